This design comes from an exercise in tuning for small area and a short achievable clock period on the open sky130 flow, not from production work.
At most, simulation tests tie the RTL to the original design; equivalence was not proved.
Order is by start time. A run may have started before the one above it ended, and the first run may already hold edits.
Some runs may be left out. An edit can pass the tests and still lose a function that they never use.
The RTL of runs 2 to 4, 6 to 11 and 16 was laid out without a check of its function.
Power and IR drop assume default switching activity.

$ cat design/flow/config.mk
export PLATFORM = sky130hd
export DESIGN_NAME = mem_io_responder
export DESIGN_NICKNAME = mem_io_responder
export VERILOG_FILES = /design/flow/design.v
export SDC_FILE = /design/flow/constraint.sdc
export NUM_CORES = 4
export LEC_CHECK = 0
export CAP_MARGIN = 20
export CORE_MARGIN = 2
export CORE_UTILIZATION = 40
export SLEW_MARGIN = 20
$ cat design/flow/constraint.sdc
create_clock -name core_clock -period 10.0 [get_ports {Clock}]
set_input_delay 2.0000 -clock core_clock [delete_from_list [all_inputs] [get_ports {Clock}]]
set_output_delay 2.0000 -clock core_clock [all_outputs]
set_load 0.01 [all_outputs]
$ cat design/flow/design.v
module mem_io_responder #(
  parameter int MEM_AW   = 7,
  parameter int N_LED    = 10,
  parameter int N_SW     = 10,
  parameter int PRESCALE = 100,
  parameter int PS_W     = 16
) (
  input  logic              Clock,
  input  logic              Resetn,
  input  logic [15:0]       ADDR,
  input  logic [15:0]       DOUT,
  input  logic              W,
  output logic [15:0]       DIN,
  input  logic [N_SW-1:0]   SW,
  output logic [N_LED-1:0]  LEDR,
  output logic              Tick_flag
);
  logic [15:0] mem [2**MEM_AW];
  logic [15:0] din_q, din_d, cnt_q, cnt_d, rld_q, rld_d;
  logic [N_LED-1:0] led_q, led_d;
  logic [N_SW-1:0] sw1_q, sw2_q;
  logic [PS_W-1:0] ps_q, ps_d;
  logic en_q, en_d, ar_q, ar_d, flag_q, flag_d;
  logic sel_ram, sel_led, sel_sw, sel_tmr, wr_cnt, wr_ctl, run, tick, unused_addr;
  logic [MEM_AW-1:0] idx;
  assign idx         = ADDR[MEM_AW-1:0];
  assign sel_ram     = ADDR[15:12] == 4'h0;
  assign sel_led     = ADDR[15:12] == 4'h1;
  assign sel_sw      = ADDR[15:12] == 4'h2;
  assign sel_tmr     = ADDR[15:12] == 4'h3;
  assign wr_cnt      = W && sel_tmr && !ADDR[0];
  assign wr_ctl      = W && sel_tmr && ADDR[0];
  assign run         = en_q && cnt_q != '0;
  assign tick        = run && ps_q == PS_W'(PRESCALE - 1);
  assign unused_addr = ^ADDR[11:MEM_AW];
  always_comb begin
    led_d  = W && sel_led ? DOUT[N_LED-1:0] : led_q;
    ps_d   = (wr_cnt || tick || !run) ? '0 : ps_q + PS_W'(1);
    cnt_d  = wr_cnt ? DOUT : !tick ? cnt_q : cnt_q == 16'd1 ? (ar_q ? rld_q : '0) : cnt_q - 16'd1;
    rld_d  = wr_cnt ? DOUT : rld_q;
    en_d   = wr_ctl ? DOUT[0] : en_q;
    ar_d   = wr_ctl ? DOUT[1] : ar_q;
    flag_d = (tick && cnt_q == 16'd1) || (flag_q && !(wr_ctl && DOUT[2]));
    din_d  = sel_ram ? (W ? DOUT : mem[idx]) :
             sel_led ? 16'(led_d) :
             sel_sw  ? 16'(sw2_q) :
             sel_tmr ? (ADDR[0] ? {13'b0, flag_d, ar_d, en_d} : cnt_d) : '0;
  end
  always_ff @(posedge Clock or negedge Resetn)
    if (!Resetn) begin
      din_q  <= '0;
      led_q  <= '0;
      sw1_q  <= '0;
      sw2_q  <= '0;
      cnt_q  <= '0;
      rld_q  <= '0;
      ps_q   <= '0;
      en_q   <= 1'b0;
      ar_q   <= 1'b0;
      flag_q <= 1'b0;
    end else begin
      din_q  <= din_d;
      led_q  <= led_d;
      sw1_q  <= SW;
      sw2_q  <= sw1_q;
      cnt_q  <= cnt_d;
      rld_q  <= rld_d;
      ps_q   <= ps_d;
      en_q   <= en_d;
      ar_q   <= ar_d;
      flag_q <= flag_d;
    end
  always_ff @(posedge Clock)
    if (W && sel_ram) mem[idx] <= DOUT;
  assign DIN       = din_q;
  assign LEDR      = led_q;
  assign Tick_flag = flag_q;
endmodule
$ cat design/flow/run.sh
#!/bin/bash
# synth_recipe.tcl (not shown) runs the flow's synth.tcl, then flattens the netlist and writes it again
# the make line also repeats each setting of config.mk as NAME=value (left out here)
make -C /OpenROAD-flow-scripts/flow DESIGN_CONFIG=/design/flow/config.mk WORK_HOME=/design/flow/orfs CLKGATE_MAP_FILE= SYNTH_SCRIPT=/design/flow/synth_recipe.tcl finish
==> results of run 1 <==
-- kinds of logic (layout without fill, tap and decap cells) --
logic type / after synthesis / after routing / share of synthesized area, %
other: 0 / 8 / 0
xor gates and xnor gates: 15 / 15 / 0.1594
DFF: 2145 / 2145 / 77.57
AOI/OAI and AO/OA: 1253 / 1253 / 11.18
muxes: 360 / 360 / 5.311
adders and majority gates: 4 / 4 / 0.06073
and+or+nand+nor: 708 / 708 / 3.808
buffers and inverters: 352 / 725 / 1.911
-- routing by layer --
metal  vias to the layer above  share of wire [%]  track usage [%]
li1                      20180                  -                -
met1                     26070                 39            35.61
met2                      3407                 44            38.25
met3                       606                 13            6.638
met4                        14                4.4            10.25
met5                         -              0.034                0
-- stage by stage --
step                setup WS (ns)  instance area [um2]
finish                      3.432                93880
detailed placement          3.134                87150
floorplan                   5.072                82420
global placement            3.177                87120
CTS                         3.999                93810
global route                3.645                93870
-- where the power goes --
part           internal [W]  switching, W
registers           0.00988     0.0000489
logic              0.000299      0.000825
clock network       0.00435       0.00343
total                0.0145       0.00430
-- placed cells by master, fill, tap and decap left out, types with 47 or more instances in the layout --
cell type | Yosys | layout
mux2_2 | 147 | 147
a221oi_1 | 243 | 243
clkbuf_16 | 0 | 211
mux4_2 | 47 | 47
clkbuf_1 | 154 | 48
buf_4 | 24 | 266
dfrtp_1 | 97 | 97
nand2_1 | 196 | 195
a22o_1 | 73 | 73
nor2_1 | 319 | 295
mux2i_1 | 165 | 165
a21oi_1 | 202 | 202
edfxtp_1 | 2048 | 2048
o21ai_0 | 126 | 126
clkinv_1 | 0 | 47
a22oi_1 | 262 | 262
a31oi_1 | 58 | 58
-- layout make-up --
class | count | area (um2) | share of cell area, %
Antenna cell | 8 | 20.02 | 0.02132
Clock buffer | 263 | 5515 | 5.875
Clock inverter | 119 | 1147 | 1.222
Inverter | 19 | 78.83 | 0.08396
Multi-Input combinational cell | 2340 | 17150 | 18.27
Sequential cell | 2145 | 63930 | 68.09
Tap cell | 2688 | 3363 | 3.582
Timing Repair Buffer | 324 | 2678 | 2.852
-- flip-flops by register name, summed over array words and instances, names as in the netlist, 10 cells and up --
signal and flops:
led_q 10, din_q 16, rld_q 16, ps_q 16, sw2_q 10, cnt_q 16
mem 2048, sw1_q 10
-- worst paths after layout --
check,slack [ns],end,start,depth (start not counted)
worst max-delay path,3.43,din_q[13]$_DFF_PN0_,ADDR[2],10
max in group asynchronous,7.65,rld_q[1]$_DFFE_PN0P_,Resetn,2
worst min register to register,0.35,sw2_q[6]$_DFF_PN0_,sw1_q[6]$_DFF_PN0_,0
worst max register to register,5.81,din_q[13]$_DFF_PN0_,mem[90][13]$_DFFE_PP_,8
min in group asynchronous,1.17,sw2_q[8]$_DFF_PN0_,Resetn,1
worst min-delay path,0.35,sw2_q[6]$_DFF_PN0_,sw1_q[6]$_DFF_PN0_,0
==> results.ini, run 1 <==
[status]
outcome=timing/DRC/antenna clean

[floorplanning]
coreArea_mm2=0.2048
chipWidth_um=457.9
die-area_mm2=0.2097
rows=166
num_io_pins=72
start_util_pct=40.24
die_h_um=457.9

[worst_setup_path]
crit_type=input port to flop
crit_family=simple AND/OR/NAND/NOR gates
worst-path-buf-inv=2
crit_arrival_ns=7.26
worstSetupStartpointType=input port
critPathMaxFanout=47
endpoint_kind=flop
crit_required_ns=10.70
slowest_stage=nor4_1
path_cells=buf_8, buf_4, and3b_4, a22o_1, o31ai_1, o211ai_1, nor4_1, nand3_1, a32oi_1, o21ai_0
slowest_delay_ns=0.99

[finish]
fill_cells=17440
fin_cells=7906
postLayoutCoreUtil_pct=45.84
layout.nets=5087
syn_to_final_growth_pct=13.91
drive_above_1_share_pct=15.99

[global_route]
antenna_found_initial=25
grt.total_usage_pct=25.55
grt_max_degree=89
grt_pass1_vias=47530
grt_first_pass_wirelength_um=379000
grt_overflow=0

[worst_hold_path]
hp-class=flop to flop

[synth]
synthArstFlopShare_pct=4.522
ys_seq_area_share_pct=77.57
syn_area_mm2=0.08242
synthMostInstantiatedCell=edfxtp_1
postSynthCellCount=4837
yosysTopAreaCellShare_pct=74.62
syn_nets=4886
ys.flop_type=edfxtp_1
synth_edf_count=2048
synth_area_per_cell_um2=17.04
synth_area_leaders=edfxtp_1, dfrtp_1, a221oi_1
ys_types=85
synth_warnings=1
synthTopCellsByCount=edfxtp_1, nor2_1, a22oi_1
synth-seq-cells=2145
synth_top_area_cell=edfxtp_1

[detailed_routing]
vias_per_cell=6.360
vias=50280
wl_per_cell_um=34.58
drc=0
drt_iter0_drc=7837
drt_wl_total_um=273400
antenna_left=0
dr.pass1.iters=8

[place]
placedCellCount=7516
port_buffers=66
hpwl_um=160300
place.gp.congestion=0.9267

[cts]
postCtsResizedCells=0
cts-root-buf=clkbuf_16
clock_sinks=2145
cts_buffers=208
clockBufferDepth=3
clock_latency_ns=0.87
cts_setup_buffers=0
cts_tree=built
postCtsHoldBufs=0
clk_pin_slew_ns=0.06
cts_max_level=4

[timing]
whs_ns=0.3515
finClkSkew_ns=0.04549
hold_violations=0
slew-limit-headroom_pct=9.983
drv_slew=0
fin_crit_sh_pct=65.68
period_minus_slack_ns=6.568
max_slew.worst_pin.slew_ns=1.316
setup_viol=0
fmax_ghz=0.1523
timing.setup.tns_ns=0
rsz0062_at_grt=no

[flow_run]
drv_cap=0

[power_and_ir_drop]
p_leak_nw=29.82
p_per_area_mw_per_mm2=200.6
irDropWorstVdd_v=0.0001781
p_total_w=0.01883

==> run 2, diff against run 1 <==
==> design/flow/design.v (replaced) <==
module mio_ao8 (
  input  logic [7:0] s,
  input  logic [7:0] d,
  output logic       y
);
  assign y = |(s & d);
endmodule
module mem_io_responder #(
  parameter int MEM_AW   = 7,
  parameter int N_LED    = 10,
  parameter int N_SW     = 10,
  parameter int PRESCALE = 100,
  parameter int PS_W     = $clog2(PRESCALE)
) (
  input  logic              Clock,
  input  logic              Resetn,
  input  logic [15:0]       ADDR,
  input  logic [15:0]       DOUT,
  input  logic              W,
  output logic [15:0]       DIN,
  input  logic [N_SW-1:0]   SW,
  output logic [N_LED-1:0]  LEDR,
  output logic              Tick_flag
);
  localparam int NW = 2**MEM_AW;
  localparam int NG = NW / 8;
  logic [NW-1:0][15:0] mem;
  logic [15:0] din_q, din_d, cnt_q, cnt_d, rld_q, rld_d, rd;
  logic [N_LED-1:0] led_q, led_d;
  logic [N_SW-1:0] sw1_q, sw2_q;
  logic [PS_W-1:0] ps_q, ps_d;
  logic en_q, en_d, ar_q, ar_d, flag_q, flag_d;
  logic sel_ram, sel_led, sel_sw, sel_tmr, wr_cnt, wr_ctl, run, tick, cnt_one;
  logic [NW-1:0] rsel, wsel;
  logic [15:0][NG-1:0] grp;
  assign sel_ram = ADDR[15:12] == 4'h0;
  assign sel_led = ADDR[15:12] == 4'h1;
  assign sel_sw  = ADDR[15:12] == 4'h2;
  assign sel_tmr = ADDR[15:12] == 4'h3;
  assign wr_cnt  = W && sel_tmr && !ADDR[0];
  assign wr_ctl  = W && sel_tmr && ADDR[0];
  assign cnt_one = cnt_q == 16'd1;
  assign run     = en_q && cnt_q != '0;
  assign tick    = run && ps_q == PS_W'(PRESCALE - 1);
  always_comb
    for (int i = 0; i < NW; i++) begin
      rsel[i] = sel_ram && !W && ADDR[MEM_AW-1:0] == MEM_AW'(i);
      wsel[i] = sel_ram &&  W && ADDR[MEM_AW-1:0] == MEM_AW'(i);
    end
  for (genvar b = 0; b < 16; b++) begin : g_bit
    for (genvar g = 0; g < NG; g++) begin : g_grp
      logic [7:0] d;
      for (genvar j = 0; j < 8; j++) begin : g_w
        assign d[j] = mem[g*8 + j][b];
      end
      mio_ao8 u_ao (.s(rsel[g*8 +: 8]), .d(d), .y(grp[b][g]));
    end
    assign rd[b] = |grp[b];
  end
  always_comb begin
    led_d  = W && sel_led ? DOUT[N_LED-1:0] : led_q;
    ps_d   = (wr_cnt || tick || !run) ? '0 : ps_q + PS_W'(1);
    cnt_d  = wr_cnt ? DOUT : !tick ? cnt_q : cnt_one ? (ar_q ? rld_q : '0) : cnt_q - 16'd1;
    rld_d  = wr_cnt ? DOUT : rld_q;
    en_d   = wr_ctl ? DOUT[0] : en_q;
    ar_d   = wr_ctl ? DOUT[1] : ar_q;
    flag_d = (tick && cnt_one) || (flag_q && !(wr_ctl && DOUT[2]));
    din_d  = rd |
             ({16{sel_ram && W}} & DOUT) |
             ({16{sel_led}} & 16'(led_d)) |
             ({16{sel_sw}}  & 16'(sw2_q)) |
             ({16{sel_tmr && ADDR[0]}} & {13'b0, flag_d, ar_d, en_d}) |
             ({16{sel_tmr && !ADDR[0]}} & cnt_d);
  end
  always_ff @(posedge Clock or negedge Resetn)
    if (!Resetn) begin
      din_q  <= '0;
      led_q  <= '0;
      sw1_q  <= '0;
      sw2_q  <= '0;
      cnt_q  <= '0;
      rld_q  <= '0;
      ps_q   <= '0;
      en_q   <= 1'b0;
      ar_q   <= 1'b0;
      flag_q <= 1'b0;
    end else begin
      din_q  <= din_d;
      led_q  <= led_d;
      sw1_q  <= SW;
      sw2_q  <= sw1_q;
      cnt_q  <= cnt_d;
      rld_q  <= rld_d;
      ps_q   <= ps_d;
      en_q   <= en_d;
      ar_q   <= ar_d;
      flag_q <= flag_d;
    end
  always_ff @(posedge Clock)
    for (int i = 0; i < NW; i++)
      if (wsel[i]) mem[i] <= DOUT;
  assign DIN       = din_q;
  assign LEDR      = led_q;
  assign Tick_flag = flag_q;
endmodule
--- a/design/flow/config.mk
+++ b/design/flow/config.mk
@@ -7,5 +7,7 @@
 export LEC_CHECK = 0
 export CAP_MARGIN = 20
 export CORE_MARGIN = 2
-export CORE_UTILIZATION = 40
+export CORE_UTILIZATION = 50
+export CTS_BUF_LIST = sky130_fd_sc_hd__clkbuf_8
 export SLEW_MARGIN = 20
+export SYNTH_HIERARCHICAL = 1
==> results.ini, run 2 <==
[cts]
cts_tree=built
postCtsHoldBufs=0
cts_buffers=353
clockBufferDepth=4
cts_max_level=5
cts-root-buf=clkbuf_8
clk_pin_slew_ns=0.06
cts_setup_buffers=0
postCtsResizedCells=0
clock_sinks=2136
clock_latency_ns=0.97

[worst_hold_path]
hold_path_startpoint=sw1_q[3]$_DFF_PN0_
worstHoldEndpoint=sw2_q[3]$_DFF_PN0_
hp-class=flop to flop
min_path_cells=0

[worst_setup_path]
worstSetupStartpointType=input port
slowest_delay_ns=1.11
crit_arrival_ns=7.23
reg2regPathDepth=6
endpoint_kind=flop
reg2reg_from=mem[1961]$_DFFE_PP_
worst-path-buf-inv=3
critPathMaxFanout=16
rrSetupSlack_ns=6.90
crit_type=input port to flop
reg2reg_to=din_q[9]$_DFF_PN0_
crit_family=simple AND/OR/NAND/NOR gates
crit_required_ns=10.83
slowest_stage=nor4_1
path_cells=clkdlybuf4s50_1, nor2_1, nor4b_1, buf_4, nand2_1, nor2_1, buf_4, a22oi_1, nand4_1, nor4_1, nand4_1, a21oi_1, o211ai_1
crit_cells=13

[timing]
drv_slew=0
layout_setup_ws_ns=3.600
timing.setup.tns_ns=0
fmax_ghz=0.1563
hold_violations=0
rsz0062_at_grt=no
fin_crit_sh_pct=64.00
max_slew.worst_pin.slew_ns=1.249
setup_viol=0
slew-limit-headroom_pct=16.00
finClkSkew_ns=0.05388
period_minus_slack_ns=6.400

[synth]
yosysTopAreaCellShare_pct=80.16
synth_top_area_cell=edfxtp_1
synth_edf_count=2048
synthTopCellsByCount=edfxtp_1, a22oi_1, nor2_1
synth_comb_area_leader=compound AO/OA/AOI/OAI gates
synthArstFlopShare_pct=4.120
syn_area_mm2=0.07672
synth-simple-area-share_pct=5.434
ys_types=65
postSynthCellCount=4151
synthAdderAreaFrac_pct=0.04892
synth-seq-cells=2136
synth_area_per_cell_um2=18.48
synth_warnings=7
ys.flop_type=edfxtp_1
ys_seq_area_share_pct=83.03
synth_xor_area_share_pct=0.06849
synth-compound-area-share_pct=10.83
synthMostInstantiatedCell=edfxtp_1
synth.mux.area_fraction_pct=0.2919
syn_nets=4199
synth_area_leaders=edfxtp_1, a22oi_1, dfrtp_1

[finish]
syn_to_final_growth_pct=14.94
final_common_cell=edfxtp_1
drive_above_1_share_pct=15.36
fin_cells=7098
largest_reg_flops=2048
register_area_mm2=0.06370
final_cell_mix=edfxtp_1, a22oi_1, clkbuf_8, buf_4, nor2_1
fill_cells=11620
multi_input_area_mm2=0.01291
largest-register=mem
layout.nets=4870

[detailed_routing]
drc=0
antenna_left=0
drt_wl_total_um=210700
vias=44410
wl_per_cell_um=29.68
dr.pass1.iters=6
drt_iter0_drc=4950
vias_per_cell=6.256

[global_route]
grt.total_usage_pct=26.64
grt_pass1_vias=42990
antenna_found_initial=7
grt_overflow=0
grt_first_pass_wirelength_um=300300
grt_max_degree=87

[floorplanning]
start_util_pct=50.45
die_h_um=395.7
coreArea_mm2=0.1521
rows=143
chipWidth_um=395.7
die-area_mm2=0.1566
num_io_pins=72

[place]
hpwl_um=127700
placedCellCount=6497
place.gp.congestion=0.8633
port_buffers=66
place_ws_ns=2.793

[power_and_ir_drop]
p_per_area_mw_per_mm2=193.0
irDropWorstVdd_v=0.0001345
p_leak_nw=28.04

[flow_run]
drv_cap=0

[status]
outcome=timing/DRC/antenna clean

-- run 2: cells by family after synthesis --
family,Yosys count
simple gates,812
fa+ha+maj,3
compound gates,1118
buf+inv,56
xor+xnor,6
flops,2136
mux,20
-- run 2: metrics by stage --
stage | util (%) | hold slack (ns) | total power (W) | area (um2)
2_1_floorplan | - | 0.3312 | 0.01018 | 76720
3_3_place_gp | 53.95 | 0.3346 | 0.01045 | 82050
3_5_place_dp | 53.96 | 0.3356 | 0.01046 | 82070
4_1_cts | 57.97 | 0.3482 | 0.01714 | 88170
5_1_grt | 57.98 | 0.3610 | 0.01754 | 88180
6_report | 57.99 | 0.3461 | 0.01702 | 88190
-- run 2: cell type report --
type / instances / share of cell area, %
timing repair buffer: 368 / 3.306
antenna: 2 / 0.005675
multi-input combinational: 1959 / 14.65
clock buffer: 370 / 5.775
clock inverter: 229 / 1.136
inverter: 4 / 0.01703
sequential: 2136 / 72.24
tap: 2030 / 2.880
-- run 2: where the power goes --
| group | leakage, nW | internal [W] | switching [W] | total [W] |
|---|---|---|---|---|
| Sequential | 19.5 | 0.00985 | 0.0000518 | 0.00990 |
| Combinational | 4.90 | 0.0000944 | 0.000281 | 0.000375 |
| Clock | 3.64 | 0.00349 | 0.00325 | 0.00674 |
| Total | 28.0 | 0.0134 | 0.00359 | 0.0170 |
-- run 2: how the worst max path moves through the flow --
stage                         from                 end  slack, ns
after floorplan           ADDR[15]  din_q[0]$_DFF_PN0_       5.27
after global placement    ADDR[12]  din_q[9]$_DFF_PN0_       2.84
after detailed placement  ADDR[12]  din_q[9]$_DFF_PN0_       2.79
after CTS                 ADDR[12]  din_q[5]$_DFF_PN0_       3.85
after global routing      ADDR[13]  din_q[5]$_DFF_PN0_       3.72
final                     ADDR[12]  din_q[5]$_DFF_PN0_       3.60
-- run 2: Yosys stat by module, one instance, submodules excluded --
module	cells	flip-flops and latches	cell area, um2
mio_ao8	5	0	36.28
mem_io_responder	2871	2136	67440
-- run 2: per-layer routing --
metal  global-route usage (%)  vias to the layer above  wire, um  part of all wire [%]
met4                    9.024                        2      6480                   3.1
met1                    37.82                    22810     86390                    41
met5                        0                        -        13                0.0062
met3                    4.924                      377     17680                   8.4
met2                    41.86                     2102    100100                    48
li1                         -                    19120         -                     -
==> run 3, diff against run 2 <==
--- a/design/flow/config.mk
+++ b/design/flow/config.mk
@@ -8,6 +8,9 @@
 export CAP_MARGIN = 20
 export CORE_MARGIN = 2
 export CORE_UTILIZATION = 50
-export CTS_BUF_LIST = sky130_fd_sc_hd__clkbuf_8
+export CTS_BUF_LIST = sky130_fd_sc_hd__clkbuf_16
+export CTS_CLUSTER_DIAMETER = 100
+export CTS_CLUSTER_SIZE = 30
+export SETUP_SLACK_MARGIN = 5
 export SLEW_MARGIN = 20
 export SYNTH_HIERARCHICAL = 1
==> results.ini, run 3 <==
[status]
outcome=timing/DRC/antenna clean

[detailed_routing]
drt_iter0_drc=5129
drt_wl_total_um=206700
drc=0
wl_per_cell_um=31.25
vias_per_cell=6.471
dr.pass1.iters=5
antenna_left=0
vias=42810

[worst_setup_path]
reg2reg_to=din_q[2]$_DFF_PN0_
rrSetupSlack_ns=6.96
crit_arrival_ns=5.52
worstSetupStartpointType=input port
crit_type=input port to flop
reg2regPathDepth=7
crit_required_ns=10.45
critPathMaxFanout=16
reg2reg_from=cnt_q[0]$_DFF_PN0_
endpoint_kind=flop

[place]
hpwl_um=127700
placed_area_mm2=0.08207
place.gp.congestion=0.8633
place_ws_ns=2.793
placedCellCount=6497
port_buffers=66

[cts]
clk_pin_slew_ns=0.11
cts_max_level=3
cts_buffers=82
cts-root-buf=clkbuf_16
cts_tree=built
clock_sinks=2136
clock_latency_ns=0.73
clockBufferDepth=3

[synth]
synthTopCellsByCount=edfxtp_1, a22oi_1, nor2_1
postSynthCellCount=4151
yosysTopAreaCellShare_pct=80.16
synth_warnings=7
ys_types=65
synth_top_area_cell=edfxtp_1
syn_nets=4199
synth_area_per_cell_um2=18.48
syn_area_mm2=0.07672
synth_edf_count=2048
synthArstFlopShare_pct=4.120
synth-seq-cells=2136
ys_seq_area_share_pct=83.03
ys.flop_type=edfxtp_1
synthMostInstantiatedCell=edfxtp_1
synth_area_leaders=edfxtp_1, a22oi_1, dfrtp_1

[timing]
max_slew.worst_pin.slew_ns=1.060
hold_violations=0
period_minus_slack_ns=5.075
fin_crit_sh_pct=50.75
slew-limit-headroom_pct=29.23
layout_setup_ws_ns=4.925
fmax_ghz=0.1970
drv_slew=0
timing.setup.tns_ns=0
finClkSkew_ns=0.03992
setup_viol=0
rsz0062_at_grt=yes

[global_route]
grt_first_pass_wirelength_um=294600
antenna_found_initial=6
grt_max_degree=87
grt_pass1_vias=40550
grt.total_usage_pct=26.10
grt_overflow=0

[finish]
fin_area_mm2=0.08516
fin_cells=6615
fill_cells=11710
final_common_cell=edfxtp_1
layout.nets=4612
antenna_cells=0
drive_above_1_share_pct=12.08
syn_to_final_growth_pct=10.99
final_cell_mix=edfxtp_1, a22oi_1, buf_4, nand4_1, nor2_1
largest-register=mem
largest_reg_flops=2048

[worst_hold_path]
min_path_cells=0
hp-class=flop to flop
worstHoldEndpoint=sw2_q[3]$_DFF_PN0_
hold_path_startpoint=sw1_q[3]$_DFF_PN0_

[power_and_ir_drop]
internal_power_w=0.01146
pwr-share-clk_pct=28.5
p_per_area_mw_per_mm2=168.6
irDropWorstVdd_v=0.0001425
p_leak_nw=25.96
seq_power_share_pct=68.9
power_switching_w=0.002891
sw_frac_of_total_pct=20.14
pwr-share-comb_pct=2.7

[floorplanning]
rows=143
coreArea_mm2=0.1521
chipWidth_um=395.7
start_util_pct=50.45
num_io_pins=72
die_h_um=395.7
die-area_mm2=0.1566

[flow_run]
drv_cap=0

## run 3: timing repair
item,in CTS,in global routing
resized for setup,133,29
gates cloned,1,1
setup buffers,7,4
setup endpoints to repair,92,92
hold buffers,0,0
pin swaps,18,18
## run 3: layer usage
layer | vias to the layer above | global-route usage [%] | part of all wire, % | wire, um
met3 | 238 | 3.719 | 7.9 | 16340
met1 | 22370 | 38.15 | 41 | 85410
met2 | 1809 | 41.60 | 48 | 99200
met4 | 4 | 6.837 | 2.8 | 5766
met5 | - | 0 | 0.013 | 27
li1 | 18390 | - | - | -
## run 3: logic make-up after synthesis
group	after synthesis	share of synthesized area (%)
fa+ha+maj	3	0.04893
xor+xnor	6	0.06849
flops	2136	83.03
simple gates	812	5.434
mux	20	0.2919
buf+inv	56	0.3066
compound gates	1118	10.83
## run 3: stage by stage
stage | total power [W] | util (%) | hold slack [ns]
after floorplan | 0.01018 | - | 0.3312
after global placement | 0.01045 | 53.95 | 0.3346
after detailed placement | 0.01046 | 53.96 | 0.3356
after CTS | 0.01443 | 55.90 | 0.3620
after global routing | 0.01474 | 55.99 | 0.3750
final | 0.01436 | 55.99 | 0.3576
## run 3: power groups by stage
stage | Combinational (W) | Sequential [W] | Clock, W
2_1_floorplan | 0.000105 | 0.0101 | 0
3_3_place_gp | 0.000361 | 0.0101 | 0
5_1_grt | 0.000411 | 0.00989 | 0.00444
6_report | 0.000384 | 0.00989 | 0.00409
3_5_place_dp | 0.000374 | 0.0101 | 0
4_1_cts | 0.000381 | 0.00988 | 0.00416
## run 3: per-module statistics from Yosys (local to each module, per instance)
module,flip-flops and latches,times used,area (um2),cells inside
mem_io_responder,2136,1,67440,2871
mio_ao8,0,256,36.28,5
## run 3: worst max-delay path by stage
stage / from / end / depth (start not counted)
3_5_place_dp: ADDR[12] / din_q[9]$_DFF_PN0_ / 11
4_1_cts: ADDR[4] / din_q[0]$_DFF_PN0_ / 13
6_report: ADDR[15] / mem[844]$_DFFE_PP_ / 7
3_3_place_gp: ADDR[12] / din_q[9]$_DFF_PN0_ / 11
5_1_grt: ADDR[15] / mem[844]$_DFFE_PP_ / 7
2_1_floorplan: ADDR[15] / din_q[0]$_DFF_PN0_ / 13
## run 3: cell type report
| type | instances | area (um2) | area share, % |
|---|---|---|---|
| Clock inverter | 22 | 142.6 | 0.1675 |
| Timing Repair Buffer | 379 | 3078 | 3.614 |
| Multi-Input combinational cell | 1961 | 13600 | 15.97 |
| Inverter | 4 | 15.01 | 0.01763 |
| Clock buffer | 83 | 2077 | 2.439 |
| Sequential cell | 2136 | 63700 | 74.80 |
| Tap cell | 2030 | 2540 | 2.983 |
## run 3: critical path, stage by stage
cell and delay, ns:
clkdlybuf4s50_1 0.46, or3b_1 0.53, nor4_1 0.43, buf_4 0.29, nand3_1 0.60, nor2_1 0.89
buf_4 0.31
==> run 4, diff against run 3 <==
--- a/design/flow/design.v
+++ b/design/flow/design.v
@@ -4,6 +4,12 @@
   output logic       y
 );
   assign y = |(s & d);
+endmodule
+module mio_or16 (
+  input  logic [15:0] a,
+  output logic        y
+);
+  assign y = |a;
 endmodule
 module mem_io_responder #(
   parameter int MEM_AW   = 7,
@@ -42,10 +48,13 @@
   assign cnt_one = cnt_q == 16'd1;
   assign run     = en_q && cnt_q != '0;
   assign tick    = run && ps_q == PS_W'(PRESCALE - 1);
+  logic ram_rd, ram_wr;
+  assign ram_rd = sel_ram && !W;
+  assign ram_wr = sel_ram && W;
   always_comb
     for (int i = 0; i < NW; i++) begin
-      rsel[i] = sel_ram && !W && ADDR[MEM_AW-1:0] == MEM_AW'(i);
-      wsel[i] = sel_ram &&  W && ADDR[MEM_AW-1:0] == MEM_AW'(i);
+      rsel[i] = ADDR[MEM_AW-1:0] == MEM_AW'(i);
+      wsel[i] = ram_wr && ADDR[MEM_AW-1:0] == MEM_AW'(i);
     end
   for (genvar b = 0; b < 16; b++) begin : g_bit
     for (genvar g = 0; g < NG; g++) begin : g_grp
@@ -55,7 +64,7 @@
       end
       mio_ao8 u_ao (.s(rsel[g*8 +: 8]), .d(d), .y(grp[b][g]));
     end
-    assign rd[b] = |grp[b];
+    mio_or16 u_or (.a(grp[b]), .y(rd[b]));
   end
   always_comb begin
     led_d  = W && sel_led ? DOUT[N_LED-1:0] : led_q;
@@ -65,8 +74,8 @@
     en_d   = wr_ctl ? DOUT[0] : en_q;
     ar_d   = wr_ctl ? DOUT[1] : ar_q;
     flag_d = (tick && cnt_one) || (flag_q && !(wr_ctl && DOUT[2]));
-    din_d  = rd |
-             ({16{sel_ram && W}} & DOUT) |
+    din_d  = ({16{ram_rd}} & rd) |
+             ({16{ram_wr}} & DOUT) |
              ({16{sel_led}} & 16'(led_d)) |
              ({16{sel_sw}}  & 16'(sw2_q)) |
              ({16{sel_tmr && ADDR[0]}} & {13'b0, flag_d, ar_d, en_d}) |
==> design/flow/flow/run.sh (new file) <==
#!/bin/bash
set -euo pipefail
MARGIN=$(cat flow/margin.txt)
bash standard.sh SETUP_SLACK_MARGIN=$MARGIN finish > flow_make.log 2>&1 || { tail -50 flow_make.log; exit 1; }
tail -5 flow_make.log
==> design/flow/flow/margin.txt (new file) <==
6.5
==> design/flow/standard.sh (new file) <==
#!/bin/bash
# synth_recipe.tcl (not shown) runs the flow's synth.tcl, then flattens the netlist and writes it again
# the make line also repeats each setting of config.mk as NAME=value (left out here)
make -C /OpenROAD-flow-scripts/flow DESIGN_CONFIG=/design/flow/config.mk WORK_HOME=/design/flow/orfs CLKGATE_MAP_FILE= SYNTH_SCRIPT=/design/flow/synth_recipe.tcl "${@:-finish}"
--- a/design/flow/config.mk
+++ b/design/flow/config.mk
@@ -11,6 +11,5 @@
 export CTS_BUF_LIST = sky130_fd_sc_hd__clkbuf_16
 export CTS_CLUSTER_DIAMETER = 100
 export CTS_CLUSTER_SIZE = 30
-export SETUP_SLACK_MARGIN = 5
 export SLEW_MARGIN = 20
 export SYNTH_HIERARCHICAL = 1
removed: design/flow/run.sh
==> results.ini, run 4 <==
[synth]
synthAdderAreaFrac_pct=0.04879
yosysTopAreaCellShare_pct=79.94
synth-simple-area-share_pct=5.313
ys.flop_type=edfxtp_1
synth_top_area_cell=edfxtp_1
synth_area_per_cell_um2=18.48
synthTopCellsByCount=edfxtp_1, a22oi_1, nor2_1
synth_edf_count=2048
ys_seq_area_share_pct=82.80
ys_types=65
synth_area_leaders=edfxtp_1, a22oi_1, dfrtp_1
postSynthCellCount=4164
syn_area_mm2=0.07693
syn_nets=4212
synth_warnings=7
synth_xor_area_share_pct=0.05692
synth.mux.area_fraction_pct=0.1903
synth-seq-cells=2136
synthMostInstantiatedCell=edfxtp_1
synthArstFlopShare_pct=4.120
synth_comb_area_leader=compound AO/OA/AOI/OAI gates
synth-compound-area-share_pct=11.18

[finish]
postLayoutCoreUtil_pct=60.84
fill_cells=10930
largest_reg_flops=2048
antenna_cells=0
largest-register=mem
final_common_cell=edfxtp_1
drive_above_1_share_pct=25.01
final_cell_mix=edfxtp_1, a22oi_1, buf_4, nand4_1, nor2_4
syn_to_final_growth_pct=20.56
layout.nets=4928

[power_and_ir_drop]
p_total_w=0.01472
irDropWorstVdd_v=0.0001499
p_per_area_mw_per_mm2=158.7
p_leak_nw=28.41

[floorplanning]
rows=143
die_h_um=396.3
chipWidth_um=396.3
coreArea_mm2=0.1524
num_io_pins=72
start_util_pct=50.47
die-area_mm2=0.1570

[worst_setup_path]
worstSetupStartpointType=input port
endpoint_kind=flop
reg2regPathDepth=6
crit_arrival_ns=4.97
critPathMaxFanout=6
crit_required_ns=10.60
crit_type=input port to flop

[worst_hold_path]
min_path_cells=0
hp-class=flop to flop

[timing]
timing.setup.tns_ns=0
period_minus_slack_ns=4.366
layout_setup_ws_ns=5.634
slew-limit-headroom_pct=23.93
fmax_ghz=0.2290
finClkSkew_ns=0.02525
fin_crit_sh_pct=43.66
drv_slew=0
hold_violations=0
rsz0062_at_grt=yes
setup_viol=0
max_slew.worst_pin.slew_ns=1.141

[cts]
cts-root-buf=clkbuf_16
cts_buffers=81
cts_tree=built
clock_latency_ns=0.75
clk_pin_slew_ns=0.12
clock_sinks=2136
cts_max_level=3
clockBufferDepth=3

[global_route]
grt_first_pass_wirelength_um=307700
grt_overflow=0
grt_max_degree=131
grt_pass1_vias=42480
antenna_found_initial=7
grt.total_usage_pct=27.36

[detailed_routing]
drt_wl_total_um=218300
drt_iter0_drc=5284
antenna_left=0
vias_per_cell=6.453
dr.pass1.iters=6
wl_per_cell_um=31.49
vias=44730
drc=0

[status]
outcome=timing/DRC/antenna clean

[place]
place_ws_ns=2.903
hpwl_um=124400
place.gp.congestion=0.8762
port_buffers=66

[flow_run]
drv_cap=0

run 4: changes by cell type after synthesis, moves of 8 or more:
cell,previous run,this run
o211ai_1,4,31
nand2_1,87,66
nand3_1,26,18
a21oi_1,29,10
nor2_1,300,288
clkbuf_1,44,59
run 4: modules after synthesis, one instance, submodules excluded:
module,flip-flops and latches,copies in the design,cell area (um2),cells inside
mem_io_responder,2136,1,67140,2804
mio_ao8,0,256,36.28,5
mio_or16,0,16,31.28,5
run 4: layout make-up:
| cell class | instances | area, um2 | share of cell area (%) |
|---|---|---|---|
| Sequential cell | 2136 | 63700 | 68.68 |
| Timing Repair Buffer | 688 | 7990 | 8.615 |
| Multi-Input combinational cell | 1962 | 16220 | 17.49 |
| Inverter | 11 | 41.29 | 0.04452 |
| Clock buffer | 85 | 2127 | 2.293 |
| Clock inverter | 20 | 128.9 | 0.1389 |
| Tap cell | 2030 | 2540 | 2.738 |
run 4: kinds of logic (layout without fill, tap and decap cells):
group	after synthesis	after routing
AO/OA/AOI/OAI	1144	1144
AND/OR/NAND/NOR	787	797
adder cells (fa/ha/maj)	3	3
flip-flops	2136	2136
multiplexers	13	13
buffers and inverters	76	804
XOR/XNOR	5	5
run 4: worst paths after layout:
check / slack [ns] / to / startpoint
setup reg to reg: 7.01 / din_q[8]$_DFF_PN0_ / cnt_q[0]$_DFF_PN0_
max in group asynchronous: 7.78 / ar_q$_DFF_PN0_ / Resetn
setup / recovery: 5.63 / din_q[10]$_DFF_PN0_ / ADDR[3]
hold reg to reg: 0.36 / sw2_q[8]$_DFF_PN0_ / sw1_q[8]$_DFF_PN0_
hold / removal: 0.36 / sw2_q[8]$_DFF_PN0_ / sw1_q[8]$_DFF_PN0_
min in group asynchronous: 1.18 / din_q[3]$_DFF_PN0_ / Resetn
run 4: timing repair:
item,in CTS,in global routing
setup buffers,401,106
hold endpoints to repair,0,0
setup endpoints to repair,2118,602
gates resized for setup,479,91
gates cloned,14,3
pin swaps,278,127
hold buffers,0,0
run 4: power by group:
group,switching (W),internal [W],leakage (nW)
sequential,0.0000446,0.00983,19.5
combinational,0.000468,0.000226,7.74
clock,0.00257,0.00158,1.16
run 4: through the flow:
stage	instances	hold WS, ns	instance area [um2]
after floorplan	4164	0.3312	79000
after global placement	6298	0.3368	82080
after detailed placement	6299	0.3347	82100
after CTS	6819	0.3576	91240
after global routing	6932	0.3676	92750
final	6932	0.3597	92750
run 4: layer usage:
metal / vias up / GRT usage, % / share of wire, %
met2: 1951 / 43.87 / 48
met5: - / 0 / 0.027
met4: 12 / 7.937 / 3.3
li1: 19160 / - / -
met3: 278 / 4.457 / 7.7
met1: 23330 / 39.02 / 41
run 4: worst max-delay path, stage by stage:
cell      delay (ns)
buf_12          0.11
nor2b_4         0.17
nand3_4         0.15
buf_12          0.17
nor2_4          0.05
buf_6           0.14
buf_6           0.12
buf_4           0.13
a22oi_2         0.14
nand4_1         0.46
nor4_4          0.55
buf_4           0.20
nand4_1         0.15
a22oi_2         0.22
o211ai_1        0.17
==> run 5, diff against run 4 <==
--- a/design/flow/design.v
+++ b/design/flow/design.v
@@ -16,7 +16,7 @@
   parameter int N_LED    = 10,
   parameter int N_SW     = 10,
   parameter int PRESCALE = 100,
-  parameter int PS_W     = $clog2(PRESCALE)
+  parameter int PS_W     = 7
 ) (
   input  logic              Clock,
   input  logic              Resetn,
==> results.ini, run 5 <==
[status]
outcome=timing/DRC/antenna clean

[place]
port_buffers=66
hpwl_um=124400
place.gp.congestion=0.8762

[floorplanning]
coreArea_mm2=0.1524
rows=143
die-area_mm2=0.1570
chipWidth_um=396.3
start_util_pct=50.47
die_h_um=396.3
num_io_pins=72

[finish]
final_cell_mix=edfxtp_1, a22oi_1, buf_4, nand4_1, nor2_4
largest_reg_flops=2048
final_common_cell=edfxtp_1
syn_to_final_growth_pct=20.56
layout.nets=4928
drive_above_1_share_pct=25.01
postLayoutCoreUtil_pct=60.84
fill_cells=10930
antenna_cells=0
largest-register=mem

[power_and_ir_drop]
p_per_area_mw_per_mm2=158.7
irDropWorstVdd_v=0.0001499
p_leak_nw=28.41
p_total_w=0.01472

[detailed_routing]
drt_iter0_drc=5284
drc=0
dr.pass1.iters=6
vias_per_cell=6.453
wl_per_cell_um=31.49
antenna_left=0
vias=44730
drt_wl_total_um=218300

[global_route]
grt_pass1_vias=42480
grt_first_pass_wirelength_um=307700
grt.total_usage_pct=27.36
antenna_found_initial=7
grt_overflow=0
grt_max_degree=131

[timing]
hold_violations=0
fmax_ghz=0.2290
finClkSkew_ns=0.02525
setup_viol=0
rsz0062_at_grt=yes
max_slew.worst_pin.slew_ns=1.141
fin_crit_sh_pct=43.66
slew-limit-headroom_pct=23.93
timing.setup.tns_ns=0
whs_ns=0.3597
drv_slew=0
period_minus_slack_ns=4.366

[worst_setup_path]
crit_arrival_ns=4.97
reg2regPathDepth=6
worstSetupStartpointType=input port
crit_required_ns=10.60
critPathMaxFanout=6
reg2reg_from=cnt_q[0]$_DFF_PN0_
endpoint_kind=flop
crit_type=input port to flop
rrSetupSlack_ns=7.01
reg2reg_to=din_q[8]$_DFF_PN0_

[synth]
ys_types=65
synth-compound-area-share_pct=11.18
synthMostInstantiatedCell=edfxtp_1
syn_area_mm2=0.07693
syn_nets=4212
synth_edf_count=2048
synth_comb_area_leader=compound AO/OA/AOI/OAI gates
synth-seq-cells=2136
synthAdderAreaFrac_pct=0.04879
synth.mux.area_fraction_pct=0.1903
ys_seq_area_share_pct=82.80
synth_xor_area_share_pct=0.05692
synth_top_area_cell=edfxtp_1
synthArstFlopShare_pct=4.120
yosysTopAreaCellShare_pct=79.94
ys.flop_type=edfxtp_1
synth_area_per_cell_um2=18.48
synth_warnings=7
postSynthCellCount=4164
synth-simple-area-share_pct=5.313
synthTopCellsByCount=edfxtp_1, a22oi_1, nor2_1
synth_area_leaders=edfxtp_1, a22oi_1, dfrtp_1

[cts]
clockBufferDepth=3
cts_tree=built
cts_buffers=81
cts_max_level=3
postCtsHoldBufs=0
clock_sinks=2136
clk_pin_slew_ns=0.12
clock_latency_ns=0.75
cts-root-buf=clkbuf_16

[worst_hold_path]
min_path_cells=0
worstHoldEndpoint=sw2_q[8]$_DFF_PN0_
hold_path_startpoint=sw1_q[8]$_DFF_PN0_
hp-class=flop to flop

[flow_run]
drv_cap=0

[run 5: how the worst max path moves through the flow]
stage / cells past startpoint / end / from / slack [ns]
after floorplan: 11 / din_q[7]$_DFF_PN0_ / ADDR[5] / 5.87
after global placement: 13 / din_q[4]$_DFF_PN0_ / ADDR[0] / 2.57
after detailed placement: 11 / din_q[4]$_DFF_PN0_ / ADDR[0] / 2.90
after CTS: 13 / din_q[4]$_DFF_PN0_ / ADDR[3] / 5.72
after global routing: 12 / din_q[4]$_DFF_PN0_ / ADDR[4] / 5.64
final: 15 / din_q[10]$_DFF_PN0_ / ADDR[3] / 5.63
[run 5: what timing repair did]
item / in CTS / in global routing
gates cloned: 14 / 3
pin swaps: 278 / 127
gates resized for setup: 479 / 91
setup endpoints to repair: 2118 / 602
setup buffers: 401 / 106
[run 5: power by group]
| part | total (W) | internal (W) | switching [W] |
|---|---|---|---|
| logic | 0.000693 | 0.000226 | 0.000468 |
| clock network | 0.00415 | 0.00158 | 0.00257 |
| registers | 0.00988 | 0.00983 | 0.0000446 |
[run 5: logic make-up after synthesis]
kind of cell,count (synthesis)
xor+xnor,5
fa+ha+maj,3
flops,2136
buf+inv,76
compound gates,1144
mux,13
simple gates,787
[run 5: layout make-up]
| class | count | area (um2) | share of cell area [%] |
|---|---|---|---|
| inverter | 11 | 41.29 | 0.04452 |
| timing repair buffer | 688 | 7990 | 8.615 |
| clock buffer | 85 | 2127 | 2.293 |
| sequential | 2136 | 63700 | 68.68 |
| multi-input combinational | 1962 | 16220 | 17.49 |
| clock inverter | 20 | 128.9 | 0.1389 |
| tap | 2030 | 2540 | 2.738 |
[run 5: through the flow]
step                std cells  cell area, um2  worst slack (ns)
finish                   6932           92750             5.634
global route             6932           92750             5.644
CTS                      6819           91240             5.720
detailed placement       6299           82100             2.903
global placement         6298           82080             2.568
floorplan                4164           79000             5.869
[run 5: critical path, stage by stage]
cell and delay (ns):
buf_12 0.11, nor2b_4 0.17, nand3_4 0.15, buf_12 0.17, nor2_4 0.05, buf_6 0.14, buf_6 0.12, buf_4 0.13
a22oi_2 0.14, nand4_1 0.46, nor4_4 0.55, buf_4 0.20, nand4_1 0.15, a22oi_2 0.22, o211ai_1 0.17
[run 5: layer usage]
layer	global-route usage (%)	wire length, um	vias up
met2	43.87	104900	1951
met1	39.02	89260	23330
met4	7.937	7167	12
met3	4.457	16900	278
li1	-	-	19160
met5	0	60	-
[run 5: modules after synthesis, one instance, submodules excluded]
module            area (um2)  cells
mio_ao8                36.28      5
mem_io_responder       67140   2804
mio_or16               31.28      5
==> run 6, diff against run 5 <==
--- a/design/flow/design.v
+++ b/design/flow/design.v
@@ -1,15 +1,45 @@
-module mio_ao8 (
-  input  logic [7:0] s,
-  input  logic [7:0] d,
-  output logic       y
+module mio_aoi #(
+  parameter int N = 3
+) (
+  input  logic [N-1:0] s,
+  input  logic [N-1:0] d,
+  output logic         y_n
 );
-  assign y = |(s & d);
+  assign y_n = ~|(s & d);
 endmodule
-module mio_or16 (
-  input  logic [15:0] a,
-  output logic        y
+module mio_and #(
+  parameter int N = 43
+) (
+  input  logic [N-1:0] a_n,
+  output logic         y_n
 );
-  assign y = |a;
+  assign y_n = &a_n;
+endmodule
+module mio_hold (
+  input  logic q,
+  input  logic we,
+  input  logic we_n,
+  input  logic d,
+  output logic y
+);
+  assign y = (q | we) & (we_n | d);
+endmodule
+module mio_fin (
+  input  logic rd_n,
+  input  logic ram_rd_n,
+  input  logic oth_n,
+  output logic y
+);
+  assign y = ~((ram_rd_n | rd_n) & oth_n);
+endmodule
+module mio_predec #(
+  parameter int N = 3
+) (
+  input  logic [N-1:0]    a,
+  output logic [2**N-1:0] y_n
+);
+  always_comb
+    for (int k = 0; k < 2**N; k++) y_n[k] = a != N'(k);
 endmodule
 module mem_io_responder #(
   parameter int MEM_AW   = 7,
@@ -31,14 +61,16 @@
   localparam int NW = 2**MEM_AW;
   localparam int NG = NW / 8;
   logic [NW-1:0][15:0] mem;
-  logic [15:0] din_q, din_d, cnt_q, cnt_d, rld_q, rld_d, rd;
+  logic [15:0] din_q, din_d, cnt_q, cnt_d, rld_q, rld_d, rd_n, oth;
   logic [N_LED-1:0] led_q, led_d;
   logic [N_SW-1:0] sw1_q, sw2_q;
   logic [PS_W-1:0] ps_q, ps_d;
   logic en_q, en_d, ar_q, ar_d, flag_q, flag_d;
   logic sel_ram, sel_led, sel_sw, sel_tmr, wr_cnt, wr_ctl, run, tick, cnt_one;
-  logic [NW-1:0] rsel, wsel;
-  logic [15:0][NG-1:0] grp;
+  logic [NW-1:0] rsel, wsel, wsel_n;
+  logic [NW-1:0][15:0] mem_d;
+  localparam int NT = (NW + 2) / 3;
+  logic [15:0][NT-1:0] trm_n;
   assign sel_ram = ADDR[15:12] == 4'h0;
   assign sel_led = ADDR[15:12] == 4'h1;
   assign sel_sw  = ADDR[15:12] == 4'h2;
@@ -51,20 +83,27 @@
   logic ram_rd, ram_wr;
   assign ram_rd = sel_ram && !W;
   assign ram_wr = sel_ram && W;
+  logic [7:0] pl_n, pw_n;
+  logic [NG-1:0] ph_n;
+  mio_predec #(.N(3)) u_pl (.a(ADDR[2:0]), .y_n(pl_n));
+  mio_predec #(.N(MEM_AW-3)) u_ph (.a(ADDR[MEM_AW-1:3]), .y_n(ph_n));
+  assign pw_n = pl_n | {8{!ram_wr}};
   always_comb
     for (int i = 0; i < NW; i++) begin
-      rsel[i] = ADDR[MEM_AW-1:0] == MEM_AW'(i);
-      wsel[i] = ram_wr && ADDR[MEM_AW-1:0] == MEM_AW'(i);
+      rsel[i]   = !(pl_n[i%8] || ph_n[i/8]);
+      wsel[i]   = !(pw_n[i%8] || ph_n[i/8]);
+      wsel_n[i] = pw_n[i%8] || ph_n[i/8];
     end
   for (genvar b = 0; b < 16; b++) begin : g_bit
-    for (genvar g = 0; g < NG; g++) begin : g_grp
-      logic [7:0] d;
-      for (genvar j = 0; j < 8; j++) begin : g_w
-        assign d[j] = mem[g*8 + j][b];
+    for (genvar t = 0; t < NT; t++) begin : g_trm
+      localparam int N = (NW - 3*t) < 3 ? (NW - 3*t) : 3;
+      logic [N-1:0] d;
+      for (genvar j = 0; j < N; j++) begin : g_w
+        assign d[j] = mem[t*3 + j][b];
       end
-      mio_ao8 u_ao (.s(rsel[g*8 +: 8]), .d(d), .y(grp[b][g]));
+      mio_aoi #(.N(N)) u_ao (.s(rsel[t*3 +: N]), .d(d), .y_n(trm_n[b][t]));
     end
-    mio_or16 u_or (.a(grp[b]), .y(rd[b]));
+    mio_and #(.N(NT)) u_and (.a_n(trm_n[b]), .y_n(rd_n[b]));
   end
   always_comb begin
     led_d  = W && sel_led ? DOUT[N_LED-1:0] : led_q;
@@ -74,12 +113,14 @@
     en_d   = wr_ctl ? DOUT[0] : en_q;
     ar_d   = wr_ctl ? DOUT[1] : ar_q;
     flag_d = (tick && cnt_one) || (flag_q && !(wr_ctl && DOUT[2]));
-    din_d  = ({16{ram_rd}} & rd) |
-             ({16{ram_wr}} & DOUT) |
+    oth    = ({16{ram_wr}} & DOUT) |
              ({16{sel_led}} & 16'(led_d)) |
              ({16{sel_sw}}  & 16'(sw2_q)) |
              ({16{sel_tmr && ADDR[0]}} & {13'b0, flag_d, ar_d, en_d}) |
              ({16{sel_tmr && !ADDR[0]}} & cnt_d);
+  end
+  for (genvar b = 0; b < 16; b++) begin : g_fin
+    mio_fin u_fin (.rd_n(rd_n[b]), .ram_rd_n(!ram_rd), .oth_n(!oth[b]), .y(din_d[b]));
   end
   always_ff @(posedge Clock or negedge Resetn)
     if (!Resetn) begin
@@ -105,9 +146,13 @@
       ar_q   <= ar_d;
       flag_q <= flag_d;
     end
+  for (genvar i = 0; i < NW; i++) begin : g_word
+    for (genvar b = 0; b < 16; b++) begin : g_b
+      mio_hold u_hold (.q(mem[i][b]), .we(wsel[i]), .we_n(wsel_n[i]), .d(DOUT[b]), .y(mem_d[i][b]));
+    end
+  end
   always_ff @(posedge Clock)
-    for (int i = 0; i < NW; i++)
-      if (wsel[i]) mem[i] <= DOUT;
+    mem <= mem_d;
   assign DIN       = din_q;
   assign LEDR      = led_q;
   assign Tick_flag = flag_q;
--- a/design/flow/config.mk
+++ b/design/flow/config.mk
@@ -10,6 +10,6 @@
 export CORE_UTILIZATION = 50
 export CTS_BUF_LIST = sky130_fd_sc_hd__clkbuf_16
 export CTS_CLUSTER_DIAMETER = 100
-export CTS_CLUSTER_SIZE = 30
+export CTS_CLUSTER_SIZE = 25
 export SLEW_MARGIN = 20
 export SYNTH_HIERARCHICAL = 1
==> results.ini, run 6 <==
[synth]
synth_warnings=9
syn_area_mm2=0.07389
yosysTopAreaCellShare_pct=55.49
ys_types=79
synth_top_area_cell=dfxtp_1
synth_edf_count=0
synth_area_leaders=dfxtp_1, o22a_1, a222oi_1
synth-seq-cells=2136
synthTopCellsByCount=o22a_1, dfxtp_1, a222oi_1
postSynthCellCount=5905
synthMostInstantiatedCell=o22a_1
ys_seq_area_share_pct=58.47
syn_nets=5953
ys.flop_type=dfxtp_1
synth_area_per_cell_um2=12.51
synthArstFlopShare_pct=4.120

[timing]
finClkSkew_ns=0.02781
max_slew.worst_pin.slew_ns=1.113
hold_violations=0
setup_viol=0
slew-limit-headroom_pct=25.80
drv_slew=0
fmax_ghz=0.2264
timing.setup.tns_ns=0
whs_ns=0.3552
fin_crit_sh_pct=44.17
rsz0062_at_grt=yes
period_minus_slack_ns=4.417

[finish]
syn_to_final_growth_pct=23.18
largest-register=mem
fill_cells=11900
layout.nets=6861
antenna_cells=0
final_cell_mix=o22a_1, dfxtp_1, a222oi_1, buf_4, buf_12
register_area_mm2=0.04320
final_common_cell=o22a_1
multi_input_area_mm2=0.03204
largest_reg_flops=2048
drive_above_1_share_pct=21.44

[worst_setup_path]
critPathMaxFanout=8
crit_arrival_ns=5.02
reg2reg_from=cnt_q[1]$_DFF_PN0_
crit_required_ns=10.61
endpoint_kind=flop
crit_start=ADDR[5]
worstSetupStartpointType=input port
crit_type=input port to flop

[cts]
postCtsHoldBufs=0
clk_pin_slew_ns=0.11
cts_tree=built
clock_latency_ns=0.76
cts_max_level=3
cts_buffers=95
clock_sinks=2136
cts-root-buf=clkbuf_16
clockBufferDepth=3

[global_route]
grt_overflow=0
grt.total_usage_pct=35.06
grt_first_pass_wirelength_um=398400
antenna_found_initial=5
grt_pass1_vias=58180
grt_max_degree=94

[detailed_routing]
drt_iter0_drc=9143
wl_per_cell_um=32.14
vias_per_cell=7.232
drt_wl_total_um=281200
dr.pass1.iters=10
vias=63280
antenna_left=0
drc=0

[floorplanning]
coreArea_mm2=0.1473
start_util_pct=50.16
die_h_um=388.4
chipWidth_um=388.4
rows=141
die-area_mm2=0.1509
num_io_pins=72

[power_and_ir_drop]
p_total_w=0.01395
p_leak_nw=32.48
irDropWorstVdd_v=0.0001455
p_per_area_mw_per_mm2=153.2

[place]
place.gp.congestion=0.8776
port_buffers=66
hpwl_um=157300

[flow_run]
drv_cap=0

[worst_hold_path]
hold_path_startpoint=sw1_q[1]$_DFF_PN0_
hp-class=flop to flop

[status]
outcome=timing/DRC/antenna clean

[run 6: changes by cell type in the layout (fill, tap and decap cells not counted), moves of 116 or more]
cell	change
nor2_4	-117
or2_4	+144
a22oi_1	-921
o22a_1	+2049
dfxtp_1	+2048
edfxtp_1	-2048
clkinvlp_4	+116
a222oi_1	+670
[run 6: path summary, 6_finish.rpt]
path                                       end  slack, ns  cells past startpoint
setup / recovery            din_q[0]$_DFF_PN0_       5.58                      9
hold / removal              sw2_q[1]$_DFF_PN0_       0.36                      0
setup reg to reg            din_q[9]$_DFF_PN0_       6.67                      8
hold reg to reg             sw2_q[1]$_DFF_PN0_       0.36                      0
max in group asynchronous  cnt_q[10]$_DFF_PN0_       7.73                      2
min in group asynchronous   sw1_q[2]$_DFF_PN0_       1.07                      1
[run 6: stage by stage]
step	cells	cell area [um2]	util, %	setup WS (ns)
5_1_grt	8750	91020	61.79	5.754
2_1_floorplan	5905	75910	-	6.091
3_3_place_gp	7891	78690	53.42	2.669
4_1_cts	8558	88850	60.32	5.823
6_report	8750	91020	61.79	5.583
3_5_place_dp	7891	78690	53.42	2.637
[run 6: Yosys stat by module (local to each module, per instance), a selection]
module	cell area [um2]	cells inside	copies in the design
mio_hold	8.758	1	2048
mio_fin	5.005	1	16
mem_io_responder	47240	2885	1
[run 6: metal layers]
metal / up-vias / routed length, um / global-route usage (%)
li1: 27300 / - / -
met1: 32540 / 118800 / 49.16
met2: 3019 / 127500 / 55.24
met3: 421 / 24510 / 5.671
met4: 0 / 10390 / 11.27
met5: - / 0 / 0
[run 6: final cells by class]
class	instances	area share (%)
Tap cell	1930	2.653
Clock inverter	9	0.05361
Clock buffer	95	2.612
Inverter	137	1.167
Timing Repair Buffer	819	10.73
Sequential cell	2136	47.47
Timing Repair inverter	13	0.1141
Multi-Input combinational cell	3611	35.20
[run 6: report_power, final]
group,internal (W),leakage (nW),switching (W)
logic,0.000304,13.6,0.000453
clock network,0.00171,1.22,0.00269
registers,0.00868,17.6,0.000109
[run 6: critical path, cell delays in order]
cell and delay, ns:
buf_12 0.11, buf_12 0.15, nand4bb_4 0.31, nor2_2 0.17, a222oi_1 0.93, nand4_1 0.43, nor4_4 0.47, and3_4 0.34
o21ai_2 0.06
[run 6: logic make-up (layout without fill, tap and decap cells)]
logic type	count (synthesis)	count (layout)	synth area share, %
AO/OA/AOI/OAI	2842	2842	34.69
XOR/XNOR	5	5	0.05928
adder cells (fa/ha/maj)	3	3	0.05081
buffers and inverters	207	1073	1.131
flip-flops	2136	2136	58.47
multiplexers	22	22	0.3302
AND/OR/NAND/NOR	690	739	5.273
[run 6: what timing repair did]
action / CTS / global route
pin swaps: 230 / 248
endpoints found under the hold margin: 0 / 0
setup buffers: 507 / 172
cloned: 56 / 20
setup endpoints to repair: 2103 / 1769
gates resized for setup: 348 / 111
==> run 7, diff against run 6 <==
--- a/design/flow/design.v
+++ b/design/flow/design.v
@@ -40,6 +40,25 @@
 );
   always_comb
     for (int k = 0; k < 2**N; k++) y_n[k] = a != N'(k);
+endmodule
+module mio_predec_en #(
+  parameter int N = 3
+) (
+  input  logic [N-1:0]    a,
+  input  logic            en,
+  output logic [2**N-1:0] y_n
+);
+  always_comb
+    for (int k = 0; k < 2**N; k++) y_n[k] = !(en && a == N'(k));
+endmodule
+module mio_wl (
+  input  logic a_n,
+  input  logic b_n,
+  output logic we,
+  output logic we_n
+);
+  assign we   = !(a_n || b_n);
+  assign we_n = a_n || b_n;
 endmodule
 module mem_io_responder #(
   parameter int MEM_AW   = 7,
@@ -87,13 +106,12 @@
   logic [NG-1:0] ph_n;
   mio_predec #(.N(3)) u_pl (.a(ADDR[2:0]), .y_n(pl_n));
   mio_predec #(.N(MEM_AW-3)) u_ph (.a(ADDR[MEM_AW-1:3]), .y_n(ph_n));
-  assign pw_n = pl_n | {8{!ram_wr}};
+  mio_predec_en #(.N(3)) u_pw (.a(ADDR[2:0]), .en(ram_wr), .y_n(pw_n));
   always_comb
-    for (int i = 0; i < NW; i++) begin
-      rsel[i]   = !(pl_n[i%8] || ph_n[i/8]);
-      wsel[i]   = !(pw_n[i%8] || ph_n[i/8]);
-      wsel_n[i] = pw_n[i%8] || ph_n[i/8];
-    end
+    for (int i = 0; i < NW; i++) rsel[i] = !(pl_n[i%8] || ph_n[i/8]);
+  for (genvar i = 0; i < NW; i++) begin : g_wl
+    mio_wl u_wl (.a_n(pw_n[i%8]), .b_n(ph_n[i/8]), .we(wsel[i]), .we_n(wsel_n[i]));
+  end
   for (genvar b = 0; b < 16; b++) begin : g_bit
     for (genvar t = 0; t < NT; t++) begin : g_trm
       localparam int N = (NW - 3*t) < 3 ? (NW - 3*t) : 3;
==> results.ini, run 7 <==
[status]
outcome=timing/DRC/antenna clean

[timing]
drv_slew=0
fmax_ghz=0.2194
max_slew.worst_pin.slew_ns=1.186
setup_viol=0
finClkSkew_ns=0.02889
period_minus_slack_ns=4.559
slew-limit-headroom_pct=20.93
hold_violations=0
fin_crit_sh_pct=45.59
layout_setup_ws_ns=5.441
rsz0062_at_grt=yes
timing.setup.tns_ns=0

[worst_hold_path]
worstHoldEndpoint=sw2_q[3]$_DFF_PN0_
hp-class=flop to flop
hold_path_startpoint=sw1_q[3]$_DFF_PN0_
min_path_cells=0

[global_route]
grt_first_pass_wirelength_um=385300
grt.total_usage_pct=33.84
grt_overflow=0
antenna_found_initial=6
grt_max_degree=85
grt_pass1_vias=56460

[place]
port_buffers=66
hpwl_um=159200
place.gp.congestion=0.8664
place_ws_ns=2.926
placed_area_mm2=0.07860

[power_and_ir_drop]
p_total_w=0.01396
p_per_area_mw_per_mm2=164.6
pwr-share-comb_pct=4.8
power_switching_w=0.003214
p_leak_nw=30.02
pwr-share-clk_pct=32.2
internal_power_w=0.01075
sw_frac_of_total_pct=23.02
irDropWorstVdd_v=0.0001392
seq_power_share_pct=62.9

[worst_setup_path]
reg2regPathDepth=9
slowest_stage=nor4_4
crit_arrival_ns=5.17
reg2reg_from=cnt_q[0]$_DFF_PN0_
crit_type=input port to flop
slowest_delay_ns=0.63
critPathMaxFanout=8
reg2reg_to=din_q[2]$_DFF_PN0_
endpoint_kind=flop
worstSetupStartpointType=input port
crit_family=simple AND/OR/NAND/NOR gates
rrSetupSlack_ns=6.80
cpMostUsedCell=buf_12
path_cells=buf_12, or3b_4, buf_12, buf_12, buf_8, nor2_4, buf_6, clkbuf_4, a222oi_1, nand4_1, nor4_4, and3_4, o21ai_1
crit_cells=13
worst-path-buf-inv=6
crit_required_ns=10.61

[detailed_routing]
vias=61350
drt_iter0_drc=9860
vias_per_cell=7.354
route.met3.wl_um=21560
wl_met2_um=122800
wl_per_cell_um=32.41
dr.pass1.iters=10
wl_met1_um=115200
drt_wl_total_um=270400
highest_layer=met4
drc=0
antenna_left=0

[synth]
synth_edf_count=0
synth_area_per_cell_um2=12.54
yosysTopAreaCellShare_pct=55.72
ys_types=68
ys_seq_area_share_pct=58.71
syn_area_mm2=0.07358
ys.flop_type=dfxtp_1
synth_warnings=10
synthTopCellsByCount=dfxtp_1, o22a_1, a222oi_1
synthArstFlopShare_pct=4.120
synth-seq-cells=2136
synth_top_area_cell=dfxtp_1
postSynthCellCount=5869
synth_area_leaders=dfxtp_1, o22a_1, a222oi_1
syn_nets=5917

[cts]
clock_sinks=2136
cts_max_level=3
cts_buffers=95
cts-root-buf=clkbuf_16
clk_pin_slew_ns=0.10
clock_latency_ns=0.78
postCtsHoldBufs=0
clockBufferDepth=3
cts_tree=built

[finish]
syn_to_final_growth_pct=15.28
fin_area_mm2=0.08483
layout.nets=6458
fill_cells=12440
largest-register=mem
antenna_cells=0
largest_reg_flops=2048
final_cell_mix=o22a_1, dfxtp_1, a222oi_1, buf_4, nand4_1
drive_above_1_share_pct=13.59

[floorplanning]
die-area_mm2=0.1502
die_h_um=387.6
chipWidth_um=387.6
coreArea_mm2=0.1459
start_util_pct=50.43
rows=140
num_io_pins=72

[flow_run]
drv_cap=0

[run 7: layer usage]
layer	vias to the layer above	track usage, %
met5	-	0
met2	2891	52.92
met4	0	12.43
met3	426	4.022
met1	31490	48.13
li1	26550	-
[run 7: layout make-up]
class,count,area [um2],area share (%)
timing repair buffer,483,5004,5.899
sequential,2136,43200,50.93
tap,1917,2399,2.828
clock inverter,13,96.34,0.1136
clock buffer,99,2477,2.921
inverter,6,22.52,0.02655
multi-input combinational,3688,31630,37.28
[run 7: power groups by stage]
stage	logic [W]	registers [W]	clock network (W)
2_1_floorplan	0.000262	0.00895	0
3_3_place_gp	0.000597	0.00897	0
3_5_place_dp	0.000606	0.00898	0
4_1_cts	0.000643	0.00878	0.00457
5_1_grt	0.000702	0.00881	0.00484
6_report	0.000676	0.00879	0.00450
[run 7: cell families (layout without fill, tap and decap cells)]
kind of cell / Yosys count / in the layout / synth area share [%]
buf+inv: 58 / 601 / 0.3350
mux: 20 / 20 / 0.3044
simple gates: 810 / 823 / 5.780
compound gates: 2836 / 2836 / 34.75
flops: 2136 / 2136 / 58.71
xor+xnor: 6 / 6 / 0.07143
fa+ha+maj: 3 / 3 / 0.05102
[run 7: per-stage QoR]
step	hold slack (ns)	util, %	std cells
final	0.3627	58.13	8342
after floorplan	0.3312	-	5869
after detailed placement	0.3371	53.87	8034
after global placement	0.3354	53.77	8027
after CTS	0.3657	57.23	8252
after global routing	0.3688	58.13	8342
[run 7: worst max-delay path by stage]
| stage | from | to | slack, ns |
|---|---|---|---|
| 2_1_floorplan | ADDR[3] | din_q[0]$_DFF_PN0_ | 5.78 |
| 3_3_place_gp | ADDR[0] | din_q[14]$_DFF_PN0_ | 2.80 |
| 3_5_place_dp | ADDR[0] | din_q[15]$_DFF_PN0_ | 2.93 |
| 4_1_cts | ADDR[0] | din_q[10]$_DFF_PN0_ | 5.65 |
| 5_1_grt | ADDR[1] | din_q[12]$_DFF_PN0_ | 5.59 |
| 6_report | ADDR[1] | din_q[13]$_DFF_PN0_ | 5.44 |
[run 7: per-module statistics from Yosys (local to each module, per instance), a selection]
module            area, um2  flip-flops and latches  cells inside  times used
mio_wl                10.01                       0             2         128
mio_hold              8.758                       0             1        2048
mio_fin               5.005                       0             1          16
mem_io_responder      45570                    2136          2585           1
[run 7: worst register-to-register path: stages (launching register included)]
cell,delay [ns]
dfrtp_1,0.45
inv_1,0.10
ha_1,0.31
or4b_1,0.69
nor4_4,0.42
nor2_2,0.20
a22o_1,0.26
a211o_1,0.30
o21ba_1,0.23
o21ai_1,0.08
[run 7: timing repair]
action | 4_1_cts | 5_1_grt
setup buffers | 85 | 74
gates resized for setup | 380 | 131
endpoints found under the setup margin | 2099 | 1387
gates cloned | 21 | 16
pin swaps | 131 | 128
==> run 8, diff against run 7 <==
--- a/design/flow/design.v
+++ b/design/flow/design.v
@@ -1,19 +1,15 @@
-module mio_aoi #(
-  parameter int N = 3
-) (
-  input  logic [N-1:0] s,
-  input  logic [N-1:0] d,
-  output logic         y_n
+module mio_ao8 (
+  input  logic [7:0] s,
+  input  logic [7:0] d,
+  output logic       y
 );
-  assign y_n = ~|(s & d);
+  assign y = |(s & d);
 endmodule
-module mio_and #(
-  parameter int N = 43
-) (
-  input  logic [N-1:0] a_n,
-  output logic         y_n
+module mio_nor16 (
+  input  logic [15:0] a,
+  output logic        y_n
 );
-  assign y_n = &a_n;
+  assign y_n = ~|a;
 endmodule
 module mio_hold (
   input  logic q,
@@ -88,8 +84,7 @@
   logic sel_ram, sel_led, sel_sw, sel_tmr, wr_cnt, wr_ctl, run, tick, cnt_one;
   logic [NW-1:0] rsel, wsel, wsel_n;
   logic [NW-1:0][15:0] mem_d;
-  localparam int NT = (NW + 2) / 3;
-  logic [15:0][NT-1:0] trm_n;
+  logic [15:0][NG-1:0] grp;
   assign sel_ram = ADDR[15:12] == 4'h0;
   assign sel_led = ADDR[15:12] == 4'h1;
   assign sel_sw  = ADDR[15:12] == 4'h2;
@@ -113,15 +108,14 @@
     mio_wl u_wl (.a_n(pw_n[i%8]), .b_n(ph_n[i/8]), .we(wsel[i]), .we_n(wsel_n[i]));
   end
   for (genvar b = 0; b < 16; b++) begin : g_bit
-    for (genvar t = 0; t < NT; t++) begin : g_trm
-      localparam int N = (NW - 3*t) < 3 ? (NW - 3*t) : 3;
-      logic [N-1:0] d;
-      for (genvar j = 0; j < N; j++) begin : g_w
-        assign d[j] = mem[t*3 + j][b];
+    for (genvar g = 0; g < NG; g++) begin : g_grp
+      logic [7:0] d;
+      for (genvar j = 0; j < 8; j++) begin : g_w
+        assign d[j] = mem[g*8 + j][b];
       end
-      mio_aoi #(.N(N)) u_ao (.s(rsel[t*3 +: N]), .d(d), .y_n(trm_n[b][t]));
+      mio_ao8 u_ao (.s(rsel[g*8 +: 8]), .d(d), .y(grp[b][g]));
     end
-    mio_and #(.N(NT)) u_and (.a_n(trm_n[b]), .y_n(rd_n[b]));
+    mio_nor16 u_nor (.a(grp[b]), .y_n(rd_n[b]));
   end
   always_comb begin
     led_d  = W && sel_led ? DOUT[N_LED-1:0] : led_q;
==> results.ini, run 8 <==
[status]
outcome=timing/DRC/antenna clean

[worst_setup_path]
endpoint_kind=flop
reg2reg_from=cnt_q[0]$_DFF_PN0_
crit_arrival_ns=4.62
crit_type=input port to flop
rrSetupSlack_ns=6.58
crit_start=ADDR[6]
worstSetupStartpointType=input port
reg2reg_to=din_q[11]$_DFF_PN0_
reg2regPathDepth=8
crit_end=din_q[7]$_DFF_PN0_
crit_required_ns=10.61
critPathMaxFanout=8

[synth]
synthTopCellsByCount=dfxtp_1, o22a_1, a22oi_1
synthArstFlopShare_pct=4.120
synth.mux.area_fraction_pct=0.3048
ys.flop_type=dfxtp_1
synth_area_per_cell_um2=11.89
syn_nets=6366
ys_types=65
synth-simple-area-share_pct=6.607
synth_comb_area_leader=compound AO/OA/AOI/OAI gates
ys_seq_area_share_pct=57.51
synth_warnings=10
syn_area_mm2=0.07512
yosysTopAreaCellShare_pct=54.58
synth_edf_count=0
synth-seq-cells=2136
synth_area_leaders=dfxtp_1, o22a_1, a22oi_1
synth-compound-area-share_pct=35.10
synth_top_area_cell=dfxtp_1
postSynthCellCount=6318
synthAdderAreaFrac_pct=0.04997
synth_xor_area_share_pct=0.05829

[power_and_ir_drop]
p_per_area_mw_per_mm2=152.7
p_total_w=0.01413
pwr-share-clk_pct=31.8
p_leak_nw=32.00
internal_power_w=0.01077
pwr-share-comb_pct=6.0
sw_frac_of_total_pct=23.84
seq_power_share_pct=62.2
power_switching_w=0.003369
irDropWorstVdd_v=0.0001429

[flow_run]
drv_cap=0

[finish]
largest-register=mem
syn_to_final_growth_pct=23.18
final_cell_mix=o22a_1, dfxtp_1, a22oi_1, buf_4, nor2_4
fin_cells=9090
drive_above_1_share_pct=20.90
fill_cells=12030
postLayoutCoreUtil_pct=61.93
largest_reg_flops=2048
layout.nets=7102

[cts]
cts_buffers=95
clock_latency_ns=0.76
cts-root-buf=clkbuf_16
cts_max_level=3
postCtsHoldBufs=0
clock_sinks=2136
clockBufferDepth=3
cts_tree=built
clk_pin_slew_ns=0.10

[detailed_routing]
drt_iter0_drc=8053
wl_per_cell_um=33.27
vias=65740
drc=0
dr.pass1.iters=8
vias_per_cell=7.232
drt_wl_total_um=302500
antenna_left=0

[floorplanning]
start_util_pct=50.28
die-area_mm2=0.1534
num_io_pins=72
rows=142
chipWidth_um=391.6
coreArea_mm2=0.1494
die_h_um=391.6

[timing]
timing.setup.tns_ns=0
setup_viol=0
fin_crit_sh_pct=40.14
period_minus_slack_ns=4.014
fmax_ghz=0.2492
whs_ns=0.3596
drv_slew=0
hold_violations=0
slew-limit-headroom_pct=27.68
max_slew.worst_pin.slew_ns=1.085
finClkSkew_ns=0.02377
rsz0062_at_grt=yes

[place]
hpwl_um=171800
placedCellCount=8441
place.gp.congestion=0.8955
port_buffers=66

[global_route]
grt_pass1_vias=60180
grt.total_usage_pct=37.08
grt_first_pass_wirelength_um=421400
grt_overflow=0
grt_max_degree=81
antenna_found_initial=14

[worst_hold_path]
hp-class=flop to flop
min_path_cells=0

==> run 8: changes by cell type after synthesis, sizes merged, moves of 20 or more <==
cell | previous run | this run
a22oi | 29 | 1038
a222oi | 680 | 1
nand4 | 166 | 260
nor4 | 37 | 72
nand3 | 29 | 9
==> run 8: metrics by stage <==
step	area [um2]	setup slack, ns
final	92540	5.986
after global routing	92530	6.062
after CTS	89580	6.141
after detailed placement	80060	3.163
after global placement	79940	3.143
after floorplan	76380	5.565
==> run 8: worst min path at each step <==
stage	end	slack (ns)	start
floorplan	sw2_q[0]$_DFF_PN0_	0.33	sw1_q[0]$_DFF_PN0_
global placement	sw2_q[3]$_DFF_PN0_	0.33	sw1_q[3]$_DFF_PN0_
detailed placement	sw2_q[6]$_DFF_PN0_	0.34	sw1_q[6]$_DFF_PN0_
CTS	sw2_q[5]$_DFF_PN0_	0.36	sw1_q[5]$_DFF_PN0_
global route	sw2_q[2]$_DFF_PN0_	0.37	sw1_q[2]$_DFF_PN0_
finish	sw2_q[5]$_DFF_PN0_	0.36	sw1_q[5]$_DFF_PN0_
==> run 8: per-layer routing <==
metal	vias up	wire length, um	global-route usage (%)
li1	28060	-	-
met1	33760	127200	52.86
met2	3312	131200	54.95
met3	592	30540	7.168
met4	12	13400	15.17
met5	-	73	0
==> run 8: repair_timing <==
item                       in CTS  in global routing
gates resized for setup       831                249
cloned                         87                 46
setup buffers                 271                128
pin swaps                     289                295
setup endpoints to repair    2091               1442
hold endpoints to repair        0                  0
==> run 8: per-module statistics from Yosys, one instance, submodules excluded, excerpt <==
module	cells inside	times used	cell area (um2)	flops+latches
mio_hold	1	2048	8.758	0
mio_ao8	5	256	36.28	0
mio_fin	1	16	5.005	0
mem_io_responder	2602	1	45670	2136
mio_wl	2	128	10.01	0
mio_nor16	5	16	33.78	0
==> run 8: kinds of logic after synthesis <==
family,after synthesis
buffers and inverters,68
muxes,20
xor gates and xnor gates,5
adders and majority gates,3
DFF,2136
and+or+nand+nor,905
AOI/OAI and AO/OA,3181
==> run 8: final cells by class <==
cell class	count	area, um2	share of cell area, %
Clock buffer	97	2427	2.623
Sequential cell	2136	43200	46.69
Timing Repair Buffer	599	7411	8.009
Antenna cell	3	7.507	0.008113
Clock inverter	17	96.34	0.1041
Multi-Input combinational cell	4211	36820	39.79
Tap cell	2016	2522	2.726
Inverter	11	45.04	0.04868
==> run 8: power groups by stage <==
stage,logic [W],registers (W),clock network (W)
after floorplan,0.000303,0.00895,0
after global placement,0.000655,0.00897,0
after detailed placement,0.000668,0.00898,0
after CTS,0.000808,0.00879,0.00453
after global routing,0.000877,0.00881,0.00484
final,0.000854,0.00879,0.00449
==> run 8: critical path, cell delays in order <==
cell and delay (ns):
buf_12 0.13, buf_12 0.13, buf_16 0.15, nand4b_1 0.11, buf_6 0.16, buf_12 0.15, nor2_4 0.09, a22oi_2 0.23
nand4_1 0.49, nor4_4 0.53, and4_4 0.34, o21ai_2 0.06
==> run 9, diff against run 8 <==
==> design/flow/flow/margin.txt (replaced) <==
7
==> results.ini, run 9 <==
[status]
outcome=timing/DRC/antenna clean

[finish]
largest-register=mem
final_cell_mix=o22a_1, dfxtp_1, a22oi_1, nor2_4, nand4_1
register_area_mm2=0.04320
layout.nets=7369
largest_reg_flops=2048
drive_above_1_share_pct=23.42
multi_input_area_mm2=0.03703
fin_cells=9361
fill_cells=11650
syn_to_final_growth_pct=29.12

[timing]
fmax_ghz=0.2430
max_slew.worst_pin.slew_ns=1.099
fin_crit_sh_pct=41.15
drv_slew=0
finClkSkew_ns=0.05018
setup_viol=0
period_minus_slack_ns=4.115
slew-limit-headroom_pct=26.74
timing.setup.tns_ns=0
hold_violations=0
whs_ns=0.3531
rsz0062_at_grt=yes

[worst_setup_path]
crit_family=simple AND/OR/NAND/NOR gates
reg2regPathDepth=9
rrSetupSlack_ns=7.01
crit_arrival_ns=4.74
worst-path-buf-inv=5
path_cells=buf_12, buf_12, nand4bb_4, buf_12, buf_8, nor2_4, buf_4, a22oi_2, nand4_1, nor4_4, and4_4, o21ai_2
slowest_stage=nor4_4
crit_required_ns=10.62
reg2reg_to=din_q[8]$_DFF_PN0_
endpoint_kind=flop
worstSetupStartpointType=input port
critPathMaxFanout=7
crit_type=input port to flop
cpMostUsedCell=buf_12
reg2reg_from=cnt_q[0]$_DFF_PN0_
slowest_delay_ns=0.78

[detailed_routing]
vias=68520
antenna_left=0
wl_per_cell_um=35.03
drt_iter0_drc=9158
vias_per_cell=7.319
drt_wl_total_um=327900
dr.pass1.iters=8
drc=0

[global_route]
grt.busiest_layer=met2
antenna_found_initial=20
grt_overflow=0
use_met2_pct=59.56
grt_first_pass_wirelength_um=451600
grt_max_degree=79
met3_usage_pct=9.749
grt_pass1_vias=62330
grtUsageMet1_pct=54.95
grt.total_usage_pct=40.21

[synth]
syn_area_mm2=0.07512
ys_seq_area_share_pct=57.51
synth-seq-cells=2136
synthArstFlopShare_pct=4.120
syn_nets=6366
synth_warnings=10
synth_edf_count=0
synth_area_per_cell_um2=11.89
yosysTopAreaCellShare_pct=54.58
ys_types=65
postSynthCellCount=6318
ys.flop_type=dfxtp_1
synth_area_leaders=dfxtp_1, o22a_1, a22oi_1
synth_top_area_cell=dfxtp_1
synthTopCellsByCount=dfxtp_1, o22a_1, a22oi_1

[power_and_ir_drop]
p_leak_nw=34.19
irDropWorstVdd_v=0.0001440
p_per_area_mw_per_mm2=146.5

[cts]
cts_buffers=95
clock_sinks=2136
clock_latency_ns=0.80
clk_pin_slew_ns=0.11
cts-root-buf=clkbuf_16
cts_tree=built
clockBufferDepth=3
postCtsHoldBufs=0
cts_max_level=3

[floorplanning]
coreArea_mm2=0.1494
chipWidth_um=391.6
start_util_pct=50.28
die-area_mm2=0.1534
die_h_um=391.6
num_io_pins=72
rows=142

[place]
place.gp.congestion=0.8786
port_buffers=66
hpwl_um=168800
placedCellCount=8446

[worst_hold_path]
hp-class=flop to flop
hold_path_startpoint=sw1_q[6]$_DFF_PN0_
min_path_cells=0
worstHoldEndpoint=sw2_q[6]$_DFF_PN0_

[flow_run]
drv_cap=0

==> run 9: worst max-delay path by stage <==
stage | from | end | slack, ns | depth (start not counted)
final | ADDR[3] | din_q[14]$_DFF_PN0_ | 5.88 | 12
after global routing | ADDR[4] | din_q[5]$_DFF_PN0_ | 6.02 | 11
after CTS | ADDR[3] | din_q[14]$_DFF_PN0_ | 6.15 | 11
after detailed placement | ADDR[0] | din_q[7]$_DFF_PN0_ | 2.99 | 10
after global placement | ADDR[0] | din_q[7]$_DFF_PN0_ | 3.02 | 10
after floorplan | ADDR[13] | mem[112]$_DFF_P_ | 5.56 | 5
==> run 9: cells by family after synthesis <==
group / Yosys count / share of synthesized area, %
AOI/OAI and AO/OA: 3181 / 35.10
DFF: 2136 / 57.51
buffers and inverters: 68 / 0.3697
adders and majority gates: 3 / 0.04997
muxes: 20 / 0.3048
xor gates and xnor gates: 5 / 0.05830
and+or+nand+nor: 905 / 6.607
==> run 9: metal layers <==
| metal | routed length [um] | vias up | part of all wire (%) |
|---|---|---|---|
| li1 | - | 28630 | - |
| met2 | 141000 | 4077 | 43 |
| met4 | 18940 | 22 | 5.8 |
| met1 | 129700 | 34910 | 40 |
| met5 | 146 | - | 0.045 |
| met3 | 38170 | 885 | 12 |
==> run 9: timing repair <==
item,CTS,global route
setup buffers,399,135
endpoints found under the setup margin,2143,2095
pin swaps,547,667
gates resized for setup,1281,222
gates cloned,206,54
hold endpoints to repair,0,0
==> run 9: layout make-up <==
| cell class | count | share of cell area (%) |
|---|---|---|
| Timing Repair Buffer | 807 | 11.98 |
| Multi-Input combinational cell | 4270 | 38.18 |
| Antenna cell | 8 | 0.02064 |
| Clock buffer | 99 | 2.554 |
| Clock inverter | 14 | 0.08256 |
| Inverter | 11 | 0.04257 |
| Tap cell | 2016 | 2.601 |
| Sequential cell | 2136 | 44.54 |
==> run 9: stage by stage <==
step           setup WS [ns]  cell area, um2  total power [W]  utilization [%]
2_1_floorplan          5.565           76470         0.009259                -
3_3_place_gp           3.019           80020         0.009638            53.56
3_5_place_dp           2.986           80110         0.009656            53.61
4_1_cts                6.147           94020          0.01413            62.92
5_1_grt                6.022           96980          0.01453            64.90
6_report               5.885           97000          0.01421            64.92
==> run 9: per-module statistics from Yosys (local to each module, per instance), excerpt <==
module | copies in the design | cells | area [um2]
mio_fin | 16 | 1 | 5.005
mio_hold | 2048 | 1 | 8.758
mio_ao8 | 256 | 5 | 36.28
mio_wl | 128 | 2 | 10.01
mio_nor16 | 16 | 5 | 33.78
mem_io_responder | 1 | 2602 | 45670
==> run 9: where the power goes <==
part	switching, W	internal (W)
combinational	0.000531	0.000328
sequential	0.000112	0.00868
clock	0.00277	0.00179
==> run 10, diff against run 9 <==
==> design/flow/flow/margin.txt (replaced) <==
6.5
--- a/design/flow/config.mk
+++ b/design/flow/config.mk
@@ -7,9 +7,10 @@
 export LEC_CHECK = 0
 export CAP_MARGIN = 20
 export CORE_MARGIN = 2
-export CORE_UTILIZATION = 50
+export CORE_UTILIZATION = 60
 export CTS_BUF_LIST = sky130_fd_sc_hd__clkbuf_16
 export CTS_CLUSTER_DIAMETER = 100
 export CTS_CLUSTER_SIZE = 25
+export PLACE_DENSITY = 0.68
 export SLEW_MARGIN = 20
 export SYNTH_HIERARCHICAL = 1
==> results.ini, run 10 <==
[synth]
synthTopCellsByCount=dfxtp_1, o22a_1, a22oi_1
synth_edf_count=0
synth_area_per_cell_um2=11.89
syn_area_mm2=0.07512
ys_seq_area_share_pct=57.51
yosysTopAreaCellShare_pct=54.58
postSynthCellCount=6318
synth_area_leaders=dfxtp_1, o22a_1, a22oi_1
synthArstFlopShare_pct=4.120
synth_top_area_cell=dfxtp_1
ys.flop_type=dfxtp_1
ys_types=65
syn_nets=6366
synth-seq-cells=2136
synth_warnings=10

[power_and_ir_drop]
p_per_area_mw_per_mm2=156.5
p_leak_nw=31.41
seq_power_share_pct=62.4
pwr-share-comb_pct=5.9
power_switching_w=0.003321
irDropWorstVdd_v=0.0001389
pwr-share-clk_pct=31.7
sw_frac_of_total_pct=23.56
internal_power_w=0.01077

[global_route]
grt_pass1_vias=60110
grt_max_degree=82
grt_overflow=0
antenna_found_initial=16
grt.total_usage_pct=42.93
grt_first_pass_wirelength_um=409800

[cts]
postCtsHoldBufs=0
clock_latency_ns=0.77
clockBufferDepth=3
clock_sinks=2136
cts_max_level=3
cts-root-buf=clkbuf_16
clk_pin_slew_ns=0.10
cts_buffers=95
cts_tree=built

[finish]
register_area_mm2=0.04321
final_cell_mix=o22a_1, dfxtp_1, a22oi_1, nand4_1, nor2_4
layout.nets=6952
syn_to_final_growth_pct=19.89
largest-register=mem
multi_input_area_mm2=0.03582
fill_cells=8721
drive_above_1_share_pct=17.65
largest_reg_flops=2048
postLayoutCoreUtil_pct=72.66

[place]
hpwl_um=161900
port_buffers=66
place.gp.congestion=0.9368

[worst_setup_path]
slowest_delay_ns=0.61
slowest_stage=nor4_4
rrSetupSlack_ns=6.09
crit_required_ns=10.61
reg2regPathDepth=9
crit_arrival_ns=4.71
worstSetupStartpointType=input port
endpoint_kind=flop
critPathMaxFanout=16
cpMostUsedCell=buf_12
crit_type=input port to flop
path_cells=buf_12, buf_12, or3b_4, buf_12, buf_4, nor2_4, a22oi_1, nand4_1, nor4_4, and4_1, o21ai_1

[detailed_routing]
wl_per_cell_um=33.53
drt_iter0_drc=9761
drt_wl_total_um=287300
drc=0
vias_per_cell=7.692
antenna_left=0
dr.pass1.iters=6
vias=65910

[timing]
slew-limit-headroom_pct=20.18
setup_viol=0
fin_crit_sh_pct=41.04
max_slew.worst_pin.slew_ns=1.197
finClkSkew_ns=0.01906
hold_violations=0
rsz0062_at_grt=yes
period_minus_slack_ns=4.104
fmax_ghz=0.2437
drv_slew=0
timing.setup.tns_ns=0

[floorplanning]
num_io_pins=72
die_h_um=357.8
rows=129
start_util_pct=60.60
chipWidth_um=357.8
coreArea_mm2=0.1240
die-area_mm2=0.1281

[flow_run]
drv_cap=0

[worst_hold_path]
min_path_cells=0
hp-class=flop to flop

[status]
outcome=timing/DRC/antenna clean

[run 10: power by group through the flow]
stage / sequential [W] / combinational, W / clock [W]
CTS: 0.00879 / 0.000789 / 0.00447
finish: 0.00879 / 0.000834 / 0.00447
global placement: 0.00897 / 0.000661 / 0
floorplan: 0.00895 / 0.000303 / 0
detailed placement: 0.00898 / 0.000676 / 0
global route: 0.00881 / 0.000846 / 0.00476
[run 10: critical path, delay by kind of cell]
family	cells	cell delay, ns
AND/OR/NAND/NOR	5	1.71
buffers and inverters	4	0.61
AO/OA/AOI/OAI	2	0.34
[run 10: per-module statistics from Yosys, one instance, submodules excluded, excerpt]
module            flip-flops and latches  cells inside
mem_io_responder                    2136          2602
mio_ao8                                0             5
mio_fin                                0             1
mio_hold                               0             1
mio_nor16                              0             5
mio_wl                                 0             2
[run 10: layout make-up]
type                            count  area share, %
Sequential cell                  2136          47.97
Multi-Input combinational cell   4169          39.77
Timing Repair Buffer              491          7.056
Clock buffer                       99          2.751
Tap cell                         1637          2.274
Clock inverter                     18         0.1056
Inverter                           11        0.05001
Antenna cell                        7        0.01945
[run 10: what timing repair did]
action | CTS | global route
setup buffers | 257 | 56
pin swaps | 212 | 159
setup endpoints to repair | 2120 | 1543
cloned | 77 | 11
endpoints found under the hold margin | 0 | 0
resized for setup | 870 | 120
[run 10: kinds of logic after synthesis]
logic type / synth area share, %
buffers and inverters: 0.3697
XOR/XNOR: 0.05830
AO/OA/AOI/OAI: 35.10
AND/OR/NAND/NOR: 6.607
adder cells (fa/ha/maj): 0.04997
multiplexers: 0.3048
flip-flops: 57.51
[run 10: path summary, 6_finish.rpt]
| check | start | endpoint |
|---|---|---|
| hold reg to reg | sw1_q[9]$_DFF_PN0_ | sw2_q[9]$_DFF_PN0_ |
| hold / removal | sw1_q[9]$_DFF_PN0_ | sw2_q[9]$_DFF_PN0_ |
| setup / recovery | ADDR[0] | din_q[6]$_DFF_PN0_ |
| setup reg to reg | cnt_q[0]$_DFF_PN0_ | din_q[8]$_DFF_PN0_ |
| min in group asynchronous | Resetn | rld_q[12]$_DFFE_PN0P_ |
| max in group asynchronous | Resetn | din_q[6]$_DFF_PN0_ |
[run 10: routing by layer]
layer  GRT usage [%]  part of all wire [%]  up-vias
met1           57.09                    38    33140
li1                -                     -    27700
met4           25.20                   7.1       16
met2           62.81                    43     4093
met3           11.57                    12      954
met5               0                 0.041        -
[run 10: stage by stage]
step                      hold slack (ns)  area, um2  total power [W]  setup slack [ns]  std cells
after global placement             0.3345      79380         0.009635             3.401       8043
final                              0.3590      90070          0.01409             5.896       8568
after detailed placement           0.3363      79410         0.009658             3.346       8043
after global routing               0.3610      90050          0.01442             6.012       8563
after floorplan                    0.3312      76380         0.009257             5.565       6318
after CTS                          0.3583      88770          0.01404             6.119       8494
==> run 11, diff against run 10 <==
--- a/design/flow/config.mk
+++ b/design/flow/config.mk
@@ -7,10 +7,10 @@
 export LEC_CHECK = 0
 export CAP_MARGIN = 20
 export CORE_MARGIN = 2
-export CORE_UTILIZATION = 60
+export CORE_UTILIZATION = 50
 export CTS_BUF_LIST = sky130_fd_sc_hd__clkbuf_16
 export CTS_CLUSTER_DIAMETER = 100
 export CTS_CLUSTER_SIZE = 25
-export PLACE_DENSITY = 0.68
 export SLEW_MARGIN = 20
 export SYNTH_HIERARCHICAL = 1
+export TNS_END_PERCENT = 10
==> results.ini, run 11 <==
[detailed_routing]
drc=0
vias_per_cell=7.180
drt_wl_total_um=287100
dr.pass1.iters=6
antenna_left=0
drt_iter0_drc=6809
vias=63550
wl_per_cell_um=32.44

[timing]
hold_violations=0
finClkSkew_ns=0.01632
rsz0062_at_grt=yes
period_minus_slack_ns=4.247
timing.setup.tns_ns=0
max_slew.worst_pin.slew_ns=1.085
setup_viol=0
fmax_ghz=0.2355
slew-limit-headroom_pct=27.66
drv_slew=0
fin_crit_sh_pct=42.47

[flow_run]
drv_cap=0

[synth]
ys.flop_type=dfxtp_1
ys_types=65
synthArstFlopShare_pct=4.120
synth_warnings=10
syn_area_mm2=0.07512
synth_top_area_cell=dfxtp_1
yosysTopAreaCellShare_pct=54.58
synth_area_per_cell_um2=11.89
synth_area_leaders=dfxtp_1, o22a_1, a22oi_1
postSynthCellCount=6318
syn_nets=6366
synth_edf_count=0
synthTopCellsByCount=dfxtp_1, o22a_1, a22oi_1
synth-seq-cells=2136
ys_seq_area_share_pct=57.51

[global_route]
grt_max_degree=85
grt_first_pass_wirelength_um=409800
antenna_found_initial=9
grt_pass1_vias=58770
grt_overflow=0
grt.total_usage_pct=35.97

[worst_setup_path]
crit_required_ns=10.61
crit_arrival_ns=4.85
critPathMaxFanout=8
crit_type=input port to flop
endpoint_kind=flop
worstSetupStartpointType=input port

[power_and_ir_drop]
p_per_area_mw_per_mm2=160.0
p_total_w=0.01400
p_leak_nw=30.32
irDropWorstVdd_v=0.0001579

[cts]
clockBufferDepth=3
clock_sinks=2136
postCtsHoldBufs=0
cts-root-buf=clkbuf_16
cts_tree=built
cts_buffers=95
cts_max_level=3
clock_latency_ns=0.76
clk_pin_slew_ns=0.10

[status]
outcome=timing/DRC/antenna clean

[finish]
largest-register=mem
fill_cells=12630
layout.nets=6863
drive_above_1_share_pct=14.74
final_cell_mix=o22a_1, dfxtp_1, a22oi_1, nand4_1, buf_4
largest_reg_flops=2048
syn_to_final_growth_pct=16.49

[floorplanning]
chipWidth_um=391.6
coreArea_mm2=0.1494
die_h_um=391.6
die-area_mm2=0.1534
num_io_pins=72
start_util_pct=50.28
rows=142

[place]
hpwl_um=167100
place.gp.congestion=0.8774
port_buffers=66

[worst_hold_path]
hp-class=flop to flop

[run 11: cells by family (layout without fill, tap and decap cells)]
| family | after synthesis | in the layout | share of synthesized area, % |
|---|---|---|---|
| mux | 20 | 20 | 0.3048 |
| buf+inv | 68 | 556 | 0.3697 |
| simple gates | 905 | 926 | 6.607 |
| other cells | 0 | 7 | 0 |
| xor+xnor | 5 | 5 | 0.05830 |
| fa+ha+maj | 3 | 3 | 0.04997 |
| compound gates | 3181 | 3181 | 35.10 |
| flops | 2136 | 2136 | 57.51 |
[run 11: timing repair]
item / in CTS / in global routing
pin swaps: 159 / 83
resized for setup: 687 / 121
setup endpoints to repair: 2121 / 2072
cloned: 38 / 4
setup buffers: 141 / 32
[run 11: worst paths after layout]
check / from / end / slack (ns) / cells past startpoint
max in group asynchronous: Resetn / sw1_q[8]$_DFF_PN0_ / 7.76 / 2
worst max-delay path: ADDR[6] / din_q[13]$_DFF_PN0_ / 5.75 / 13
worst max register to register: cnt_q[0]$_DFF_PN0_ / din_q[8]$_DFF_PN0_ / 6.58 / 9
worst min register to register: sw1_q[6]$_DFF_PN0_ / sw2_q[6]$_DFF_PN0_ / 0.35 / 0
min in group asynchronous: Resetn / ps_q[3]$_DFF_PN0_ / 1.16 / 1
worst min-delay path: sw1_q[6]$_DFF_PN0_ / sw2_q[6]$_DFF_PN0_ / 0.35 / 0
[run 11: per-layer routing]
layer / routed length [um] / share of wire (%) / GRT usage (%) / vias up
li1: - / - / - / 27400
met1: 120700 / 42 / 50.09 / 32740
met2: 128500 / 45 / 55.05 / 2835
met3: 23650 / 8.2 / 5.550 / 572
met4: 14230 / 5.0 / 16.38 / 4
met5: 28 / 0.0098 / 0 / -
[run 11: area by class of cell]
type / count / area, um2 / share of cell area (%)
Clock inverter: 14 / 96.34 / 0.1101
Multi-Input combinational cell: 4135 / 34530 / 39.45
Inverter: 11 / 41.29 / 0.04718
Timing Repair Buffer: 436 / 4730 / 5.404
Tap cell: 2016 / 2522 / 2.882
Antenna cell: 7 / 17.52 / 0.02002
Clock buffer: 95 / 2377 / 2.716
Sequential cell: 2136 / 43200 / 49.37
[run 11: modules after synthesis (local to each module, per instance), excerpt]
| module | cells | flip-flops and latches | area [um2] |
|---|---|---|---|
| mem_io_responder | 2602 | 2136 | 45670 |
| mio_ao8 | 5 | 0 | 36.28 |
| mio_fin | 1 | 0 | 5.005 |
| mio_hold | 1 | 0 | 8.758 |
| mio_nor16 | 5 | 0 | 33.78 |
| mio_wl | 2 | 0 | 10.01 |
[run 11: per-stage QoR]
step | util [%] | setup slack (ns) | hold slack [ns] | cells | cell area (um2)
after global placement | 53.16 | 2.768 | 0.3330 | 8511 | 79430
after floorplan | - | 5.564 | 0.3312 | 6318 | 75150
after CTS | 58.03 | 5.937 | 0.3506 | 8807 | 86710
after global routing | 58.56 | 5.836 | 0.3624 | 8843 | 87500
final | 58.57 | 5.753 | 0.3481 | 8850 | 87510
after detailed placement | 53.25 | 2.995 | 0.3347 | 8519 | 79560
[run 11: power breakdown]
part	switching, W	internal (W)
Clock	0.00269	0.00172
Sequential	0.000107	0.00868
Combinational	0.000491	0.000305
[run 11: worst max-delay path: stages]
cell	delay [ns]
buf_12	0.12
buf_12	0.13
buf_12	0.14
nand4b_1	0.23
buf_6	0.17
buf_6	0.12
nor2_4	0.04
buf_8	0.14
a22oi_2	0.21
nand4_1	0.51
nor4_4	0.57
and4_4	0.36
o21ai_4	0.08
==> run 12, diff against run 11 <==
--- a/design/flow/design.v
+++ b/design/flow/design.v
@@ -36,25 +36,6 @@
 );
   always_comb
     for (int k = 0; k < 2**N; k++) y_n[k] = a != N'(k);
-endmodule
-module mio_predec_en #(
-  parameter int N = 3
-) (
-  input  logic [N-1:0]    a,
-  input  logic            en,
-  output logic [2**N-1:0] y_n
-);
-  always_comb
-    for (int k = 0; k < 2**N; k++) y_n[k] = !(en && a == N'(k));
-endmodule
-module mio_wl (
-  input  logic a_n,
-  input  logic b_n,
-  output logic we,
-  output logic we_n
-);
-  assign we   = !(a_n || b_n);
-  assign we_n = a_n || b_n;
 endmodule
 module mem_io_responder #(
   parameter int MEM_AW   = 7,
@@ -101,12 +82,13 @@
   logic [NG-1:0] ph_n;
   mio_predec #(.N(3)) u_pl (.a(ADDR[2:0]), .y_n(pl_n));
   mio_predec #(.N(MEM_AW-3)) u_ph (.a(ADDR[MEM_AW-1:3]), .y_n(ph_n));
-  mio_predec_en #(.N(3)) u_pw (.a(ADDR[2:0]), .en(ram_wr), .y_n(pw_n));
+  assign pw_n = pl_n | {8{!ram_wr}};
   always_comb
-    for (int i = 0; i < NW; i++) rsel[i] = !(pl_n[i%8] || ph_n[i/8]);
-  for (genvar i = 0; i < NW; i++) begin : g_wl
-    mio_wl u_wl (.a_n(pw_n[i%8]), .b_n(ph_n[i/8]), .we(wsel[i]), .we_n(wsel_n[i]));
-  end
+    for (int i = 0; i < NW; i++) begin
+      rsel[i]   = !(pl_n[i%8] || ph_n[i/8]);
+      wsel[i]   = !(pw_n[i%8] || ph_n[i/8]);
+      wsel_n[i] = pw_n[i%8] || ph_n[i/8];
+    end
   for (genvar b = 0; b < 16; b++) begin : g_bit
     for (genvar g = 0; g < NG; g++) begin : g_grp
       logic [7:0] d;
--- a/design/flow/config.mk
+++ b/design/flow/config.mk
@@ -13,4 +13,3 @@
 export CTS_CLUSTER_SIZE = 25
 export SLEW_MARGIN = 20
 export SYNTH_HIERARCHICAL = 1
-export TNS_END_PERCENT = 10
==> results.ini, run 12 <==
[worst_setup_path]
worstSetupStartpointType=input port
endpoint_kind=flop
crit_end=din_q[10]$_DFF_PN0_
cpMostUsedCell=buf_12
crit_required_ns=10.61
reg2reg_from=cnt_q[1]$_DFF_PN0_
rrSetupSlack_ns=6.56
crit_type=input port to flop
reg2reg_to=din_q[9]$_DFF_PN0_
slowest_delay_ns=0.51
crit_arrival_ns=4.68
path_cells=buf_12, buf_16, buf_12, nand4b_1, buf_6, buf_12, nor2_4, buf_6, a22oi_1, nand4_1, nor4_4, and4_4, o21ai_1
critPathMaxFanout=8
crit_start=ADDR[3]
slowest_stage=nor4_4
reg2regPathDepth=8

[detailed_routing]
vias_per_cell=6.958
drt_iter0_drc=6960
wl_per_cell_um=30.58
vias=63680
dr.pass1.iters=5
drc=0
antenna_left=0
drt_wl_total_um=279900

[synth]
syn_nets=6385
synth_top_area_cell=dfxtp_1
synth_edf_count=0
synthTopCellsByCount=o22a_1, dfxtp_1, a22oi_1
synth_warnings=9
synthArstFlopShare_pct=4.120
postSynthCellCount=6337
ys.flop_type=dfxtp_1
synth_area_per_cell_um2=11.89
yosysTopAreaCellShare_pct=54.43
ys_types=78
ys_seq_area_share_pct=57.35
synth-seq-cells=2136
syn_area_mm2=0.07533
synth_area_leaders=dfxtp_1, o22a_1, a22oi_1
synthMostInstantiatedCell=o22a_1

[global_route]
grt_overflow=0
grt.total_usage_pct=34.72
grt_max_degree=85
grt_first_pass_wirelength_um=398500
grt_pass1_vias=59000
antenna_found_initial=4

[timing]
timing.setup.tns_ns=0
max_slew.worst_pin.slew_ns=1.111
fmax_ghz=0.2457
period_minus_slack_ns=4.070
finClkSkew_ns=0.02643
fin_crit_sh_pct=40.70
hold_violations=0
drv_slew=0
rsz0062_at_grt=yes
setup_viol=0
slew-limit-headroom_pct=25.91

[cts]
clock_sinks=2136
postCtsHoldBufs=0
clock_latency_ns=0.76
clk_pin_slew_ns=0.10
cts_tree=built
cts_max_level=3
cts_buffers=95
clockBufferDepth=3
cts-root-buf=clkbuf_16

[floorplanning]
num_io_pins=72
rows=142
die_h_um=392.2
coreArea_mm2=0.1498
chipWidth_um=392.2
start_util_pct=50.30
die-area_mm2=0.1538

[place]
place.gp.congestion=0.8748
port_buffers=66
hpwl_um=163700

[power_and_ir_drop]
p_per_area_mw_per_mm2=152.8
irDropWorstVdd_v=0.0001404
p_total_w=0.01402
p_leak_nw=32.27

[flow_run]
drv_cap=0

[worst_hold_path]
hold_path_startpoint=sw1_q[8]$_DFF_PN0_
hp-class=flop to flop

[finish]
final_cell_mix=o22a_1, dfxtp_1, a22oi_1, buf_4, nand4_1
largest-register=mem
largest_reg_flops=2048
fill_cells=12230
syn_to_final_growth_pct=21.78
layout.nets=7170
drive_above_1_share_pct=19.92
final_common_cell=o22a_1

[status]
outcome=timing/DRC/antenna clean

## run 12: how the worst min path moves through the flow
stage / cells past startpoint / endpoint
floorplan: 0 / sw2_q[0]$_DFF_PN0_
global placement: 0 / sw2_q[7]$_DFF_PN0_
detailed placement: 0 / sw2_q[7]$_DFF_PN0_
CTS: 0 / sw2_q[8]$_DFF_PN0_
global route: 0 / sw2_q[8]$_DFF_PN0_
finish: 0 / sw2_q[8]$_DFF_PN0_
## run 12: critical path, delay by kind of cell
| family | cells | cell delay [ns] |
|---|---|---|
| compound gates | 2 | 0.34 |
| buf+inv | 6 | 0.88 |
| simple gates | 5 | 1.43 |
## run 12: modules after synthesis (local to each module, per instance), a selection
module	flip-flops and latches	cells	copies in the design	cell area, um2
mem_io_responder	2136	2885	1	47240
mio_fin	0	1	16	5.005
mio_hold	0	1	2048	8.758
mio_nor16	0	5	16	33.78
mio_ao8	0	5	256	36.28
## run 12: logic make-up after synthesis
family | synth area share [%]
AOI/OAI and AO/OA | 35.03
DFF | 57.35
xor gates and xnor gates | 0.05814
adders and majority gates | 0.04983
muxes | 0.3239
and+or+nand+nor | 6.076
buffers and inverters | 1.109
## run 12: where the power goes
group	internal [W]	switching (W)	leakage, nW	total, W
sequential	0.00868	0.000111	17.6	0.00879
combinational	0.000300	0.000459	13.4	0.000758
clock	0.00177	0.00270	1.27	0.00447
total	0.0107	0.00327	32.3	0.0140
## run 12: timing repair
| item | in CTS | in global routing |
|---|---|---|
| cloned | 55 | 27 |
| pin swaps | 182 | 143 |
| resized for setup | 535 | 101 |
| setup buffers | 385 | 126 |
| endpoints found under the setup margin | 2093 | 990 |
## run 12: cell type report
| class | instances | area [um2] | area share (%) |
|---|---|---|---|
| Clock buffer | 98 | 2452 | 2.673 |
| Multi-Input combinational cell | 4022 | 34020 | 37.09 |
| Antenna cell | 2 | 5.005 | 0.005455 |
| Tap cell | 2016 | 2522 | 2.749 |
| Inverter | 137 | 1030 | 1.122 |
| Timing Repair inverter | 38 | 279.0 | 0.3041 |
| Timing Repair Buffer | 692 | 8153 | 8.887 |
| Clock inverter | 11 | 76.32 | 0.08319 |
| Sequential cell | 2136 | 43200 | 47.09 |
## run 12: stage by stage
step	util, %	instance area (um2)	instances	setup slack (ns)	hold slack, ns
floorplan	-	76650	6337	6.090	0.3312
global placement	53.52	80150	8448	3.391	0.3372
detailed placement	53.52	80160	8448	3.275	0.3356
CTS	59.93	89750	8997	6.214	0.3599
global route	61.25	91740	9150	6.045	0.3649
finish	61.25	91740	9152	5.930	0.3588
## run 12: per-layer routing
metal | share of wire (%) | vias to the layer above | global-route usage, %
met1 | 43 | 32720 | 48.76
met2 | 44 | 2497 | 53.10
met5 | 0.0046 | - | 0
met3 | 7.6 | 479 | 5.453
li1 | - | 27980 | -
met4 | 5.0 | 2 | 14.55
==> run 13, diff against run 12 <==
--- a/design/flow/design.v
+++ b/design/flow/design.v
@@ -5,11 +5,31 @@
 );
   assign y = |(s & d);
 endmodule
+module mio_nor2 (
+  input  logic [1:0] a,
+  output logic       y_n
+);
+  assign y_n = ~|a;
+endmodule
+module mio_nand4 (
+  input  logic [3:0] a,
+  output logic       y_n
+);
+  assign y_n = ~&a;
+endmodule
 module mio_nor16 (
   input  logic [15:0] a,
   output logic        y_n
 );
-  assign y_n = ~|a;
+  logic [7:0] p_n;
+  logic [1:0] q;
+  for (genvar k = 0; k < 8; k++) begin : g_p
+    mio_nor2 u_p (.a(a[2*k +: 2]), .y_n(p_n[k]));
+  end
+  for (genvar m = 0; m < 2; m++) begin : g_q
+    mio_nand4 u_q (.a(p_n[4*m +: 4]), .y_n(q[m]));
+  end
+  mio_nor2 u_r (.a(q), .y_n(y_n));
 endmodule
 module mio_hold (
   input  logic q,
@@ -36,6 +56,25 @@
 );
   always_comb
     for (int k = 0; k < 2**N; k++) y_n[k] = a != N'(k);
+endmodule
+module mio_predec_en #(
+  parameter int N = 3
+) (
+  input  logic [N-1:0]    a,
+  input  logic            en,
+  output logic [2**N-1:0] y_n
+);
+  always_comb
+    for (int k = 0; k < 2**N; k++) y_n[k] = !(en && a == N'(k));
+endmodule
+module mio_wl (
+  input  logic a_n,
+  input  logic b_n,
+  output logic we,
+  output logic we_n
+);
+  assign we   = !(a_n || b_n);
+  assign we_n = a_n || b_n;
 endmodule
 module mem_io_responder #(
   parameter int MEM_AW   = 7,
@@ -82,13 +121,12 @@
   logic [NG-1:0] ph_n;
   mio_predec #(.N(3)) u_pl (.a(ADDR[2:0]), .y_n(pl_n));
   mio_predec #(.N(MEM_AW-3)) u_ph (.a(ADDR[MEM_AW-1:3]), .y_n(ph_n));
-  assign pw_n = pl_n | {8{!ram_wr}};
+  mio_predec_en #(.N(3)) u_pw (.a(ADDR[2:0]), .en(ram_wr), .y_n(pw_n));
   always_comb
-    for (int i = 0; i < NW; i++) begin
-      rsel[i]   = !(pl_n[i%8] || ph_n[i/8]);
-      wsel[i]   = !(pw_n[i%8] || ph_n[i/8]);
-      wsel_n[i] = pw_n[i%8] || ph_n[i/8];
-    end
+    for (int i = 0; i < NW; i++) rsel[i] = !(pl_n[i%8] || ph_n[i/8]);
+  for (genvar i = 0; i < NW; i++) begin : g_wl
+    mio_wl u_wl (.a_n(pw_n[i%8]), .b_n(ph_n[i/8]), .we(wsel[i]), .we_n(wsel_n[i]));
+  end
   for (genvar b = 0; b < 16; b++) begin : g_bit
     for (genvar g = 0; g < NG; g++) begin : g_grp
       logic [7:0] d;
==> results.ini, run 13 <==
[status]
outcome=timing/DRC/antenna clean

[worst_setup_path]
endpoint_kind=flop
crit_start=ADDR[6]
crit_required_ns=10.61
reg2reg_from=cnt_q[1]$_DFF_PN0_
rrSetupSlack_ns=6.88
crit_end=din_q[11]$_DFF_PN0_
crit_arrival_ns=4.66
crit_type=input port to flop
worstSetupStartpointType=input port
critPathMaxFanout=7
reg2reg_to=din_q[0]$_DFF_PN0_
reg2regPathDepth=8

[timing]
fmax_ghz=0.2470
period_minus_slack_ns=4.048
timing.setup.tns_ns=0
rsz0062_at_grt=yes
max_slew.worst_pin.slew_ns=1.089
slew-limit-headroom_pct=27.39
hold_violations=0
fin_crit_sh_pct=40.48
drv_slew=0
finClkSkew_ns=0.02540
setup_viol=0

[synth]
synth_xor_area_share_pct=0.06986
synth-seq-cells=2136
syn_area_mm2=0.07522
yosysTopAreaCellShare_pct=54.50
synth-simple-area-share_pct=6.825
synth-compound-area-share_pct=35.00
synth_top_area_cell=dfxtp_1
synth_area_per_cell_um2=11.76
synth_area_leaders=dfxtp_1, o22a_1, a22oi_1
ys_types=67
synthArstFlopShare_pct=4.120
postSynthCellCount=6397
synth_edf_count=0
synth_warnings=10
synth.mux.area_fraction_pct=0.2977
synthTopCellsByCount=dfxtp_1, o22a_1, a22oi_1
synthAdderAreaFrac_pct=0.04990
ys.flop_type=dfxtp_1
syn_nets=6445
ys_seq_area_share_pct=57.43
synth_comb_area_leader=compound AO/OA/AOI/OAI gates

[detailed_routing]
wl_per_cell_um=31.69
vias=63700
vias_per_cell=7.085
drc=0
drt_wl_total_um=284900
antenna_left=0
drt_iter0_drc=6663
dr.pass1.iters=6

[cts]
clk_pin_slew_ns=0.10
clock_latency_ns=0.77
cts_max_level=3
clockBufferDepth=3
cts_tree=built
clock_sinks=2136
postCtsHoldBufs=0
cts-root-buf=clkbuf_16
cts_buffers=95

[global_route]
grt_pass1_vias=58650
grt_first_pass_wirelength_um=404100
grt.total_usage_pct=35.42
grt_overflow=0
antenna_found_initial=7
grt_max_degree=89

[place]
placed_area_mm2=0.08014
place.gp.congestion=0.8890
placedCellCount=8496
hpwl_um=165100
port_buffers=66

[finish]
syn_to_final_growth_pct=19.13
multi_input_area_mm2=0.03557
fill_cells=12570
layout.nets=7005
fin_area_mm2=0.08961
final_cell_mix=o22a_1, dfxtp_1, a22oi_1, nand4_1, nor2_4
postLayoutCoreUtil_pct=59.90
fin_cells=8991
register_area_mm2=0.04320
drive_above_1_share_pct=17.57
largest_reg_flops=2048
largest-register=mem

[power_and_ir_drop]
p_per_area_mw_per_mm2=156.8
irDropWorstVdd_v=0.0001738
p_leak_nw=31.01
p_total_w=0.01405

[floorplanning]
rows=142
coreArea_mm2=0.1496
die_h_um=391.9
chipWidth_um=391.9
die-area_mm2=0.1536
num_io_pins=72
start_util_pct=50.28

[flow_run]
drv_cap=0

[worst_hold_path]
hp-class=flop to flop

run 13: worst min-delay path by stage:
| stage | startpoint | end | slack [ns] | cells past startpoint |
|---|---|---|---|---|
| finish | sw1_q[2]$_DFF_PN0_ | sw2_q[2]$_DFF_PN0_ | 0.36 | 0 |
| global route | sw1_q[3]$_DFF_PN0_ | sw2_q[3]$_DFF_PN0_ | 0.36 | 0 |
| CTS | sw1_q[2]$_DFF_PN0_ | sw2_q[2]$_DFF_PN0_ | 0.36 | 0 |
| detailed placement | sw1_q[6]$_DFF_PN0_ | sw2_q[6]$_DFF_PN0_ | 0.33 | 0 |
| global placement | sw1_q[2]$_DFF_PN0_ | sw2_q[2]$_DFF_PN0_ | 0.33 | 0 |
| floorplan | sw1_q[0]$_DFF_PN0_ | sw2_q[0]$_DFF_PN0_ | 0.33 | 0 |
run 13: cell type report:
class / count / area share [%]
Antenna cell: 4 / 0.01117
Tap cell: 2016 / 2.815
Multi-Input combinational cell: 4235 / 39.69
Sequential cell: 2136 / 48.21
Clock inverter: 12 / 0.08098
Clock buffer: 99 / 2.764
Timing Repair Buffer: 483 / 6.407
Inverter: 6 / 0.02513
run 13: stage by stage:
stage | hold WS [ns] | setup slack [ns]
2_1_floorplan | 0.3312 | 5.789
3_3_place_gp | 0.3334 | 3.428
3_5_place_dp | 0.3347 | 3.400
4_1_cts | 0.3590 | 5.741
5_1_grt | 0.3647 | 6.064
6_report | 0.3561 | 5.952
run 13: critical path, cell delays in order:
cell and delay (ns):
buf_16 0.13, buf_12 0.16, or4b_4 0.33, buf_6 0.15
nor2_4 0.06, buf_6 0.14, a22oi_1 0.20, nand4_1 0.35
nor2_4 0.31, nand4_1 0.37, nor2_4 0.34, o21ai_2 0.08
run 13: where the power goes:
group	switching (W)	total (W)	internal (W)
Clock	0.00270	0.00448	0.00178
Combinational	0.000483	0.000780	0.000297
Sequential	0.000111	0.00879	0.00868
Total	0.00329	0.0141	0.0108
run 13: per-module statistics from Yosys, one instance, submodules excluded, a selection:
module / times used / flip-flops and latches / cell area [um2] / cells inside
mio_wl: 128 / 0 / 10.01 / 2
mio_nor2: 144 / 0 / 3.754 / 1
mio_ao8: 256 / 0 / 36.28 / 5
mio_fin: 16 / 0 / 5.005 / 1
mio_hold: 2048 / 0 / 8.758 / 1
mio_nand4: 32 / 0 / 6.256 / 1
mem_io_responder: 1 / 2136 / 45570 / 2585
run 13: per-layer routing:
layer	vias to the layer above	track usage [%]	part of all wire [%]
li1	27750	-	-
met1	32810	50.12	43
met2	2702	54.06	45
met3	440	4.790	7.6
met4	2	15.42	4.6
met5	-	0	0.0046
run 13: repair_timing:
action / in CTS / in global routing
gates cloned: 43 / 14
setup buffers: 237 / 84
resized for setup: 680 / 175
pin swaps: 193 / 218
setup endpoints to repair: 2092 / 1192
run 13: cells by family after synthesis:
| logic type | Yosys count |
|---|---|
| buffers and inverters | 58 |
| DFF | 2136 |
| and+or+nand+nor | 1002 |
| AOI/OAI and AO/OA | 3172 |
| xor gates and xnor gates | 6 |
| adders and majority gates | 3 |
| muxes | 20 |
==> run 14, diff against run 13 <==
--- a/design/flow/config.mk
+++ b/design/flow/config.mk
@@ -10,6 +10,6 @@
 export CORE_UTILIZATION = 50
 export CTS_BUF_LIST = sky130_fd_sc_hd__clkbuf_16
 export CTS_CLUSTER_DIAMETER = 100
-export CTS_CLUSTER_SIZE = 25
+export CTS_CLUSTER_SIZE = 30
 export SLEW_MARGIN = 20
 export SYNTH_HIERARCHICAL = 1
==> results.ini, run 14 <==
[finish]
layout.nets=7044
fin_area_mm2=0.08972
largest-register=mem
syn_to_final_growth_pct=19.27
final_cell_mix=o22a_1, dfxtp_1, a22oi_1, nor2_4, nand4_1
drive_above_1_share_pct=17.75
largest_reg_flops=2048
postLayoutCoreUtil_pct=59.97
fill_cells=12490

[synth]
syn_area_mm2=0.07522
yosysTopAreaCellShare_pct=54.50
synth.mux.area_fraction_pct=0.2977
synth-simple-area-share_pct=6.825
synthAdderAreaFrac_pct=0.04990
ys_seq_area_share_pct=57.43
synth_comb_area_leader=compound AO/OA/AOI/OAI gates
synth_area_per_cell_um2=11.76
synth_xor_area_share_pct=0.06986
synth_edf_count=0
ys.flop_type=dfxtp_1
synth_area_leaders=dfxtp_1, o22a_1, a22oi_1
synth_top_area_cell=dfxtp_1
synth-compound-area-share_pct=35.00
syn_nets=6445
ys_types=67
synthTopCellsByCount=dfxtp_1, o22a_1, a22oi_1
synth-seq-cells=2136
postSynthCellCount=6397
synth_warnings=10
synthArstFlopShare_pct=4.120

[worst_hold_path]
hp-class=flop to flop
min_path_cells=0
hold_path_startpoint=sw1_q[2]$_DFF_PN0_
worstHoldEndpoint=sw2_q[2]$_DFF_PN0_

[cts]
clockBufferDepth=3
cts_max_level=3
clk_pin_slew_ns=0.11
cts-root-buf=clkbuf_16
cts_buffers=81
clock_sinks=2136
clock_latency_ns=0.75
cts_tree=built

[power_and_ir_drop]
p_per_area_mw_per_mm2=153.7
p_total_w=0.01379
p_leak_nw=31.10
irDropWorstVdd_v=0.0001211

[floorplanning]
chipWidth_um=391.9
die_h_um=391.9
rows=142
start_util_pct=50.28
num_io_pins=72
die-area_mm2=0.1536
coreArea_mm2=0.1496

[place]
place_ws_ns=3.400
placed_area_mm2=0.08014
place.gp.congestion=0.8890
port_buffers=66
hpwl_um=165100

[timing]
rsz0062_at_grt=yes
slew-limit-headroom_pct=26.58
finClkSkew_ns=0.03561
period_minus_slack_ns=4.196
fin_crit_sh_pct=41.96
drv_slew=0
fmax_ghz=0.2383
setup_viol=0
layout_setup_ws_ns=5.804
max_slew.worst_pin.slew_ns=1.101
hold_violations=0
timing.setup.tns_ns=0

[worst_setup_path]
rrSetupSlack_ns=6.88
worstSetupStartpointType=input port
path_cells=buf_12, buf_12, buf_12, buf_12, or4b_4, buf_12, nor2_4, buf_6, buf_6, a22oi_2, nand4_1, nor2_4, nand4_1, nor2_4, o21ai_2
reg2reg_to=din_q[0]$_DFF_PN0_
reg2reg_from=cnt_q[1]$_DFF_PN0_
crit_required_ns=10.60
crit_arrival_ns=4.79
cpMostUsedCell=buf_12
endpoint_kind=flop
slowest_delay_ns=0.44
slowest_stage=nand4_1
crit_type=input port to flop
critPathMaxFanout=6
reg2regPathDepth=8

[global_route]
grt_pass1_vias=58990
grt_overflow=0
grt.total_usage_pct=35.60
grt_max_degree=89
grt_first_pass_wirelength_um=406400
antenna_found_initial=5

[detailed_routing]
vias_per_cell=7.088
drt_iter0_drc=7063
antenna_left=0
vias=63990
drc=0
drt_wl_total_um=288000
wl_per_cell_um=31.90
dr.pass1.iters=6

[status]
outcome=timing/DRC/antenna clean

[flow_run]
drv_cap=0

-- run 14: cell types whose count changed in the layout (fill, tap and decap cells not counted), moves of 6 or more --
| cell | change |
|---|---|
| nor2_2 | -10 |
| buf_4 | +12 |
| buf_8 | +6 |
| or2_2 | +12 |
| a22oi_1 | +18 |
| or2_1 | -8 |
| nor2_1 | +10 |
| a22oi_2 | -18 |
| buf_6 | +19 |
| clkbuf_16 | -9 |
-- run 14: per-module statistics from Yosys, one instance, submodules excluded, excerpt --
| module | times used | cell area [um2] |
|---|---|---|
| mio_nand4 | 32 | 6.256 |
| mio_ao8 | 256 | 36.28 |
| mio_nor2 | 144 | 3.754 |
| mio_hold | 2048 | 8.758 |
| mem_io_responder | 1 | 45570 |
| mio_fin | 16 | 5.005 |
| mio_wl | 128 | 10.01 |
-- run 14: final cells by class --
class | count | area [um2] | share of cell area, %
Sequential cell | 2136 | 43200 | 48.15
Tap cell | 2016 | 2522 | 2.811
Inverter | 6 | 22.52 | 0.02510
Timing Repair Buffer | 526 | 6208 | 6.920
Antenna cell | 3 | 7.507 | 0.008367
Clock inverter | 10 | 60.06 | 0.06694
Clock buffer | 86 | 2152 | 2.399
Multi-Input combinational cell | 4245 | 35550 | 39.62
-- run 14: metrics by stage --
stage,hold WS (ns),cells
2_1_floorplan,0.3312,6397
3_3_place_gp,0.3334,8496
3_5_place_dp,0.3347,8496
4_1_cts,0.3608,8921
5_1_grt,0.3681,9025
6_report,0.3599,9028
-- run 14: how the worst max path moves through the flow --
stage          startpoint                   to  slack, ns  cells past startpoint
2_1_floorplan    ADDR[13]    mem[1040]$_DFF_P_       5.79                      7
3_3_place_gp      ADDR[6]   din_q[4]$_DFF_PN0_       3.43                     10
6_report          ADDR[3]  din_q[10]$_DFF_PN0_       5.80                     15
4_1_cts          ADDR[13]      mem[36]$_DFF_P_       5.75                      8
5_1_grt           ADDR[3]   din_q[7]$_DFF_PN0_       5.92                     15
3_5_place_dp      ADDR[6]   din_q[4]$_DFF_PN0_       3.40                     10
-- run 14: where the power goes --
part,total (W),switching [W],internal [W]
logic,0.000785,0.000487,0.000298
clock network,0.00422,0.00265,0.00156
registers,0.00879,0.000111,0.00868
total,0.0138,0.00325,0.0105
-- run 14: worst max-delay path: cells and delay by family --
kind	cells	cell delay [ns]
buf+inv	7	0.82
simple gates	6	1.62
compound gates	2	0.32
-- run 14: what timing repair did --
action	CTS	global route
gates resized for setup	665	216
hold buffers	0	0
setup endpoints to repair	2092	1717
pin swaps	215	251
endpoints found under the hold margin	0	0
gates cloned	46	26
setup buffers	283	76
-- run 14: logic make-up after synthesis --
kind of cell,count (synthesis)
flops,2136
compound gates,3172
mux,20
fa+ha+maj,3
buf+inv,58
simple gates,1002
xor+xnor,6
-- run 14: per-layer routing --
metal  track usage (%)  wire (um)
met4             15.60      12980
met1             50.65     121400
met5                 0          0
met3             4.549      23950
met2             54.16     129700
==> run 15, diff against run 14 <==
==> design/flow/flow/margin.txt (replaced) <==
6
--- a/design/flow/config.mk
+++ b/design/flow/config.mk
@@ -10,6 +10,6 @@
 export CORE_UTILIZATION = 50
 export CTS_BUF_LIST = sky130_fd_sc_hd__clkbuf_16
 export CTS_CLUSTER_DIAMETER = 100
-export CTS_CLUSTER_SIZE = 30
+export CTS_CLUSTER_SIZE = 25
 export SLEW_MARGIN = 20
 export SYNTH_HIERARCHICAL = 1
==> results.ini, run 15 <==
[global_route]
grt_first_pass_wirelength_um=388000
grt_max_degree=80
grt_overflow=0
antenna_found_initial=4
grt.total_usage_pct=33.72
grt_pass1_vias=57080

[worst_hold_path]
min_path_cells=0
hp-class=flop to flop

[cts]
postCtsHoldBufs=0
clock_sinks=2136
cts-root-buf=clkbuf_16
clockBufferDepth=3
cts_tree=built
clock_latency_ns=0.76
cts_buffers=95
clk_pin_slew_ns=0.10
cts_max_level=3

[place]
hpwl_um=162900
placed_area_mm2=0.07977
port_buffers=66
place.gp.congestion=0.8706

[detailed_routing]
antenna_left=0
wl_met2_um=123600
dr.pass1.iters=6
wl_per_cell_um=31.12
highest_layer=met5
wl_met1_um=117200
route.met3.wl_um=19500
drt_wl_total_um=272900
drc=0
vias_per_cell=7.065
vias=61960
drt_iter0_drc=6673

[synth]
yosysTopAreaCellShare_pct=54.50
syn_area_mm2=0.07522
postSynthCellCount=6397
synth_area_leaders=dfxtp_1, o22a_1, a22oi_1
ys_types=67
ys_seq_area_share_pct=57.43
synth_top_area_cell=dfxtp_1
syn_nets=6445
ys.flop_type=dfxtp_1
synth_edf_count=0
synth_warnings=10
synth-seq-cells=2136
synthTopCellsByCount=dfxtp_1, o22a_1, a22oi_1
synth_area_per_cell_um2=11.76
synthArstFlopShare_pct=4.120

[floorplanning]
chipWidth_um=391.9
num_io_pins=72
die-area_mm2=0.1536
start_util_pct=50.28
coreArea_mm2=0.1496
rows=142
die_h_um=391.9

[finish]
largest_reg_flops=2048
layout.nets=6788
antenna_cells=0
final_cell_mix=o22a_1, dfxtp_1, a22oi_1, nand4_1, nor2_4
largest-register=mem
fill_cells=12970
syn_to_final_growth_pct=14.01
drive_above_1_share_pct=11.80
fin_area_mm2=0.08576

[flow_run]
drv_cap=0

[timing]
fmax_ghz=0.2422
finClkSkew_ns=0.03409
period_minus_slack_ns=4.130
drv_slew=0
setup_viol=0
whs_ns=0.3573
rsz0062_at_grt=yes
fin_crit_sh_pct=41.30
max_slew.worst_pin.slew_ns=1.079
timing.setup.tns_ns=0
slew-limit-headroom_pct=28.07
hold_violations=0

[power_and_ir_drop]
irDropWorstVdd_v=0.0001564
internal_power_w=0.01073
pwr-share-clk_pct=32.0
p_per_area_mw_per_mm2=162.9
sw_frac_of_total_pct=23.22
p_leak_nw=29.37
seq_power_share_pct=62.9
pwr-share-comb_pct=5.2
power_switching_w=0.003244

[worst_setup_path]
crit_required_ns=10.59
reg2regPathDepth=9
endpoint_kind=flop
worstSetupStartpointType=input port
critPathMaxFanout=16
crit_arrival_ns=4.72
crit_type=input port to flop

[status]
outcome=timing/DRC/antenna clean

run 15: cell counts after synthesis:
No cell type changed its count.
run 15: logic make-up after synthesis:
logic type	after synthesis	synth area share, %
compound gates	3172	35.00
xor+xnor	6	0.06987
fa+ha+maj	3	0.04991
buf+inv	58	0.3277
flops	2136	57.43
mux	20	0.2977
simple gates	1002	6.825
run 15: per-module statistics from Yosys (local to each module, per instance), a selection:
module,flops+latches,cells
mio_fin,0,1
mio_nand4,0,1
mio_hold,0,1
mem_io_responder,2136,2585
mio_nor2,0,1
mio_ao8,0,5
mio_wl,0,2
run 15: metal layers:
layer	GRT usage [%]	up-vias
met5	0	-
met4	13.76	2
met3	4.118	465
met2	52.70	2513
met1	47.32	31750
li1	-	27230
run 15: path summary, 6_finish.rpt:
path                                         start                   end  slack (ns)
worst max-delay path                       ADDR[2]    din_q[5]$_DFF_PN0_        5.87
worst min-delay path            sw1_q[3]$_DFF_PN0_    sw2_q[3]$_DFF_PN0_        0.36
worst max register to register  cnt_q[1]$_DFF_PN0_    din_q[2]$_DFF_PN0_        6.71
worst min register to register  sw1_q[3]$_DFF_PN0_    sw2_q[3]$_DFF_PN0_        0.36
max in group asynchronous                   Resetn  rld_q[7]$_DFFE_PN0P_        7.71
min in group asynchronous                   Resetn    led_q[9]$_DFF_PN0_        1.15
run 15: metrics by stage:
stage,utilization [%],cells,power (W),setup slack (ns)
after floorplan,-,6397,0.009230,5.751
after global placement,53.30,8508,0.009593,3.260
after detailed placement,53.33,8509,0.009614,3.220
after CTS,56.22,8670,0.01401,5.913
after global routing,57.33,8770,0.01439,5.977
final,57.33,8770,0.01397,5.870
run 15: layout make-up:
type	instances	area, um2	share of cell area (%)
Multi-Input combinational cell	4212	34050	39.70
Tap cell	2016	2522	2.941
Clock inverter	12	73.82	0.08607
Timing Repair Buffer	289	3416	3.983
Clock buffer	99	2477	2.889
Inverter	6	22.52	0.02626
Sequential cell	2136	43200	50.37
run 15: what timing repair did:
item                       in CTS  in global routing
cloned                         13                  9
pin swaps                      46                 71
gates resized for setup       326                106
setup buffers                  37                 89
setup endpoints to repair    1714                927
run 15: power groups by stage:
| stage | sequential [W] | clock (W) | combinational, W |
|---|---|---|---|
| CTS | 0.00879 | 0.00454 | 0.000678 |
| finish | 0.00879 | 0.00446 | 0.000720 |
| global placement | 0.00897 | 0 | 0.000619 |
| floorplan | 0.00895 | 0 | 0.000276 |
| detailed placement | 0.00898 | 0 | 0.000632 |
| global route | 0.00881 | 0.00484 | 0.000746 |
run 15: critical path: stages:
cell and delay [ns]:
buf_4 0.20, nand3b_1 0.24, buf_12 0.27, nor2_4 0.15, a22oi_2 0.31, nand4_1 0.34
nor2_4 0.32, nand4_1 0.42, nor2_4 0.35, o21ai_1 0.10
==> run 16, diff against run 15 <==
--- a/design/flow/design.v
+++ b/design/flow/design.v
@@ -52,20 +52,30 @@
   parameter int N = 3
 ) (
   input  logic [N-1:0]    a,
+  input  logic [N-1:0]    a_n,
   output logic [2**N-1:0] y_n
 );
   always_comb
-    for (int k = 0; k < 2**N; k++) y_n[k] = a != N'(k);
+    for (int k = 0; k < 2**N; k++) begin
+      y_n[k] = 1'b1;
+      for (int j = 0; j < N; j++) y_n[k] = y_n[k] & (k[j] ? a[j] : a_n[j]);
+      y_n[k] = !y_n[k];
+    end
 endmodule
 module mio_predec_en #(
   parameter int N = 3
 ) (
   input  logic [N-1:0]    a,
+  input  logic [N-1:0]    a_n,
   input  logic            en,
   output logic [2**N-1:0] y_n
 );
   always_comb
-    for (int k = 0; k < 2**N; k++) y_n[k] = !(en && a == N'(k));
+    for (int k = 0; k < 2**N; k++) begin
+      y_n[k] = en;
+      for (int j = 0; j < N; j++) y_n[k] = y_n[k] & (k[j] ? a[j] : a_n[j]);
+      y_n[k] = !y_n[k];
+    end
 endmodule
 module mio_wl (
   input  logic a_n,
@@ -119,9 +129,11 @@
   assign ram_wr = sel_ram && W;
   logic [7:0] pl_n, pw_n;
   logic [NG-1:0] ph_n;
-  mio_predec #(.N(3)) u_pl (.a(ADDR[2:0]), .y_n(pl_n));
-  mio_predec #(.N(MEM_AW-3)) u_ph (.a(ADDR[MEM_AW-1:3]), .y_n(ph_n));
-  mio_predec_en #(.N(3)) u_pw (.a(ADDR[2:0]), .en(ram_wr), .y_n(pw_n));
+  logic [MEM_AW-1:0] addr_n;
+  assign addr_n = ~ADDR[MEM_AW-1:0];
+  mio_predec #(.N(3)) u_pl (.a(ADDR[2:0]), .a_n(addr_n[2:0]), .y_n(pl_n));
+  mio_predec #(.N(MEM_AW-3)) u_ph (.a(ADDR[MEM_AW-1:3]), .a_n(addr_n[MEM_AW-1:3]), .y_n(ph_n));
+  mio_predec_en #(.N(3)) u_pw (.a(ADDR[2:0]), .a_n(addr_n[2:0]), .en(ram_wr), .y_n(pw_n));
   always_comb
     for (int i = 0; i < NW; i++) rsel[i] = !(pl_n[i%8] || ph_n[i/8]);
   for (genvar i = 0; i < NW; i++) begin : g_wl
==> results.ini, run 16 <==
[status]
outcome=timing/DRC/antenna clean

[power_and_ir_drop]
p_total_w=0.01398
p_per_area_mw_per_mm2=160.9
irDropWorstVdd_v=0.0001381
p_leak_nw=30.00

[timing]
timing.setup.tns_ns=0
hold_violations=0
slew-limit-headroom_pct=25.55
period_minus_slack_ns=4.213
fin_crit_sh_pct=42.13
rsz0062_at_grt=yes
drv_slew=0
finClkSkew_ns=0.02348
fmax_ghz=0.2373
setup_viol=0
max_slew.worst_pin.slew_ns=1.117

[global_route]
grt_first_pass_wirelength_um=394900
grt_pass1_vias=58570
grt.total_usage_pct=34.23
use_met2_pct=53.22
grtUsageMet1_pct=47.23
antenna_found_initial=3
grt.busiest_layer=met2
grt_max_degree=103
grt_overflow=0
met3_usage_pct=4.349

[detailed_routing]
drt_iter0_drc=6396
antenna_left=0
dr.pass1.iters=6
drt_wl_total_um=276000
wl_per_cell_um=31.06
vias=62720
vias_per_cell=7.060
drc=0

[floorplanning]
die-area_mm2=0.1541
start_util_pct=50.36
num_io_pins=72
chipWidth_um=392.6
coreArea_mm2=0.1500
die_h_um=392.6
rows=142

[synth]
synth_area_per_cell_um2=11.72
ys_types=81
syn_nets=6490
ys_seq_area_share_pct=57.21
synth_area_leaders=dfxtp_1, o22a_1, a22oi_1
postSynthCellCount=6442
synthMostInstantiatedCell=o22a_1
synth-seq-cells=2136
synthArstFlopShare_pct=4.120
syn_area_mm2=0.07551
synth_warnings=10
synth_edf_count=0
synth_top_area_cell=dfxtp_1
synthTopCellsByCount=o22a_1, dfxtp_1, a22oi_1
yosysTopAreaCellShare_pct=54.30
ys.flop_type=dfxtp_1

[worst_hold_path]
hp-class=flop to flop
min_path_cells=0
hold_path_startpoint=sw1_q[6]$_DFF_PN0_
worstHoldEndpoint=sw2_q[6]$_DFF_PN0_

[finish]
largest-register=mem
fin_cells=8884
syn_to_final_growth_pct=15.10
drive_above_1_share_pct=14.93
largest_reg_flops=2048
layout.nets=6902
fill_cells=12920
final_common_cell=o22a_1
final_cell_mix=o22a_1, dfxtp_1, a22oi_1, nand4_1, buf_4

[place]
port_buffers=66
hpwl_um=166600
placedCellCount=8653
place.gp.congestion=0.9372

[cts]
cts_tree=built
cts_max_level=3
clock_sinks=2136
cts_buffers=95
cts-root-buf=clkbuf_16
clk_pin_slew_ns=0.10
clock_latency_ns=0.76
clockBufferDepth=3

[worst_setup_path]
reg2reg_to=din_q[0]$_DFF_PN0_
reg2reg_from=cnt_q[1]$_DFF_PN0_
rrSetupSlack_ns=6.97
crit_required_ns=10.60
worstSetupStartpointType=input port
endpoint_kind=flop
critPathMaxFanout=16
crit_arrival_ns=4.81
crit_type=input port to flop
reg2regPathDepth=8

[flow_run]
drv_cap=0

[run 16: cell types whose count changed after synthesis, sizes merged, moves of 7 or more]
cell and delta:
a22oi -11, buf +10, nand4 +26, nand4bb -9
nand4b -7
[run 16: final cells by class]
type                       instances  area [um2]  share of cell area (%)
sequential                      2136       43200                   49.71
tap                             2016        2522                   2.902
inverter                          12       71.32                 0.08206
timing repair inverter             1       7.507                0.008638
clock inverter                    12       77.57                 0.08926
timing repair buffer             373        3905                   4.493
antenna                            1       2.502                0.002879
clock buffer                      98        2452                   2.822
multi-input combinational       4235       34670                   39.89
[run 16: stage by stage]
stage	utilization (%)	hold slack, ns	area, um2	worst slack [ns]
floorplan	-	0.3312	75620	5.638
global placement	53.31	0.3317	79950	3.293
detailed placement	53.38	0.3347	80050	3.281
CTS	56.68	0.3579	85000	5.861
global route	57.96	0.3693	86910	5.880
finish	57.96	0.3572	86910	5.787
[run 16: report_power, final]
| group | total, W | internal [W] | leakage [nW] | switching [W] |
|---|---|---|---|---|
| clock network | 0.00448 | 0.00177 | 1.27 | 0.00271 |
| logic | 0.000720 | 0.000273 | 11.1 | 0.000448 |
| registers | 0.00879 | 0.00868 | 17.6 | 0.000110 |
[run 16: worst max-delay path, stage by stage]
cell and delay [ns]:
buf_12 0.13, clkinvlp_4 0.18, nand4_1 0.19, buf_4 0.16, buf_12 0.13, nor2_1 0.06, buf_4 0.22, a22oi_1 0.30
nand4_1 0.31, nor2_2 0.25, nand4_1 0.42, nor2_4 0.30, o21ai_2 0.11
[run 16: cell families after synthesis]
kind of cell    after synthesis  share of synthesized area [%]
compound gates             3184                          35.06
xor+xnor                      5                        0.05801
fa+ha+maj                     3                        0.04972
buf+inv                      74                         0.4573
flops                      2136                          57.21
mux                          18                         0.2751
simple gates               1022                          6.887
[run 16: per-module statistics from Yosys, one instance, submodules excluded, excerpt]
module / cell area, um2 / flops+latches / cells inside
mem_io_responder: 45920 / 2136 / 2625
mio_ao8: 36.28 / 0 / 5
mio_fin: 5.005 / 0 / 1
mio_hold: 8.758 / 0 / 1
mio_nand4: 6.256 / 0 / 1
mio_nor2: 3.754 / 0 / 1
mio_wl: 10.01 / 0 / 2
[run 16: layer usage]
metal | share of wire (%) | vias to the layer above
li1 | - | 27490
met1 | 42 | 32250
met2 | 45 | 2474
met3 | 7.0 | 504
met4 | 5.6 | 0
met5 | 0 | -
[run 16: worst max path at each step]
stage | start | to | slack [ns] | depth (start not counted)
2_1_floorplan | ADDR[15] | mem[0]$_DFF_P_ | 5.64 | 7
3_3_place_gp | ADDR[0] | din_q[9]$_DFF_PN0_ | 3.29 | 11
3_5_place_dp | ADDR[0] | din_q[9]$_DFF_PN0_ | 3.28 | 12
4_1_cts | ADDR[0] | din_q[9]$_DFF_PN0_ | 5.86 | 14
5_1_grt | ADDR[2] | din_q[13]$_DFF_PN0_ | 5.88 | 13
6_report | ADDR[6] | din_q[13]$_DFF_PN0_ | 5.79 | 13
[run 16: repair_timing]
item	in CTS	in global routing
setup endpoints to repair	1888	1767
resized for setup	472	441
pin swaps	99	146
hold buffers	0	0
setup buffers	69	36
cloned	6	9
==> run 17, diff against run 16 <==
--- a/design/flow/design.v
+++ b/design/flow/design.v
@@ -52,30 +52,20 @@
   parameter int N = 3
 ) (
   input  logic [N-1:0]    a,
-  input  logic [N-1:0]    a_n,
   output logic [2**N-1:0] y_n
 );
   always_comb
-    for (int k = 0; k < 2**N; k++) begin
-      y_n[k] = 1'b1;
-      for (int j = 0; j < N; j++) y_n[k] = y_n[k] & (k[j] ? a[j] : a_n[j]);
-      y_n[k] = !y_n[k];
-    end
+    for (int k = 0; k < 2**N; k++) y_n[k] = a != N'(k);
 endmodule
 module mio_predec_en #(
   parameter int N = 3
 ) (
   input  logic [N-1:0]    a,
-  input  logic [N-1:0]    a_n,
   input  logic            en,
   output logic [2**N-1:0] y_n
 );
   always_comb
-    for (int k = 0; k < 2**N; k++) begin
-      y_n[k] = en;
-      for (int j = 0; j < N; j++) y_n[k] = y_n[k] & (k[j] ? a[j] : a_n[j]);
-      y_n[k] = !y_n[k];
-    end
+    for (int k = 0; k < 2**N; k++) y_n[k] = !(en && a == N'(k));
 endmodule
 module mio_wl (
   input  logic a_n,
@@ -129,11 +119,9 @@
   assign ram_wr = sel_ram && W;
   logic [7:0] pl_n, pw_n;
   logic [NG-1:0] ph_n;
-  logic [MEM_AW-1:0] addr_n;
-  assign addr_n = ~ADDR[MEM_AW-1:0];
-  mio_predec #(.N(3)) u_pl (.a(ADDR[2:0]), .a_n(addr_n[2:0]), .y_n(pl_n));
-  mio_predec #(.N(MEM_AW-3)) u_ph (.a(ADDR[MEM_AW-1:3]), .a_n(addr_n[MEM_AW-1:3]), .y_n(ph_n));
-  mio_predec_en #(.N(3)) u_pw (.a(ADDR[2:0]), .a_n(addr_n[2:0]), .en(ram_wr), .y_n(pw_n));
+  mio_predec #(.N(3)) u_pl (.a(ADDR[2:0]), .y_n(pl_n));
+  mio_predec #(.N(MEM_AW-3)) u_ph (.a(ADDR[MEM_AW-1:3]), .y_n(ph_n));
+  mio_predec_en #(.N(3)) u_pw (.a(ADDR[2:0]), .en(ram_wr), .y_n(pw_n));
   always_comb
     for (int i = 0; i < NW; i++) rsel[i] = !(pl_n[i%8] || ph_n[i/8]);
   for (genvar i = 0; i < NW; i++) begin : g_wl
==> design/flow/flow/margin.txt (replaced) <==
5.5
==> results.ini, run 17 <==
[finish]
largest-register=mem
register_area_mm2=0.04320
final_cell_mix=o22a_1, dfxtp_1, a22oi_1, nand4_1, nor2_1
syn_to_final_growth_pct=10.73
layout.nets=6740
fill_cells=13240
drive_above_1_share_pct=8.839
largest_reg_flops=2048
multi_input_area_mm2=0.03290

[timing]
rsz0062_at_grt=yes
whs_ns=0.3577
fin_crit_sh_pct=46.46
fmax_ghz=0.2152
drv_slew=0
layout_setup_ws_ns=5.354
setup_viol=0
slew-limit-headroom_pct=22.09
finClkSkew_ns=0.02613
timing.setup.tns_ns=0
max_slew.worst_pin.slew_ns=1.164
hold_violations=0
period_minus_slack_ns=4.646

[detailed_routing]
vias_per_cell=7.041
wl_per_cell_um=30.56
dr.pass1.iters=7
drc=0
drt_iter0_drc=6800
drt_wl_total_um=266700
antenna_left=0
vias=61450

[floorplanning]
start_util_pct=50.28
rows=142
chipWidth_um=391.9
die-area_mm2=0.1536
die_h_um=391.9
coreArea_mm2=0.1496
num_io_pins=72

[cts]
cts_buffers=95
cts-root-buf=clkbuf_16
cts_tree=built
cts_max_level=3
clk_pin_slew_ns=0.10
clock_sinks=2136
clock_latency_ns=0.76
postCtsHoldBufs=0
clockBufferDepth=3

[worst_setup_path]
reg2reg_from=cnt_q[12]$_DFF_PN0_
reg2regPathDepth=7
worstSetupStartpointType=input port
reg2reg_to=din_q[1]$_DFF_PN0_
critPathMaxFanout=26
crit_arrival_ns=5.25
crit_type=input port to flop
crit_required_ns=10.60
rrSetupSlack_ns=6.72
endpoint_kind=flop

[flow_run]
drv_cap=0

[global_route]
antenna_found_initial=12
grt_pass1_vias=57520
grt_overflow=0
grt_first_pass_wirelength_um=384800
grt_max_degree=80
grt.total_usage_pct=33.50

[place]
port_buffers=66
place.gp.congestion=0.9007
hpwl_um=164000
place_ws_ns=3.224

[synth]
synth_area_leaders=dfxtp_1, o22a_1, a22oi_1
synth_warnings=10
synthTopCellsByCount=dfxtp_1, o22a_1, a22oi_1
syn_area_mm2=0.07522
synth_edf_count=0
syn_nets=6445
synth_area_per_cell_um2=11.76
ys.flop_type=dfxtp_1
synth_top_area_cell=dfxtp_1
synth-seq-cells=2136
synthArstFlopShare_pct=4.120
postSynthCellCount=6397
yosysTopAreaCellShare_pct=54.50
ys_types=67
ys_seq_area_share_pct=57.43

[power_and_ir_drop]
pwr-share-comb_pct=4.8
p_leak_nw=28.62
seq_power_share_pct=63.2
power_switching_w=0.003212
pwr-share-clk_pct=32.1
p_total_w=0.01391
sw_frac_of_total_pct=23.09
p_per_area_mw_per_mm2=167.0
internal_power_w=0.01070
irDropWorstVdd_v=0.0001609

[worst_hold_path]
hold_path_startpoint=sw1_q[6]$_DFF_PN0_
min_path_cells=0
worstHoldEndpoint=sw2_q[6]$_DFF_PN0_
hp-class=flop to flop

[status]
outcome=timing/DRC/antenna clean

run 17: changes by cell type after synthesis, sizes merged, moves of 5 or more:
| cell | delta |
|---|---|
| inv | -6 |
| nand4b | +7 |
| o211ai | -5 |
| nand2 | -6 |
| nand4bb | +9 |
| nand4 | -26 |
| nand3 | -6 |
| buf | -10 |
| a22oi | +11 |
| or4b | +6 |
run 17: final cells by class:
| class | count | area share (%) |
|---|---|---|
| inverters | 6 | 0.02704 |
| diodes | 3 | 0.009013 |
| clock buffers | 99 | 2.974 |
| well taps | 2016 | 3.028 |
| clock inverters | 15 | 0.09764 |
| repair buffers | 240 | 2.500 |
| multi-input cells | 4213 | 39.50 |
| flip-flops and latches | 2136 | 51.87 |
run 17: metal layers:
metal / wire length [um] / track usage, % / vias up
met2: 121200 / 52.14 / 2536
met5: 81 / 0 / -
li1: - / - / 27100
met3: 19710 / 4.773 / 479
met4: 13600 / 15.39 / 10
met1: 112100 / 46.08 / 31330
run 17: critical path: stages:
cell and delay (ns):
clkdlybuf4s50_1 0.51, buf_12 0.29, nand4bb_4 0.36, nor2_1 0.22, buf_4 0.24, a22oi_1 0.16, nand4_1 0.24, nor2_1 0.27
nand4_1 0.43, nor2_2 0.35, o21ai_1 0.13
run 17: worst max-delay path by stage:
stage / startpoint / depth (start not counted) / slack [ns] / endpoint
after floorplan: ADDR[13] / 7 / 5.52 / mem[1088]$_DFF_P_
after global placement: ADDR[0] / 10 / 3.29 / din_q[1]$_DFF_PN0_
after detailed placement: ADDR[0] / 10 / 3.22 / din_q[1]$_DFF_PN0_
after CTS: ADDR[3] / 11 / 5.31 / din_q[1]$_DFF_PN0_
after global routing: ADDR[4] / 10 / 5.43 / din_q[13]$_DFF_PN0_
final: ADDR[3] / 11 / 5.35 / din_q[15]$_DFF_PN0_
run 17: logic make-up after synthesis:
group,Yosys count,synth area share [%]
adder cells (fa/ha/maj),3,0.04991
AO/OA/AOI/OAI,3172,35.00
XOR/XNOR,6,0.06987
multiplexers,20,0.2977
flip-flops,2136,57.43
buffers and inverters,58,0.3277
AND/OR/NAND/NOR,1002,6.825
run 17: per-stage QoR:
stage          instances  utilization, %  instance area [um2]
2_1_floorplan       6397               -                75220
3_3_place_gp        8562           52.98                79250
3_5_place_dp        8565           53.04                79340
4_1_cts             8710           55.34                82790
5_1_grt             8725           55.67                83280
6_report            8728           55.68                83290
run 17: Yosys stat by module, one instance, submodules excluded, excerpt:
module / cells inside / flip-flops and latches / copies in the design / area, um2
mem_io_responder: 2585 / 2136 / 1 / 45570
mio_wl: 2 / 0 / 128 / 10.01
mio_nor2: 1 / 0 / 144 / 3.754
mio_hold: 1 / 0 / 2048 / 8.758
mio_fin: 1 / 0 / 16 / 5.005
mio_ao8: 5 / 0 / 256 / 36.28
mio_nand4: 1 / 0 / 32 / 6.256
run 17: power groups by stage:
| stage | combinational, W | clock (W) | sequential, W |
|---|---|---|---|
| floorplan | 0.000258 | 0 | 0.00895 |
| global placement | 0.000610 | 0 | 0.00897 |
| detailed placement | 0.000622 | 0 | 0.00898 |
| CTS | 0.000646 | 0.00454 | 0.00878 |
| global route | 0.000691 | 0.00484 | 0.00881 |
| finish | 0.000663 | 0.00446 | 0.00879 |
run 17: timing repair:
item	CTS	global route
resized for setup	201	50
pin swaps	10	16
endpoints found under the setup margin	1616	270
setup buffers	25	3
gates cloned	6	4
==> run 18, diff against run 17 <==
==> design/flow/flow/margin.txt (replaced) <==
6
--- a/design/flow/config.mk
+++ b/design/flow/config.mk
@@ -13,3 +13,4 @@
 export CTS_CLUSTER_SIZE = 25
 export SLEW_MARGIN = 20
 export SYNTH_HIERARCHICAL = 1
+export TNS_END_PERCENT = 20
==> results.ini, run 18 <==
[status]
outcome=timing/DRC/antenna clean

[place]
port_buffers=66
place.gp.congestion=0.8967
hpwl_um=166600
placedCellCount=8585

[global_route]
antenna_found_initial=7
grt_max_degree=81
grt_overflow=0
grt_first_pass_wirelength_um=392800
grt.total_usage_pct=34.27
grt_pass1_vias=57850

[floorplanning]
die_h_um=391.9
rows=142
start_util_pct=50.28
coreArea_mm2=0.1496
num_io_pins=72
die-area_mm2=0.1536
chipWidth_um=391.9

[worst_setup_path]
critPathMaxFanout=16
reg2reg_from=cnt_q[12]$_DFF_PN0_
rrSetupSlack_ns=6.75
reg2reg_to=din_q[1]$_DFF_PN0_
crit_required_ns=10.60
crit_arrival_ns=4.78
endpoint_kind=flop
crit_type=input port to flop
worstSetupStartpointType=input port
reg2regPathDepth=7

[detailed_routing]
dr.pass1.iters=7
drt_iter0_drc=6754
route.met3.wl_um=18600
antenna_left=0
wl_met2_um=126000
vias=62430
drc=0
highest_layer=met5
vias_per_cell=7.084
wl_per_cell_um=31.27
drt_wl_total_um=275600
wl_met1_um=116300

[finish]
fin_cells=8813
largest-register=mem
register_area_mm2=0.04320
layout.nets=6828
largest_reg_flops=2048
syn_to_final_growth_pct=14.17
drive_above_1_share_pct=12.61
final_cell_mix=o22a_1, dfxtp_1, a22oi_1, nand4_1, buf_4
multi_input_area_mm2=0.03420
fill_cells=13010

[synth]
synth_area_leaders=dfxtp_1, o22a_1, a22oi_1
syn_nets=6445
synth_area_per_cell_um2=11.76
ys.flop_type=dfxtp_1
synth_warnings=10
syn_area_mm2=0.07522
synth_edf_count=0
postSynthCellCount=6397
synth-seq-cells=2136
synthArstFlopShare_pct=4.120
synth_top_area_cell=dfxtp_1
synthTopCellsByCount=dfxtp_1, o22a_1, a22oi_1
yosysTopAreaCellShare_pct=54.50
ys_seq_area_share_pct=57.43
ys_types=67

[power_and_ir_drop]
p_leak_nw=29.55
p_per_area_mw_per_mm2=162.8
irDropWorstVdd_v=0.0001603

[timing]
fmax_ghz=0.2392
finClkSkew_ns=0.03178
drv_slew=0
max_slew.worst_pin.slew_ns=1.101
setup_viol=0
period_minus_slack_ns=4.181
timing.setup.tns_ns=0
fin_crit_sh_pct=41.81
slew-limit-headroom_pct=26.60
rsz0062_at_grt=yes
hold_violations=0

[worst_hold_path]
hp-class=flop to flop
worstHoldEndpoint=sw2_q[4]$_DFF_PN0_
min_path_cells=0
hold_path_startpoint=sw1_q[4]$_DFF_PN0_

[cts]
cts_buffers=95
cts-root-buf=clkbuf_16
clock_latency_ns=0.76
clockBufferDepth=3
cts_tree=built
postCtsHoldBufs=0
cts_max_level=3
clock_sinks=2136
clk_pin_slew_ns=0.10

[flow_run]
drv_cap=0

[run 18: cell types whose count changed in the layout (fill, tap and decap cells not counted), sizes merged, moves of 2 or more]
cell           change
clkdlybuf4s50      -2
buf               +82
or4b               +4
inv                -2
clkbuf             +4
nand4bb            +4
nand4b             -3
clkdlybuf4s15      -2
[run 18: metrics by stage]
stage               area [um2]  setup WS (ns)  hold WS [ns]  utilization [%]  total power (W)
floorplan                75320          5.654        0.3312                -         0.009213
global placement         79470          3.317        0.3330            53.12         0.009585
detailed placement       79560          3.292        0.3372            53.18         0.009605
CTS                      84380          5.793        0.3616            56.41          0.01401
global route             85880          5.955        0.3690            57.40          0.01439
finish                   85880          5.819        0.3588            57.41          0.01398
[run 18: power by group]
group | total, W | switching, W | internal [W]
Sequential | 0.00879 | 0.000111 | 0.00868
Combinational | 0.000714 | 0.000450 | 0.000264
Clock | 0.00448 | 0.00268 | 0.00180
[run 18: Yosys stat by module (local to each module, per instance), a selection]
module / copies in the design / flops+latches / area [um2]
mio_hold: 2048 / 0 / 8.758
mio_ao8: 256 / 0 / 36.28
mio_fin: 16 / 0 / 5.005
mio_wl: 128 / 0 / 10.01
mio_nand4: 32 / 0 / 6.256
mio_nor2: 144 / 0 / 3.754
mem_io_responder: 1 / 2136 / 45570
[run 18: what timing repair did]
| item | 4_1_cts | 5_1_grt |
|---|---|---|
| pin swaps | 61 | 86 |
| setup endpoints to repair | 2024 | 1623 |
| cloned | 16 | 9 |
| resized for setup | 486 | 200 |
| setup buffers | 44 | 44 |
[run 18: cell families after synthesis]
kind of cell,after synthesis,share of synthesized area (%)
flip-flops,2136,57.43
AND/OR/NAND/NOR,1002,6.825
AO/OA/AOI/OAI,3172,35.00
adder cells (fa/ha/maj),3,0.04991
buffers and inverters,58,0.3277
XOR/XNOR,6,0.06987
multiplexers,20,0.2977
[run 18: worst max-delay path by stage]
stage	start	endpoint	cells after the start
floorplan	ADDR[13]	mem[1040]$_DFF_P_	7
global placement	ADDR[0]	din_q[12]$_DFF_PN0_	10
detailed placement	ADDR[0]	din_q[12]$_DFF_PN0_	10
CTS	ADDR[12]	din_q[7]$_DFF_PN0_	7
global route	ADDR[4]	din_q[5]$_DFF_PN0_	13
finish	ADDR[2]	din_q[13]$_DFF_PN0_	13
[run 18: cell type report]
class                           instances  share of cell area [%]
Antenna cell                            2                0.005828
Clock inverter                         12                 0.07867
Tap cell                             2016                   2.937
Inverter                                6                 0.02622
Sequential cell                      2136                   50.30
Clock buffer                          100                   2.914
Timing Repair Buffer                  323                   3.916
Multi-Input combinational cell       4218                   39.82
[run 18: metal layers]
layer	vias up	global-route usage [%]
met5	-	0
met4	6	16.71
met3	526	3.738
met2	2453	54.01
met1	32100	46.95
li1	27340	-
[run 18: critical path: stages]
cell,delay [ns]
buf_8,0.13
or3b_4,0.34
buf_12,0.21
buf_12,0.14
buf_6,0.10
nor2_2,0.05
buf_2,0.19
a22oi_1,0.19
nand4_1,0.27
nor2_4,0.30
nand4_1,0.42
nor2_2,0.30
o21ai_1,0.09
==> run 19, diff against run 18 <==
==> design/flow/flow/margin.txt (replaced) <==
6.25
--- a/design/flow/config.mk
+++ b/design/flow/config.mk
@@ -13,4 +13,3 @@
 export CTS_CLUSTER_SIZE = 25
 export SLEW_MARGIN = 20
 export SYNTH_HIERARCHICAL = 1
-export TNS_END_PERCENT = 20
==> results.ini, run 19 <==
[global_route]
grt_first_pass_wirelength_um=400100
grt_pass1_vias=58260
grt.total_usage_pct=34.94
grt_overflow=0
grt_max_degree=119
antenna_found_initial=8

[cts]
clk_pin_slew_ns=0.10
clockBufferDepth=3
postCtsHoldBufs=0
cts_buffers=95
cts-root-buf=clkbuf_16
cts_max_level=3
cts_tree=built
clock_sinks=2136
clock_latency_ns=0.76

[finish]
fill_cells=12820
largest_reg_flops=2048
largest-register=mem
final_cell_mix=o22a_1, dfxtp_1, a22oi_1, nand4_1, nor2_4
drive_above_1_share_pct=13.95
syn_to_final_growth_pct=16.25
layout.nets=6849

[synth]
synth_area_leaders=dfxtp_1, o22a_1, a22oi_1
syn_area_mm2=0.07522
syn_nets=6445
ys_types=67
yosysTopAreaCellShare_pct=54.50
synthTopCellsByCount=dfxtp_1, o22a_1, a22oi_1
synth_edf_count=0
synth_area_per_cell_um2=11.76
synthArstFlopShare_pct=4.120
synth_top_area_cell=dfxtp_1
synth-seq-cells=2136
ys.flop_type=dfxtp_1
ys_seq_area_share_pct=57.43
synth_warnings=10
postSynthCellCount=6397

[floorplanning]
die_h_um=391.9
num_io_pins=72
die-area_mm2=0.1536
start_util_pct=50.28
rows=142
coreArea_mm2=0.1496
chipWidth_um=391.9

[timing]
whs_ns=0.3557
setup_viol=0
period_minus_slack_ns=4.021
fin_crit_sh_pct=40.21
finClkSkew_ns=0.01747
max_slew.worst_pin.slew_ns=1.156
hold_violations=0
fmax_ghz=0.2487
rsz0062_at_grt=yes
drv_slew=0
slew-limit-headroom_pct=22.95
timing.setup.tns_ns=0

[detailed_routing]
drt_iter0_drc=7249
vias=62660
route.met3.wl_um=20980
dr.pass1.iters=6
drc=0
wl_met2_um=123500
highest_layer=met5
antenna_left=0
drt_wl_total_um=278700
vias_per_cell=7.088
wl_met1_um=119000
wl_per_cell_um=31.53

[worst_setup_path]
critPathMaxFanout=8
worstSetupStartpointType=input port
crit_arrival_ns=4.63
crit_required_ns=10.61
crit_type=input port to flop
endpoint_kind=flop

[worst_hold_path]
hp-class=flop to flop

[flow_run]
drv_cap=0

[power_and_ir_drop]
pwr-share-comb_pct=5.5
p_leak_nw=29.99
seq_power_share_pct=62.5
p_per_area_mw_per_mm2=160.7
pwr-share-clk_pct=32.0
sw_frac_of_total_pct=23.50
irDropWorstVdd_v=0.0001463
internal_power_w=0.01075
power_switching_w=0.003303

[place]
hpwl_um=162600
place.gp.congestion=0.8764
port_buffers=66

[status]
outcome=timing/DRC/antenna clean

[run 19: cell counts after synthesis]
No cell type changed its count.
[run 19: area by class of cell]
| class | instances | area [um2] | area share (%) |
|---|---|---|---|
| Clock inverter | 15 | 83.83 | 0.09586 |
| Timing Repair Buffer | 332 | 4204 | 4.808 |
| Antenna cell | 6 | 15.01 | 0.01717 |
| Inverter | 6 | 22.52 | 0.02575 |
| Tap cell | 2016 | 2522 | 2.885 |
| Clock buffer | 99 | 2477 | 2.833 |
| Multi-Input combinational cell | 4230 | 34920 | 39.93 |
| Sequential cell | 2136 | 43200 | 49.40 |
[run 19: timing repair]
| item | CTS | global route |
|---|---|---|
| pin swaps | 136 | 89 |
| resized for setup | 463 | 87 |
| setup endpoints to repair | 2071 | 249 |
| setup buffers | 157 | 15 |
| gates cloned | 40 | 6 |
[run 19: path summary, 6_finish.rpt]
| kind | start | end | slack, ns | depth (start not counted) |
|---|---|---|---|---|
| worst max-delay path | ADDR[4] | din_q[14]$_DFF_PN0_ | 5.98 | 14 |
| worst min-delay path | sw1_q[6]$_DFF_PN0_ | sw2_q[6]$_DFF_PN0_ | 0.36 | 0 |
| worst max register to register | cnt_q[0]$_DFF_PN0_ | din_q[2]$_DFF_PN0_ | 6.92 | 9 |
| worst min register to register | sw1_q[6]$_DFF_PN0_ | sw2_q[6]$_DFF_PN0_ | 0.36 | 0 |
| max in group asynchronous | Resetn | din_q[10]$_DFF_PN0_ | 7.74 | 2 |
| min in group asynchronous | Resetn | sw1_q[1]$_DFF_PN0_ | 1.17 | 1 |
[run 19: layer usage]
layer	track usage, %	up-vias
met2	52.91	2607
met4	16.96	6
met5	0	-
met3	4.879	481
li1	-	27430
met1	48.98	32140
[run 19: power by group through the flow]
stage | Sequential, W | Combinational (W) | Clock, W
after floorplan | 0.00895 | 0.000288 | 0
after global placement | 0.00897 | 0.000626 | 0
after detailed placement | 0.00898 | 0.000639 | 0
after CTS | 0.00879 | 0.000747 | 0.00456
after global routing | 0.00881 | 0.000792 | 0.00487
final | 0.00879 | 0.000767 | 0.00450
[run 19: metrics by stage]
stage | power [W] | setup WS (ns) | utilization, % | cell area, um2 | cells
global route | 0.01447 | 6.082 | 58.45 | 87440 | 8837
global placement | 0.009601 | 3.452 | 53.54 | 80090 | 8496
floorplan | 0.009242 | 5.789 | - | 76720 | 6397
CTS | 0.01410 | 6.155 | 58.04 | 86830 | 8813
detailed placement | 0.009620 | 3.404 | 53.60 | 80190 | 8502
finish | 0.01406 | 5.979 | 58.45 | 87450 | 8840
[run 19: worst max-delay path, stage by stage]
cell	delay, ns
buf_12	0.12
buf_16	0.17
nand4b_1	0.15
buf_6	0.13
buf_12	0.15
buf_12	0.15
nor2_4	0.09
buf_4	0.15
a22oi_1	0.18
nand4_1	0.29
nor2_4	0.26
nand4_1	0.37
nor2_2	0.29
o21ai_1	0.08
[run 19: logic make-up (layout without fill, tap and decap cells)]
family / after synthesis / after routing / synth area share, %
muxes: 20 / 20 / 0.2977
xor gates and xnor gates: 6 / 6 / 0.06987
buffers and inverters: 58 / 452 / 0.3277
AOI/OAI and AO/OA: 3172 / 3172 / 35.00
other: 0 / 6 / 0
DFF: 2136 / 2136 / 57.43
adders and majority gates: 3 / 3 / 0.04991
and+or+nand+nor: 1002 / 1029 / 6.825
[run 19: Yosys stat by module, one instance, submodules excluded, a selection]
| module | cell area (um2) | flops+latches | cells | times used |
|---|---|---|---|---|
| mio_wl | 10.01 | 0 | 2 | 128 |
| mem_io_responder | 45570 | 2136 | 2585 | 1 |
| mio_hold | 8.758 | 0 | 1 | 2048 |
| mio_nand4 | 6.256 | 0 | 1 | 32 |
| mio_fin | 5.005 | 0 | 1 | 16 |
| mio_ao8 | 36.28 | 0 | 5 | 256 |
| mio_nor2 | 3.754 | 0 | 1 | 144 |
==> run 20, diff against run 19 <==
==> design/flow/flow/run.sh (replaced) <==
#!/bin/bash
set -euo pipefail
MARGIN=$(cat flow/margin.txt)
bash standard.sh SETUP_SLACK_MARGIN=$MARGIN "BUFFER_PORTS_ARGS=-buffer_cell sky130_fd_sc_hd__buf_2" finish > flow_make.log 2>&1 || { tail -50 flow_make.log; exit 1; }
tail -5 flow_make.log
==> results.ini, run 20 <==
[status]
outcome=timing/DRC/antenna clean

[synth]
synth-seq-cells=2136
synth_top_area_cell=dfxtp_1
ys_seq_area_share_pct=57.43
synthTopCellsByCount=dfxtp_1, o22a_1, a22oi_1
synthArstFlopShare_pct=4.120
syn_nets=6445
synth_edf_count=0
postSynthCellCount=6397
synth_warnings=10
syn_area_mm2=0.07522
synth_area_per_cell_um2=11.76
ys.flop_type=dfxtp_1
synth_area_leaders=dfxtp_1, o22a_1, a22oi_1
yosysTopAreaCellShare_pct=54.50
ys_types=67

[timing]
finClkSkew_ns=0.02290
hold_violations=0
period_minus_slack_ns=4.111
fmax_ghz=0.2433
setup_viol=0
slew-limit-headroom_pct=20.73
max_slew.worst_pin.slew_ns=1.189
drv_slew=0
timing.setup.tns_ns=0
fin_crit_sh_pct=41.11
rsz0062_at_grt=yes

[cts]
clockBufferDepth=3
cts_max_level=3
cts_tree=built
cts-root-buf=clkbuf_16
clock_latency_ns=0.77
clk_pin_slew_ns=0.10
postCtsHoldBufs=0
clock_sinks=2136
cts_buffers=95

[floorplanning]
chipWidth_um=391.9
rows=142
die_h_um=391.9
coreArea_mm2=0.1496
die-area_mm2=0.1536
num_io_pins=72
start_util_pct=50.28

[worst_setup_path]
endpoint_kind=flop
critPathMaxFanout=16
crit_type=input port to flop
crit_required_ns=10.60
worstSetupStartpointType=input port
crit_arrival_ns=4.71

[power_and_ir_drop]
p_per_area_mw_per_mm2=161.0
irDropWorstVdd_v=0.0001746
p_leak_nw=29.78

[global_route]
grt_first_pass_wirelength_um=397000
grt_overflow=0
grt_pass1_vias=57850
grt_max_degree=89
antenna_found_initial=8
grt.total_usage_pct=34.58

[detailed_routing]
drt_iter0_drc=7144
drc=0
vias_per_cell=7.127
antenna_left=0
dr.pass1.iters=8
vias=63040
wl_per_cell_um=31.66
drt_wl_total_um=280000

[finish]
final_cell_mix=o22a_1, dfxtp_1, a22oi_1, nand4_1, nor2_4
fill_cells=12760
fin_cells=8845
drive_above_1_share_pct=14.91
layout.nets=6856
largest-register=mem
syn_to_final_growth_pct=15.64
largest_reg_flops=2048
fin_area_mm2=0.08698

[place]
place.gp.congestion=0.8742
placed_area_mm2=0.07989
placedCellCount=8499
port_buffers=66
hpwl_um=163200

[worst_hold_path]
hp-class=flop to flop

[flow_run]
drv_cap=0

-- run 20: cell counts after synthesis --
No cell type changed its count.
-- run 20: final timing paths --
check / start / end / slack (ns) / cells after the start
setup / recovery: ADDR[3] / din_q[0]$_DFF_PN0_ / 5.89 / 12
min in group asynchronous: Resetn / ps_q[0]$_DFF_PN0_ / 1.31 / 1
hold reg to reg: sw1_q[8]$_DFF_PN0_ / sw2_q[8]$_DFF_PN0_ / 0.36 / 0
setup reg to reg: cnt_q[0]$_DFF_PN0_ / din_q[2]$_DFF_PN0_ / 6.84 / 9
hold / removal: sw1_q[8]$_DFF_PN0_ / sw2_q[8]$_DFF_PN0_ / 0.36 / 0
max in group asynchronous: Resetn / cnt_q[15]$_DFF_PN0_ / 8.16 / 1
-- run 20: layout make-up --
cell class	count	area [um2]	area share (%)
antenna	8	20.02	0.02301
clock buffer	97	2427	2.791
clock inverter	13	81.33	0.09350
inverter	6	22.52	0.02589
multi-input combinational	4237	35010	40.25
sequential	2136	43200	49.67
tap	2016	2522	2.900
timing repair buffer	332	3701	4.255
-- run 20: logic make-up after synthesis --
logic type / after synthesis / synth area share, %
AO/OA/AOI/OAI: 3172 / 35.00
flip-flops: 2136 / 57.43
AND/OR/NAND/NOR: 1002 / 6.825
buffers and inverters: 58 / 0.3277
multiplexers: 20 / 0.2977
XOR/XNOR: 6 / 0.06987
adder cells (fa/ha/maj): 3 / 0.04991
-- run 20: per-stage QoR --
stage	util [%]	worst slack, ns	power (W)	hold slack [ns]
after global routing	58.14	6.013	0.01440	0.3684
final	58.15	5.889	0.01400	0.3564
after CTS	56.96	6.034	0.01400	0.3583
after floorplan	-	5.789	0.009242	0.3312
after global placement	53.37	4.024	0.009584	0.3361
after detailed placement	53.41	4.023	0.009606	0.3347
-- run 20: worst max-delay path: stages --
cell      delay, ns
buf_8          0.12
buf_12         0.14
buf_12         0.17
nand4b_1       0.21
buf_12         0.22
nor2_4         0.12
a22oi_1        0.40
nand4_1        0.25
nor2_2         0.23
nand4_1        0.39
nor2_4         0.31
o21ai_1        0.11
-- run 20: timing repair --
action                      CTS  global route
pin swaps                    64            77
setup endpoints to repair  1452           309
gates cloned                 30            11
gates resized for setup     336           134
setup buffers                92            94
-- run 20: routing by layer --
metal,vias to the layer above,GRT usage (%),wire length [um]
met4,2,13.89,12730
met5,-,0,14
met1,32510,48.61,119000
li1,27410,-,-
met2,2657,53.65,127000
met3,460,4.731,21310
-- run 20: Yosys stat by module (local to each module, per instance), a selection --
module            cells inside  times used
mio_ao8                      5         256
mio_fin                      1          16
mio_hold                     1        2048
mem_io_responder          2585           1
mio_nor2                     1         144
mio_wl                       2         128
-- run 20: report_power, final --
part | switching (W) | total (W) | internal (W)
logic | 0.000471 | 0.000742 | 0.000271
registers | 0.000111 | 0.00879 | 0.00868
clock network | 0.00272 | 0.00447 | 0.00175
==> run 21, diff against run 20 <==
==> design/flow/flow/run.sh (replaced) <==
#!/bin/bash
set -euo pipefail
MARGIN=$(cat flow/margin.txt)
bash standard.sh SETUP_SLACK_MARGIN=$MARGIN finish > flow_make.log 2>&1 || { tail -50 flow_make.log; exit 1; }
tail -5 flow_make.log
--- a/design/flow/config.mk
+++ b/design/flow/config.mk
@@ -7,9 +7,10 @@
 export LEC_CHECK = 0
 export CAP_MARGIN = 20
 export CORE_MARGIN = 2
-export CORE_UTILIZATION = 50
+export CORE_UTILIZATION = 60
 export CTS_BUF_LIST = sky130_fd_sc_hd__clkbuf_16
 export CTS_CLUSTER_DIAMETER = 100
 export CTS_CLUSTER_SIZE = 25
+export PLACE_DENSITY = 0.7
 export SLEW_MARGIN = 20
 export SYNTH_HIERARCHICAL = 1
==> results.ini, run 21 <==
[power_and_ir_drop]
p_leak_nw=30.28
seq_power_share_pct=62.8
irDropWorstVdd_v=0.0001864
internal_power_w=0.01074
p_per_area_mw_per_mm2=159.2
pwr-share-clk_pct=31.7
sw_frac_of_total_pct=23.32
power_switching_w=0.003265
pwr-share-comb_pct=5.5

[synth]
synth_edf_count=0
synthTopCellsByCount=dfxtp_1, o22a_1, a22oi_1
ys_types=67
ys_seq_area_share_pct=57.43
synthArstFlopShare_pct=4.120
ys.flop_type=dfxtp_1
synth_area_leaders=dfxtp_1, o22a_1, a22oi_1
yosysTopAreaCellShare_pct=54.50
postSynthCellCount=6397
synth_top_area_cell=dfxtp_1
syn_nets=6445
synth_area_per_cell_um2=11.76
synth_warnings=10
syn_area_mm2=0.07522
synth-seq-cells=2136

[worst_hold_path]
hp-class=flop to flop
hold_path_startpoint=sw1_q[4]$_DFF_PN0_
min_path_cells=0

[detailed_routing]
drc=0
wl_per_cell_um=32.06
drt_iter0_drc=8972
antenna_left=0
dr.pass1.iters=10
vias=64440
vias_per_cell=7.556
drt_wl_total_um=273400

[floorplanning]
die-area_mm2=0.1282
die_h_um=358.1
chipWidth_um=358.1
num_io_pins=72
start_util_pct=60.60
rows=129
coreArea_mm2=0.1241

[timing]
max_slew.worst_pin.slew_ns=1.195
fmax_ghz=0.2457
fin_crit_sh_pct=40.70
finClkSkew_ns=0.02604
slew-limit-headroom_pct=20.36
period_minus_slack_ns=4.070
drv_slew=0
setup_viol=0
rsz0062_at_grt=yes
hold_violations=0
layout_setup_ws_ns=5.930
timing.setup.tns_ns=0

[worst_setup_path]
crit_required_ns=10.60
crit_arrival_ns=4.67
path_cells=buf_8, or3b_4, buf_16, buf_6, nor2_4, buf_4, buf_4, a22oi_1, nand4_1, nor2_1, nand4_1, nor2_4, o21ai_1
crit_type=input port to flop
critPathMaxFanout=17
worstSetupStartpointType=input port
endpoint_kind=flop
slowest_delay_ns=0.36
slowest_stage=a22oi_1
reg2reg_from=cnt_q[0]$_DFF_PN0_
crit_start=ADDR[1]
reg2regPathDepth=8

[flow_run]
drv_cap=0

[cts]
cts_max_level=3
cts-root-buf=clkbuf_16
clk_pin_slew_ns=0.11
clockBufferDepth=3
cts_tree=built
cts_buffers=95
clock_sinks=2136
clock_latency_ns=0.76

[global_route]
grt_max_degree=89
antenna_found_initial=6
grt_first_pass_wirelength_um=389700
grt_overflow=0
grt_pass1_vias=58670
grt.total_usage_pct=40.55

[place]
place_ws_ns=3.380
hpwl_um=154800
placedCellCount=8100
place.gp.congestion=0.9288
placed_area_mm2=0.07949
port_buffers=66

[finish]
fin_cells=8528
drive_above_1_share_pct=16.43
largest_reg_flops=2048
fin_area_mm2=0.08794
largest-register=mem
syn_to_final_growth_pct=16.91
layout.nets=6924
final_cell_mix=o22a_1, dfxtp_1, a22oi_1, nand4_1, nor2_4

[status]
outcome=timing/DRC/antenna clean

==> run 21: cell counts after synthesis <==
No cell type changed its count.
==> run 21: worst max-delay path: cells and delay by family <==
family / cells / cell delay, ns
simple gates: 6 / 1.29
buf+inv: 5 / 0.84
compound gates: 2 / 0.46
==> run 21: per-stage QoR <==
stage | power, W | hold WS, ns | utilization, %
after global routing | 0.01434 | 0.3694 | 70.84
final | 0.01400 | 0.3640 | 70.85
after global placement | 0.009591 | 0.3348 | 64.03
after floorplan | 0.009242 | 0.3312 | -
after CTS | 0.01395 | 0.3616 | 69.30
after detailed placement | 0.009612 | 0.3364 | 64.04
==> run 21: metal layers <==
metal / share of wire, % / global-route usage, % / vias up / wire length (um)
met4: 6.1 / 21.77 / 0 / 16560
li1: - / - / 27560 / -
met5: 0 / 0 / - / 0
met1: 40 / 55.72 / 32590 / 108200
met2: 44 / 60.55 / 3614 / 120900
met3: 10 / 7.740 / 672 / 27720
==> run 21: modules after synthesis, one instance, submodules excluded, a selection <==
module,times used,area [um2],cells,flip-flops and latches
mio_ao8,256,36.28,5,0
mio_nand4,32,6.256,1,0
mio_hold,2048,8.758,1,0
mem_io_responder,1,45570,2585,2136
mio_wl,128,10.01,2,0
mio_fin,16,5.005,1,0
mio_nor2,144,3.754,1,0
==> run 21: path summary, 6_finish.rpt <==
kind	endpoint	slack [ns]
setup / recovery	din_q[11]$_DFF_PN0_	5.93
hold / removal	sw2_q[4]$_DFF_PN0_	0.36
setup reg to reg	din_q[0]$_DFF_PN0_	6.85
hold reg to reg	sw2_q[4]$_DFF_PN0_	0.36
max in group asynchronous	ar_q$_DFF_PN0_	8.11
min in group asynchronous	led_q[7]$_DFF_PN0_	1.25
==> run 21: power by group through the flow <==
stage               clock (W)  combinational, W  sequential, W
floorplan                   0          0.000288        0.00895
global placement            0          0.000619        0.00897
detailed placement          0          0.000633        0.00898
CTS                   0.00444          0.000720        0.00878
global route          0.00474          0.000788        0.00881
finish                0.00444          0.000772        0.00879
==> run 21: layout make-up <==
class	count	area, um2
Tap cell	1637	2048
Inverter	6	22.52
Clock buffer	98	2452
Clock inverter	11	76.32
Sequential cell	2136	43200
Timing Repair Buffer	400	4672
Fill cell	9197	36180
Multi-Input combinational cell	4237	35460
Antenna cell	3	7.507
==> run 21: logic make-up (layout without fill, tap and decap cells) <==
logic type	count (synthesis)	count (layout)	synth area share (%)
fa+ha+maj	3	3	0.04991
mux	20	20	0.2977
compound gates	3172	3172	35.00
other cells	0	3	0
flops	2136	2136	57.43
xor+xnor	6	6	0.06987
buf+inv	58	515	0.3277
simple gates	1002	1036	6.825
==> run 21: timing repair <==
| item | CTS | global route |
|---|---|---|
| pin swaps | 125 | 158 |
| setup buffers | 172 | 96 |
| gates resized for setup | 520 | 194 |
| setup endpoints to repair | 2065 | 1044 |
| cloned | 39 | 8 |
| hold buffers | 0 | 0 |
==> run 22, diff against run 21 <==
--- a/design/flow/config.mk
+++ b/design/flow/config.mk
@@ -7,10 +7,10 @@
 export LEC_CHECK = 0
 export CAP_MARGIN = 20
 export CORE_MARGIN = 2
-export CORE_UTILIZATION = 60
+export CORE_UTILIZATION = 50
 export CTS_BUF_LIST = sky130_fd_sc_hd__clkbuf_16
 export CTS_CLUSTER_DIAMETER = 100
 export CTS_CLUSTER_SIZE = 25
-export PLACE_DENSITY = 0.7
+export GPL_TIMING_DRIVEN = 0
 export SLEW_MARGIN = 20
 export SYNTH_HIERARCHICAL = 1
==> results.ini, run 22 <==
[floorplanning]
rows=142
coreArea_mm2=0.1496
die_h_um=391.9
die-area_mm2=0.1536
num_io_pins=72
chipWidth_um=391.9
start_util_pct=50.28

[cts]
clock_latency_ns=0.76
clockBufferDepth=3
cts-root-buf=clkbuf_16
cts_buffers=95
cts_tree=built
postCtsHoldBufs=0
clock_sinks=2136
clk_pin_slew_ns=0.10
cts_max_level=3

[worst_setup_path]
crit_required_ns=10.61
critPathMaxFanout=8
worstSetupStartpointType=input port
slowest_stage=nand4_1
crit_type=input port to flop
endpoint_kind=flop
crit_arrival_ns=4.64
path_cells=buf_12, clkbuf_16, nand4bb_4, clkbuf_16, nor2_4, a22oi_2, nand4_1, nor2_4, nand4_1, nor2_4, o21ai_2
cpMostUsedCell=nor2_4
worst-path-buf-inv=3
crit_family=simple AND/OR/NAND/NOR gates
slowest_delay_ns=0.42

[timing]
period_minus_slack_ns=4.031
whs_ns=0.3492
fin_crit_sh_pct=40.31
max_slew.worst_pin.slew_ns=0.8585
layout_setup_ws_ns=5.969
finClkSkew_ns=0.03788
rsz0062_at_grt=yes
setup_viol=0
drv_slew=0
timing.setup.tns_ns=0
slew-limit-headroom_pct=42.76
hold_violations=0
fmax_ghz=0.2481

[synth]
syn_nets=6445
synth-seq-cells=2136
postSynthCellCount=6397
synthArstFlopShare_pct=4.120
synth_top_area_cell=dfxtp_1
synth_area_leaders=dfxtp_1, o22a_1, a22oi_1
synth_warnings=10
synth_area_per_cell_um2=11.76
ys_types=67
ys_seq_area_share_pct=57.43
synthTopCellsByCount=dfxtp_1, o22a_1, a22oi_1
synth_edf_count=0
ys.flop_type=dfxtp_1
syn_area_mm2=0.07522
yosysTopAreaCellShare_pct=54.50

[worst_hold_path]
hp-class=flop to flop

[finish]
drive_above_1_share_pct=16.27
fin_area_mm2=0.08892
syn_to_final_growth_pct=18.21
final_cell_mix=o22a_1, dfxtp_1, a22oi_1, nand4_1, nor2_4
largest-register=mem
largest_reg_flops=2048
layout.nets=6894
antenna_cells=0
fill_cells=12550
postLayoutCoreUtil_pct=59.44

[power_and_ir_drop]
seq_power_share_pct=62.6
pwr-share-comb_pct=5.5
sw_frac_of_total_pct=23.25
irDropWorstVdd_v=0.0001281
pwr-share-clk_pct=31.9
power_switching_w=0.003262
p_leak_nw=30.35
internal_power_w=0.01077
p_per_area_mw_per_mm2=157.8

[flow_run]
drv_cap=0

[global_route]
grt_first_pass_wirelength_um=392000
grt_overflow=0
grt_pass1_vias=57800
grt.total_usage_pct=34.16
antenna_found_initial=2
grt_max_degree=80

[detailed_routing]
antenna_left=0
vias=62460
drt_iter0_drc=6250
dr.pass1.iters=6
wl_per_cell_um=30.88
drc=0
drt_wl_total_um=274100
vias_per_cell=7.037

[place]
place_ws_ns=2.877
hpwl_um=166400
place.gp.congestion=0.8836
placed_area_mm2=0.08100
port_buffers=64

[status]
outcome=timing/DRC/antenna clean

## run 22: cell count changes in the layout (fill, tap and decap cells not counted), moves of 19 or more
cell,previous run,this run
a22oi_1,878,856
a22oi_2,159,181
clkbuf_16,100,124
buf_8,10,29
or2_2,36,11
buf_4,212,141
## run 22: cell type report
cell class / count / area (um2) / area share [%]
multi-input cells: 4231 / 35580 / 40.01
repair buffers: 324 / 4175 / 4.696
plain buffers: 52 / 859.6 / 0.9667
clock inverters: 11 / 78.83 / 0.08865
flip-flops and latches: 2136 / 43200 / 48.59
clock buffers: 99 / 2477 / 2.786
inverters: 6 / 22.52 / 0.02533
well taps: 2016 / 2522 / 2.837
## run 22: final timing paths
path,from,endpoint,slack [ns],cells past startpoint
min in group asynchronous,Resetn,rld_q[2]$_DFFE_PN0P_,1.25,1
worst min-delay path,sw1_q[8]$_DFF_PN0_,sw2_q[8]$_DFF_PN0_,0.35,0
worst max register to register,cnt_q[0]$_DFF_PN0_,din_q[0]$_DFF_PN0_,6.99,11
worst min register to register,sw1_q[8]$_DFF_PN0_,sw2_q[8]$_DFF_PN0_,0.35,0
worst max-delay path,ADDR[4],din_q[11]$_DFF_PN0_,5.97,11
max in group asynchronous,Resetn,led_q[5]$_DFF_PN0_,8.11,2
## run 22: cell families after synthesis
family          synth area share (%)
fa+ha+maj                    0.04991
flops                          57.43
buf+inv                       0.3277
mux                           0.2977
compound gates                 35.00
simple gates                   6.825
xor+xnor                     0.06987
## run 22: power by group through the flow
stage                     Clock (W)  Sequential (W)  Combinational, W
after floorplan                   0         0.00895          0.000288
after global placement            0         0.00897          0.000642
after detailed placement          0         0.00898          0.000669
after CTS                   0.00455         0.00878          0.000739
after global routing        0.00486         0.00881          0.000795
final                       0.00447         0.00879          0.000767
## run 22: stage by stage
step,power [W],instances
floorplan,0.009242,6397
global placement,0.009613,8477
detailed placement,0.009646,8521
CTS,0.01407,8798
global route,0.01446,8875
finish,0.01403,8875
## run 22: metal layers
layer | global-route usage [%] | vias to the layer above | routed length (um)
li1 | - | 27460 | -
met1 | 47.39 | 32150 | 116800
met2 | 52.25 | 2377 | 122800
met3 | 4.406 | 473 | 18790
met4 | 17.36 | 0 | 15620
met5 | 0 | - | 0
## run 22: modules after synthesis (local to each module, per instance), excerpt
| module | cells inside | flip-flops and latches |
|---|---|---|
| mem_io_responder | 2585 | 2136 |
| mio_ao8 | 5 | 0 |
| mio_wl | 2 | 0 |
| mio_hold | 1 | 0 |
| mio_nand4 | 1 | 0 |
| mio_nor2 | 1 | 0 |
## run 22: what timing repair did
action                                   CTS  global route
setup buffers                            138            65
gates cloned                              29            12
endpoints found under the setup margin  2077          1510
pin swaps                                209           163
resized for setup                        533           173
==> run 23, diff against run 22 <==
--- a/design/flow/config.mk
+++ b/design/flow/config.mk
@@ -11,6 +11,6 @@
 export CTS_BUF_LIST = sky130_fd_sc_hd__clkbuf_16
 export CTS_CLUSTER_DIAMETER = 100
 export CTS_CLUSTER_SIZE = 25
-export GPL_TIMING_DRIVEN = 0
+export GPL_ROUTABILITY_DRIVEN = 0
 export SLEW_MARGIN = 20
 export SYNTH_HIERARCHICAL = 1
==> results.ini, run 23 <==
[floorplanning]
start_util_pct=50.28
coreArea_mm2=0.1496
die_h_um=391.9
rows=142
die-area_mm2=0.1536
chipWidth_um=391.9
num_io_pins=72

[detailed_routing]
drc=0
antenna_left=0
drt_wl_total_um=278700
route.met3.wl_um=20980
dr.pass1.iters=6
wl_met1_um=119000
wl_met2_um=123500
drt_iter0_drc=7249
wl_per_cell_um=31.53
highest_layer=met5
vias_per_cell=7.088
vias=62660

[power_and_ir_drop]
internal_power_w=0.01075
p_leak_nw=29.99
pwr-share-comb_pct=5.5
sw_frac_of_total_pct=23.50
irDropWorstVdd_v=0.0001463
seq_power_share_pct=62.5
power_switching_w=0.003303
p_per_area_mw_per_mm2=160.7
pwr-share-clk_pct=32.0

[finish]
layout.nets=6849
largest_reg_flops=2048
drive_above_1_share_pct=13.95
largest-register=mem
postLayoutCoreUtil_pct=58.45
syn_to_final_growth_pct=16.25
final_cell_mix=o22a_1, dfxtp_1, a22oi_1, nand4_1, nor2_4

[global_route]
grt_first_pass_wirelength_um=400100
grt_max_degree=119
grt_overflow=0
grt_pass1_vias=58260
grt.total_usage_pct=34.94
antenna_found_initial=8

[worst_setup_path]
crit_arrival_ns=4.63
rrSetupSlack_ns=6.92
critPathMaxFanout=8
crit_required_ns=10.61
crit_start=ADDR[4]
reg2reg_to=din_q[2]$_DFF_PN0_
endpoint_kind=flop
crit_type=input port to flop
reg2reg_from=cnt_q[0]$_DFF_PN0_
reg2regPathDepth=9
worstSetupStartpointType=input port

[worst_hold_path]
worstHoldEndpoint=sw2_q[6]$_DFF_PN0_
min_path_cells=0
hp-class=flop to flop
hold_path_startpoint=sw1_q[6]$_DFF_PN0_

[place]
hpwl_um=162600
port_buffers=66

[status]
outcome=timing/DRC/antenna clean

[timing]
hold_violations=0
period_minus_slack_ns=4.021
rsz0062_at_grt=yes
slew-limit-headroom_pct=22.95
fmax_ghz=0.2487
max_slew.worst_pin.slew_ns=1.156
fin_crit_sh_pct=40.21
timing.setup.tns_ns=0
drv_slew=0
setup_viol=0
finClkSkew_ns=0.01747

[synth]
synth_edf_count=0
synth_top_area_cell=dfxtp_1
synthTopCellsByCount=dfxtp_1, o22a_1, a22oi_1
postSynthCellCount=6397
synth_area_leaders=dfxtp_1, o22a_1, a22oi_1
syn_nets=6445
syn_area_mm2=0.07522
ys.flop_type=dfxtp_1
synth_warnings=10
ys_types=67
synth_area_per_cell_um2=11.76
ys_seq_area_share_pct=57.43
synthArstFlopShare_pct=4.120
synth-seq-cells=2136
yosysTopAreaCellShare_pct=54.50

[cts]
cts_tree=built
clk_pin_slew_ns=0.10
clockBufferDepth=3
postCtsHoldBufs=0
cts_max_level=3
clock_latency_ns=0.76
clock_sinks=2136
cts-root-buf=clkbuf_16
cts_buffers=95

[flow_run]
drv_cap=0

[run 23: cell counts after synthesis]
No cell type changed its count.
[run 23: per-layer routing]
layer | vias to the layer above | GRT usage [%]
met2 | 2607 | 52.91
met3 | 481 | 4.879
met5 | - | 0
li1 | 27430 | -
met1 | 32140 | 48.98
met4 | 6 | 16.96
[run 23: cells by family (layout without fill, tap and decap cells)]
family | Yosys count | in the layout | synth area share (%)
AOI/OAI and AO/OA | 3172 | 3172 | 35.00
DFF | 2136 | 2136 | 57.43
and+or+nand+nor | 1002 | 1029 | 6.825
buffers and inverters | 58 | 452 | 0.3277
muxes | 20 | 20 | 0.2977
xor gates and xnor gates | 6 | 6 | 0.06987
adders and majority gates | 3 | 3 | 0.04991
other | 0 | 6 | 0
[run 23: power by group through the flow]
stage,registers [W],logic [W],clock network (W)
global placement,0.00897,0.000626,0
global route,0.00881,0.000792,0.00487
detailed placement,0.00898,0.000639,0
CTS,0.00879,0.000747,0.00456
floorplan,0.00895,0.000288,0
finish,0.00879,0.000767,0.00450
[run 23: worst max-delay path: stages]
cell and delay, ns:
buf_12 0.12, buf_16 0.17, nand4b_1 0.15, buf_6 0.13, buf_12 0.15, buf_12 0.15, nor2_4 0.09, buf_4 0.15
a22oi_1 0.18, nand4_1 0.29, nor2_4 0.26, nand4_1 0.37, nor2_2 0.29, o21ai_1 0.08
[run 23: area by class of cell]
type / count / area [um2]
diodes: 6 / 15.01
repair buffers: 332 / 4204
fillers: 12820 / 62150
multi-input cells: 4230 / 34920
clock buffers: 99 / 2477
well taps: 2016 / 2522
flip-flops and latches: 2136 / 43200
clock inverters: 15 / 83.83
inverters: 6 / 22.52
[run 23: how the worst max path moves through the flow]
stage	to	slack [ns]	cells after the start
after floorplan	mem[1040]$_DFF_P_	5.79	7
after global placement	din_q[1]$_DFF_PN0_	3.45	10
after detailed placement	din_q[1]$_DFF_PN0_	3.40	10
after CTS	din_q[1]$_DFF_PN0_	6.15	11
after global routing	din_q[15]$_DFF_PN0_	6.08	11
final	din_q[14]$_DFF_PN0_	5.98	14
[run 23: through the flow]
| stage | total power [W] | cells | hold WS (ns) | area (um2) | setup slack, ns |
|---|---|---|---|---|---|
| floorplan | 0.009242 | 6397 | 0.3312 | 76720 | 5.789 |
| global placement | 0.009601 | 8496 | 0.3335 | 80090 | 3.452 |
| detailed placement | 0.009620 | 8502 | 0.3373 | 80190 | 3.404 |
| CTS | 0.01410 | 8813 | 0.3600 | 86830 | 6.155 |
| global route | 0.01447 | 8837 | 0.3646 | 87440 | 6.082 |
| finish | 0.01406 | 8840 | 0.3557 | 87450 | 5.979 |
[run 23: timing repair]
| action | CTS | global route |
|---|---|---|
| resized for setup | 463 | 87 |
| setup endpoints to repair | 2071 | 249 |
| pin swaps | 136 | 89 |
| gates cloned | 40 | 6 |
| setup buffers | 157 | 15 |
[run 23: modules after synthesis, one instance, submodules excluded, a selection]
| module | area [um2] | flops+latches | cells inside | times used |
|---|---|---|---|---|
| mio_nand4 | 6.256 | 0 | 1 | 32 |
| mio_ao8 | 36.28 | 0 | 5 | 256 |
| mem_io_responder | 45570 | 2136 | 2585 | 1 |
| mio_wl | 10.01 | 0 | 2 | 128 |
| mio_hold | 8.758 | 0 | 1 | 2048 |
| mio_nor2 | 3.754 | 0 | 1 | 144 |
| mio_fin | 5.005 | 0 | 1 | 16 |

-- afterwards: timing with drivers on the ports --
Ports are ideal in the flow. The routed layouts listed here were re-timed in OpenROAD.
Step 1 assumes that a clkbuf_16 drives the clock port and a buf_2 every other input.
Step 2 adds t to the input delays and takes it off the output delays; t is the mean of the earliest and latest rising clock arrival at the registers after step 1. Input paths then give back, and output paths get back, about the clock's delay inside the block.
a / b / c = ideal / step 1 / step 2; a / b = the first two.
run	t (ns)	slack for setup (ns)	latest minus earliest clock arrival (ns)	worst data-port slew with drivers (ns)	cell pins on the clock port's net
run 1	0.927	3.432 / 3.441 / 2.513	0.050 / 0.051	0.12	1
run 2	1.032	3.600 / 3.650 / 2.618	0.081 / 0.081	0.05	1
run 3	0.790	4.925 / 4.967 / 4.177	0.051 / 0.051	0.05	1
run 4	0.816	5.634 / 5.503 / 4.687	0.037 / 0.037	0.25	1
run 5	0.816	5.634 / 5.503 / 4.687	0.037 / 0.037	0.25	1
run 6	0.825	5.583 / 5.509 / 4.684	0.034 / 0.034	0.25	1
run 7	0.845	5.441 / 5.336 / 4.491	0.044 / 0.044	0.27	1
run 8	0.832	5.986 / 5.883 / 5.051	0.030 / 0.030	0.34	1
run 9	0.861	5.885 / 5.849 / 4.988	0.050 / 0.051	0.21	1
run 10	0.835	5.896 / 5.832 / 4.998	0.030 / 0.029	0.32	1
run 11	0.827	5.753 / 5.783 / 4.957	0.024 / 0.023	0.07	1
run 12	0.828	5.930 / 5.906 / 5.078	0.033 / 0.034	0.25	1
run 13	0.831	5.952 / 5.970 / 5.140	0.032 / 0.033	0.11	1
run 14	0.814	5.804 / 5.807 / 4.993	0.041 / 0.041	0.10	1
run 15	0.827	5.870 / 5.849 / 5.022	0.035 / 0.035	0.10	1
run 16	0.833	5.787 / 5.713 / 4.880	0.039 / 0.040	0.16	1
run 17	0.829	5.354 / 5.414 / 4.586	0.039 / 0.039	0.06	1
run 18	0.826	5.819 / 5.851 / 5.025	0.038 / 0.038	0.08	1
run 19	0.833	5.979 / 5.989 / 5.155	0.024 / 0.025	0.12	1
run 20	0.828	5.889 / 5.917 / 5.089	0.032 / 0.032	0.09	1
run 21	0.828	5.930 / 5.949 / 5.121	0.035 / 0.036	0.11	1
run 22	0.820	5.969 / 5.932 / 5.112	0.046 / 0.046	0.22	1
run 23	0.833	5.979 / 5.989 / 5.155	0.024 / 0.025	0.12	1
After both steps every run listed still meets setup and hold. For run 2, which loses most, drivers alone change the setup slack by +0.050 ns; drivers and shift together by -0.982 ns.
